What follows belongs to an exercise in optimizing a design on an open flow for small area, a short achievable clock period and few clock cycles; a production flow would make more cautious choices.
RTL that was checked went through simulation tests only; none was proved equivalent to the original.
Order is by start time. A run may have started before the one above it ended, and the first run may already hold edits.
Some runs may be left out. An edit can pass the tests and still lose a function that they never use.
The RTL of run 2 was laid out without a check of its function.

<file path="design/flow/design.v">
package aip_pkg;
	localparam int COUNT_BITS = 16;
	localparam int CONSUMED_BITS = 16;
	localparam logic [COUNT_BITS-1:0] COUNT_MAX = {COUNT_BITS{1'b1}};
	localparam logic CFG_BASE_SELECT = 1'b0;
	localparam logic CFG_SIGNED_MODE = 1'b1;
	localparam int CFG_DATA_BITS = 5;
	localparam logic [7:0] CH_NUL = 8'h00;
	localparam logic [7:0] CH_ZERO = 8'h30;
	localparam logic [7:0] CH_NINE = 8'h39;
	localparam logic [7:0] CH_LO_A = 8'h61;
	localparam logic [7:0] CH_LO_F = 8'h66;
	localparam logic [7:0] CH_UP_A = 8'h41;
	localparam logic [7:0] CH_UP_F = 8'h46;
	localparam logic [7:0] CH_X = 8'h78;
	localparam logic [7:0] CH_MINUS = 8'h2d;
	localparam logic [4:0] BASE_AUTO = 5'd0;
	localparam logic [4:0] BASE_DEC = 5'd10;
	localparam logic [4:0] BASE_HEX = 5'd16;
	typedef enum logic [5:0] {
		PH_IDLE   = 6'b000001,
		PH_PREFIX = 6'b000010,
		PH_ZERO   = 6'b000100,
		PH_AUTO0  = 6'b001000,
		PH_AUTO0X = 6'b010000,
		PH_DIGITS = 6'b100000
	} aip_phase_t;
	typedef struct packed {
		logic [7:0] ch;
		logic       first;
	} aip_in_t;
	typedef struct packed {
		logic [63:0]              value;
		logic [CONSUMED_BITS-1:0] consumed;
	} aip_out_t;
	typedef struct packed {
		logic [4:0] base_select;
		logic       signed_mode;
	} aip_cfg_t;
	typedef struct packed {
		aip_phase_t            phase;
		logic                  neg;
		logic [63:0]           acc;
		logic [COUNT_BITS-1:0] cnt;
		logic [4:0]            base;
	} aip_state_t;
	function automatic logic [COUNT_BITS-1:0] sat_inc(input logic [COUNT_BITS-1:0] c);
		sat_inc = (c == COUNT_MAX) ? c : c + COUNT_BITS'(1);
	endfunction
endpackage
module aip_core (
	input  aip_pkg::aip_state_t st,
	input  aip_pkg::aip_in_t    item,
	input  aip_pkg::aip_cfg_t   cfg,
	output aip_pkg::aip_state_t nxt,
	output logic       emit,
	output aip_pkg::aip_out_t   res
);
	aip_pkg::aip_state_t  w;
	logic        want_prefix;
	logic        want_digit;
	logic        is_dec;
	logic        is_lo;
	logic        is_up;
	logic [3:0]  dval;
	logic [63:0] prod;
	logic [31:0] cnt_ext;
	always_comb begin
		w = st;
		want_prefix = 1'b0;
		want_digit = 1'b0;
		emit = 1'b0;
		is_dec = 1'b0;
		is_lo = 1'b0;
		is_up = 1'b0;
		dval = 4'd0;
		prod = 64'd0;
		if (item.first) begin
			w.neg = 1'b0;
			w.acc = 64'd0;
			w.cnt = '0;
			if (cfg.base_select == aip_pkg::BASE_AUTO && item.ch == aip_pkg::CH_ZERO) begin
				w.base = aip_pkg::BASE_DEC;
				w.cnt = aip_pkg::COUNT_BITS'(1);
				w.phase = aip_pkg::PH_AUTO0;
			end else begin
				w.base = (cfg.base_select == aip_pkg::BASE_AUTO) ? aip_pkg::BASE_DEC : cfg.base_select;
				if (cfg.signed_mode && item.ch == aip_pkg::CH_MINUS) begin
					w.neg = 1'b1;
					w.cnt = aip_pkg::COUNT_BITS'(1);
					w.phase = aip_pkg::PH_PREFIX;
				end else begin
					want_prefix = 1'b1;
				end
			end
		end else begin
			unique case (st.phase)
				aip_pkg::PH_PREFIX: want_prefix = 1'b1;
				aip_pkg::PH_ZERO: begin
					if (item.ch == aip_pkg::CH_X) begin
						w.cnt = aip_pkg::sat_inc(st.cnt);
						w.phase = aip_pkg::PH_DIGITS;
					end else begin
						want_digit = 1'b1;
					end
				end
				aip_pkg::PH_AUTO0: begin
					if (item.ch == aip_pkg::CH_X) begin
						w.phase = aip_pkg::PH_AUTO0X;
					end else begin
						w.base = aip_pkg::BASE_DEC;
						want_digit = 1'b1;
					end
				end
				aip_pkg::PH_AUTO0X: begin
					if (item.ch == aip_pkg::CH_NUL) begin
						w.base = aip_pkg::BASE_DEC;
						emit = 1'b1;
					end else begin
						w.base = aip_pkg::BASE_HEX;
						w.cnt = aip_pkg::COUNT_BITS'(2);
						want_digit = 1'b1;
					end
				end
				aip_pkg::PH_DIGITS: want_digit = 1'b1;
				default: ;
			endcase
		end
		if (want_prefix) begin
			if (w.base == aip_pkg::BASE_HEX && item.ch == aip_pkg::CH_ZERO) begin
				w.cnt = aip_pkg::sat_inc(w.cnt);
				w.phase = aip_pkg::PH_ZERO;
			end else begin
				want_digit = 1'b1;
			end
		end
		is_dec = (item.ch >= aip_pkg::CH_ZERO) && (item.ch <= aip_pkg::CH_NINE);
		is_lo = (w.base == aip_pkg::BASE_HEX) && (item.ch >= aip_pkg::CH_LO_A) && (item.ch <= aip_pkg::CH_LO_F);
		is_up = (w.base == aip_pkg::BASE_HEX) && (item.ch >= aip_pkg::CH_UP_A) && (item.ch <= aip_pkg::CH_UP_F);
		if (is_dec)
			dval = 4'(item.ch - aip_pkg::CH_ZERO);
		else if (is_lo)
			dval = 4'(item.ch - aip_pkg::CH_LO_A + 8'd10);
		else
			dval = 4'(item.ch - aip_pkg::CH_UP_A + 8'd10);
		prod = w.acc * {59'd0, w.base};
		if (want_digit) begin
			if (is_dec || is_lo || is_up) begin
				w.acc = prod + {60'd0, dval};
				w.cnt = aip_pkg::sat_inc(w.cnt);
				w.phase = aip_pkg::PH_DIGITS;
			end else begin
				emit = 1'b1;
			end
		end
		if (emit)
			w.phase = aip_pkg::PH_IDLE;
	end
	assign nxt = w;
	assign cnt_ext = 32'(w.cnt);
	assign res.value = w.neg ? (64'd0 - w.acc) : w.acc;
	assign res.consumed = (cnt_ext > 32'(16'hFFFF)) ? 16'hFFFF : cnt_ext[aip_pkg::CONSUMED_BITS-1:0];
endmodule
module aip_out (
	input  logic     clk,
	input  logic     arst_n,
	input  logic     load,
	input  aip_pkg::aip_out_t din,
	output logic     free,
	output logic     result_valid,
	input  logic     result_stall,
	output aip_pkg::aip_out_t result
);
	logic     valid_q;
	aip_pkg::aip_out_t data_q;
	assign free = !valid_q || !result_stall;
	always_ff @(posedge clk or negedge arst_n) begin
		if (!arst_n) begin
			valid_q <= 1'b0;
		end else if (free) begin
			valid_q <= load;
		end
	end
	always_ff @(posedge clk) begin
		if (free && load) begin
			data_q <= din;
		end
	end
	assign result_valid = valid_q;
	assign result = data_q;
endmodule
module ascii_integer_parser (
	input  logic                     clk,
	input  logic                     arst_n,
	input  logic                     item_valid,
	output logic                     item_stall,
	input  logic [8:0]               item,
	output logic                     result_valid,
	input  logic                     result_stall,
	output logic [79:0]              result,
	input  logic                     cfg_we,
	input  logic                     cfg_index,
	input  logic [aip_pkg::CFG_DATA_BITS-1:0] cfg_data
);
	aip_pkg::aip_cfg_t   cfg_q;
	aip_pkg::aip_state_t st_q;
	aip_pkg::aip_state_t st_nxt;
	aip_pkg::aip_in_t    item_s1;
	logic       valid_s1;
	logic       emit;
	aip_pkg::aip_out_t   res;
	logic       out_free;
	logic       advance;
	logic       take;
	always_ff @(posedge clk or negedge arst_n) begin
		if (!arst_n) begin
			cfg_q.base_select <= aip_pkg::BASE_AUTO;
			cfg_q.signed_mode <= 1'b1;
		end else if (cfg_we) begin
			unique case (cfg_index)
				aip_pkg::CFG_BASE_SELECT: cfg_q.base_select <= cfg_data[4:0];
				aip_pkg::CFG_SIGNED_MODE: cfg_q.signed_mode <= cfg_data[0];
				default: ;
			endcase
		end
	end
	assign advance = valid_s1 && (!emit || out_free);
	assign item_stall = valid_s1 && !advance;
	assign take = item_valid && !item_stall;
	always_ff @(posedge clk or negedge arst_n) begin
		if (!arst_n) begin
			valid_s1 <= 1'b0;
		end else if (take) begin
			valid_s1 <= 1'b1;
		end else if (advance) begin
			valid_s1 <= 1'b0;
		end
	end
	always_ff @(posedge clk) begin
		if (take) begin
			item_s1 <= item;
		end
	end
	aip_core u_core (
		.st   (st_q),
		.item (item_s1),
		.cfg  (cfg_q),
		.nxt  (st_nxt),
		.emit (emit),
		.res  (res)
	);
	always_ff @(posedge clk or negedge arst_n) begin
		if (!arst_n) begin
			st_q.phase <= aip_pkg::PH_IDLE;
			st_q.neg <= 1'b0;
			st_q.acc <= 64'd0;
			st_q.cnt <= '0;
			st_q.base <= aip_pkg::BASE_DEC;
		end else if (advance) begin
			st_q <= st_nxt;
		end
	end
	aip_out u_out (
		.clk          (clk),
		.arst_n       (arst_n),
		.load         (advance && emit),
		.din          (res),
		.free         (out_free),
		.result_valid (result_valid),
		.result_stall (result_stall),
		.result       (result)
	);
endmodule
</file>
<file path="design/flow/run.sh">
#!/bin/bash
# synth_recipe.tcl (not shown) runs the flow's synth.tcl, then flattens the netlist and writes it again
# the make line also repeats each setting of config.mk as NAME=value (left out here)
make -C /OpenROAD-flow-scripts/flow DESIGN_CONFIG=/design/flow/config.mk WORK_HOME=/design/flow/orfs CLKGATE_MAP_FILE= SYNTH_SCRIPT=/design/flow/synth_recipe.tcl finish
</file>
<file path="design/flow/config.mk">
export PLATFORM = sky130hd
export DESIGN_NAME = ascii_integer_parser
export DESIGN_NICKNAME = ascii_integer_parser
export VERILOG_FILES = /design/flow/design.v
export SDC_FILE = /design/flow/constraint.sdc
export NUM_CORES = 4
export LEC_CHECK = 0
export CAP_MARGIN = 20
export CORE_MARGIN = 2
export CORE_UTILIZATION = 40
export SLEW_MARGIN = 20
</file>
<file path="design/flow/constraint.sdc">
create_clock -name core_clock -period 9.0 [get_ports {clk}]
set_input_delay 1.8000 -clock core_clock [delete_from_list [all_inputs] [get_ports {clk}]]
set_output_delay 1.8000 -clock core_clock [all_outputs]
set_load 0.01 [all_outputs]
</file>
==> results of run 1 <==
-- synth_stat cells, drive strengths merged (16+ instances only) --
cell type and count:
and3 147, nor2b 22, a21o 39, o21a 21, xor2 44, a21oi 150
nor4 28, buf 31, o21ai 156, dfrtp 96, and2 20, or3 16
nand4 39, ha 134, a211oi 24, a31oi 40, nand2 294, nand3 50
o211ai 25, edfxtp 89, mux2 26, fa 182, inv 310, nor3 58
clkbuf 124, nor2 350, xnor2 83
-- final timing paths --
path / slack [ns] / end / cells past startpoint / start
worst max-delay path: 0.30 / u_out.data_q[77] / 23 / st_q[87]
worst min-delay path: 0.49 / st_q[1] / 2 / st_q[1]
worst max register to register: 0.30 / u_out.data_q[77] / 23 / st_q[87]
worst min register to register: 0.49 / st_q[1] / 2 / st_q[1]
max in group asynchronous: 6.35 / st_q[30] / 2 / arst_n
min in group asynchronous: 1.29 / st_q[72] / 1 / arst_n
-- state kept, by name, summed over array words and instances (netlist names) --
| signal | flops |
|---|---|
| st_q | 92 |
| u_out.data_q | 80 |
| item_s1 | 9 |
| cfg_q | 6 |
| u_out.valid_q | 1 |
| valid_s1 | 1 |
-- per-stage QoR --
stage / instance area, um2 / setup WS [ns] / hold slack [ns] / util [%]
floorplan: 23600 / 0.497 / 0.452 / -
global placement: 25600 / 0.229 / 0.469 / 44.0
detailed placement: 25600 / 0.247 / 0.475 / 44.0
CTS: 26100 / 0.175 / 0.489 / 45.0
global route: 26300 / 0.0351 / 0.505 / 45.2
finish: 26300 / 0.298 / 0.485 / 45.2
-- cell usage in the layout (no fill, tap or decap), types with 17 or more instances in the layout --
cell and n:
nor2_1 348, inv_1 308, nand2_1 293, fa_1 182, and3_1 147, a21oi_1 147
o21ai_0 141, ha_1 134, clkdlybuf4s50_1 100, dfrtp_1 96, edfxtp_1 89, xnor2_1 83
buf_4 69, nor3_1 57, nand3_1 49, xor2_1 44, a31oi_1 40, a21o_1 39
nand4_1 37, mux2_2 25, nor2b_1 21, nor4_1 21, o21a_1 20, and2_1 19
o211ai_1 19, clkbuf_16 17
-- final cells by class --
class	instances	area, um2
multi-input combinational	2230	16700
sequential	189	5180
clock inverter	11	139
timing repair buffer	175	1630
inverter	310	1170
tap	765	957
clock buffer	21	440
fill	5695	31800
-- worst max-delay path: stages, from the launching register on --
cell and delay, ns:
dfrtp_1 0.43, or4_4 0.58, a211oi_4 0.36, nor3_2 0.10, buf_12 0.20, and3_1 0.35, fa_1 0.47, fa_1 0.54
inv_1 0.05, fa_1 0.53, inv_1 0.06, ha_1 0.44, a21oi_1 0.32, o221ai_1 0.29, a21o_1 0.26, o21ai_1 0.40
a31o_1 0.31, a21boi_0 0.15, or4_1 0.46, a311o_1 0.36, nand4bb_1 0.40, or4_1 0.70, o41ai_1 0.36, xor2_1 0.12
-- logic make-up (layout without fill, tap and decap cells) --
kind of cell	after synthesis	after routing	synth area share (%)
buffers and inverters	465	517	7.56
and+or+nand+nor	1116	1116	23.3
muxes	41	41	1.89
AOI/OAI and AO/OA	630	630	18.0
adders and majority gates	316	316	22.6
DFF	189	189	22.0
xor gates and xnor gates	127	127	4.72
-- timing repair --
action	in CTS	in global routing
setup buffers	0	3
gates resized for setup	0	11
setup endpoints to repair	0	10
-- per-layer routing --
metal  routed length (um)  track usage, %
met4                 1760            8.49
met5                    0               0
met1                35000            35.4
met3                 5290            4.09
met2                35000            40.9
==> metrics.md, run 1 <==
| Metric | Value |
|---|---|
| Status | no timing/DRC/antenna violations |
| Unrepaired setup endpoints after global routing | false |
| Avg Cell Area, Syn | 8.18 um2 |
| Max_cap viols | 0 |
| Setup violations, final | 0 |
| Mapped Cells | between 2,000 and 3,000 |
| Vias/cell | 5.92 |
| I/O pins | 102 |
| Placed cells | 3,665 |
| Worst-Skew Late Latency | 0.52 ns |
| Htree depth | 4 |
| Tcrit/Tclk final | between 90% and 100% |
| CTS buffer count | 17 |
| Number of synthesized flops with an enable pin | 89 |
| Floorplan core area | 0.0580 mm2 |
| HPWL after DPL | 58,800 um |
| CTS Hold Bufs | 0 |
| Clock period minus worst slack | 8.70 ns |
| DR iter-0 viols | ~2,100 |
| Area delta synth->final | 11.3% |
| Port bufs | about 100 |
| Die Span Y | about 250 um |
| Synth area leaders | fa_1, edfxtp_1, dfrtp_1, ha_1, nor2_1 |
| Final Non-Filler Cells | 3,701 |
| Worst hold path class | reg2reg |
| DRC viols | 0 |
| Fin. max-slew vios | 0 |
| Final WL | 77,100 um |
| Largest net degree at the start of global routing | 130 |
| Post-synthesis register bit count | 189 |
| Final Hold Viols | 0 |
| Synth cell types | 102 |
| Clock transition at path regs | 0.09 ns |
| Cell taking the most area after synthesis | fa_1 |
| Die W | 247 um |
| Top FF cell, synth | dfrtp_1 |
| GRT Total Usage | 25.6% |
| Sequential-to-total area share from yosys stat | between 20% and 30% |
| Least-Margin Pin Slew | between 1 and 1.5 ns |
| Worst EP required | between 9 and 10 ns |
| F_max | between 100 and 150 MHz |
| CP Launch Type | flop |
| Crit end category | flop |
| Share of layout cells above drive strength 1 | 7.15% |
| CP arrival | slightly below 9 ns |
| Fraction of registers with async set/reset | 52.9% |
| Max Root-Sink Buffers | 2 |
| Final antenna-violating net count | 0 |
| Slew HR | approximately 22% |
| Final nets | 3,259 |
| Remaining Overflow, GRT | 0 |
| Vias in the first global route | 21,700 |
| Ys Warns | 3 |
| Syn Nets | 3,220 |
| Gpl congestion | 0.987 |
| Die Footprint | 0.0609 mm2 |
| # diodes | 0 |
| Fin Setup TNS | 0 ns |
| CTS tree | built |
| Critical path class | reg2reg |
| Worst-path fanout max | 121 |
| Per-cell routed wire length | 20.8 um |
| # rows | just under 90 |
| Initial antenna violation count | 0 |
| Via Count | 21,900 |
| Worst Skew | 0.0331 ns |
| Post-Syn Area | about 0.024 mm2 |
| First-pass GRT wire length | 122,000 um |
| First-pass DRT Iterations | 6 |
| Clock sinks | 189 |
| Root Buffer | clkbuf_16 |
| Post-synth top area share | between 10% and 20% |
| Starting density of the core | 40.6% |
Testbench counts, summed over its fixed seeds: cycles 48,268.
Power of run 1 is not shown: the default activity estimate is doubtful for this run.
==> run 2, diff against run 1 <==
==> design/flow/design.v (replaced) <==
package aip_pkg;
	localparam logic [7:0] CH_NUL = 8'h00;
	localparam logic [7:0] CH_ZERO = 8'h30;
	localparam logic [7:0] CH_X = 8'h78;
	localparam logic [7:0] CH_MINUS = 8'h2d;
	localparam logic [4:0] BASE_AUTO = 5'd0;
	localparam logic [4:0] BASE_DEC = 5'd10;
	localparam logic [4:0] BASE_HEX = 5'd16;
endpackage
module aip_core (
	input  logic [63:0] acc,
	input  logic [4:0]  mul,
	input  logic [5:0]  add,
	output logic [63:0] nxt
);
	assign nxt = acc * {59'd0, mul} + {58'd0, add};
endmodule
module aip_out (
	input  logic [63:0] acc,
	input  logic        inv,
	output logic [63:0] value
);
	assign value = acc ^ {64{inv}};
endmodule
module ascii_integer_parser (
	input  logic                     clk,
	input  logic                     arst_n,
	input  logic                     item_valid,
	output logic                     item_stall,
	input  logic [8:0]               item,
	output logic                     result_valid,
	input  logic                     result_stall,
	output logic [79:0]              result,
	input  logic                     cfg_we,
	input  logic                     cfg_index,
	input  logic [4:0]               cfg_data
);
	logic [4:0]  base_sel_q;
	logic        sgn_q;
	always_ff @(posedge clk or negedge arst_n) begin
		if (!arst_n) begin
			base_sel_q <= aip_pkg::BASE_AUTO;
			sgn_q <= 1'b1;
		end else if (cfg_we) begin
			if (cfg_index) sgn_q <= cfg_data[0];
			else base_sel_q <= cfg_data;
		end
	end
	logic        v1;
	logic [7:0]  c;
	logic        f1;
	always_ff @(posedge clk or negedge arst_n) begin
		if (!arst_n) v1 <= 1'b0;
		else if (!item_stall) v1 <= item_valid;
	end
	always_ff @(posedge clk) begin
		if (!item_stall) {c, f1} <= item;
	end
	logic        ph_prefix, ph_zero, ph_auto0, ph_auto0x, ph_digits;
	logic        neg, nz;
	logic [4:0]  base;
	logic [63:0] acc;
	logic [15:0] cnt;
	logic        rv;
	logic        adv;
	assign adv = v1 && !(rv && result_stall);
	assign item_stall = v1 && rv && result_stall;
	logic        is_dec, is_hl, is_x, is_zero, is_minus, is_nul;
	logic [3:0]  dval;
	assign is_dec = (c[7:4] == 4'h3) && (c[3:0] <= 4'd9);
	assign is_hl = (c[7:6] == 2'b01) && (c[4:3] == 2'b00) && (c[2:0] != 3'd0) && (c[2:0] != 3'd7);
	assign is_x = (c == aip_pkg::CH_X);
	assign is_zero = (c == aip_pkg::CH_ZERO);
	assign is_minus = (c == aip_pkg::CH_MINUS);
	assign is_nul = (c == aip_pkg::CH_NUL);
	assign dval = is_dec ? c[3:0] : (c[3:0] + 4'd9);
	logic        auto_sel;
	logic [4:0]  first_base;
	assign auto_sel = (base_sel_q == aip_pkg::BASE_AUTO);
	assign first_base = auto_sel ? aip_pkg::BASE_DEC : base_sel_q;
	logic        hex_eff, digit;
	logic        take_d, emit;
	logic        n_prefix, n_zero, n_auto0, n_auto0x, n_digits;
	logic        n_neg, n_nz;
	logic [4:0]  n_base;
	logic [15:0] n_cnt;
	logic [4:0]  mul;
	logic [5:0]  add;
	always_comb begin
		hex_eff = f1 ? (first_base == aip_pkg::BASE_HEX)
		        : ph_auto0x ? 1'b1
		        : ph_auto0 ? 1'b0
		        : (base == aip_pkg::BASE_HEX);
		digit = is_dec || (is_hl && hex_eff);
		take_d = 1'b0;
		emit = 1'b0;
		n_prefix = ph_prefix;
		n_zero = ph_zero;
		n_auto0 = ph_auto0;
		n_auto0x = ph_auto0x;
		n_digits = ph_digits;
		n_neg = neg;
		n_nz = nz;
		n_base = base;
		n_cnt = cnt;
		mul = 5'd1;
		add = 6'd0;
		if (adv) begin
			if (f1) begin
				n_prefix = 1'b0;
				n_zero = 1'b0;
				n_auto0 = 1'b0;
				n_auto0x = 1'b0;
				n_digits = 1'b0;
				n_neg = 1'b0;
				n_nz = 1'b0;
				n_cnt = 16'd1;
				mul = 5'd0;
				if (auto_sel && is_zero) begin
					n_base = aip_pkg::BASE_DEC;
					n_auto0 = 1'b1;
				end else begin
					n_base = first_base;
					if (sgn_q && is_minus) begin
						n_neg = 1'b1;
						n_prefix = 1'b1;
					end else if (first_base == aip_pkg::BASE_HEX && is_zero) begin
						n_zero = 1'b1;
					end else if (digit) begin
						n_digits = 1'b1;
						add = {2'b00, dval};
					end else begin
						n_cnt = 16'd0;
						emit = 1'b1;
					end
				end
			end else if (ph_prefix && base == aip_pkg::BASE_HEX && is_zero) begin
				n_cnt = cnt + 16'd1;
				n_prefix = 1'b0;
				n_zero = 1'b1;
			end else if (ph_zero && is_x) begin
				n_cnt = cnt + 16'd1;
				n_zero = 1'b0;
				n_digits = 1'b1;
			end else if (ph_auto0 && is_x) begin
				n_auto0 = 1'b0;
				n_auto0x = 1'b1;
			end else if (ph_auto0x && is_nul) begin
				n_base = aip_pkg::BASE_DEC;
				emit = 1'b1;
			end else if (ph_prefix || ph_zero || ph_auto0 || ph_auto0x || ph_digits) begin
				if (ph_auto0) n_base = aip_pkg::BASE_DEC;
				if (ph_auto0x) begin
					n_base = aip_pkg::BASE_HEX;
					n_cnt = 16'd2;
				end
				if (digit) begin
					take_d = 1'b1;
					if (ph_auto0x) n_cnt = 16'd3;
					else if (cnt != 16'hFFFF) n_cnt = cnt + 16'd1;
					mul = base;
					if (!neg) add = {2'b00, dval};
					else if (!nz) add = (dval == 4'd0) ? 6'd0 : {2'b00, dval - 4'd1};
					else add = {1'b0, base} + {2'b00, dval} - 6'd1;
					n_nz = nz || (dval != 4'd0);
				end else begin
					emit = 1'b1;
				end
			end
			if (take_d || emit) begin
				n_prefix = 1'b0;
				n_zero = 1'b0;
				n_auto0 = 1'b0;
				n_auto0x = 1'b0;
				n_digits = take_d;
			end
		end
	end
	logic [63:0] acc_nxt;
	aip_core u_core (
		.acc (acc),
		.mul (mul),
		.add (add),
		.nxt (acc_nxt)
	);
	always_ff @(posedge clk or negedge arst_n) begin
		if (!arst_n) begin
			ph_prefix <= 1'b0;
			ph_zero <= 1'b0;
			ph_auto0 <= 1'b0;
			ph_auto0x <= 1'b0;
			ph_digits <= 1'b0;
			rv <= 1'b0;
		end else begin
			ph_prefix <= n_prefix;
			ph_zero <= n_zero;
			ph_auto0 <= n_auto0;
			ph_auto0x <= n_auto0x;
			ph_digits <= n_digits;
			rv <= (adv && emit) || (rv && result_stall);
		end
	end
	always_ff @(posedge clk) begin
		neg <= n_neg;
		nz <= n_nz;
		base <= n_base;
		cnt <= n_cnt;
		acc <= acc_nxt;
	end
	logic [63:0] value;
	aip_out u_out (
		.acc   (acc),
		.inv   (neg && nz),
		.value (value)
	);
	assign result_valid = rv;
	assign result = {value, cnt};
endmodule
==> run 2 against run 1 <==
Against the previous run: sequential cell count decreased by 80; register-to-register slack better by 0.89 ns; sequential share of layout area fell by 5.3 points; clock-buffer cell count is 12 lower; via count shrank 43%; die area decreased by 32%; worst setup slack gained 0.88 ns; synthesized cell count shrank 36%; design area down 32%; non-clock buffer count shrank 59; largest cell class unchanged; highest routed layer unchanged.
==> metrics.md, run 2 <==
| Metric | Value |
|---|---|
| Per-cell routed wire length | 16.2 um (-22%) |
| Commonest non-fill, non-tap cell in the layout | inv_1 |
| DRC viols | 0 (unchanged) |
| First-pass GRT wire length | 66,700 um (-45%) |
| Critical path class | in2reg |
| Final WL | 39,200 um (-49%) |
| Slew HR | 40.1% (+18 points) |
| R2r setup slk | 1.19 ns (+0.89 ns) |
| Fraction of registers with async set/reset | 11.9% (-41 points) |
| Worst EP required | 9.23 ns (about the same) |
| Clock sinks | 109 (-42%) |
| Least-Margin Pin Slew | 0.896 ns (-0.264 ns) |
| Max_cap viols | 0 (unchanged) |
| Final hold slack | 0.537 ns (+0.0520 ns) |
| Starting density of the core | 40.4% (-0.21 points) |
| Met2 GRT Util | 31.4% (-9.5 points) |
| Via Count | 12,600 (-43%) |
| Max reg flops | 64 (-30%) |
| Sequential-to-total area share from yosys stat | 16.1% (-5.9 points) |
| Synth cell types | 77 (-25%) |
| Post-synth top area share | 23.2% (+7.7 points) |
| Mapped Cells | 1,852 (-36%) |
| Setup Buffers After CTS | 0 (unchanged) |
| CP arrival | 8.06 ns (-0.87 ns) |
| Max Root-Sink Buffers | 2 (unchanged) |
| Final antenna-violating net count | 0 (unchanged) |
| Die Span Y | 204 um (-17%) |
| Final Hold Viols | 0 (unchanged) |
| Status | no timing/DRC/antenna violations |
| Worst hold path class | reg2reg |
| Initial antenna violation count | 1 (+1) |
| Tcrit/Tclk final | 86.9% (-9.7 points) |
| Area delta synth->final | 11.0% |
| I/O pins | 102 (unchanged) |
| Biggest regs | acc x64, cnt x16, c x8 |
| Biggest register | acc |
| CP Launch Type | input port |
| GRT Total Usage | 19.6% (-6.1 points) |
| Number of synthesized flops with an enable pin | 32 (-64%) |
| Die Footprint | 0.0416 mm2 (-32%) |
| Root Buffer | clkbuf_16 |
| Setup violations, final | 0 (unchanged) |
| Synth area leaders | fa_1, ha_1, dfxtp_1, inv_1, and3_1 |
| Clock transition at path regs | 0.09 ns (about the same) |
| CTS buffer count | 9 (-8) |
| Vias in the first global route | 13,000 (-40%) |
| Crit end category | flop |
| Most numerous cell in the Yosys netlist | inv_1 |
| # resized after CTS | 0 (unchanged) |
| Fin. max-slew vios | 0 (unchanged) |
| First-pass DRT Iterations | 7 (+1) |
| Post-Syn Area | 0.0160 mm2 (-32%) |
| Worst Skew | 0.0172 ns (-0.0159 ns) |
| Fin Setup TNS | 0 ns (unchanged) |
| Port bufs | 101 (unchanged) |
| Htree depth | 3 (-1) |
| Routing usage on met1 | 28.3% (-7.1 points) |
| Share of layout cells above drive strength 1 | 3.81% (-3.3 points) |
| Vias/cell | 5.21 (-12%) |
| Filler cells | 3,857 (-32%) |
| Post-synthesis register bit count | 109 (-42%) |
| DR iter-0 viols | 729 (-65%) |
| Most frequent cells after synthesis | inv_1, fa_1, and3_1 |
| Worst-Skew Late Latency | 0.38 ns (-0.14 ns) |
| Worst stage delay on the critical path | 0.54 ns (-0.16 ns) |
| Ys Warns | 1 (-2) |
| Unrepaired setup endpoints after global routing | false |
| Top FF cell, synth | dfxtp_1 |
| # diodes | 0 (unchanged) |
| CTS tree | built |
| Gr busiest metal | met2 |
| Largest net degree at the start of global routing | 73 (-44%) |
| Worst-path fanout max | 21 (-83%) |
| Clock period minus worst slack | 7.83 ns (-0.876 ns) |
| Avg Cell Area, Syn | 8.63 um2 (+5.6%) |
| Most frequent cells in the layout | inv_1, fa_1, and3_1 |
| M3 GR Usage | 2.44% (-1.7 points) |
| Cell taking the most area after synthesis | fa_1 |
| F_max | 128 MHz (+11%) |
| Gpl congestion | 0.857 (-13%) |
| Remaining Overflow, GRT | 0 (unchanged) |
| CTS Hold Bufs | 0 (unchanged) |
| Core Util, Final | 44.9% (-0.39 points) |
| Worst path slowest cell | fa_1 |
| Die W | 204 um (-17%) |
| Crit-path cells | clkdlybuf4s50_1, nand2_1, nand2_1, nor2_4, and2_1, nand2_1, fa_1, fa_1, fa_1, inv_1, ha_1, a211o_1, a21oi_2, a211oi_2, o211a_1, o41ai_4, o21ai_2, a41oi_4, o41ai_2, nor4_1, a211oi_1 |
| HPWL after DPL | 30,000 um (-49%) |
| Final nets | 2,224 (-32%) |
| Floorplan core area | 0.0395 mm2 (-32%) |
| Syn Nets | 2,191 (-32%) |
| # rows | 73 (-17%) |
run 2: worst paths after layout:
check / start / endpoint / depth (start not counted)
max: result_stall / acc[60] / 21
min: ph_digits / ph_digits / 1
max reg2reg: c[0] / acc[60] / 26
min reg2reg: ph_digits / ph_digits / 1
max in group asynchronous: arst_n / ph_prefix / 1
min in group asynchronous: arst_n / base_sel_q[2] / 1
run 2: stage by stage:
step / area [um2] / worst slack [ns] / instances
floorplan: 16000 / 2.02 / 1852
global placement: 17400 / 0.961 / 2399
detailed placement: 17400 / 0.800 / 2399
CTS: 17700 / 1.20 / 2415
global route: 17700 / 0.764 / 2415
finish: 17700 / 1.17 / 2415
run 2: area by class of cell:
| class | instances | area (um2) | share of cell area [%] |
|---|---|---|---|
| Inverter | 300 | 1130 | 6.35 |
| Clock inverter | 7 | 86.3 | 0.487 |
| Tap cell | 525 | 657 | 3.70 |
| Multi-Input combinational cell | 1349 | 12000 | 67.4 |
| Clock buffer | 9 | 225 | 1.27 |
| Timing Repair Buffer | 116 | 1130 | 6.35 |
| Sequential cell | 109 | 2570 | 14.5 |
run 2: per-layer routing:
metal / part of all wire [%] / vias to the layer above
met1: 49 / 6142
met5: 0 / -
li1: - / 6151
met2: 45 / 255
met4: 1.4 / 0
met3: 4.6 / 29
run 2: kinds of logic (layout without fill, tap and decap cells):
family	Yosys count	after routing	share of synthesized area (%)
buf+inv	394	432	9.36
mux	10	10	0.681
flops	109	109	16.1
xor+xnor	139	139	7.61
simple gates	587	587	20.2
fa+ha+maj	319	319	33.6
compound gates	294	294	12.4
run 2: critical path: cells and delay by family:
kind / cells / cell delay (ns)
compound gates: 9 / 2.11
fa+ha+maj: 4 / 1.91
simple gates: 6 / 1.76
buf+inv: 2 / 0.46
Power of run 2 is not shown: the default activity estimate is doubtful for this run.
==> run 3, diff against run 2 <==
==> design/flow/design.v (replaced) <==
package aip_pkg;
	localparam logic [7:0] CH_NUL = 8'h00;
	localparam logic [7:0] CH_ZERO = 8'h30;
	localparam logic [7:0] CH_X = 8'h78;
	localparam logic [7:0] CH_MINUS = 8'h2d;
	localparam logic [4:0] BASE_AUTO = 5'd0;
	localparam logic [4:0] BASE_DEC = 5'd10;
	localparam logic [4:0] BASE_HEX = 5'd16;
endpackage
module aip_core (
	input  logic [63:0] acc,
	input  logic [2:0]  one,
	input  logic [2:0]  two,
	input  logic [1:0]  neg,
	input  logic [3:0]  d,
	output logic [63:0] nxt
);
	logic [63:0] r0, r1, r2;
	logic [64:0] a;
	logic [63:0] x, y;
	assign a = {acc, 1'b0};
	always_comb begin
		for (int j = 0; j < 64; j++) begin
			r0[j] = ((one[0] & a[j+1]) | (two[0] & a[j])) ^ neg[0];
			r1[j] = ((one[1] & a[j+1]) | (two[1] & a[j])) ^ neg[1];
			r2[j] = (one[2] & a[j+1]) | (two[2] & a[j]);
		end
	end
	always_comb begin
		x = '0;
		y = '0;
		x[0] = r0[0];
		y[0] = d[0];
		x[1] = r0[1];
		y[1] = d[1];
		x[2] = r0[2] ^ r1[0] ^ d[2];
		y[3] = (r0[2] & r1[0]) | (r0[2] & d[2]) | (r1[0] & d[2]);
		y[2] = neg[1];
		x[3] = r0[3] ^ r1[1] ^ d[3];
		y[4] = (r0[3] & r1[1]) | (r0[3] & d[3]) | (r1[1] & d[3]);
		for (int j = 4; j < 64; j++) begin
			x[j] = r0[j] ^ r1[j-2] ^ r2[j-4];
			if (j < 63)
				y[j+1] = (r0[j] & r1[j-2]) | (r0[j] & r2[j-4]) | (r1[j-2] & r2[j-4]);
		end
	end
	aip_add u_add (
		.x   (x),
		.y   (y),
		.cin (neg[0]),
		.s   (nxt)
	);
endmodule
module aip_add (
	input  logic [63:0] x,
	input  logic [63:0] y,
	input  logic        cin,
	output logic [63:0] s
);
	logic [63:0] p0;
	logic [64:0] g [0:6];
	logic [64:0] p [0:6];
	always_comb begin
		p0 = x ^ y;
		g[0][0] = cin;
		p[0][0] = 1'b0;
		for (int i = 0; i < 64; i++) begin
			g[0][i+1] = x[i] & y[i];
			p[0][i+1] = p0[i];
		end
		for (int l = 1; l <= 6; l++) begin
			for (int i = 0; i < 65; i++) begin
				if ((i >> (l-1)) & 1) begin
					g[l][i] = g[l-1][i] | (p[l-1][i] & g[l-1][((i >> (l-1)) << (l-1)) - 1]);
					p[l][i] = p[l-1][i] & p[l-1][((i >> (l-1)) << (l-1)) - 1];
				end else begin
					g[l][i] = g[l-1][i];
					p[l][i] = p[l-1][i];
				end
			end
		end
		for (int i = 0; i < 64; i++)
			s[i] = p0[i] ^ g[6][i];
	end
endmodule
module ascii_integer_parser (
	input  logic                     clk,
	input  logic                     arst_n,
	input  logic                     item_valid,
	output logic                     item_stall,
	input  logic [8:0]               item,
	output logic                     result_valid,
	input  logic                     result_stall,
	output logic [79:0]              result,
	input  logic                     cfg_we,
	input  logic                     cfg_index,
	input  logic [4:0]               cfg_data
);
	logic [4:0]  base_sel_q;
	logic        sgn_q;
	always_ff @(posedge clk or negedge arst_n) begin
		if (!arst_n) begin
			base_sel_q <= aip_pkg::BASE_AUTO;
			sgn_q <= 1'b1;
		end else if (cfg_we) begin
			if (cfg_index) sgn_q <= cfg_data[0];
			else base_sel_q <= cfg_data;
		end
	end
	logic        ph_prefix, ph_zero, ph_auto0, ph_auto0x, ph_digits;
	logic        neg;
	logic [4:0]  base;
	logic        hex;
	logic        op_v;           
	logic        op_ld;          
	logic [2:0]  op_one, op_two;
	logic [1:0]  op_neg;
	logic [3:0]  op_d;
	logic        op_cset;        
	logic [1:0]  op_cval;
	logic        op_cinc;        
	logic        op_emit;
	logic        rv;
	logic        hold;
	logic        take;
	assign hold = op_v && rv && result_stall;
	assign item_stall = hold;
	assign take = item_valid && !hold;
	logic [7:0]  c;
	logic        f;
	assign c = item[8:1];
	assign f = item[0];
	logic        is_dec, is_hl, is_x, is_zero, is_minus, is_nul;
	logic [3:0]  dval;
	assign is_dec = (c[7:4] == 4'h3) && (c[3:0] <= 4'd9);
	assign is_hl = (c[7:6] == 2'b01) && (c[4:3] == 2'b00) && (c[2:0] != 3'd0) && (c[2:0] != 3'd7);
	assign is_x = (c == aip_pkg::CH_X);
	assign is_zero = (c == aip_pkg::CH_ZERO);
	assign is_minus = (c == aip_pkg::CH_MINUS);
	assign is_nul = (c == aip_pkg::CH_NUL);
	assign dval = is_dec ? c[3:0] : (c[3:0] + 4'd9);
	logic        auto_sel;
	logic [4:0]  first_base;
	logic        first_hex;
	assign auto_sel = (base_sel_q == aip_pkg::BASE_AUTO);
	assign first_base = auto_sel ? aip_pkg::BASE_DEC : base_sel_q;
	assign first_hex = (base_sel_q == aip_pkg::BASE_HEX);
	logic [2:0]  b_one, b_two;
	logic [1:0]  b_neg;
	always_comb begin
		b_one[0] = base[0];
		b_two[0] = base[1] & ~base[0];
		b_neg[0] = base[1];
		b_one[1] = base[2] ^ base[1];
		b_two[1] = (base[3] & ~base[2] & ~base[1]) | (~base[3] & base[2] & base[1]);
		b_neg[1] = base[3];
		b_one[2] = base[4] ^ base[3];
		b_two[2] = base[4] & base[3];
	end
	logic        hex_eff, digit;
	logic        n_prefix, n_zero, n_auto0, n_auto0x, n_digits;
	logic        n_neg;
	logic [4:0]  n_base;
	logic        n_hex;
	logic        o_ld;
	logic [2:0]  o_one, o_two;
	logic [1:0]  o_neg;
	logic [3:0]  o_d;
	logic        o_cset;
	logic [1:0]  o_cval;
	logic        o_cinc;
	logic        o_emit;
	always_comb begin
		hex_eff = f ? first_hex : ph_auto0x ? 1'b1 : ph_auto0 ? 1'b0 : hex;
		digit = is_dec || (is_hl && hex_eff);
		n_prefix = ph_prefix;
		n_zero = ph_zero;
		n_auto0 = ph_auto0;
		n_auto0x = ph_auto0x;
		n_digits = ph_digits;
		n_neg = neg;
		n_base = base;
		n_hex = hex;
		o_ld = 1'b0;
		o_one = b_one;
		o_two = b_two;
		o_neg = b_neg;
		o_d = dval;
		o_cset = 1'b0;
		o_cval = 2'd1;
		o_cinc = 1'b0;
		o_emit = 1'b0;
		if (f) begin
			o_ld = 1'b1;
			o_one = 3'd0;
			o_two = 3'd0;
			o_neg = 2'd0;
			o_cset = 1'b1;
			n_prefix = 1'b0;
			n_zero = 1'b0;
			n_auto0 = 1'b0;
			n_auto0x = 1'b0;
			n_digits = 1'b0;
			n_neg = 1'b0;
			n_base = first_base;
			n_hex = first_hex;
			if (auto_sel && is_zero) begin
				o_d = 4'd0;
				n_auto0 = 1'b1;
			end else if (sgn_q && is_minus) begin
				o_d = 4'd0;
				n_neg = 1'b1;
				n_prefix = 1'b1;
			end else if (first_hex && is_zero) begin
				o_d = 4'd0;
				n_zero = 1'b1;
			end else if (digit) begin
				n_digits = 1'b1;
			end else begin
				o_d = 4'd0;
				o_cval = 2'd0;
				o_emit = 1'b1;
			end
		end else if (ph_prefix && hex && is_zero) begin
			o_cinc = 1'b1;
			n_prefix = 1'b0;
			n_zero = 1'b1;
		end else if (ph_zero && is_x) begin
			o_cinc = 1'b1;
			n_zero = 1'b0;
			n_digits = 1'b1;
		end else if (ph_auto0 && is_x) begin
			n_auto0 = 1'b0;
			n_auto0x = 1'b1;
		end else if (ph_auto0x && is_nul) begin
			n_base = aip_pkg::BASE_DEC;
			n_hex = 1'b0;
			n_auto0x = 1'b0;
			o_emit = 1'b1;
		end else if (ph_prefix || ph_zero || ph_auto0 || ph_auto0x || ph_digits) begin
			if (ph_auto0) begin
				n_base = aip_pkg::BASE_DEC;
				n_hex = 1'b0;
			end
			if (ph_auto0x) begin
				n_base = aip_pkg::BASE_HEX;
				n_hex = 1'b1;
				o_cset = 1'b1;
				o_cval = 2'd2;
			end
			n_prefix = 1'b0;
			n_zero = 1'b0;
			n_auto0 = 1'b0;
			n_auto0x = 1'b0;
			if (digit) begin
				o_ld = 1'b1;
				if (ph_auto0x) o_cval = 2'd3;
				else o_cinc = 1'b1;
				n_digits = 1'b1;
			end else begin
				o_ld = neg;
				o_one = 3'b001;
				o_two = 3'd0;
				o_neg = 2'b01;
				o_d = 4'd0;
				o_emit = 1'b1;
				n_digits = 1'b0;
			end
		end
	end
	always_ff @(posedge clk or negedge arst_n) begin
		if (!arst_n) begin
			ph_prefix <= 1'b0;
			ph_zero <= 1'b0;
			ph_auto0 <= 1'b0;
			ph_auto0x <= 1'b0;
			ph_digits <= 1'b0;
		end else if (take) begin
			ph_prefix <= n_prefix;
			ph_zero <= n_zero;
			ph_auto0 <= n_auto0;
			ph_auto0x <= n_auto0x;
			ph_digits <= n_digits;
		end
	end
	always_ff @(posedge clk) begin
		if (take) begin
			neg <= n_neg;
			base <= n_base;
			hex <= n_hex;
		end
	end
	always_ff @(posedge clk or negedge arst_n) begin
		if (!arst_n) begin
			op_v <= 1'b0;
		end else if (!hold) begin
			op_v <= take && (o_ld || o_cset || o_cinc || o_emit);
		end
	end
	always_ff @(posedge clk) begin
		if (!hold) begin
			op_ld <= take && o_ld;
			op_one <= o_one;
			op_two <= o_two;
			op_neg <= o_neg;
			op_d <= o_d;
			op_cset <= take && o_cset;
			op_cval <= o_cval;
			op_cinc <= take && o_cinc;
			op_emit <= take && o_emit;
		end
	end
	logic [63:0] acc;
	logic [63:0] acc_nxt;
	logic [15:0] cnt;
	aip_core u_core (
		.acc (acc),
		.one (op_one),
		.two (op_two),
		.neg (op_neg),
		.d   (op_d),
		.nxt (acc_nxt)
	);
	always_ff @(posedge clk) begin
		if (op_ld && !hold) acc <= acc_nxt;
		if (!hold) begin
			if (op_cset) cnt <= {14'd0, op_cval};
			else if (op_cinc && cnt != 16'hFFFF) cnt <= cnt + 16'd1;
		end
	end
	always_ff @(posedge clk or negedge arst_n) begin
		if (!arst_n) rv <= 1'b0;
		else if (!(rv && result_stall)) rv <= op_v && op_emit;
	end
	assign result_valid = rv;
	assign result = {acc, cnt};
endmodule
==> run 3 against run 2 <==
Against the previous run: non-clock buffer count is 2 higher; first-iteration DRC count is 13% lower; hold slack worse by 0.026 ns; register-to-register slack better by 2.5 ns; final cell count is 30% lower; via count is 24% lower; critical path depth is 6 lower; clock-buffer cell count is 11 higher; largest cell class unchanged; highest routed layer unchanged.
==> metrics.md, run 3 <==
| Metric | Value |
|---|---|
| Tcrit/Tclk final | 58.8% (-28 points) |
| F_max | 189 MHz (+48%) |
| Clock sinks | 118 (+8.3%) |
| Final Hold Viols | 0 (unchanged) |
| Avg Cell Area, Syn | 9.70 um2 (+12%) |
| Final nets | 1,441 (-35%) |
| Ys Warns | 5 (+4) |
| Fraction of registers with async set/reset | 11.0% (-0.91 points) |
| Crit path launch | op_one[0] |
| Final WL | 30,400 um (-22%) |
| Per-cell routed wire length | 18.0 um (+11%) |
| Mapped Cells | 1,217 (-34%) |
| Placed cells | 1,652 (-31%) |
| Clock period minus worst slack | 5.29 ns (-2.54 ns) |
| Setup violations, final | 0 (unchanged) |
| Most numerous cell in the Yosys netlist | a22oi_1 |
| Root Buffer | clkbuf_16 |
| Biggest register | acc |
| Fin Setup TNS | 0 ns (unchanged) |
| Final hold slack | 0.511 ns (-0.0257 ns) |
| Htree depth | 4 (+1) |
| Cell taking the most area after synthesis | edfxtp_1 |
| Status | no timing/DRC/antenna violations |
| Hold Startpoint | op_emit |
| First-pass GRT wire length | 50,400 um (-24%) |
| Share of layout cells above drive strength 1 | 5.85% (+2.0 points) |
| Sequential-to-total area share from yosys stat | 29.5% (+13 points) |
| Crit-path cells | buf_4, a22oi_1, xor2_1, fa_1, inv_1, ha_1, a21o_1, a31o_1, a221oi_2, nand4_2, a32o_1, o22ai_2, o21ai_2, a41oi_2, xnor2_1 |
| Fin. max-slew vios | 0 (unchanged) |
| DR iter-0 viols | 637 (-13%) |
| Setup Buffers After CTS | 0 (unchanged) |
| I/O pins | 102 (unchanged) |
| Final antenna-violating net count | 0 (unchanged) |
| # resized after CTS | 0 (unchanged) |
| Port bufs | 101 (unchanged) |
| Vias/cell | 5.66 (+8.6%) |
| Number of synthesized flops with an enable pin | 105 (+230%) |
| CTS buffer count | 17 (+8) |
| Worst hold path class | reg2reg |
| CP Launch Type | flop |
| Largest net degree at the start of global routing | 64 (-12%) |
| Die Span Y | 176 um (-14%) |
| Unrepaired setup endpoints after global routing | false |
| # diodes | 0 (unchanged) |
| First-pass DRT Iterations | 5 (-2) |
| Filler cells | 2,779 (-28%) |
| Most frequent cells after synthesis | a22oi_1, inv_1, xor2_1 |
| Crit end category | flop |
| Worst stage delay on the critical path | 1.03 ns (+0.49 ns) |
| Remaining Overflow, GRT | 0 (unchanged) |
| Post-synthesis register bit count | 118 (+8.3%) |
| Clock transition at path regs | 0.06 ns (-0.03 ns) |
| Post-Syn Area | 0.0118 mm2 (-26%) |
| Starting density of the core | 40.9% (+0.49 points) |
| Synth area leaders | edfxtp_1, fa_1, a22oi_1, xor2_1, ha_1 |
| CTS Hold Bufs | 0 (unchanged) |
| Core Util, Final | 47.7% (+2.8 points) |
| Area delta synth->final | 16.6% |
| Biggest regs | acc x64, cnt x16 |
| Syn Nets | 1,371 (-37%) |
| CTS tree | built |
| Max_cap viols | 0 (unchanged) |
| Synth cell types | 73 (-5.2%) |
| Worst Skew | 0.0101 ns (-0.00710 ns) |
| Worst path slowest cell | edfxtp_1 |
| Initial antenna violation count | 0 (-1) |
| Worst-Skew Late Latency | 0.42 ns (+0.04 ns) |
| Most frequent cells in the layout | a22oi_1, inv_1, xor2_1 |
| Die W | 176 um (-14%) |
| Critical path class | reg2reg |
| Post-synth top area share | 26.7% (+3.5 points) |
| Commonest non-fill, non-tap cell in the layout | a22oi_1 |
| CP arrival | 5.46 ns (-2.60 ns) |
| Worst-path fanout max | 43 (+100%) |
| Final Non-Filler Cells | 1,684 (-30%) |
| Worst EP required | 9.17 ns (-0.06 ns) |
| Via Count | 9,527 (-24%) |
| Die Footprint | 0.0309 mm2 (-26%) |
| Gpl congestion | 0.831 (-3.0%) |
| Reg-to-Reg Start | op_one[0] |
| Vias in the first global route | 9,641 (-26%) |
| # rows | 62 (-15%) |
| Floorplan core area | 0.0289 mm2 (-27%) |
| Top FF cell, synth | edfxtp_1 |
| Max Root-Sink Buffers | 2 (unchanged) |
| HPWL after DPL | 21,000 um (-30%) |
| DRC viols | 0 (unchanged) |
| Slew HR | 30.8% (-9.4 points) |
| Least-Margin Pin Slew | 1.04 ns (+0.143 ns) |
| GRT Total Usage | 20.2% (+0.61 points) |
| Max reg flops | 64 (unchanged) |
==> run 3: cell types whose count changed in the layout (fill, tap and decap cells not counted), sizes merged, moves of 73 or more <==
| cell | change |
|---|---|
| and3 | -170 |
| inv | -169 |
| a22oi | +165 |
| fa | -119 |
| xor2 | +84 |
| edfxtp | +73 |
==> run 3: routing by layer <==
metal  wire length [um]  up-vias  part of all wire, %  GRT usage, %
met5                  0        -                    0             0
met4                365        0                  1.2          5.41
met3               1470       32                  4.8          3.40
met2              14100      220                   46          32.1
met1              14500     4747                   48          28.5
li1                   -     4528                    -             -
==> run 3: critical path: cells and delay by family, from the launching register on <==
family | cells | cell delay, ns
flops | 1 | 1.03
simple gates | 1 | 0.26
xor+xnor | 2 | 0.28
compound gates | 8 | 1.89
fa+ha+maj | 2 | 0.90
buf+inv | 2 | 0.63
==> run 3: logic make-up after synthesis <==
family          synth area share [%]
compound gates                  21.3
xor+xnor                        14.0
fa+ha+maj                       18.4
buf+inv                         6.40
flops                           29.5
mux                             1.01
simple gates                    9.43
==> run 3: metrics by stage <==
stage	cell area [um2]	worst slack, ns
global route	13800	3.38
floorplan	11800	4.58
CTS	13800	3.69
finish	13800	3.71
detailed placement	13200	3.76
global placement	13200	3.86
==> run 3: path summary, 6_finish.rpt <==
path | cells past startpoint | endpoint | slack, ns
setup reg to reg | 15 | acc[54] | 3.71
max in group asynchronous | 1 | op_v | 6.87
min in group asynchronous | 1 | base_sel_q[3] | 1.75
hold / removal | 1 | rv | 0.51
setup / recovery | 15 | acc[54] | 3.71
hold reg to reg | 1 | rv | 0.51
==> run 3: cell type report <==
class | count | area (um2) | share of cell area [%]
Inverter | 133 | 499 | 3.63
Sequential cell | 118 | 3480 | 25.3
Tap cell | 384 | 480 | 3.49
Multi-Input combinational cell | 899 | 7570 | 55.0
Timing Repair Buffer | 118 | 1140 | 8.27
Clock buffer | 20 | 437 | 3.17
Clock inverter | 12 | 154 | 1.12
Testbench counts for the RTL of run 3, summed over its fixed seeds: cycles 48,268.
Power of run 3 is left out: the tool's default activity adds up to more than one toggle a clock period on the data nets, which glitch-free logic cannot reach.
==> run 4, diff against run 3 <==
--- a/design/flow/config.mk
+++ b/design/flow/config.mk
@@ -7,2 +7,3 @@
 export LEC_CHECK = 0
+export ABC_CLOCK_PERIOD_IN_PS = 4000
 export CAP_MARGIN = 20
@@ -10,2 +11,3 @@
 export CORE_UTILIZATION = 40
+export SETUP_SLACK_MARGIN = 4.5
 export SLEW_MARGIN = 20
==> run 4 against run 3 <==
Against the previous run: clock-buffer cell count is the same; via count grew 0.61%; register-to-register slack gained 1.0 ns; first-iteration DRC count shrank 2.8%; sequential cell count is the same; global-route usage is essentially flat; non-clock buffer count grew 6; final cell count grew 0.36%; fmax grew 21%; wire length grew 1.6%; worst setup slack gained 0.90 ns; synthesized cell count is the same; critical endpoint is now item_stall.
==> metrics.md, run 4 <==
| Metric | Value |
|---|---|
| Clock transition at path regs | 0.06 ns (about the same) |
| Worst-Skew Late Latency | 0.42 ns (about the same) |
| I/O pins | 102 (unchanged) |
| Cell taking the most area after synthesis | edfxtp_1 |
| Final setup margin | 4.61 ns (+0.900 ns) |
| Setup WS pre-CTS | 3.76 ns (unchanged) |
| Final nets | 1,447 (+0.42%) |
| F_max | 228 MHz (+21%) |
| CP arrival | 2.59 ns (-2.87 ns) |
| Die Footprint | 0.0309 mm2 (unchanged) |
| Critical path class | in2out |
| Port bufs | 101 (unchanged) |
| Syn Nets | 1,371 (unchanged) |
| Post-synthesis register bit count | 118 (unchanged) |
| Post-Syn Area | 0.0118 mm2 (unchanged) |
| Final Hold Viols | 0 (unchanged) |
| Mapped Cells | 1,217 (unchanged) |
| Remaining Overflow, GRT | 0 (unchanged) |
| Final WL | 30,900 um (+1.6%) |
| Most frequent cells after synthesis | a22oi_1, inv_1, xor2_1 |
| Via Count | 9,585 (+0.61%) |
| Initial antenna violation count | 0 (unchanged) |
| Setup violations, final | 0 (unchanged) |
| Max reg flops | 64 (unchanged) |
| DR iter-0 viols | 619 (-2.8%) |
| CP Launch Type | input port |
| Per-cell routed wire length | 18.3 um (+1.3%) |
| Slew HR | 43.0% (+12 points) |
| Commonest non-fill, non-tap cell in the layout | a22oi_1 |
| Final hold slack | 0.501 ns (-0.0108 ns) |
| Vias/cell | 5.67 (+0.25%) |
| Number of synthesized flops with an enable pin | 105 (unchanged) |
| Max Root-Sink Buffers | 2 (unchanged) |
| Worst hold path class | reg2reg |
| CTS tree | built |
| Vias in the first global route | 9,668 (+0.28%) |
| Fin. max-slew vios | 0 (unchanged) |
| Htree depth | 4 (unchanged) |
| Most numerous cell in the Yosys netlist | a22oi_1 |
| Die Span Y | 176 um (unchanged) |
| Root Buffer | clkbuf_16 |
| Ys Warns | 5 (unchanged) |
| Max_cap viols | 0 (unchanged) |
| First-pass GRT wire length | 50,500 um (+0.29%) |
| DRC viols | 0 (unchanged) |
| Clock period minus worst slack | 4.39 ns (-0.900 ns) |
| Gpl congestion | 0.831 (unchanged) |
| Post-synth top area share | 26.7% (unchanged) |
| Die W | 176 um (unchanged) |
| Avg Cell Area, Syn | 9.70 um2 (unchanged) |
| Crit end category | output port |
| CTS buffer count | 17 (unchanged) |
| # rows | 62 (unchanged) |
| Biggest register | acc |
| Most frequent cells in the layout | a22oi_1, inv_1, xor2_1 |
| Tcrit/Tclk final | 48.8% (-10 points) |
| Starting density of the core | 40.9% (unchanged) |
| Final antenna-violating net count | 0 (unchanged) |
| GRT Total Usage | 20.2% (+0.037 points) |
| Unrepaired setup endpoints after global routing | false |
| Fin Setup TNS | 0 ns (unchanged) |
| Fraction of registers with async set/reset | 11.0% (unchanged) |
| Status | no timing/DRC/antenna violations |
| Area delta synth->final | 17.9% |
| Floorplan core area | 0.0289 mm2 (unchanged) |
| Biggest regs | acc x64, cnt x16 |
| First-pass DRT Iterations | 5 (unchanged) |
| Synth area leaders | edfxtp_1, fa_1, a22oi_1, xor2_1, ha_1 |
| Least-Margin Pin Slew | 0.854 ns (-0.184 ns) |
| Worst-path fanout max | 2 (-95%) |
| Share of layout cells above drive strength 1 | 6.66% (+0.82 points) |
| Worst Skew | 0.00729 ns (-0.00279 ns) |
| Largest net degree at the start of global routing | 64 (unchanged) |
| Sequential-to-total area share from yosys stat | 29.5% (unchanged) |
| HPWL after DPL | 21,000 um (unchanged) |
| Top FF cell, synth | edfxtp_1 |
| Worst EP required | 7.20 ns (-1.97 ns) |
| # diodes | 0 (unchanged) |
| Clock sinks | 118 (unchanged) |
| Synth cell types | 73 (unchanged) |
[run 4: cell counts after synthesis]
No cell type changed its count.
[run 4: cell type report]
class	instances	area, um2
tap	384	480
multi-input combinational	899	7630
clock buffer	20	437
fill	2755	14900
clock inverter	12	154
timing repair buffer	124	1240
sequential	118	3480
inverter	133	499
[run 4: through the flow]
step           utilization [%]  std cells  instance area (um2)
6_report                  48.2       1690                13900
5_1_grt                   48.2       1690                13900
4_1_cts                   47.8       1688                13800
3_5_place_dp              45.6       1652                13200
3_3_place_gp              45.6       1652                13200
2_1_floorplan                -       1217                11800
[run 4: repair_timing]
action | in CTS | in global routing
hold buffers | 0 | 0
gates cloned | 0 | 1
endpoints found under the setup margin | 55 | 37
setup buffers | 4 | 1
pin swaps | 0 | 2
gates resized for setup | 5 | 20
[run 4: routing by layer]
metal	vias up	part of all wire [%]	track usage, %
li1	4543	-	-
met1	4730	47	28.5
met2	271	46	31.9
met3	41	5.3	3.38
met4	0	1.6	5.99
met5	-	0	0
[run 4: logic make-up (layout without fill, tap and decap cells)]
| group | count (synthesis) | count (layout) | share of synthesized area [%] |
|---|---|---|---|
| simple gates | 226 | 226 | 9.43 |
| fa+ha+maj | 134 | 134 | 18.4 |
| compound gates | 339 | 339 | 21.3 |
| mux | 11 | 11 | 1.01 |
| flops | 118 | 118 | 29.5 |
| buf+inv | 200 | 289 | 6.40 |
| xor+xnor | 189 | 189 | 14.0 |
[run 4: critical path: stages]
cell and delay, ns:
clkdlybuf4s50_1 0.48, nand3_1 0.10, inv_1 0.08, buf_2 0.12
[run 4: path summary, 6_finish.rpt]
| path | startpoint | endpoint | slack [ns] | cells after the start |
|---|---|---|---|---|
| setup / recovery | result_stall | item_stall | 4.61 | 4 |
| min in group asynchronous | arst_n | base_sel_q[1] | 1.75 | 1 |
| hold reg to reg | op_emit | rv | 0.50 | 1 |
| hold / removal | op_emit | rv | 0.50 | 1 |
| max in group asynchronous | arst_n | op_v | 6.87 | 1 |
| setup reg to reg | op_two[0] | acc[54] | 4.73 | 15 |
Power of run 4 is left out for the same reason.
==> run 5, diff against run 4 <==
--- a/design/flow/config.mk
+++ b/design/flow/config.mk
@@ -7,3 +7,3 @@
 export LEC_CHECK = 0
-export ABC_CLOCK_PERIOD_IN_PS = 4000
+export ABC_CLOCK_PERIOD_IN_PS = 3500
 export CAP_MARGIN = 20
@@ -11,3 +11,3 @@
 export CORE_UTILIZATION = 40
-export SETUP_SLACK_MARGIN = 4.5
+export SETUP_SLACK_MARGIN = 5
 export SLEW_MARGIN = 20
==> run 5 against run 4 <==
Against the previous run: still clean; core utilization increased by 4.7 points; first-iteration DRC count rose by 8.1%; clock-buffer cell count up 2; final cell count up 2.5%; synthesized cell count unchanged; critical endpoint is now acc[53].
==> metrics.md, run 5 <==
| Metric | Value |
|---|---|
| Adder-cell share of the synthesized area | 18.4% (unchanged) |
| Synth cell types | 73 (unchanged) |
| Max reg flops | 64 (unchanged) |
| CTS Hold Bufs | 0 (unchanged) |
| Critical path class | reg2reg |
| Fin. max-slew vios | 0 (unchanged) |
| Worst EP required | 9.13 ns (+1.93 ns) |
| Simple-Gate Fraction of Synth Area | 9.43% (unchanged) |
| F_max | 243 MHz (+6.6%) |
| Worst Skew | 0.0143 ns (+0.00706 ns) |
| Die W | 176 um (unchanged) |
| Portion of netlist area occupied by mux cells | 1.01% (unchanged) |
| Least-Margin Pin Slew | 0.779 ns (-0.0758 ns) |
| Clock transition at path regs | 0.06 ns (about the same) |
| Final Hold Viols | 0 (unchanged) |
| CTS buffer count | 17 (unchanged) |
| Vias/cell | 5.77 (+1.8%) |
| CP Launch Type | flop |
| Largest family of logic cells by synthesized area | compound AO/OA/AOI/OAI gates |
| Crit end category | flop |
| Clock sinks | 118 (unchanged) |
| Final WL | 33,900 um (+9.9%) |
| HPWL after DPL | 20,800 um (-1.1%) |
| Most numerous cell in the Yosys netlist | a22oi_1 |
| Worst-Skew Late Latency | 0.42 ns (about the same) |
| GRT Total Usage | 22.1% (+1.9 points) |
| Post-Syn Area | 0.0118 mm2 (unchanged) |
| DRC viols | 0 (unchanged) |
| Via Count | 10,000 (+4.4%) |
| Unrepaired setup endpoints after global routing | true |
| DR iter-0 viols | 669 (+8.1%) |
| Initial antenna violation count | 0 (unchanged) |
| Share of layout cells above drive strength 1 | 18.2% (+12 points) |
| Root Buffer | clkbuf_16 |
| Post-synthesis register bit count | 118 (unchanged) |
| Slew HR | 48.1% (+5.1 points) |
| Compound-cell area share of the yosys netlist | 21.3% (unchanged) |
| Worst hold path class | reg2reg |
| # diodes | 0 (unchanged) |
| Most frequent cells in the layout | a22oi_1, inv_1, xor2_1 |
| Worst-path fanout max | 5 (+3) |
| Die Footprint | 0.0309 mm2 (unchanged) |
| Xor/xnor cell area share of the yosys netlist | 14.0% (unchanged) |
| Gpl congestion | 0.825 (-0.78%) |
| Most frequent cells after synthesis | a22oi_1, inv_1, xor2_1 |
| Top FF cell, synth | edfxtp_1 |
| Biggest regs | acc x64, cnt x16 |
| Starting density of the core | 40.9% (unchanged) |
| Fraction of registers with async set/reset | 11.0% (unchanged) |
| M3 GR Usage | 3.83% (+0.45 points) |
| Biggest register | acc |
| Largest net degree at the start of global routing | 61 (-4.7%) |
| Mapped Cells | 1,217 (unchanged) |
| Port bufs | 101 (unchanged) |
| Floorplan core area | 0.0289 mm2 (unchanged) |
| Tcrit/Tclk final | 45.8% (-3.0 points) |
| Die Span Y | 176 um (unchanged) |
| Syn Nets | 1,371 (unchanged) |
| Clock period minus worst slack | 4.12 ns (-0.270 ns) |
| Max Root-Sink Buffers | 2 (unchanged) |
| Filler cells | 2,572 (-6.6%) |
| Vias in the first global route | 9,953 (+2.9%) |
| Number of synthesized flops with an enable pin | 105 (unchanged) |
| Synth area leaders | edfxtp_1, fa_1, a22oi_1, xor2_1, ha_1 |
| Max_cap viols | 0 (unchanged) |
| Area delta synth->final | 29.4% |
| # rows | 62 (unchanged) |
| Commonest non-fill, non-tap cell in the layout | a22oi_1 |
| I/O pins | 102 (unchanged) |
| First-pass DRT Iterations | 5 (unchanged) |
| Fin Setup TNS | 0 ns (unchanged) |
| First-pass GRT wire length | 54,600 um (+8.1%) |
| Avg Cell Area, Syn | 9.70 um2 (unchanged) |
| Met2 GRT Util | 36.5% (+4.6 points) |
| CP arrival | 4.24 ns (+1.65 ns) |
| Ys Warns | 5 (unchanged) |
| Htree depth | 4 (unchanged) |
| Routing usage on met1 | 30.3% (+1.8 points) |
| Per-cell routed wire length | 19.6 um (+7.2%) |
| Cell taking the most area after synthesis | edfxtp_1 |
| Remaining Overflow, GRT | 0 (unchanged) |
| Sequential-to-total area share from yosys stat | 29.5% (unchanged) |
| Final antenna-violating net count | 0 (unchanged) |
| Status | no timing/DRC/antenna violations |
| Gr busiest metal | met2 |
| Final nets | 1,490 (+3.0%) |
| Post-synth top area share | 26.7% (unchanged) |
| CTS tree | built |
| Setup violations, final | 0 (unchanged) |
-- run 5: changes by cell type in the layout (fill, tap and decap cells not counted), sizes merged, moves of 2 or more --
| cell | previous run | this run |
|---|---|---|
| clkinvlp | 3 | 0 |
| bufbuf | 0 | 4 |
| clkbuf | 21 | 23 |
| clkinv | 5 | 3 |
| buf | 23 | 62 |
| inv | 134 | 140 |
| dlygate4sd2 | 0 | 2 |
| clkdlybuf4s50 | 100 | 96 |
| bufinv | 3 | 0 |
-- run 5: stage by stage --
stage / hold WS, ns / setup slack [ns] / utilization, % / instance area [um2] / cells
global placement: 0.490 / 3.88 / 45.7 / 13200 / 1651
floorplan: 0.439 / 5.01 / - / 11800 / 1217
global route: 0.563 / 4.75 / 53.0 / 15300 / 1733
CTS: 0.513 / 4.94 / 51.2 / 14800 / 1719
finish: 0.506 / 4.88 / 53.0 / 15300 / 1733
detailed placement: 0.475 / 3.84 / 45.7 / 13200 / 1651
-- run 5: logic make-up after synthesis --
kind of cell / count (synthesis)
multiplexers: 11
buffers and inverters: 200
adder cells (fa/ha/maj): 134
AO/OA/AOI/OAI: 339
flip-flops: 118
XOR/XNOR: 189
AND/OR/NAND/NOR: 226
-- run 5: metal layers --
metal	wire length [um]	up-vias	share of wire, %
met2	16400	373	48
met5	0	-	0
met1	14900	4962	44
met4	468	0	1.4
met3	2190	38	6.4
li1	-	4632	-
-- run 5: what timing repair did --
action | in CTS | in global routing
setup buffers | 29 | 13
endpoints found under the setup margin | 80 | 51
gates cloned | 7 | 1
pin swaps | 56 | 58
resized for setup | 118 | 79
-- run 5: critical path, stage by stage, from the launching register on --
cell      delay [ns]
edfxtp_1        0.43
buf_6           0.17
buf_6           0.13
buf_16          0.14
a22oi_2         0.22
xor2_2          0.11
fa_2            0.55
inv_2           0.04
ha_4            0.14
a21o_1          0.15
a31o_1          0.21
a221oi_4        0.38
o41ai_4         0.20
a32o_2          0.32
o22ai_4         0.24
o21ai_4         0.15
nand4_1         0.11
o311ai_2        0.11
-- run 5: layout make-up --
class	instances	area, um2	area share [%]
Clock buffer	22	507	3.32
Clock inverter	10	80.1	0.524
Inverter	133	499	3.27
Multi-Input combinational cell	900	8450	55.3
Sequential cell	118	3480	22.8
Tap cell	384	480	3.14
Timing Repair Buffer	166	1780	11.7
-- run 5: final timing paths --
kind / slack, ns / endpoint / cells past startpoint / startpoint
max reg2reg: 4.88 / acc[53] / 17 / op_two[0]
max in group asynchronous: 6.85 / base_sel_q[0] / 1 / arst_n
min in group asynchronous: 1.76 / base_sel_q[4] / 1 / arst_n
min reg2reg: 0.51 / rv / 1 / op_emit
min: 0.51 / rv / 1 / op_emit
max: 4.88 / acc[53] / 17 / op_two[0]
Power of run 5 is left out for the same reason.
==> run 6, diff against run 5 <==
--- a/design/flow/config.mk
+++ b/design/flow/config.mk
@@ -7,7 +7,8 @@
 export LEC_CHECK = 0
-export ABC_CLOCK_PERIOD_IN_PS = 3500
+export ABC_CLOCK_PERIOD_IN_PS = 4000
 export CAP_MARGIN = 20
 export CORE_MARGIN = 2
-export CORE_UTILIZATION = 40
-export SETUP_SLACK_MARGIN = 5
+export CORE_UTILIZATION = 65
+export CTS_BUF_LIST = sky130_fd_sc_hd__clkbuf_4 sky130_fd_sc_hd__clkbuf_8
+export SETUP_SLACK_MARGIN = 4.5
 export SLEW_MARGIN = 20
==> run 6 against run 5 <==
Against the previous run: first-iteration DRC count up 50%; non-clock buffer count shrank 50; die area shrank 38%; sequential share of layout area rose by 2.9 points; critical path depth fell by 5; critical path type is now in2reg; register-to-register slack got worse by 0.21 ns; synthesized cell count did not move.
==> metrics.md, run 6 <==
| Metric | Value |
|---|---|
| Status | no timing/DRC/antenna violations |
| Via Count | 9,725 (-2.8%) |
| Top FF cell, synth | edfxtp_1 |
| DRC viols | 0 (unchanged) |
| First-pass GRT wire length | 48,000 um (-12%) |
| HPWL after DPL | 19,500 um (-6.0%) |
| DR iter-0 viols | 1,002 (+50%) |
| Per-cell routed wire length | 19.2 um (-1.8%) |
| Synth area leaders | edfxtp_1, fa_1, a22oi_1, xor2_1, ha_1 |
| Initial antenna violation count | 0 (unchanged) |
| I/O pins | 102 (unchanged) |
| Post-synth top area share | 26.7% (unchanged) |
| CP Launch Type | input port |
| Gpl congestion | 0.923 (+12%) |
| Biggest regs | acc x64, cnt x16 |
| Post-synthesis register bit count | 118 (unchanged) |
| Least-Margin Pin Slew | 0.927 ns (+0.149 ns) |
| GRT Total Usage | 30.3% (+8.2 points) |
| Clock sinks | 118 (unchanged) |
| Unrepaired setup endpoints after global routing | true |
| Setup Buffers After CTS | 0 (-100%) |
| Fin Setup TNS | 0 ns (unchanged) |
| Setup violations, final | 0 (unchanged) |
| Final Hold Viols | 0 (unchanged) |
| Max_cap viols | 0 (unchanged) |
| # diodes | 0 (unchanged) |
| Worst-Skew Late Latency | 0.46 ns (+0.04 ns) |
| Remaining Overflow, GRT | 0 (unchanged) |
| Placed cells | 1,494 (-9.5%) |
| First-pass DRT Iterations | 7 (+2) |
| Tcrit/Tclk final | 49.0% (+3.2 points) |
| Port bufs | 101 (unchanged) |
| Slew HR | 38.2% (-9.9 points) |
| Max reg flops | 64 (unchanged) |
| Most frequent cells after synthesis | a22oi_1, inv_1, xor2_1 |
| Post-Syn Area | 0.0118 mm2 (unchanged) |
| Root Buffer | clkbuf_8 |
| Die W | 139 um (-21%) |
| Share of layout cells above drive strength 1 | 6.32% (-12 points) |
| Syn Nets | 1,371 (unchanged) |
| Most frequent cells in the layout | a22oi_1, inv_1, xor2_1 |
| Number of synthesized flops with an enable pin | 105 (unchanged) |
| Hold Startpoint | op_emit |
| Clock period minus worst slack | 4.41 ns (+0.291 ns) |
| Starting density of the core | 66.0% (+25 points) |
| Htree depth | 4 (unchanged) |
| Ys Warns | 5 (unchanged) |
| Final WL | 29,400 um (-13%) |
| Fraction of registers with async set/reset | 11.0% (unchanged) |
| Synth cell types | 73 (unchanged) |
| Final antenna-violating net count | 0 (unchanged) |
| Most numerous cell in the Yosys netlist | a22oi_1 |
| Commonest non-fill, non-tap cell in the layout | a22oi_1 |
| Worst EP required | 9.35 ns (+0.22 ns) |
| Largest net degree at the start of global routing | 67 (+9.8%) |
| Worst Skew | 0.0198 ns (+0.00543 ns) |
| Vias in the first global route | 9,514 (-4.4%) |
| # rows | 49 (-21%) |
| Area delta synth->final | 15.0% |
| CTS Hold Bufs | 0 (unchanged) |
| F_max | 227 MHz (-6.6%) |
| Max Root-Sink Buffers | 2 (unchanged) |
| Worst path slowest cell | or4_1 |
| CTS buffer count | 17 (unchanged) |
| Worst stage delay on the critical path | 0.49 ns (-0.06 ns) |
| Die Footprint | 0.0193 mm2 (-38%) |
| Sequential-to-total area share from yosys stat | 29.5% (unchanged) |
| Worst hold path class | reg2reg |
| Avg Cell Area, Syn | 9.70 um2 (unchanged) |
| Reg-to-Reg Start | op_one[0] |
| Vias/cell | 6.37 (+10%) |
| Crit-path cells | clkdlybuf4s50_1, inv_1, ha_1, nand2b_1, or4_1, or3_1, nor2_1, nor2_1, or3_1, nor2b_1, nand3_1, o21ai_1 |
| Die Span Y | 139 um (-21%) |
| CTS tree | built |
| Final nets | 1,439 (-3.4%) |
| Crit end category | flop |
| Fin. max-slew vios | 0 (unchanged) |
| Filler cells | 1,309 (-49%) |
| Cell taking the most area after synthesis | edfxtp_1 |
| Critical path class | in2reg |
| Clock transition at path regs | 0.08 ns (+0.02 ns) |
| CP arrival | 4.76 ns (+0.52 ns) |
| Mapped Cells | 1,217 (unchanged) |
| Final Non-Filler Cells | 1,527 (-12%) |
| Biggest register | acc |
| Floorplan core area | 0.0179 mm2 (-38%) |
| Crit path launch | item[1] |
| Worst-path fanout max | 5 (unchanged) |
-- run 6: final timing paths --
check | slack, ns | cells after the start | endpoint
worst min register to register | 0.52 | 1 | rv
worst min-delay path | 0.52 | 1 | rv
max in group asynchronous | 6.85 | 1 | ph_digits
min in group asynchronous | 1.74 | 1 | rv
worst max register to register | 4.67 | 15 | acc[22]
worst max-delay path | 4.59 | 12 | ph_zero
-- run 6: worst max-delay path, delay by kind of cell --
kind / cells / cell delay, ns
and+or+nand+nor: 8 / 2.10
buffers and inverters: 2 / 0.58
adders and majority gates: 1 / 0.20
AOI/OAI and AO/OA: 1 / 0.06
-- run 6: cell type report --
| type | instances | area (um2) | share of cell area, % |
|---|---|---|---|
| sequential | 118 | 3480 | 25.6 |
| timing repair buffer | 116 | 1240 | 9.14 |
| clock inverter | 14 | 189 | 1.39 |
| multi-input combinational | 899 | 7640 | 56.3 |
| clock buffer | 18 | 241 | 1.78 |
| inverter | 133 | 499 | 3.68 |
| tap | 229 | 287 | 2.11 |
-- run 6: routing by layer --
metal | track usage (%) | vias up | wire (um)
li1 | - | 4538 | -
met1 | 42.8 | 4696 | 12500
met2 | 48.3 | 453 | 14200
met3 | 5.70 | 38 | 2270
met4 | 8.56 | 0 | 398
met5 | 0 | - | 0
-- run 6: cells by family after synthesis --
kind of cell	after synthesis	share of synthesized area, %
AO/OA/AOI/OAI	339	21.3
buffers and inverters	200	6.40
adder cells (fa/ha/maj)	134	18.4
flip-flops	118	29.5
multiplexers	11	1.01
AND/OR/NAND/NOR	226	9.43
XOR/XNOR	189	14.0
-- run 6: what timing repair did --
action / 4_1_cts / 5_1_grt
gates cloned: 0 / 1
resized for setup: 13 / 28
pin swaps: 0 / 2
endpoints found under the setup margin: 38 / 37
-- run 6: metrics by stage --
step                      cell area, um2  util [%]  setup slack [ns]  hold WS, ns
after detailed placement           13000      72.4              4.10        0.492
after floorplan                    11800         -              4.58        0.439
after CTS                          13400      75.0              4.50        0.520
after global routing               13600      75.8              4.47        0.552
after global placement             13000      72.4              4.19        0.474
final                              13600      75.8              4.59        0.523
Power of run 6 is left out for the same reason.
==> run 7, diff against run 6 <==
--- a/design/flow/config.mk
+++ b/design/flow/config.mk
@@ -7,7 +7,6 @@
 export LEC_CHECK = 0
-export ABC_CLOCK_PERIOD_IN_PS = 4000
+export ABC_AREA = 1
 export CAP_MARGIN = 20
 export CORE_MARGIN = 2
-export CORE_UTILIZATION = 65
-export CTS_BUF_LIST = sky130_fd_sc_hd__clkbuf_4 sky130_fd_sc_hd__clkbuf_8
+export CORE_UTILIZATION = 40
 export SETUP_SLACK_MARGIN = 4.5
==> run 7 against run 6 <==
Against the previous run: sequential share of layout area decreased by 2.5 points; non-clock buffer count down 3; global-route usage is 10 points lower; register-to-register slack better by 0.05 ns; synthesized cell count increased by 41%; critical path type is now in2out; critical endpoint is now item_stall.
==> metrics.md, run 7 <==
| Metric | Value |
|---|---|
| Status | no timing/DRC/antenna violations |
| Initial antenna violation count | 0 (unchanged) |
| Simple-Gate Fraction of Synth Area | 18.1% (+8.6 points) |
| DR iter-0 viols | 729 (-27%) |
| Worst-path fanout max | 2 (-3) |
| Sequential-to-total area share from yosys stat | 26.7% (-2.8 points) |
| Via Count | 11,400 (+18%) |
| Fin Setup TNS | 0 ns (unchanged) |
| Final Hold Viols | 0 (unchanged) |
| Final antenna-violating net count | 0 (unchanged) |
| Remaining Overflow, GRT | 0 (unchanged) |
| CP arrival | 2.58 ns (-2.18 ns) |
| Most frequent cells in the layout | inv_1, nand2_1, o22ai_1 |
| Htree depth | 4 (unchanged) |
| Port bufs | 101 (unchanged) |
| Post-Syn Area | 0.0131 mm2 (+11%) |
| Die W | 185 um (+33%) |
| CTS tree | built |
| Adder-cell share of the synthesized area | 16.6% (-1.8 points) |
| Starting density of the core | 40.3% (-26 points) |
| Final nets | 1,946 (+35%) |
| # diodes | 0 (unchanged) |
| # rows | 66 (+35%) |
| Max Root-Sink Buffers | 2 (unchanged) |
| CP Launch Type | input port |
| Clock sinks | 118 (unchanged) |
| Crit-path cells | clkdlybuf4s50_1, nand2_2, nor2_4, buf_2 |
| Number of synthesized flops with an enable pin | 105 (unchanged) |
| Worst Skew | 0.0137 ns (-0.00603 ns) |
| Worst-Skew Late Latency | 0.45 ns (about the same) |
| CTS buffer count | 17 (unchanged) |
| Slew HR | 37.1% (-1.1 points) |
| Setup violations, final | 0 (unchanged) |
| Max_cap viols | 0 (unchanged) |
| Synth area leaders | edfxtp_1, inv_1, fa_1, xor2_1, o22ai_1 |
| Per-cell routed wire length | 14.6 um (-24%) |
| Cell taking the most area after synthesis | edfxtp_1 |
| Vias in the first global route | 11,200 (+18%) |
| Register Area | 0.00348 mm2 (unchanged) |
| Most frequent cells after synthesis | inv_1, nand2_1, o22ai_1 |
| Gpl congestion | 0.867 (-6.1%) |
| CP top delay family | buffers and inverters |
| Unrepaired setup endpoints after global routing | false |
| Xor/xnor cell area share of the yosys netlist | 10.1% (-3.9 points) |
| Biggest register | acc |
| Worst path bufs/invs | 2 (unchanged) |
| Final WL | 32,800 um (+12%) |
| Top FF cell, synth | edfxtp_1 |
| Vias/cell | 5.09 (-20%) |
| F_max | 228 MHz (+0.58%) |
| Max reg flops | 64 (unchanged) |
| First-pass DRT Iterations | 5 (-2) |
| Die Footprint | 0.0341 mm2 (+77%) |
| Critical path class | in2out |
| Largest family of logic cells by synthesized area | simple AND/OR/NAND/NOR gates |
| Clock transition at path regs | 0.06 ns (-0.02 ns) |
| Avg Cell Area, Syn | 7.60 um2 (-22%) |
| HPWL after DPL | 23,600 um (+21%) |
| Worst path slowest cell | clkdlybuf4s50_1 |
| Root Buffer | clkbuf_16 |
| Mapped Cells | 1,718 (+41%) |
| Post-synth top area share | 24.2% (-2.5 points) |
| Worst hold path class | reg2reg |
| CTS Hold Bufs | 0 (unchanged) |
| Syn Nets | 1,872 (+37%) |
| Synth cell types | 48 (-34%) |
| Share of layout cells above drive strength 1 | 5.43% (-0.89 points) |
| Largest net degree at the start of global routing | 65 (-3.0%) |
| Fraction of registers with async set/reset | 11.0% (unchanged) |
| Multi-input gate area | 0.00789 mm2 (+3.3%) |
| Commonest non-fill, non-tap cell in the layout | inv_1 |
| Crit end category | output port |
| Biggest regs | acc x64, cnt x16 |
| Worst stage delay on the critical path | 0.47 ns (-0.02 ns) |
| I/O pins | 102 (unchanged) |
| Floorplan core area | 0.0324 mm2 (+81%) |
| DRC viols | 0 (unchanged) |
| Post-synthesis register bit count | 118 (unchanged) |
| First-pass GRT wire length | 54,900 um (+14%) |
| Worst EP required | 7.20 ns (-2.15 ns) |
| Die Span Y | 185 um (+33%) |
| Tcrit/Tclk final | 48.7% (-0.28 points) |
| Ys Warns | 5 (unchanged) |
| Clock period minus worst slack | 4.38 ns (-0.0256 ns) |
| Most numerous cell in the Yosys netlist | inv_1 |
| Area delta synth->final | 15.4% |
| Least-Margin Pin Slew | 0.943 ns (+0.0158 ns) |
| Portion of netlist area occupied by mux cells | 0.249% (-0.76 points) |
| GRT Total Usage | 20.0% (-10 points) |
| Compound-cell area share of the yosys netlist | 15.2% (-6.1 points) |
| Filler cells | 3,250 (+150%) |
| Fin. max-slew vios | 0 (unchanged) |
[run 7: path summary, 6_finish.rpt]
path,startpoint,to,slack [ns],cells after the start
max in group asynchronous,arst_n,rv,6.84,1
min in group asynchronous,arst_n,ph_prefix,1.75,1
setup reg to reg,op_one[0],acc[32],4.72,16
hold / removal,op_emit,rv,0.47,2
hold reg to reg,op_emit,rv,0.47,2
setup / recovery,result_stall,item_stall,4.62,4
[run 7: cell families after synthesis]
group | count (synthesis)
buf+inv | 437
fa+ha+maj | 134
flops | 118
simple gates | 540
compound gates | 335
mux | 3
xor+xnor | 151
[run 7: worst register-to-register path, stage by stage, from the launching register on]
cell      delay [ns]
edfxtp_1        0.45
inv_2           0.08
clkbuf_8        0.42
o22ai_1         0.21
xor2_1          0.21
fa_1            0.56
inv_1           0.04
ha_1            0.32
nand2_1         0.11
nor4_2          0.38
nand2_4         0.08
nand2_4         0.17
nand2_2         0.13
nand2_8         0.24
inv_1           0.11
fa_1            0.38
xnor2_1         0.13
[run 7: through the flow]
stage | worst slack [ns] | hold slack, ns | cell area, um2 | util (%) | instances
after detailed placement | 4.04 | 0.466 | 14400 | 44.5 | 2214
final | 4.62 | 0.472 | 15100 | 46.5 | 2247
after global routing | 4.52 | 0.493 | 15100 | 46.5 | 2247
after global placement | 4.06 | 0.457 | 14400 | 44.5 | 2214
after floorplan | 4.84 | 0.426 | 13100 | - | 1718
after CTS | 4.50 | 0.483 | 15000 | 46.5 | 2247
[run 7: layout make-up]
class / count / share of cell area [%]
multi-input cells: 1163 / 52.4
well taps: 442 / 3.67
flip-flops and latches: 118 / 23.1
clock inverters: 14 / 1.01
inverters: 379 / 9.50
repair buffers: 113 / 7.47
clock buffers: 18 / 2.85
[run 7: what timing repair did]
item / in CTS / in global routing
pin swaps: 1 / 0
endpoints found under the setup margin: 17 / 21
resized for setup: 11 / 9
setup buffers: 1 / 0
[run 7: metal layers]
metal  vias to the layer above  global-route usage [%]  share of wire [%]
li1                       5754                       -                  -
met2                       257                    33.0                 47
met3                        45                    2.83                4.0
met4                         0                    7.11                2.1
met1                      5392                    26.7                 46
met5                         -                       0                  0
Power of run 7 is left out for the same reason.
==> run 8, diff against run 7 <==
==> design/flow/flow/run.sh (new file) <==
#!/bin/bash
# The standard layout, with plain buf_1 cells as the port buffers instead of the
# delay buffers buffer_ports picks by default.
set -euo pipefail
bash standard.sh "BUFFER_PORTS_ARGS=-buffer_cell sky130_fd_sc_hd__buf_1" finish > make_finish.log 2>&1
==> design/flow/standard.sh (new file) <==
#!/bin/bash
# synth_recipe.tcl (not shown) runs the flow's synth.tcl, then flattens the netlist and writes it again
# the make line also repeats each setting of config.mk as NAME=value (left out here)
make -C /OpenROAD-flow-scripts/flow DESIGN_CONFIG=/design/flow/config.mk WORK_HOME=/design/flow/orfs CLKGATE_MAP_FILE= SYNTH_SCRIPT=/design/flow/synth_recipe.tcl "${@:-finish}"
--- a/design/flow/config.mk
+++ b/design/flow/config.mk
@@ -7,3 +7,3 @@
 export LEC_CHECK = 0
-export ABC_AREA = 1
+export ABC_CLOCK_PERIOD_IN_PS = 4000
 export CAP_MARGIN = 20
removed: design/flow/run.sh
==> run 8 against run 7 <==
Against the previous run: clock skew down 0.00092 ns; hold slack better by 0.029 ns; final cell count fell by 25%; via count is 16% lower; still clean on timing, DRC and antenna; synthesized area is 9.5% lower; non-clock buffer count is 16 higher; worst setup slack better by 0.089 ns; register-to-register slack lost 0.02 ns; largest cell class unchanged.
==> metrics.md, run 8 <==
| Metric | Value |
|---|---|
| Status | no timing/DRC/antenna violations |
| CTS Hold Bufs | 0 (unchanged) |
| Simple-Gate Fraction of Synth Area | 9.43% (-8.6 points) |
| Mapped Cells | 1,217 (-29%) |
| Gpl congestion | 0.826 (-4.6%) |
| Syn Nets | 1,371 (-27%) |
| Clock period minus worst slack | 4.30 ns (-0.0888 ns) |
| Via Count | 9,670 (-16%) |
| Post-Syn Area | 0.0118 mm2 (-9.5%) |
| Area delta synth->final | 13.7% |
| Max_cap viols | 0 (unchanged) |
| Commonest non-fill, non-tap cell in the layout | a22oi_1 |
| Vias/cell | 5.71 (+12%) |
| Root Buffer | clkbuf_16 |
| # diodes | 0 (unchanged) |
| Least-Margin Pin Slew | 0.863 ns (-0.0800 ns) |
| First-pass DRT Iterations | 6 (+1) |
| Initial antenna violation count | 0 (unchanged) |
| Share of layout cells above drive strength 1 | 7.02% (+1.6 points) |
| Top FF cell, synth | edfxtp_1 |
| Avg Cell Area, Syn | 9.70 um2 (+28%) |
| Worst-path fanout max | 19 (+17) |
| Most numerous cell in the Yosys netlist | a22oi_1 |
| Worst Skew | 0.0128 ns (-0.000920 ns) |
| Final Hold Viols | 0 (unchanged) |
| F_max | 233 MHz (+2.1%) |
| Post-synthesis register bit count | 118 (unchanged) |
| Compound-cell area share of the yosys netlist | 21.3% (+6.1 points) |
| Sequential-to-total area share from yosys stat | 29.5% (+2.8 points) |
| Xor/xnor cell area share of the yosys netlist | 14.0% (+3.9 points) |
| HPWL after DPL | 20,800 um (-12%) |
| Die W | 176 um (-4.8%) |
| Multi-input gate area | 0.00762 mm2 (-3.4%) |
| Ys Warns | 5 (unchanged) |
| Die Span Y | 176 um (-4.8%) |
| CP arrival | 4.47 ns (+1.89 ns) |
| Max Root-Sink Buffers | 2 (unchanged) |
| Vias in the first global route | 9,629 (-14%) |
| Crit end category | flop |
| Die Footprint | 0.0309 mm2 (-9.3%) |
| Most frequent cells after synthesis | a22oi_1, inv_1, xor2_1 |
| Final antenna-violating net count | 0 (unchanged) |
| # rows | 62 (-6.1%) |
| Portion of netlist area occupied by mux cells | 1.01% (+0.76 points) |
| I/O pins | 102 (unchanged) |
| Port bufs | 101 (unchanged) |
| Number of synthesized flops with an enable pin | 105 (unchanged) |
| CP Launch Type | flop |
| Cell taking the most area after synthesis | edfxtp_1 |
| CTS buffer count | 17 (unchanged) |
| First-pass GRT wire length | 51,000 um (-7.1%) |
| DR iter-0 viols | 743 (+1.9%) |
| Setup violations, final | 0 (unchanged) |
| Most frequent cells in the layout | a22oi_1, inv_1, xor2_1 |
| Worst hold path class | reg2reg |
| Final nets | 1,452 (-25%) |
| Floorplan core area | 0.0289 mm2 (-11%) |
| Slew HR | 42.5% (+5.3 points) |
| Fin Setup TNS | 0 ns (unchanged) |
| Register Area | 0.00348 mm2 (unchanged) |
| Biggest register | acc |
| Clock transition at path regs | 0.06 ns (about the same) |
| Unrepaired setup endpoints after global routing | true |
| DRC viols | 0 (unchanged) |
| CTS tree | built |
| Final WL | 32,000 um (-2.2%) |
| Tcrit/Tclk final | 47.7% (-0.99 points) |
| Largest net degree at the start of global routing | 67 (+3.1%) |
| Fraction of registers with async set/reset | 11.0% (unchanged) |
| GRT Total Usage | 20.3% (+0.36 points) |
| Starting density of the core | 40.9% (+0.60 points) |
| Worst EP required | 9.17 ns (+1.97 ns) |
| Clock sinks | 118 (unchanged) |
| Fin. max-slew vios | 0 (unchanged) |
| Filler cells | 2,751 (-15%) |
| Synth area leaders | edfxtp_1, fa_1, a22oi_1, xor2_1, ha_1 |
| Worst-Skew Late Latency | 0.42 ns (-0.03 ns) |
| Critical path class | reg2reg |
| Post-synth top area share | 26.7% (+2.5 points) |
| Max reg flops | 64 (unchanged) |
| Largest family of logic cells by synthesized area | compound AO/OA/AOI/OAI gates |
| Per-cell routed wire length | 18.9 um (+30%) |
| Htree depth | 4 (unchanged) |
| Adder-cell share of the synthesized area | 18.4% (+1.8 points) |
| Synth cell types | 73 (+52%) |
| Biggest regs | acc x64, cnt x16 |
| Remaining Overflow, GRT | 0 (unchanged) |
-- run 8: kinds of logic after synthesis --
kind of cell,count (synthesis)
AOI/OAI and AO/OA,339
and+or+nand+nor,226
buffers and inverters,200
xor gates and xnor gates,189
adders and majority gates,134
DFF,118
muxes,11
-- run 8: metrics by stage --
step / cell area [um2] / instances / hold slack, ns / utilization, % / setup slack, ns
CTS: 13200 / 1686 / 0.506 / 45.8 / 4.52
global placement: 12500 / 1649 / 0.479 / 43.4 / 3.77
global route: 13400 / 1695 / 0.523 / 46.5 / 4.50
detailed placement: 12500 / 1649 / 0.471 / 43.4 / 3.69
floorplan: 11800 / 1217 / 0.439 / - / 4.58
finish: 13400 / 1695 / 0.500 / 46.5 / 4.70
-- run 8: area by class of cell --
class,count,area share (%)
Multi-Input combinational cell,899,56.8
Sequential cell,118,25.9
Timing Repair Buffer,129,5.56
Clock buffer,22,3.86
Inverter,133,3.72
Tap cell,384,3.58
Clock inverter,10,0.578
-- run 8: repair_timing --
action                                  4_1_cts  5_1_grt
endpoints found under the setup margin       56       29
cloned                                        0        4
pin swaps                                     0        2
hold endpoints to repair                      0        0
setup buffers                                 5        5
gates resized for setup                      11       21
-- run 8: routing by layer --
| metal | part of all wire [%] | wire length (um) | vias up | track usage (%) |
|---|---|---|---|---|
| met5 | 0 | 0 | - | 0 |
| met4 | 1.4 | 451 | 0 | 5.41 |
| met2 | 46 | 14900 | 361 | 32.3 |
| met1 | 45 | 14400 | 4714 | 28.7 |
| li1 | - | - | 4558 | - |
| met3 | 7.3 | 2320 | 37 | 3.46 |
-- run 8: final timing paths --
kind / start / end / slack, ns / cells after the start
setup / recovery: op_two[1] / acc[54] / 4.70 / 15
hold / removal: op_emit / rv / 0.50 / 1
setup reg to reg: op_two[1] / acc[54] / 4.70 / 15
hold reg to reg: op_emit / rv / 0.50 / 1
max in group asynchronous: arst_n / ph_auto0 / 7.18 / 1
min in group asynchronous: arst_n / ph_zero / 1.39 / 1
-- run 8: worst max-delay path: stages (launching register included) --
cell	delay [ns]
edfxtp_1	0.51
buf_12	0.22
a22oi_1	0.20
xor2_1	0.12
fa_1	0.52
inv_1	0.05
ha_1	0.35
a21o_1	0.20
a31o_1	0.25
a221oi_4	0.41
o41ai_4	0.21
a32o_2	0.34
o22ai_4	0.19
o21ai_2	0.15
a41oi_2	0.22
xnor2_1	0.08
Power of run 8 is left out for the same reason.
==> run 9, diff against run 8 <==
--- a/design/flow/design.v
+++ b/design/flow/design.v
@@ -23,5 +23,5 @@
 		for (int j = 0; j < 64; j++) begin
-			r0[j] = ((one[0] & a[j+1]) | (two[0] & a[j])) ^ neg[0];
-			r1[j] = ((one[1] & a[j+1]) | (two[1] & a[j])) ^ neg[1];
-			r2[j] = (one[2] & a[j+1]) | (two[2] & a[j]);
+			r0[j] = ~(((one[0] & a[j+1]) | (two[0] & a[j])) ^ neg[0]);
+			r1[j] = ~(((one[1] & a[j+1]) | (two[1] & a[j])) ^ neg[1]);
+			r2[j] = ~((one[2] & a[j+1]) | (two[2] & a[j]));
 		end
@@ -29,13 +29,13 @@
 	always_comb begin
-		x = '0;
-		y = '0;
+		x = '1;
+		y = '1;
 		x[0] = r0[0];
-		y[0] = d[0];
+		y[0] = ~d[0];
 		x[1] = r0[1];
-		y[1] = d[1];
-		x[2] = r0[2] ^ r1[0] ^ d[2];
-		y[3] = (r0[2] & r1[0]) | (r0[2] & d[2]) | (r1[0] & d[2]);
-		y[2] = neg[1];
-		x[3] = r0[3] ^ r1[1] ^ d[3];
-		y[4] = (r0[3] & r1[1]) | (r0[3] & d[3]) | (r1[1] & d[3]);
+		y[1] = ~d[1];
+		x[2] = r0[2] ^ r1[0] ^ ~d[2];
+		y[3] = (r0[2] & r1[0]) | (r0[2] & ~d[2]) | (r1[0] & ~d[2]);
+		y[2] = ~neg[1];
+		x[3] = r0[3] ^ r1[1] ^ ~d[3];
+		y[4] = (r0[3] & r1[1]) | (r0[3] & ~d[3]) | (r1[1] & ~d[3]);
 		for (int j = 4; j < 64; j++) begin
@@ -63,3 +63,3 @@
 	always_comb begin
-		p0 = x ^ y;
+		p0 = x ^ y;   
 		g[0][0] = cin;
@@ -67,3 +67,3 @@
 		for (int i = 0; i < 64; i++) begin
-			g[0][i+1] = x[i] & y[i];
+			g[0][i+1] = ~(x[i] | y[i]);
 			p[0][i+1] = p0[i];
--- a/design/flow/config.mk
+++ b/design/flow/config.mk
@@ -10,3 +10,4 @@
 export CORE_MARGIN = 2
-export CORE_UTILIZATION = 40
+export CORE_UTILIZATION = 65
+export CTS_BUF_LIST = sky130_fd_sc_hd__clkbuf_4 sky130_fd_sc_hd__clkbuf_8
 export SETUP_SLACK_MARGIN = 4.5
==> run 9 against run 8 <==
Against the previous run: first-iteration DRC count up 20%; synthesized cell count shrank 6.3%; die area down 39%; clock skew grew 0.0074 ns; design area is 2.5% lower; via count is 2.7% lower; clock-buffer cell count is 1 higher; largest cell class unchanged.
==> metrics.md, run 9 <==
| Metric | Value |
|---|---|
| Post-synthesis register bit count | 118 (unchanged) |
| CTS buffer count | 17 (unchanged) |
| Placed cells | 1,414 (-14%) |
| DRC viols | 0 (unchanged) |
| # rows | 48 (-23%) |
| Worst hold path class | reg2reg |
| Unrepaired setup endpoints after global routing | true |
| Synth cell types | 72 (-1.4%) |
| Vias in the first global route | 8,907 (-7.5%) |
| Max reg flops | 64 (unchanged) |
| Root Buffer | clkbuf_8 |
| Max Root-Sink Buffers | 2 (unchanged) |
| Slew HR | 46.1% (+3.7 points) |
| CP Launch Type | flop |
| Port bufs | 101 (unchanged) |
| Worst EP required | 9.19 ns (+0.02 ns) |
| Final nets | 1,381 (-4.9%) |
| Multi-input gate area | 0.00775 mm2 (+1.7%) |
| Worst setup path end | acc[50] |
| Biggest register | acc |
| Starting density of the core | 66.4% (+26 points) |
| CTS tree | built |
| Register Area | 0.00348 mm2 (unchanged) |
| Fin Setup TNS | 0 ns (unchanged) |
| Post-Syn Area | 0.0115 mm2 (-2.7%) |
| Status | no timing/DRC/antenna violations |
| Worst-Skew Late Latency | 0.45 ns (+0.03 ns) |
| Worst Skew | 0.0202 ns (+0.00738 ns) |
| Worst path slowest cell | fa_1 |
| GRT Total Usage | 31.1% (+11 points) |
| Tcrit/Tclk final | 49.1% (+1.3 points) |
| Initial antenna violation count | 0 (unchanged) |
| Ys Warns | 5 (unchanged) |
| First-pass GRT wire length | 45,700 um (-10%) |
| Die W | 137 um (-22%) |
| Synth area leaders | edfxtp_1, fa_1, a22oi_1, xnor2_1, ha_1 |
| Clock sinks | 118 (unchanged) |
| CP arrival | 4.61 ns (+0.14 ns) |
| Critical path class | reg2reg |
| Max_cap viols | 0 (unchanged) |
| Share of layout cells above drive strength 1 | 10.7% (+3.7 points) |
| Biggest regs | acc x64, cnt x16 |
| First-pass DRT Iterations | 6 (unchanged) |
| Per-cell routed wire length | 20.2 um (+6.7%) |
| Reg-to-Reg Start | op_two[0] |
| Largest net degree at the start of global routing | 60 (-10%) |
| CTS Hold Bufs | 0 (unchanged) |
| Area delta synth->final | 13.9% |
| Final antenna-violating net count | 0 (unchanged) |
| Clock period minus worst slack | 4.42 ns (+0.120 ns) |
| Setup WS pre-CTS | 3.74 ns (+0.0513 ns) |
| Remaining Overflow, GRT | 0 (unchanged) |
| Setup violations, final | 0 (unchanged) |
| HPWL after DPL | 18,700 um (-9.9%) |
| Cell taking the most area after synthesis | edfxtp_1 |
| Worst path bufs/invs | 2 (unchanged) |
| Fin. max-slew vios | 0 (unchanged) |
| # diodes | 0 (unchanged) |
| Final WL | 29,600 um (-7.7%) |
| Crit path launch | op_two[0] |
| Most numerous cell in the Yosys netlist | a22oi_1 |
| Commonest non-fill, non-tap cell in the layout | a22oi_1 |
| Most frequent cells after synthesis | a22oi_1, xnor2_1, edfxtp_1 |
| Final Non-Filler Cells | 1,465 (-14%) |
| DR iter-0 viols | 891 (+20%) |
| Top FF cell, synth | edfxtp_1 |
| Via Count | 9,413 (-2.7%) |
| Die Span Y | 137 um (-22%) |
| Crit-path cells | buf_12, a22oi_1, xor2_1, fa_1, inv_1, ha_1, or3_4, a2111oi_4, o22ai_4, o21ai_4, a21oi_4, o21ai_2, nand3_4, a211oi_4, nor2_1, a311o_1 |
| Number of synthesized flops with an enable pin | 105 (unchanged) |
| Worst reg-to-reg path cell count | 16 (+1) |
| F_max | 226 MHz (-2.7%) |
| Critical Path Stages | 16 (+1) |
| Clock transition at path regs | 0.07 ns (about the same) |
| Mapped Cells | 1,140 (-6.3%) |
| Syn Nets | 1,294 (-5.6%) |
| Least-Margin Pin Slew | 0.808 ns (-0.0552 ns) |
| Post-synth top area share | 27.4% (+0.74 points) |
| Filler cells | 1,308 (-52%) |
| Vias/cell | 6.43 (+13%) |
| Final Hold Viols | 0 (unchanged) |
| Final setup margin | 4.58 ns (-0.120 ns) |
| Die Footprint | 0.0188 mm2 (-39%) |
| I/O pins | 102 (unchanged) |
| Most frequent cells in the layout | a22oi_1, xnor2_1, edfxtp_1 |
| Gpl congestion | 0.904 (+9.3%) |
| Floorplan core area | 0.0173 mm2 (-40%) |
| Avg Cell Area, Syn | 10.1 um2 (+3.9%) |
| CP top delay family | compound AO/OA/AOI/OAI gates |
| R2r endpoint | acc[50] |
| Crit end category | flop |
| Sequential-to-total area share from yosys stat | 30.3% (+0.81 points) |
| Worst stage delay on the critical path | 0.55 ns (+0.03 ns) |
| Fraction of registers with async set/reset | 11.0% (unchanged) |
| Htree depth | 4 (unchanged) |
| Worst-path fanout max | 12 (-7) |
| Final hold slack | 0.474 ns (-0.0260 ns) |
| R2r setup slk | 4.58 ns (-0.12 ns) |
-- run 9: cell count changes after synthesis, sizes merged, moves of 6 or more --
cell,before,now
xnor2,76,117
xor2,113,79
a22o,15,36
a21o,17,11
inv,133,81
nand3,28,19
nor3,20,11
nand2,40,52
a22oi,169,148
-- run 9: final cells by class --
| cell class | count | area share (%) |
|---|---|---|
| Multi-Input combinational cell | 876 | 59.2 |
| Sequential cell | 118 | 26.6 |
| Timing Repair Buffer | 133 | 6.12 |
| Inverter | 81 | 2.32 |
| Clock buffer | 23 | 2.23 |
| Tap cell | 225 | 2.15 |
| Clock inverter | 9 | 1.34 |
-- run 9: per-stage QoR --
step / area (um2) / util (%)
floorplan: 11500 / -
global placement: 12000 / 69.4
detailed placement: 12000 / 69.4
CTS: 12600 / 73.0
global route: 13100 / 75.6
finish: 13100 / 75.6
-- run 9: logic make-up after synthesis --
logic type	count (synthesis)	synth area share, %
adder cells (fa/ha/maj)	134	18.9
XOR/XNOR	196	14.9
flip-flops	118	30.3
AO/OA/AOI/OAI	330	21.5
AND/OR/NAND/NOR	206	8.58
buffers and inverters	146	4.80
multiplexers	10	0.958
-- run 9: how the worst min path moves through the flow --
stage | start | endpoint | cells after the start
floorplan | op_emit | rv | 1
global placement | op_emit | rv | 1
detailed placement | op_emit | rv | 1
CTS | op_emit | rv | 1
global route | op_emit | rv | 1
finish | op_emit | rv | 1
-- run 9: timing repair --
action / in CTS / in global routing
setup buffers: 9 / 6
cloned: 1 / 3
resized for setup: 16 / 62
endpoints found under the hold margin: 0 / 0
setup endpoints to repair: 46 / 28
pin swaps: 0 / 14
-- run 9: metal layers --
metal  GRT usage, %  vias up  share of wire (%)
met5              0        -                  0
met4           10.7        0                2.3
met3           5.78       51                7.6
met2           48.6      438                 47
met1           43.6     4599                 43
li1               -     4325                  -
Testbench counts for the RTL of run 9, summed over its fixed seeds: cycles 48,268.
Power of run 9 is not shown: the default activity estimate is doubtful for this run.
==> run 10, diff against run 9 <==
==> design/flow/config.mk (replaced) <==
export PLATFORM = sky130hd
export DESIGN_NAME = ascii_integer_parser
export DESIGN_NICKNAME = ascii_integer_parser
export VERILOG_FILES = /design/flow/design.v
export SDC_FILE = /design/flow/constraint.sdc
export NUM_CORES = 4
export LEC_CHECK = 0
export CAP_MARGIN = 20
export CORE_MARGIN = 2
export CORE_UTILIZATION = 50
export SETUP_SLACK_MARGIN = 4.6
export SLEW_MARGIN = 20
==> run 10 against run 9 <==
Against the previous run: sequential cell count unchanged; via count down 1.9%; design area up 1.3%; critical path depth unchanged; worst setup slack better by 0.099 ns; final cell count up 4.2%; non-clock buffer count up 1; fmax up 2.3%; highest routed layer unchanged.
==> metrics.md, run 10 <==
| Metric | Value |
|---|---|
| Biggest register | acc |
| Remaining Overflow, GRT | 0 (unchanged) |
| Die W | 156 um (+14%) |
| Final instance area | 0.0132 mm2 (+1.3%) |
| Cell taking the most area after synthesis | edfxtp_1 |
| Ys Warns | 5 (unchanged) |
| Crit end category | flop |
| CP Launch Type | flop |
| Via Count | 9,238 (-1.9%) |
| Final nets | 1,383 (+0.14%) |
| Synth area leaders | edfxtp_1, fa_1, a22oi_1, xnor2_1, ha_1 |
| Status | no timing/DRC/antenna violations |
| Port bufs | 101 (unchanged) |
| Htree depth | 4 (unchanged) |
| CTS Hold Bufs | 0 (unchanged) |
| Setup violations, final | 0 (unchanged) |
| Worst path bufs/invs | 4 (+2) |
| Fin. max-slew vios | 0 (unchanged) |
| Clock period minus worst slack | 4.32 ns (-0.0988 ns) |
| CTS buffer count | 17 (unchanged) |
| Clock transition at path regs | 0.06 ns (about the same) |
| Filler cells | 2,004 (+53%) |
| Worst Skew | 0.0168 ns (-0.00338 ns) |
| Fin Setup TNS | 0 ns (unchanged) |
| GRT Total Usage | 24.6% (-6.5 points) |
| Most frequent cells after synthesis | a22oi_1, xnor2_1, edfxtp_1 |
| Tcrit/Tclk final | 48.0% (-1.1 points) |
| Root Buffer | clkbuf_16 |
| Post-synthesis register bit count | 118 (unchanged) |
| Vias in the first global route | 9,130 (+2.5%) |
| Largest net degree at the start of global routing | 67 (+12%) |
| Top FF cell, synth | edfxtp_1 |
| Final antenna-violating net count | 0 (unchanged) |
| Max Root-Sink Buffers | 2 (unchanged) |
| Clock sinks | 118 (unchanged) |
| CP arrival | 4.48 ns (-0.13 ns) |
| Starting density of the core | 50.9% (-16 points) |
| First-pass DRT Iterations | 5 (-1) |
| Critical path class | reg2reg |
| Slew HR | 36.6% (-9.5 points) |
| Synth cell types | 72 (unchanged) |
| Final WL | 30,300 um (+2.6%) |
| Die Footprint | 0.0242 mm2 (+29%) |
| DP Area | 0.0121 mm2 (+0.71%) |
| First-pass GRT wire length | 47,800 um (+4.6%) |
| Unrepaired setup endpoints after global routing | true |
| # rows | 55 (+15%) |
| Worst path slowest cell | fa_1 |
| Per-cell routed wire length | 19.9 um (-1.5%) |
| Final Hold Viols | 0 (unchanged) |
| Crit-path cells | buf_4, buf_4, clkbuf_16, a22oi_1, xor2_1, fa_1, inv_1, ha_1, and3_4, a311o_1, o311a_1, o41a_4, nand2_2, nand2_1, a21oi_2, xnor2_1 |
| Initial antenna violation count | 0 (unchanged) |
| Least-Margin Pin Slew | 0.951 ns (+0.143 ns) |
| Worst-Skew Late Latency | 0.42 ns (-0.03 ns) |
| Commonest non-fill, non-tap cell in the layout | a22oi_1 |
| Most numerous cell in the Yosys netlist | a22oi_1 |
| Post-Syn Area | 0.0115 mm2 (unchanged) |
| Syn Nets | 1,294 (unchanged) |
| Post-synth top area share | 27.4% (unchanged) |
| Worst EP required | 9.16 ns (-0.03 ns) |
| CP top delay family | compound AO/OA/AOI/OAI gates |
| HPWL after DPL | 19,100 um (+2.4%) |
| CTS tree | built |
| Mapped Cells | 1,140 (unchanged) |
| Die Span Y | 156 um (+14%) |
| I/O pins | 102 (unchanged) |
| Most frequent cells in the layout | a22oi_1, xnor2_1, edfxtp_1 |
| Avg Cell Area, Syn | 10.1 um2 (unchanged) |
| Multi-input gate area | 0.00771 mm2 (-0.55%) |
| F_max | 232 MHz (+2.3%) |
| # diodes | 0 (unchanged) |
| Worst hold path class | reg2reg |
| Biggest regs | acc x64, cnt x16 |
| Share of layout cells above drive strength 1 | 10.8% (+0.063 points) |
| Fraction of registers with async set/reset | 11.0% (unchanged) |
| DR iter-0 viols | 601 (-33%) |
| Max_cap viols | 0 (unchanged) |
| Vias/cell | 6.05 (-5.8%) |
| Area delta synth->final | 15.3% |
| Max reg flops | 64 (unchanged) |
| Gpl congestion | 0.828 (-8.3%) |
| Worst stage delay on the critical path | 0.55 ns (about the same) |
| DRC viols | 0 (unchanged) |
| CP most frequent cell | buf_4 |
| Sequential-to-total area share from yosys stat | 30.3% (unchanged) |
| Register Area | 0.00348 mm2 (unchanged) |
| Floorplan core area | 0.0226 mm2 (+30%) |
| Worst-path fanout max | 24 (+12) |
| Number of synthesized flops with an enable pin | 105 (unchanged) |
-- run 10: cell types whose count changed in the layout (fill, tap and decap cells not counted), moves of 4 or more --
cell / previous run / this run
clkbuf_4: 5 / 0
xnor2_2: 4 / 0
xnor2_1: 113 / 117
clkbuf_16: 3 / 21
bufinv_16: 5 / 1
inv_6: 0 / 9
a22oi_1: 137 / 144
clkbuf_8: 20 / 0
a22oi_2: 11 / 4
-- run 10: worst reg2reg max path: cells and delay by family (launching register included) --
kind / cells / cell delay (ns)
fa+ha+maj: 2 / 0.89
buf+inv: 4 / 0.60
compound gates: 5 / 1.62
xor+xnor: 2 / 0.19
flops: 1 / 0.39
simple gates: 3 / 0.38
-- run 10: cell families (layout without fill, tap and decap cells) --
logic type	Yosys count	in the layout	synth area share, %
xor gates and xnor gates	196	196	14.9
DFF	118	118	30.3
and+or+nand+nor	206	207	8.58
adders and majority gates	134	134	18.9
buffers and inverters	146	247	4.80
AOI/OAI and AO/OA	330	330	21.5
muxes	10	10	0.958
-- run 10: layout make-up --
cell class | count | area share (%)
Sequential cell | 118 | 26.3
Multi-Input combinational cell | 877 | 58.2
Timing Repair Buffer | 134 | 6.19
Clock buffer | 17 | 3.21
Tap cell | 285 | 2.69
Clock inverter | 15 | 1.17
Inverter | 81 | 2.29
-- run 10: worst paths after layout --
kind / from / to / slack (ns) / depth (start not counted)
max in group asynchronous: arst_n / ph_auto0x / 7.13 / 1
min: op_emit / rv / 0.51 / 1
max: op_two[0] / acc[61] / 4.68 / 16
min in group asynchronous: arst_n / base_sel_q[3] / 1.41 / 1
max reg2reg: op_two[0] / acc[61] / 4.68 / 16
min reg2reg: op_emit / rv / 0.51 / 1
-- run 10: stage by stage --
step | hold slack (ns) | util, % | setup slack, ns | std cells
6_report | 0.505 | 58.7 | 4.68 | 1527
5_1_grt | 0.540 | 58.7 | 4.49 | 1527
4_1_cts | 0.505 | 56.9 | 4.60 | 1512
3_5_place_dp | 0.474 | 53.6 | 3.77 | 1474
3_3_place_gp | 0.470 | 53.5 | 3.87 | 1474
2_1_floorplan | 0.439 | - | 4.72 | 1140
-- run 10: repair_timing --
item / 4_1_cts / 5_1_grt
resized for setup: 25 / 50
setup buffers: 4 / 11
pin swaps: 2 / 17
hold endpoints to repair: 0 / 0
endpoints found under the setup margin: 48 / 35
gates cloned: 2 / 4
-- run 10: metal layers --
metal	vias up	wire [um]	GRT usage, %	share of wire [%]
met4	0	388	6.42	1.3
met2	298	14400	39.5	48
met5	-	0	0	0
met3	29	1660	4.19	5.5
met1	4562	13800	34.7	46
li1	4349	-	-	-
Power of run 10 is not shown: the default activity estimate is doubtful for this run.
==> run 11, diff against run 10 <==
--- a/design/flow/config.mk
+++ b/design/flow/config.mk
@@ -9,4 +9,4 @@
 export CORE_MARGIN = 2
-export CORE_UTILIZATION = 50
-export SETUP_SLACK_MARGIN = 4.6
+export CORE_UTILIZATION = 40
+export SETUP_SLACK_MARGIN = 4.7
 export SLEW_MARGIN = 20
==> run 11 against run 10 <==
Against the previous run: still clean; clock-buffer cell count is the same; hold slack lost 0.029 ns; critical path depth grew 1; register-to-register slack gained 0.08 ns; via count grew 2.6%; synthesized cell count is the same; worst setup slack gained 0.078 ns; non-clock buffer count grew 24; highest routed layer unchanged.
==> metrics.md, run 11 <==
| Metric | Value |
|---|---|
| Avg Cell Area, Syn | 10.1 um2 (unchanged) |
| F_max | 236 MHz (+1.8%) |
| Number of synthesized flops with an enable pin | 105 (unchanged) |
| Cell taking the most area after synthesis | edfxtp_1 |
| Slew HR | 34.0% (-2.6 points) |
| Gpl congestion | 0.833 (+0.53%) |
| HPWL after DPL | 19,300 um (+0.88%) |
| CP top delay family | compound AO/OA/AOI/OAI gates |
| Die Footprint | 0.0301 mm2 (+24%) |
| Worst path slowest cell | fa_1 |
| # diodes | 0 (unchanged) |
| Die W | 173 um (+11%) |
| Die Span Y | 173 um (+11%) |
| Post-Syn Area | 0.0115 mm2 (unchanged) |
| Most frequent cells after synthesis | a22oi_1, xnor2_1, edfxtp_1 |
| CP Launch Type | flop |
| Max Root-Sink Buffers | 2 (unchanged) |
| Worst Skew | 0.0171 ns (+0.000329 ns) |
| Via Count | 9,476 (+2.6%) |
| Root Buffer | clkbuf_16 |
| # rows | 62 (+13%) |
| Fraction of registers with async set/reset | 11.0% (unchanged) |
| Vias in the first global route | 9,352 (+2.4%) |
| DR iter-0 viols | 722 (+20%) |
| Final nets | 1,407 (+1.7%) |
| Clock transition at path regs | 0.07 ns (about the same) |
| Worst EP required | 9.18 ns (+0.02 ns) |
| Synth area leaders | edfxtp_1, fa_1, a22oi_1, xnor2_1, ha_1 |
| Critical path class | reg2reg |
| Synth cell types | 72 (unchanged) |
| Sequential-to-total area share from yosys stat | 30.3% (unchanged) |
| Final WL | 33,100 um (+9.1%) |
| Area delta synth->final | 23.9% |
| Top FF cell, synth | edfxtp_1 |
| Status | no timing/DRC/antenna violations |
| Unrepaired setup endpoints after global routing | true |
| DRC viols | 0 (unchanged) |
| Share of layout cells above drive strength 1 | 17.9% (+7.1 points) |
| Max_cap viols | 0 (unchanged) |
| Worst hold path class | reg2reg |
| CTS tree | built |
| Worst-Skew Late Latency | 0.43 ns (about the same) |
| Tcrit/Tclk final | 47.1% (-0.86 points) |
| First-pass GRT wire length | 50,200 um (+5.0%) |
| Floorplan core area | 0.0285 mm2 (+26%) |
| Crit-path cells | buf_6, clkbuf_16, a22oi_1, xnor2_1, fa_1, ha_1, nand4_1, nor4_4, buf_4, buf_4, nand2_1, a31oi_2, o311a_1, o41a_4, o21a_1, nor2_1, xnor2_1 |
| CP arrival | 4.41 ns (-0.07 ns) |
| First-pass DRT Iterations | 7 (+2) |
| Remaining Overflow, GRT | 0 (unchanged) |
| Post-synth top area share | 27.4% (unchanged) |
| Post-synthesis register bit count | 118 (unchanged) |
| Final Hold Viols | 0 (unchanged) |
| Clock sinks | 118 (unchanged) |
| Biggest regs | acc x64, cnt x16 |
| Setup violations, final | 0 (unchanged) |
| Starting density of the core | 40.4% (-11 points) |
| Least-Margin Pin Slew | 0.990 ns (+0.0396 ns) |
| Most numerous cell in the Yosys netlist | a22oi_1 |
| Vias/cell | 5.74 (-5.1%) |
| Most frequent cells in the layout | xnor2_1, a22oi_1, edfxtp_1 |
| Ys Warns | 5 (unchanged) |
| Clock period minus worst slack | 4.24 ns (-0.0776 ns) |
| GRT Total Usage | 20.7% (-3.9 points) |
| Biggest register | acc |
| Fin. max-slew vios | 0 (unchanged) |
| Initial antenna violation count | 0 (unchanged) |
| I/O pins | 102 (unchanged) |
| CTS buffer count | 17 (unchanged) |
| Fin Setup TNS | 0 ns (unchanged) |
| Crit end category | flop |
| Worst path bufs/invs | 4 (unchanged) |
| Syn Nets | 1,294 (unchanged) |
| Worst stage delay on the critical path | 0.50 ns (-0.05 ns) |
| Largest net degree at the start of global routing | 65 (-3.0%) |
| Port bufs | 101 (unchanged) |
| Worst-path fanout max | 16 (-33%) |
| Max reg flops | 64 (unchanged) |
| Htree depth | 4 (unchanged) |
| Mapped Cells | 1,140 (unchanged) |
| Per-cell routed wire length | 20.1 um (+0.95%) |
| Commonest non-fill, non-tap cell in the layout | xnor2_1 |
| Final antenna-violating net count | 0 (unchanged) |
[run 11: worst paths after layout]
kind                            from  depth (start not counted)  slack, ns            end
setup / recovery           op_one[0]                         17       4.76        acc[57]
min in group asynchronous     arst_n                          1       1.40      ph_prefix
max in group asynchronous     arst_n                          1       7.13  base_sel_q[4]
hold reg to reg              op_emit                          1       0.48             rv
hold / removal               op_emit                          1       0.48             rv
setup reg to reg           op_one[0]                         17       4.76        acc[57]
[run 11: cell type report]
type / instances / area, um2
clock buffer: 17 / 425
sequential: 118 / 3480
clock inverter: 15 / 144
multi-input combinational: 877 / 8250
tap: 384 / 480
inverter: 81 / 304
timing repair buffer: 158 / 1150
fill: 2606 / 14200
[run 11: timing repair]
action,4_1_cts,5_1_grt
setup buffers,12,22
hold buffers,0,0
pin swaps,10,68
endpoints found under the setup margin,49,35
hold endpoints to repair,0,0
gates resized for setup,44,113
cloned,6,6
[run 11: cells by family (layout without fill, tap and decap cells)]
logic type	count (synthesis)	count (layout)	share of synthesized area [%]
compound gates	330	330	21.5
xor+xnor	196	196	14.9
fa+ha+maj	134	134	18.9
buf+inv	146	271	4.80
flops	118	118	30.3
mux	10	10	0.958
simple gates	206	207	8.58
[run 11: layer usage]
metal | up-vias | share of wire (%) | wire length (um) | global-route usage [%]
met5 | - | 0 | 0 | 0
met4 | 0 | 2.7 | 905 | 6.67
met3 | 67 | 6.2 | 2070 | 3.95
met2 | 324 | 48 | 15900 | 34.4
met1 | 4698 | 43 | 14200 | 27.4
li1 | 4387 | - | - | -
[run 11: stage by stage]
| stage | setup WS, ns | hold WS (ns) | utilization [%] | instances | instance area (um2) |
|---|---|---|---|---|---|
| floorplan | 4.72 | 0.439 | - | 1140 | 11500 |
| global placement | 3.88 | 0.461 | 42.8 | 1572 | 12200 |
| detailed placement | 3.81 | 0.475 | 42.8 | 1572 | 12200 |
| CTS | 4.66 | 0.483 | 46.5 | 1622 | 13200 |
| global route | 4.59 | 0.496 | 50.0 | 1650 | 14200 |
| finish | 4.76 | 0.476 | 50.0 | 1650 | 14200 |
Power of run 11 is not shown: the default activity estimate is doubtful for this run.
==> run 12, diff against run 11 <==
--- a/design/flow/config.mk
+++ b/design/flow/config.mk
@@ -7,2 +7,3 @@
 export LEC_CHECK = 0
+export ABC_CLOCK_PERIOD_IN_PS = 4000
 export CAP_MARGIN = 20
@@ -10,3 +11,3 @@
 export CORE_UTILIZATION = 40
-export SETUP_SLACK_MARGIN = 4.7
+export SETUP_SLACK_MARGIN = 4.5
 export SLEW_MARGIN = 20
==> run 12 against run 11 <==
Against the previous run: clock skew is 0.0055 ns lower; via count is 3.1% lower; sequential cell count is the same; sequential share of layout area up 2.0 points; core utilization shrank 3.8 points; critical endpoint is now item_stall; highest routed layer unchanged.
==> metrics.md, run 12 <==
| Metric | Value |
|---|---|
| Unrepaired setup endpoints after global routing | true |
| Worst-path fanout max | 22 (+6) |
| Remaining Overflow, GRT | 0 (unchanged) |
| CP Launch Type | input port |
| Starting density of the core | 40.4% (unchanged) |
| Commonest non-fill, non-tap cell in the layout | a22oi_1 |
| Biggest regs | acc x64, cnt x16 |
| Avg Cell Area, Syn | 10.1 um2 (unchanged) |
| Gpl congestion | 0.813 (-2.3%) |
| Most frequent cells after synthesis | a22oi_1, xnor2_1, edfxtp_1 |
| Filler cells | 2,712 (+4.1%) |
| Root Buffer | clkbuf_16 |
| Per-cell routed wire length | 18.4 um (-8.1%) |
| DR iter-0 viols | 655 (-9.3%) |
| Fin Setup TNS | 0 ns (unchanged) |
| Initial antenna violation count | 0 (unchanged) |
| Met2 GRT Util | 32.8% (-1.7 points) |
| Worst hold path class | reg2reg |
| Vias in the first global route | 9,192 (-1.7%) |
| Clock sinks | 118 (unchanged) |
| I/O pins | 102 (unchanged) |
| # rows | 62 (unchanged) |
| CP arrival | 2.58 ns (-1.83 ns) |
| Die W | 173 um (unchanged) |
| Max reg flops | 64 (unchanged) |
| First-pass GRT wire length | 47,600 um (-5.1%) |
| Share of layout cells above drive strength 1 | 8.53% (-9.3 points) |
| Biggest register | acc |
| Most numerous cell in the Yosys netlist | a22oi_1 |
| Cell taking the most area after synthesis | edfxtp_1 |
| Max Root-Sink Buffers | 2 (unchanged) |
| Worst-Skew Late Latency | 0.43 ns (about the same) |
| DP Area | 0.0122 mm2 (about the same) |
| Routing usage on met1 | 25.7% (-1.7 points) |
| Ys Warns | 5 (unchanged) |
| Number of synthesized flops with an enable pin | 105 (unchanged) |
| Least-Margin Pin Slew | 0.965 ns (-0.0247 ns) |
| Sequential-to-total area share from yosys stat | 30.3% (unchanged) |
| CTS buffer count | 17 (unchanged) |
| Largest net degree at the start of global routing | 67 (+3.1%) |
| Post-synth top area share | 27.4% (unchanged) |
| Syn Nets | 1,294 (unchanged) |
| Port bufs | 101 (unchanged) |
| Clock transition at path regs | 0.06 ns (about the same) |
| DRC viols | 0 (unchanged) |
| Area delta synth->final | 14.5% |
| Final antenna-violating net count | 0 (unchanged) |
| Reg-to-Reg Start | op_neg[0] |
| First-pass DRT Iterations | 8 (+1) |
| # diodes | 0 (unchanged) |
| Floorplan core area | 0.0285 mm2 (unchanged) |
| Die Span Y | 173 um (unchanged) |
| Via Count | 9,180 (-3.1%) |
| Final nets | 1,372 (-2.5%) |
| Hold Startpoint | op_emit |
| Fin. max-slew vios | 0 (unchanged) |
| Multi-input gate area | 0.00762 mm2 (-7.7%) |
| Htree depth | 4 (unchanged) |
| Final Hold Viols | 0 (unchanged) |
| Die Footprint | 0.0301 mm2 (unchanged) |
| M3 GR Usage | 3.53% (-0.42 points) |
| CTS tree | built |
| Synth area leaders | edfxtp_1, fa_1, a22oi_1, xnor2_1, ha_1 |
| Synth cell types | 72 (unchanged) |
| Top FF cell, synth | edfxtp_1 |
| Slew HR | 35.6% (+1.6 points) |
| Crit end category | output port |
| Critical path class | in2out |
| Vias/cell | 5.68 (-1.0%) |
| Final WL | 29,800 um (-10%) |
| Gr busiest metal | met2 |
| Status | no timing/DRC/antenna violations |
| HPWL after DPL | 19,200 um (-0.39%) |
| CTS Hold Bufs | 0 (unchanged) |
| F_max | 228 MHz (-3.2%) |
| Crit path launch | result_stall |
| Tcrit/Tclk final | 48.7% (+1.6 points) |
| Post-synthesis register bit count | 118 (unchanged) |
| Worst Hold Path Cells | 1 (unchanged) |
| GRT Total Usage | 19.5% (-1.3 points) |
| Worst Skew | 0.0117 ns (-0.00546 ns) |
| Worst reg-to-reg path cell count | 16 (-1) |
| Final instance area | 0.0132 mm2 (-7.6%) |
| Post-Syn Area | 0.0115 mm2 (unchanged) |
| Worst EP required | 7.20 ns (-1.98 ns) |
| Max_cap viols | 0 (unchanged) |
| Fraction of registers with async set/reset | 11.0% (unchanged) |
| Clock period minus worst slack | 4.38 ns (+0.140 ns) |
| Register Area | 0.00348 mm2 (unchanged) |
| Mapped Cells | 1,140 (unchanged) |
| Setup violations, final | 0 (unchanged) |
| Most frequent cells in the layout | a22oi_1, xnor2_1, edfxtp_1 |
## run 12: path summary, 6_finish.rpt
kind,slack [ns],endpoint
max,4.62,item_stall
min,0.47,rv
max reg2reg,4.67,acc[50]
min reg2reg,0.47,rv
max in group asynchronous,7.11,op_v
min in group asynchronous,1.41,ph_zero
## run 12: metrics by stage
step | hold WS [ns] | setup slack (ns) | std cells | utilization, %
6_report | 0.468 | 4.62 | 1615 | 46.2
5_1_grt | 0.506 | 4.48 | 1615 | 46.2
4_1_cts | 0.475 | 4.49 | 1605 | 45.1
3_5_place_dp | 0.465 | 3.93 | 1572 | 42.8
3_3_place_gp | 0.463 | 3.93 | 1572 | 42.8
2_1_floorplan | 0.439 | 4.59 | 1140 | -
## run 12: worst max-delay path: stages
cell and delay (ns):
buf_1 0.15, nand3_4 0.27, inv_1 0.17, buf_1 0.19
## run 12: area by class of cell
cell class	instances	area share, %
clock buffers	17	3.23
clock inverters	15	0.903
inverters	81	2.31
multi-input cells	876	57.9
flip-flops and latches	118	26.4
well taps	384	3.65
repair buffers	124	5.59
## run 12: cells by family (layout without fill, tap and decap cells)
family / Yosys count / count (layout) / share of synthesized area [%]
compound gates: 330 / 330 / 21.5
fa+ha+maj: 134 / 134 / 18.9
buf+inv: 146 / 237 / 4.80
mux: 10 / 10 / 0.958
flops: 118 / 118 / 30.3
xor+xnor: 196 / 196 / 14.9
simple gates: 206 / 206 / 8.58
## run 12: metal layers
metal | wire (um) | share of wire (%)
met1 | 13300 | 45
met2 | 14500 | 49
met3 | 1560 | 5.2
met4 | 457 | 1.5
met5 | 0 | 0
## run 12: repair_timing
action                     CTS  global route
resized for setup           21            36
setup buffers                1             5
setup endpoints to repair   41            27
gates cloned                 0             5
pin swaps                    0             8
Power of run 12 is not shown: the default activity estimate is doubtful for this run.
==> run 13, diff against run 12 <==
--- a/design/flow/config.mk
+++ b/design/flow/config.mk
@@ -7,3 +7,2 @@
 export LEC_CHECK = 0
-export ABC_CLOCK_PERIOD_IN_PS = 4000
 export CAP_MARGIN = 20
@@ -11,2 +10,5 @@
 export CORE_UTILIZATION = 40
+export CTS_BUF_LIST = sky130_fd_sc_hd__clkbuf_8
+export CTS_CLUSTER_DIAMETER = 50
+export CTS_CLUSTER_SIZE = 20
 export SETUP_SLACK_MARGIN = 4.5
==> run 13 against run 12 <==
Against the previous run: die area is the same; core utilization down 0.65 points; design area decreased by 1.4%; clock-buffer cell count stayed put; register-to-register slack barely moved; sequential cell count is the same; hold slack gained 0.0081 ns; critical path type unchanged; largest cell class unchanged; highest routed layer unchanged.
==> metrics.md, run 13 <==
| Metric | Value |
|---|---|
| Most numerous cell in the Yosys netlist | a22oi_1 |
| Fin Setup TNS | 0 ns (unchanged) |
| Ys Warns | 5 (unchanged) |
| Mapped Cells | 1,140 (unchanged) |
| GRT Total Usage | 19.3% (-0.17 points) |
| Crit end category | output port |
| HPWL after DPL | 19,200 um (unchanged) |
| Die Footprint | 0.0301 mm2 (unchanged) |
| Die Span Y | 173 um (unchanged) |
| Synth area leaders | edfxtp_1, fa_1, a22oi_1, xnor2_1, ha_1 |
| Worst hold path class | reg2reg |
| Worst EP required | 7.20 ns (about the same) |
| Cell taking the most area after synthesis | edfxtp_1 |
| Tcrit/Tclk final | 48.6% (about the same) |
| Vias/cell | 5.70 (+0.23%) |
| CTS tree | built |
| Most frequent cells in the layout | a22oi_1, xnor2_1, edfxtp_1 |
| Avg Cell Area, Syn | 10.1 um2 (unchanged) |
| Syn Nets | 1,294 (unchanged) |
| Max_cap viols | 0 (unchanged) |
| Initial antenna violation count | 0 (unchanged) |
| Die W | 173 um (unchanged) |
| Sequential-to-total area share from yosys stat | 30.3% (unchanged) |
| Final Hold Viols | 0 (unchanged) |
| Clock sinks | 118 (unchanged) |
| Biggest regs | acc x64, cnt x16 |
| First-pass DRT Iterations | 8 (unchanged) |
| Post-Syn Area | 0.0115 mm2 (unchanged) |
| Max reg flops | 64 (unchanged) |
| Critical path class | in2out |
| Filler cells | 2,730 (+0.66%) |
| Slew HR | 34.6% (-1.0 points) |
| Simple-Gate Fraction of Synth Area | 8.58% (unchanged) |
| Area delta synth->final | 12.9% |
| Worst-path fanout max | 22 (unchanged) |
| Top FF cell, synth | edfxtp_1 |
| DR iter-0 viols | 745 (+14%) |
| Post-synth top area share | 27.4% (unchanged) |
| Via Count | 9,201 (+0.23%) |
| F_max | 228 MHz (about the same) |
| DRC viols | 0 (unchanged) |
| Compound-cell area share of the yosys netlist | 21.5% (unchanged) |
| Floorplan core area | 0.0285 mm2 (unchanged) |
| CP arrival | 2.58 ns (about the same) |
| Root Buffer | clkbuf_8 |
| I/O pins | 102 (unchanged) |
| Xor/xnor cell area share of the yosys netlist | 14.9% (unchanged) |
| Adder-cell share of the synthesized area | 18.9% (unchanged) |
| CTS Hold Bufs | 0 (unchanged) |
| Setup violations, final | 0 (unchanged) |
| Portion of netlist area occupied by mux cells | 0.958% (unchanged) |
| Largest family of logic cells by synthesized area | compound AO/OA/AOI/OAI gates |
| Unrepaired setup endpoints after global routing | true |
| Final setup margin | 4.62 ns (+0.00182 ns) |
| Clock period minus worst slack | 4.38 ns (-0.00182 ns) |
| Commonest non-fill, non-tap cell in the layout | a22oi_1 |
| First-pass GRT wire length | 47,400 um (-0.55%) |
| Vias in the first global route | 9,155 (-0.40%) |
| Max Root-Sink Buffers | 2 (unchanged) |
| CTS buffer count | 17 (unchanged) |
| Starting density of the core | 40.4% (unchanged) |
| Share of layout cells above drive strength 1 | 8.61% (+0.081 points) |
| CP Launch Type | input port |
| # diodes | 0 (unchanged) |
| Most frequent cells after synthesis | a22oi_1, xnor2_1, edfxtp_1 |
| Fraction of registers with async set/reset | 11.0% (unchanged) |
| Htree depth | 4 (unchanged) |
| Setup WS pre-CTS | 3.93 ns (unchanged) |
| Largest net degree at the start of global routing | 67 (unchanged) |
| Remaining Overflow, GRT | 0 (unchanged) |
| Clock transition at path regs | 0.08 ns (+0.02 ns) |
| Worst Skew | 0.0198 ns (+0.00816 ns) |
| Per-cell routed wire length | 18.5 um (+0.30%) |
| Biggest register | acc |
| Status | no timing/DRC/antenna violations |
| Number of synthesized flops with an enable pin | 105 (unchanged) |
| # rows | 62 (unchanged) |
| Fin. max-slew vios | 0 (unchanged) |
| Least-Margin Pin Slew | 0.981 ns (+0.0155 ns) |
| Gpl congestion | 0.813 (unchanged) |
| Final antenna-violating net count | 0 (unchanged) |
| Synth cell types | 72 (unchanged) |
| Port bufs | 101 (unchanged) |
| Final nets | 1,372 (unchanged) |
| Worst-Skew Late Latency | 0.46 ns (+0.03 ns) |
| Post-synthesis register bit count | 118 (unchanged) |
| Final WL | 29,900 um (+0.30%) |
## run 13: changes by cell type in the layout (fill, tap and decap cells not counted)
| cell | previous run | this run |
|---|---|---|
| a211oi_2 | 1 | 2 |
| clkbuf_16 | 22 | 5 |
| a211oi_4 | 2 | 1 |
| nor4_4 | 0 | 1 |
| clkbuf_8 | 0 | 17 |
| nor4_1 | 4 | 3 |
## run 13: layer usage
| layer | vias up | part of all wire (%) | global-route usage, % |
|---|---|---|---|
| li1 | 4312 | - | - |
| met1 | 4580 | 44 | 25.6 |
| met2 | 271 | 49 | 32.6 |
| met3 | 38 | 5.0 | 3.27 |
| met4 | 0 | 1.5 | 5.23 |
| met5 | - | 0 | 0 |
## run 13: area by class of cell
| cell class | count | area [um2] | area share [%] |
|---|---|---|---|
| Clock buffer | 17 | 234 | 1.80 |
| Multi-Input combinational cell | 876 | 7620 | 58.8 |
| Sequential cell | 118 | 3480 | 26.8 |
| Timing Repair Buffer | 124 | 736 | 5.67 |
| Tap cell | 384 | 480 | 3.70 |
| Clock inverter | 15 | 119 | 0.916 |
| Inverter | 81 | 304 | 2.34 |
## run 13: what timing repair did
action                                  in CTS  in global routing
gates cloned                                 0                  5
endpoints found under the setup margin      41                 30
resized for setup                           20                 38
pin swaps                                    0                  7
setup buffers                                1                  5
## run 13: metrics by stage
stage / instances / hold WS [ns] / util, % / instance area, um2
after floorplan: 1140 / 0.439 / - / 11500
after global placement: 1572 / 0.463 / 42.8 / 12200
after detailed placement: 1572 / 0.465 / 42.8 / 12200
after CTS: 1605 / 0.477 / 44.4 / 12600
after global routing: 1615 / 0.509 / 45.6 / 13000
final: 1615 / 0.476 / 45.6 / 13000
## run 13: path summary, 6_finish.rpt
check                                 to  slack, ns  cells after the start    startpoint
max                           item_stall       4.62                      4  result_stall
min                                   rv       0.48                      1       op_emit
max reg2reg                      acc[50]       4.68                     16     op_neg[0]
min in group asynchronous  base_sel_q[2]       1.39                      1        arst_n
min reg2reg                           rv       0.48                      1       op_emit
max in group asynchronous           op_v       7.12                      1        arst_n
## run 13: cell families (layout without fill, tap and decap cells)
group | after synthesis | count (layout)
AOI/OAI and AO/OA | 330 | 330
xor gates and xnor gates | 196 | 196
adders and majority gates | 134 | 134
buffers and inverters | 146 | 237
DFF | 118 | 118
muxes | 10 | 10
and+or+nand+nor | 206 | 206
## run 13: critical path, cell delays in order
cell and delay [ns]:
buf_1 0.15, nand3_4 0.27, inv_1 0.17, buf_1 0.19
Power of run 13 is not shown: the default activity estimate is doubtful for this run.
==> run 14, diff against run 13 <==
--- a/design/flow/config.mk
+++ b/design/flow/config.mk
@@ -11,4 +11,4 @@
 export CTS_BUF_LIST = sky130_fd_sc_hd__clkbuf_8
-export CTS_CLUSTER_DIAMETER = 50
-export CTS_CLUSTER_SIZE = 20
+export CTS_CLUSTER_DIAMETER = 70
+export CTS_CLUSTER_SIZE = 28
 export SETUP_SLACK_MARGIN = 4.5
==> run 14 against run 13 <==
Against the previous run: sequential share of layout area is the same; core utilization stayed put; final cell count unchanged; sequential cell count unchanged; worst setup slack stayed put; synthesized cell count did not move; design area did not move; clock-buffer cell count is the same; die area stayed put; register-to-register slack hardly changed; via count stayed put; first-iteration DRC count unchanged; largest cell class unchanged.
==> metrics.md, run 14 <==
| Metric | Value |
|---|---|
| Status | no timing/DRC/antenna violations |
| Clock period minus worst slack | 4.38 ns (unchanged) |
| Die W | 173 um (unchanged) |
| Worst-path fanout max | 22 (unchanged) |
| Floorplan core area | 0.0285 mm2 (unchanged) |
| DRC viols | 0 (unchanged) |
| Worst path slowest cell | nand3_4 |
| Worst EP required | 7.20 ns (about the same) |
| Post-Syn Area | 0.0115 mm2 (unchanged) |
| Crit path launch | result_stall |
| CTS tree | built |
| Fin. max-slew vios | 0 (unchanged) |
| Die Footprint | 0.0301 mm2 (unchanged) |
| Worst stage delay on the critical path | 0.27 ns (about the same) |
| Fin Setup TNS | 0 ns (unchanged) |
| Slew HR | 34.6% (unchanged) |
| Avg Cell Area, Syn | 10.1 um2 (unchanged) |
| Clock sinks | 118 (unchanged) |
| First-pass DRT Iterations | 8 (unchanged) |
| Synth area leaders | edfxtp_1, fa_1, a22oi_1, xnor2_1, ha_1 |
| Sequential-to-total area share from yosys stat | 30.3% (unchanged) |
| Crit end category | output port |
| Share of layout cells above drive strength 1 | 8.61% (unchanged) |
| CP most frequent cell | buf_1 |
| GRT Total Usage | 19.3% (unchanged) |
| Hold Startpoint | op_emit |
| Worst hold path class | reg2reg |
| Post-synthesis register bit count | 118 (unchanged) |
| Area delta synth->final | 12.9% (unchanged) |
| Synth cell types | 72 (unchanged) |
| Ys Warns | 5 (unchanged) |
| Cell taking the most area after synthesis | edfxtp_1 |
| Unrepaired setup endpoints after global routing | true |
| Die Span Y | 173 um (unchanged) |
| Initial antenna violation count | 0 (unchanged) |
| Gpl congestion | 0.813 (unchanged) |
| Reg-to-Reg Start | op_neg[0] |
| Commonest non-fill, non-tap cell in the layout | a22oi_1 |
| Per-cell routed wire length | 18.5 um (unchanged) |
| Most numerous cell in the Yosys netlist | a22oi_1 |
| Remaining Overflow, GRT | 0 (unchanged) |
| Clock transition at path regs | 0.08 ns (about the same) |
| Vias/cell | 5.70 (unchanged) |
| CP Launch Type | input port |
| Largest net degree at the start of global routing | 67 (unchanged) |
| Worst Skew | 0.0198 ns (unchanged) |
| CTS buffer count | 17 (unchanged) |
| Number of synthesized flops with an enable pin | 105 (unchanged) |
| Syn Nets | 1,294 (unchanged) |
| Via Count | 9,201 (unchanged) |
| Setup violations, final | 0 (unchanged) |
| Htree depth | 4 (unchanged) |
| Final Hold Viols | 0 (unchanged) |
| Root Buffer | clkbuf_8 |
| Critical path class | in2out |
| Vias in the first global route | 9,155 (unchanged) |
| Port bufs | 101 (unchanged) |
| Final nets | 1,372 (unchanged) |
| Final antenna-violating net count | 0 (unchanged) |
| Worst-Skew Late Latency | 0.46 ns (about the same) |
| Post-synth top area share | 27.4% (unchanged) |
| I/O pins | 102 (unchanged) |
| F_max | 228 MHz (unchanged) |
| Max Root-Sink Buffers | 2 (unchanged) |
| Tcrit/Tclk final | 48.6% (unchanged) |
| HPWL after DPL | 19,200 um (unchanged) |
| Max reg flops | 64 (unchanged) |
| Max_cap viols | 0 (unchanged) |
| Starting density of the core | 40.4% (unchanged) |
| Crit-path cells | buf_1, nand3_4, inv_1, buf_1 |
| Mapped Cells | 1,140 (unchanged) |
| Top FF cell, synth | edfxtp_1 |
| First-pass GRT wire length | 47,400 um (unchanged) |
| Fraction of registers with async set/reset | 11.0% (unchanged) |
| DR iter-0 viols | 745 (unchanged) |
| Biggest register | acc |
| CTS Hold Bufs | 0 (unchanged) |
| Most frequent cells in the layout | a22oi_1, xnor2_1, edfxtp_1 |
| Biggest regs | acc x64, cnt x16 |
| Final WL | 29,900 um (unchanged) |
| CP arrival | 2.58 ns (about the same) |
| # rows | 62 (unchanged) |
| Most frequent cells after synthesis | a22oi_1, xnor2_1, edfxtp_1 |
| # diodes | 0 (unchanged) |
| Least-Margin Pin Slew | 0.981 ns (unchanged) |
-- run 14: logic make-up after synthesis --
kind of cell    count (synthesis)  synth area share [%]
compound gates                330                  21.5
flops                         118                  30.3
buf+inv                       146                  4.80
xor+xnor                      196                  14.9
mux                            10                 0.958
fa+ha+maj                     134                  18.9
simple gates                  206                  8.58
-- run 14: repair_timing --
item                       in CTS  in global routing
setup endpoints to repair      41                 30
resized for setup              20                 38
pin swaps                       0                  7
setup buffers                   1                  5
gates cloned                    0                  5
-- run 14: per-layer routing --
metal / up-vias / global-route usage, % / share of wire [%]
met5: - / 0 / 0
met2: 271 / 32.6 / 49
li1: 4312 / - / -
met1: 4580 / 25.6 / 44
met3: 38 / 3.27 / 5.0
met4: 0 / 5.23 / 1.5
-- run 14: layout make-up --
cell class              instances  area (um2)
clock inverters                15         119
clock buffers                  17         234
repair buffers                124         736
inverters                      81         304
well taps                     384         480
flip-flops and latches        118        3480
multi-input cells             876        7620
fillers                      2730       15500
-- run 14: worst max-delay path, delay by kind of cell --
family	cells	cell delay, ns
and+or+nand+nor	1	0.27
buffers and inverters	3	0.51
-- run 14: final timing paths --
kind / slack (ns) / end / cells after the start
worst max-delay path: 4.62 / item_stall / 4
worst min-delay path: 0.48 / rv / 1
worst max register to register: 4.68 / acc[50] / 16
worst min register to register: 0.48 / rv / 1
max in group asynchronous: 7.12 / op_v / 1
min in group asynchronous: 1.39 / base_sel_q[2] / 1
-- run 14: per-stage QoR --
step | area (um2) | worst slack, ns | instances | util (%) | hold slack [ns]
final | 13000 | 4.62 | 1615 | 45.6 | 0.476
after global routing | 13000 | 4.48 | 1615 | 45.6 | 0.509
after CTS | 12600 | 4.48 | 1605 | 44.4 | 0.477
after detailed placement | 12200 | 3.93 | 1572 | 42.8 | 0.465
after global placement | 12200 | 3.93 | 1572 | 42.8 | 0.463
after floorplan | 11500 | 4.59 | 1140 | - | 0.439
Power of run 14 is not shown: the default activity estimate is doubtful for this run.
==> run 15, diff against run 14 <==
--- a/design/flow/config.mk
+++ b/design/flow/config.mk
@@ -9,6 +9,6 @@
 export CORE_MARGIN = 2
-export CORE_UTILIZATION = 40
+export CORE_UTILIZATION = 55
 export CTS_BUF_LIST = sky130_fd_sc_hd__clkbuf_8
-export CTS_CLUSTER_DIAMETER = 70
-export CTS_CLUSTER_SIZE = 28
+export CTS_CLUSTER_DIAMETER = 50
+export CTS_CLUSTER_SIZE = 20
 export SETUP_SLACK_MARGIN = 4.5
==> run 15 against run 14 <==
Against the previous run: global-route usage rose by 7.3 points; largest cell class unchanged; worst setup slack improved by 0.051 ns; non-clock buffer count rose by 7; critical path type is now reg2reg; synthesized cell count did not move; register-to-register slack barely moved.
==> metrics.md, run 15 <==
| Metric | Value |
|---|---|
| Status | no timing/DRC/antenna violations |
| Port bufs | 101 (unchanged) |
| Most frequent cells in the layout | a22oi_1, xnor2_1, edfxtp_1 |
| Worst-Skew Late Latency | 0.45 ns (about the same) |
| Clock period minus worst slack | 4.33 ns (-0.0506 ns) |
| Number of synthesized flops with an enable pin | 105 (unchanged) |
| Post-Syn Area | 0.0115 mm2 (unchanged) |
| Final WL | 28,800 um (-3.4%) |
| DRC viols | 0 (unchanged) |
| Vias/cell | 6.08 (+6.8%) |
| Remaining Overflow, GRT | 0 (unchanged) |
| Final Hold Viols | 0 (unchanged) |
| Biggest regs | acc x64, cnt x16 |
| I/O pins | 102 (unchanged) |
| Share of layout cells above drive strength 1 | 9.37% (+0.76 points) |
| Cell taking the most area after synthesis | edfxtp_1 |
| Max reg flops | 64 (unchanged) |
| Worst hold path class | reg2reg |
| # diodes | 0 (unchanged) |
| Crit end category | flop |
| Floorplan core area | 0.0204 mm2 (-28%) |
| GRT Total Usage | 26.6% (+7.3 points) |
| CTS buffer count | 17 (unchanged) |
| Post-synthesis register bit count | 118 (unchanged) |
| Final nets | 1,379 (+0.51%) |
| Clock sinks | 118 (unchanged) |
| Mapped Cells | 1,140 (unchanged) |
| Clock transition at path regs | 0.07 ns (about the same) |
| Ys Warns | 5 (unchanged) |
| Fin. max-slew vios | 0 (unchanged) |
| First-pass DRT Iterations | 5 (-3) |
| Setup violations, final | 0 (unchanged) |
| Fraction of registers with async set/reset | 11.0% (unchanged) |
| Via Count | 9,173 (-0.30%) |
| CP Launch Type | flop |
| Vias in the first global route | 8,968 (-2.0%) |
| Worst-path fanout max | 41 (+86%) |
| Gpl congestion | 0.879 (+8.0%) |
| Top FF cell, synth | edfxtp_1 |
| Least-Margin Pin Slew | 0.813 ns (-0.168 ns) |
| Synth cell types | 72 (unchanged) |
| Most numerous cell in the Yosys netlist | a22oi_1 |
| Worst Skew | 0.0235 ns (+0.00364 ns) |
| Unrepaired setup endpoints after global routing | true |
| First-pass GRT wire length | 47,300 um (-0.19%) |
| Commonest non-fill, non-tap cell in the layout | a22oi_1 |
| Largest net degree at the start of global routing | 63 (-6.0%) |
| Syn Nets | 1,294 (unchanged) |
| Initial antenna violation count | 0 (unchanged) |
| Root Buffer | clkbuf_8 |
| Avg Cell Area, Syn | 10.1 um2 (unchanged) |
| Fin Setup TNS | 0 ns (unchanged) |
| HPWL after DPL | 19,000 um (-1.2%) |
| Die Span Y | 149 um (-14%) |
| Area delta synth->final | 11.4% |
| Tcrit/Tclk final | 48.1% (-0.56 points) |
| Max Root-Sink Buffers | 2 (unchanged) |
| Max_cap viols | 0 (unchanged) |
| Biggest register | acc |
| Slew HR | 45.8% (+11 points) |
| Per-cell routed wire length | 19.1 um (+3.5%) |
| Final antenna-violating net count | 0 (unchanged) |
| Worst EP required | 9.19 ns (+1.99 ns) |
| Post-synth top area share | 27.4% (unchanged) |
| Die W | 149 um (-14%) |
| Sequential-to-total area share from yosys stat | 30.3% (unchanged) |
| Die Footprint | 0.0221 mm2 (-27%) |
| # rows | 52 (-16%) |
| CP arrival | 4.52 ns (+1.94 ns) |
| CTS tree | built |
| Starting density of the core | 56.4% (+16 points) |
| F_max | 231 MHz (+1.2%) |
| DR iter-0 viols | 632 (-15%) |
| Htree depth | 4 (unchanged) |
| Critical path class | reg2reg |
| Most frequent cells after synthesis | a22oi_1, xnor2_1, edfxtp_1 |
| Synth area leaders | edfxtp_1, fa_1, a22oi_1, xnor2_1, ha_1 |
==> run 15: cell count changes in the layout (fill, tap and decap cells not counted), sizes merged <==
cell,delta
bufinv,+1
buf,+9
clkinv,+3
clkbuf,-1
inv,-6
clkinvlp,+1
==> run 15: logic make-up (layout without fill, tap and decap cells) <==
logic type	Yosys count	in the layout	share of synthesized area, %
DFF	118	118	30.3
AOI/OAI and AO/OA	330	330	21.5
xor gates and xnor gates	196	196	14.9
muxes	10	10	0.958
and+or+nand+nor	206	206	8.58
adders and majority gates	134	134	18.9
buffers and inverters	146	244	4.80
==> run 15: worst paths after layout <==
check	start	end	slack [ns]	depth (start not counted)
min in group asynchronous	arst_n	base_sel_q[4]	1.41	1
min	op_emit	rv	0.50	1
max in group asynchronous	arst_n	ph_auto0x	7.10	1
min reg2reg	op_emit	rv	0.50	1
max	op_two[0]	acc[50]	4.67	15
max reg2reg	op_two[0]	acc[50]	4.67	15
==> run 15: worst max-delay path, stage by stage (launching register included) <==
cell       delay (ns)
edfxtp_1         0.45
buf_12           0.21
a22oi_1          0.23
xnor2_1          0.12
fa_1             0.51
ha_1             0.27
or3_4            0.36
a2111oi_4        0.33
o22ai_2          0.16
nor2b_2          0.19
a21oi_2          0.13
o21ai_2          0.18
nand3_4          0.14
a211oi_4         0.32
nor2_1           0.10
a311o_1          0.35
==> run 15: area by class of cell <==
type / count / area (um2)
clock buffer: 18 / 248
clock inverter: 14 / 129
fill: 1785 / 7560
inverter: 81 / 304
multi-input combinational: 876 / 7580
sequential: 118 / 3480
tap: 270 / 338
timing repair buffer: 131 / 721
==> run 15: metrics by stage <==
stage | cell area, um2 | std cells | utilization [%] | hold WS, ns | setup slack, ns
2_1_floorplan | 11500 | 1140 | - | 0.439 | 4.59
5_1_grt | 12800 | 1508 | 62.9 | 0.538 | 4.43
6_report | 12800 | 1508 | 62.9 | 0.502 | 4.67
4_1_cts | 12600 | 1500 | 61.6 | 0.502 | 4.51
3_5_place_dp | 12100 | 1459 | 59.2 | 0.455 | 3.83
3_3_place_gp | 12100 | 1459 | 59.2 | 0.476 | 3.83
==> run 15: layer usage <==
metal	wire length (um)	track usage (%)	share of wire, %
met2	13400	41.6	47
met3	2190	3.77	7.6
met1	12800	38.7	44
met4	436	7.90	1.5
met5	0	0	0
==> run 15: timing repair <==
action | 4_1_cts | 5_1_grt
setup buffers | 9 | 5
pin swaps | 0 | 4
resized for setup | 12 | 35
cloned | 0 | 3
endpoints found under the hold margin | 0 | 0
hold buffers | 0 | 0
endpoints found under the setup margin | 44 | 26
Power of run 15 is not shown: the default activity estimate is doubtful for this run.
==> run 16, diff against run 15 <==
--- a/design/flow/config.mk
+++ b/design/flow/config.mk
@@ -13,3 +13,3 @@
 export CTS_CLUSTER_SIZE = 20
-export SETUP_SLACK_MARGIN = 4.5
+export SETUP_SLACK_MARGIN = 4.6
 export SLEW_MARGIN = 20
==> run 16 against run 15 <==
Against the previous run: still clean on timing, DRC and antenna; wire length up 5.3%; design area up 4.0%; synthesized area unchanged; sequential cell count unchanged; die area unchanged; sequential share of layout area down 1.0 points; core utilization up 2.5 points; fmax up 1.1%; final cell count up 0.93%; register-to-register slack better by 0.05 ns; largest cell class unchanged.
==> metrics.md, run 16 <==
| Metric | Value |
|---|---|
| Worst-path fanout max | 60 (+46%) |
| Vias in the first global route | 9,051 (+0.93%) |
| Final nets | 1,393 (+1.0%) |
| Crit end category | flop |
| Vias/cell | 6.06 (-0.36%) |
| R2r setup slk | 4.72 ns (+0.05 ns) |
| Die Footprint | 0.0221 mm2 (unchanged) |
| Starting density of the core | 56.4% (unchanged) |
| Biggest register | acc |
| Crit path launch | op_one[2] |
| Final Hold Viols | 0 (unchanged) |
| Floorplan core area | 0.0204 mm2 (unchanged) |
| Setup violations, final | 0 (unchanged) |
| Filler cells | 1,721 (-3.6%) |
| Worst path slowest cell | fa_1 |
| CP top delay family | compound AO/OA/AOI/OAI gates |
| Slew HR | 45.9% (+0.11 points) |
| Fraction of registers with async set/reset | 11.0% (unchanged) |
| First-pass GRT wire length | 47,100 um (-0.28%) |
| Top FF cell, synth | edfxtp_1 |
| Ys Warns | 5 (unchanged) |
| Fin Setup TNS | 0 ns (unchanged) |
| Reg-to-Reg Start | op_one[2] |
| Hold Startpoint | op_emit |
| Final hold slack | 0.508 ns (+0.00676 ns) |
| Gpl congestion | 0.864 (-1.7%) |
| Worst Hold Path EP | rv |
| Most frequent cells after synthesis | a22oi_1, xnor2_1, edfxtp_1 |
| Synth cell types | 72 (unchanged) |
| Max reg flops | 64 (unchanged) |
| Worst Hold Path Cells | 1 (unchanged) |
| Unrepaired setup endpoints after global routing | true |
| Via Count | 9,225 (+0.57%) |
| Root Buffer | clkbuf_8 |
| Worst path bufs/invs | 2 (+1) |
| Clock transition at path regs | 0.08 ns (about the same) |
| F_max | 234 MHz (+1.1%) |
| Port bufs | 101 (unchanged) |
| Worst Skew | 0.0187 ns (-0.00478 ns) |
| DRC viols | 0 (unchanged) |
| Worst hold path class | reg2reg |
| CP most frequent cell | o21ai_2 |
| Post-Syn Area | 0.0115 mm2 (unchanged) |
| Multi-input gate area | 0.00789 mm2 (+4.0%) |
| Die W | 149 um (unchanged) |
| Biggest regs | acc x64, cnt x16 |
| Fin. max-slew vios | 0 (unchanged) |
| Per-cell routed wire length | 20.0 um (+4.3%) |
| CP arrival | 4.49 ns (-0.03 ns) |
| Critical path class | reg2reg |
| Crit-path cells | buf_6, a22oi_1, fa_1, inv_1, ha_1, or3_4, o32ai_2, o22ai_2, o21ai_2, a21oi_4, o21ai_2, nand3_4, a211oi_4, nor2_2, a311o_1 |
| Htree depth | 4 (unchanged) |
| Cell taking the most area after synthesis | edfxtp_1 |
| Area delta synth->final | 15.8% |
| Placed cells | 1,459 (unchanged) |
| Die Span Y | 149 um (unchanged) |
| Clock sinks | 118 (unchanged) |
| DR iter-0 viols | 574 (-9.2%) |
| # rows | 52 (unchanged) |
| Max Root-Sink Buffers | 2 (unchanged) |
| Final instance area | 0.0133 mm2 (+4.0%) |
| GRT Total Usage | 26.8% (+0.19 points) |
| Final antenna-violating net count | 0 (unchanged) |
| I/O pins | 102 (unchanged) |
| Syn Nets | 1,294 (unchanged) |
| Max_cap viols | 0 (unchanged) |
| R2r endpoint | acc[50] |
| Worst-Skew Late Latency | 0.46 ns (about the same) |
| Synth area leaders | edfxtp_1, fa_1, a22oi_1, xnor2_1, ha_1 |
| Register Area | 0.00348 mm2 (unchanged) |
| Sequential-to-total area share from yosys stat | 30.3% (unchanged) |
| Worst EP required | 9.21 ns (+0.02 ns) |
| Tcrit/Tclk final | 47.6% (-0.53 points) |
| Initial antenna violation count | 0 (unchanged) |
| CP Launch Type | flop |
| First-pass DRT Iterations | 5 (unchanged) |
| Number of synthesized flops with an enable pin | 105 (unchanged) |
| Post-synthesis register bit count | 118 (unchanged) |
| # diodes | 0 (unchanged) |
| CTS Hold Bufs | 0 (unchanged) |
| Avg Cell Area, Syn | 10.1 um2 (unchanged) |
| CTS tree | built |
| Least-Margin Pin Slew | 0.812 ns (-0.00164 ns) |
| Post-synth top area share | 27.4% (unchanged) |
| Mapped Cells | 1,140 (unchanged) |
| Worst reg-to-reg path cell count | 15 (unchanged) |
| Most frequent cells in the layout | a22oi_1, xnor2_1, edfxtp_1 |
| Status | no timing/DRC/antenna violations |
| Share of layout cells above drive strength 1 | 13.3% (+4.0 points) |
| Final WL | 30,400 um (+5.3%) |
| Remaining Overflow, GRT | 0 (unchanged) |
| Largest net degree at the start of global routing | 61 (-3.2%) |
| Final Non-Filler Cells | 1,522 (+0.93%) |
| CTS buffer count | 17 (unchanged) |
| DP Area | 0.0121 mm2 (about the same) |
| Clock period minus worst slack | 4.28 ns (-0.0474 ns) |
| Worst stage delay on the critical path | 0.52 ns (about the same) |
| Commonest non-fill, non-tap cell in the layout | a22oi_1 |
| Most numerous cell in the Yosys netlist | a22oi_1 |
| HPWL after DPL | 19,200 um (+1.2%) |
## run 16: cell types whose count changed in the layout (fill, tap and decap cells not counted), sizes merged
cell,delta
buf,+12
bufinv,+1
clkinv,+1
clkinvlp,-4
inv,+3
nand3,+1
## run 16: per-stage QoR
stage / utilization, % / worst slack [ns]
after global placement: 59.2 / 3.78
after global routing: 65.4 / 4.53
after detailed placement: 59.3 / 3.69
after CTS: 62.4 / 4.57
after floorplan: - / 4.72
final: 65.4 / 4.72
## run 16: what timing repair did
item / 4_1_cts / 5_1_grt
setup endpoints to repair: 45 / 30
endpoints found under the hold margin: 0 / 0
pin swaps: 1 / 32
setup buffers: 16 / 9
cloned: 2 / 4
gates resized for setup: 22 / 77
## run 16: how the worst max path moves through the flow
stage	slack, ns	depth (start not counted)	endpoint
2_1_floorplan	4.72	17	acc[50]
3_3_place_gp	3.78	16	acc[50]
3_5_place_dp	3.69	16	acc[50]
4_1_cts	4.57	16	acc[50]
5_1_grt	4.53	17	acc[50]
6_report	4.72	15	acc[50]
## run 16: worst register-to-register path: stages (launching register included)
cell and delay (ns):
edfxtp_1 0.34, buf_6 0.44, a22oi_1 0.23, fa_1 0.52, inv_1 0.04, ha_1 0.21
or3_4 0.42, o32ai_2 0.23, o22ai_2 0.17, o21ai_2 0.26, a21oi_4 0.08, o21ai_2 0.18
nand3_4 0.13, a211oi_4 0.35, nor2_2 0.09, a311o_1 0.35
## run 16: area by class of cell
cell class / instances / share of cell area, %
sequential: 118 / 26.1
timing repair buffer: 144 / 6.87
multi-input combinational: 877 / 59.3
tap: 270 / 2.54
inverter: 81 / 2.28
clock buffer: 17 / 1.76
clock inverter: 15 / 1.16
## run 16: cells by family (layout without fill, tap and decap cells)
| kind of cell | Yosys count | count (layout) | synth area share (%) |
|---|---|---|---|
| buffers and inverters | 146 | 257 | 4.80 |
| xor gates and xnor gates | 196 | 196 | 14.9 |
| and+or+nand+nor | 206 | 207 | 8.58 |
| muxes | 10 | 10 | 0.958 |
| DFF | 118 | 118 | 30.3 |
| AOI/OAI and AO/OA | 330 | 330 | 21.5 |
| adders and majority gates | 134 | 134 | 18.9 |
## run 16: per-layer routing
layer / track usage (%) / wire, um / up-vias
li1: - / - / 4343
met1: 37.9 / 13700 / 4565
met2: 42.8 / 14500 / 285
met3: 4.05 / 1800 / 32
met4: 8.14 / 403 / 0
met5: 0 / 0 / -
Power of run 16 is not shown: the default activity estimate is doubtful for this run.
==> run 17, diff against run 16 <==
--- a/design/flow/config.mk
+++ b/design/flow/config.mk
@@ -13,3 +13,3 @@
 export CTS_CLUSTER_SIZE = 20
-export SETUP_SLACK_MARGIN = 4.6
+export SETUP_SLACK_MARGIN = 4.35
 export SLEW_MARGIN = 20
==> run 17 against run 16 <==
Against the previous run: wire length shrank 8.0%; sequential cell count unchanged; clock skew increased by 0.0027 ns; critical path type unchanged; still clean; synthesized cell count unchanged; non-clock buffer count shrank 21; final cell count shrank 1.4%; clock-buffer cell count up 1.
==> metrics.md, run 17 <==
| Metric | Value |
|---|---|
| Most numerous cell in the Yosys netlist | a22oi_1 |
| Cell taking the most area after synthesis | edfxtp_1 |
| Max_cap viols | 0 (unchanged) |
| Most frequent cells after synthesis | a22oi_1, xnor2_1, edfxtp_1 |
| Crit-path cells | buf_8, a22oi_1, xor2_1, fa_1, inv_1, ha_1, or3_4, a2111oi_4, o22ai_2, nor2b_2, a21oi_2, o21ai_2, nand3_2, a211oi_4, nor2_1, a311o_1 |
| Worst EP required | 9.19 ns (-0.02 ns) |
| Slew HR | 47.1% (+1.2 points) |
| Vias/cell | 6.09 (+0.43%) |
| Worst stage delay on the critical path | 0.55 ns (+0.03 ns) |
| First-pass GRT wire length | 47,400 um (+0.45%) |
| Vias in the first global route | 8,959 (-1.0%) |
| Initial antenna violation count | 0 (unchanged) |
| Hold Startpoint | op_emit |
| Top Layer Used | met4 |
| Worst Skew | 0.0214 ns (+0.00271 ns) |
| Max reg flops | 64 (unchanged) |
| Worst Hold Path Cells | 1 (unchanged) |
| Die Footprint | 0.0221 mm2 (unchanged) |
| Synth area leaders | edfxtp_1, fa_1, a22oi_1, xnor2_1, ha_1 |
| Setup violations, final | 0 (unchanged) |
| Least-Margin Pin Slew | 0.793 ns (-0.0186 ns) |
| Final antenna-violating net count | 0 (unchanged) |
| I/O pins | 102 (unchanged) |
| Post-Syn Area | 0.0115 mm2 (unchanged) |
| Final nets | 1,371 (-1.6%) |
| Die W | 149 um (unchanged) |
| CTS buffer count | 17 (unchanged) |
| Area delta synth->final | 9.70% |
| Top FF cell, synth | edfxtp_1 |
| Status | no timing/DRC/antenna violations |
| Fin. max-slew vios | 0 (unchanged) |
| R2r setup slk | 4.59 ns (-0.13 ns) |
| CP Launch Type | flop |
| Tcrit/Tclk final | 49.0% (+1.5 points) |
| Root Buffer | clkbuf_8 |
| Adder-cell share of the synthesized area | 18.9% (unchanged) |
| Htree depth | 4 (unchanged) |
| Worst reg-to-reg path cell count | 16 (+1) |
| Worst Hold Path EP | rv |
| Biggest regs | acc x64, cnt x16 |
| Clock period minus worst slack | 4.41 ns (+0.134 ns) |
| Biggest register | acc |
| Clock transition at path regs | 0.08 ns (about the same) |
| Remaining Overflow, GRT | 0 (unchanged) |
| Crit end category | flop |
| Number of synthesized flops with an enable pin | 105 (unchanged) |
| Most frequent cells in the layout | a22oi_1, xnor2_1, edfxtp_1 |
| Mapped Cells | 1,140 (unchanged) |
| Share of layout cells above drive strength 1 | 7.72% (-5.6 points) |
| Gpl congestion | 0.879 (+1.7%) |
| CTS tree | built |
| F_max | 227 MHz (-3.0%) |
| Avg Cell Area, Syn | 10.1 um2 (unchanged) |
| Worst path slowest cell | fa_1 |
| Clock sinks | 118 (unchanged) |
| Met3 wire len | 2050 um (+14%) |
| # diodes | 0 (unchanged) |
| Port bufs | 101 (unchanged) |
| Syn Nets | 1,294 (unchanged) |
| Commonest non-fill, non-tap cell in the layout | a22oi_1 |
| Worst-path fanout max | 49 (-18%) |
| R2r endpoint | acc[50] |
| Fraction of registers with async set/reset | 11.0% (unchanged) |
| Worst hold path class | reg2reg |
| Simple-Gate Fraction of Synth Area | 8.58% (unchanged) |
| Largest family of logic cells by synthesized area | compound AO/OA/AOI/OAI gates |
| Unrepaired setup endpoints after global routing | true |
| Compound-cell area share of the yosys netlist | 21.5% (unchanged) |
| Max Root-Sink Buffers | 2 (unchanged) |
| Largest net degree at the start of global routing | 63 (+3.3%) |
| CP arrival | 4.61 ns (+0.12 ns) |
| Worst-Skew Late Latency | 0.45 ns (about the same) |
| Floorplan core area | 0.0204 mm2 (unchanged) |
| Die Span Y | 149 um (unchanged) |
| Synth cell types | 72 (unchanged) |
| Sequential-to-total area share from yosys stat | 30.3% (unchanged) |
| Starting density of the core | 56.4% (unchanged) |
| # rows | 52 (unchanged) |
| First-pass DRT Iterations | 5 (unchanged) |
| Via Count | 9,131 (-1.0%) |
| DR iter-0 viols | 613 (+6.8%) |
| HPWL after DPL | 19,000 um (-1.2%) |
| GRT Total Usage | 26.7% (-0.13 points) |
| Critical path class | reg2reg |
| Metal2 WL | 12,800 um (-11%) |
| Reg-to-Reg Start | op_one[0] |
| Final WL | 27,900 um (-8.0%) |
| Ys Warns | 5 (unchanged) |
| Portion of netlist area occupied by mux cells | 0.958% (unchanged) |
| Final Hold Viols | 0 (unchanged) |
| Xor/xnor cell area share of the yosys netlist | 14.9% (unchanged) |
| Post-synth top area share | 27.4% (unchanged) |
| M1 WL | 12,600 um (-8.1%) |
| DRC viols | 0 (unchanged) |
| Post-synthesis register bit count | 118 (unchanged) |
| Per-cell routed wire length | 18.6 um (-6.7%) |
| Fin Setup TNS | 0 ns (unchanged) |
-- run 17: cell counts after synthesis --
Identical to the previous run, type by type.
-- run 17: cells by family after synthesis --
logic type | count (synthesis)
adder cells (fa/ha/maj) | 134
flip-flops | 118
XOR/XNOR | 196
multiplexers | 10
AO/OA/AOI/OAI | 330
buffers and inverters | 146
AND/OR/NAND/NOR | 206
-- run 17: cell type report --
class	instances	area, um2
clock inverter	14	129
fill	1802	7760
tap	270	338
timing repair buffer	123	599
inverter	81	304
sequential	118	3480
clock buffer	18	248
multi-input combinational	876	7510
-- run 17: how the worst max path moves through the flow --
stage | from | endpoint | cells after the start
6_report | op_one[0] | acc[50] | 16
5_1_grt | op_one[1] | acc[29] | 16
4_1_cts | op_neg[1] | acc[29] | 16
3_5_place_dp | op_two[0] | acc[63] | 16
3_3_place_gp | op_one[2] | acc[29] | 16
2_1_floorplan | result_stall | item_stall | 2
-- run 17: metal layers --
metal | track usage (%) | up-vias
li1 | - | 4307
met3 | 3.65 | 36
met1 | 38.8 | 4404
met5 | 0 | -
met4 | 7.90 | 0
met2 | 41.8 | 384
-- run 17: worst max-delay path: cells and delay by family, from the launching register on --
family	cells	cell delay, ns
and+or+nand+nor	4	0.88
AOI/OAI and AO/OA	7	1.58
DFF	1	0.40
buffers and inverters	2	0.37
adders and majority gates	2	0.75
xor gates and xnor gates	1	0.18
-- run 17: metrics by stage --
| step | std cells | worst slack, ns | util [%] | area (um2) | hold WS, ns |
|---|---|---|---|---|---|
| 3_5_place_dp | 1459 | 3.83 | 59.2 | 12100 | 0.455 |
| 5_1_grt | 1500 | 4.26 | 61.9 | 12600 | 0.538 |
| 6_report | 1500 | 4.59 | 61.9 | 12600 | 0.502 |
| 4_1_cts | 1500 | 4.37 | 61.5 | 12500 | 0.502 |
| 2_1_floorplan | 1140 | 4.59 | - | 11500 | 0.439 |
| 3_3_place_gp | 1459 | 3.83 | 59.2 | 12100 | 0.476 |
-- run 17: repair_timing --
item	4_1_cts	5_1_grt
setup endpoints to repair	41	15
pin swaps	0	0
setup buffers	9	0
gates cloned	0	0
resized for setup	6	20
hold buffers	0	0
Power of run 17 is not shown: the default activity estimate is doubtful for this run.
==> run 18, diff against run 17 <==
--- a/design/flow/config.mk
+++ b/design/flow/config.mk
@@ -9,3 +9,3 @@
 export CORE_MARGIN = 2
-export CORE_UTILIZATION = 55
+export CORE_UTILIZATION = 65
 export CTS_BUF_LIST = sky130_fd_sc_hd__clkbuf_8
@@ -13,3 +13,3 @@
 export CTS_CLUSTER_SIZE = 20
-export SETUP_SLACK_MARGIN = 4.35
+export SETUP_SLACK_MARGIN = 4.5
 export SLEW_MARGIN = 20
==> run 18 against run 17 <==
Against the previous run: synthesized cell count unchanged; design area rose by 4.1%; non-clock buffer count rose by 14; clock-buffer cell count up 1; wire length rose by 6.7%; register-to-register slack got worse by 0.03 ns; global-route usage increased by 4.4 points; highest routed layer unchanged; hold slack got worse by 0.026 ns.
==> metrics.md, run 18 <==
| Metric | Value |
|---|---|
| Status | no timing/DRC/antenna violations |
| Slew HR | 46.1% (-1.0 points) |
| Max_cap viols | 0 (unchanged) |
| Critical path class | reg2reg |
| Setup violations, final | 0 (unchanged) |
| Most frequent cells after synthesis | a22oi_1, xnor2_1, edfxtp_1 |
| Syn Nets | 1,294 (unchanged) |
| Tcrit/Tclk final | 49.3% (+0.30 points) |
| Port bufs | 101 (unchanged) |
| Reg-to-Reg Start | op_two[0] |
| Worst reg-to-reg path cell count | 17 (+1) |
| Least-Margin Pin Slew | 0.809 ns (+0.0157 ns) |
| DP Area | 0.0120 mm2 (-0.51%) |
| Worst-Skew Late Latency | 0.46 ns (about the same) |
| Most frequent cells in the layout | a22oi_1, xnor2_1, edfxtp_1 |
| Largest net degree at the start of global routing | 60 (-4.8%) |
| Final WL | 29,800 um (+6.7%) |
| DRC viols | 0 (unchanged) |
| Clock period minus worst slack | 4.44 ns (+0.0273 ns) |
| Synth cell types | 72 (unchanged) |
| Commonest non-fill, non-tap cell in the layout | a22oi_1 |
| Crit end category | flop |
| Per-cell routed wire length | 20.3 um (+9.0%) |
| Unrepaired setup endpoints after global routing | true |
| Worst stage delay on the critical path | 0.55 ns (about the same) |
| Die W | 137 um (-7.8%) |
| Area delta synth->final | 14.2% |
| I/O pins | 102 (unchanged) |
| Hold Startpoint | op_emit |
| Clock transition at path regs | 0.07 ns (about the same) |
| Avg Cell Area, Syn | 10.1 um2 (unchanged) |
| Worst path slowest cell | fa_1 |
| Clock sinks | 118 (unchanged) |
| Worst-path fanout max | 6 (-88%) |
| F_max | 225 MHz (-0.61%) |
| Final nets | 1,385 (+1.0%) |
| Fin Setup TNS | 0 ns (unchanged) |
| Worst hold path class | reg2reg |
| R2r endpoint | acc[50] |
| # diodes | 0 (unchanged) |
| CTS tree | built |
| Post-synthesis register bit count | 118 (unchanged) |
| Top FF cell, synth | edfxtp_1 |
| Remaining Overflow, GRT | 0 (unchanged) |
| Floorplan core area | 0.0173 mm2 (-15%) |
| Fraction of registers with async set/reset | 11.0% (unchanged) |
| Vias in the first global route | 8,907 (-0.58%) |
| Crit-path cells | buf_4, buf_12, a22oi_1, xor2_1, fa_1, inv_1, ha_1, or3_4, a2111oi_4, o22ai_4, o21ai_4, a21oi_4, o21ai_2, nand3_4, a211oi_4, nor2_2, a311o_1 |
| Mapped Cells | 1,140 (unchanged) |
| Die Span Y | 137 um (-7.8%) |
| Worst EP required | 9.20 ns (about the same) |
| Die Footprint | 0.0188 mm2 (-15%) |
| Synth area leaders | edfxtp_1, fa_1, a22oi_1, xnor2_1, ha_1 |
| CP Launch Type | flop |
| # rows | 48 (-7.7%) |
| Final hold slack | 0.475 ns (-0.0262 ns) |
| Biggest regs | acc x64, cnt x16 |
| Worst Skew | 0.0186 ns (-0.00286 ns) |
| Max reg flops | 64 (unchanged) |
| Sequential-to-total area share from yosys stat | 30.3% (unchanged) |
| Filler cells | 1,302 (-28%) |
| Most numerous cell in the Yosys netlist | a22oi_1 |
| HPWL after DPL | 18,700 um (-1.6%) |
| Fin. max-slew vios | 0 (unchanged) |
| Final instance area | 0.0131 mm2 (+4.1%) |
| First-pass GRT wire length | 45,700 um (-3.6%) |
| GRT Total Usage | 31.1% (+4.4 points) |
| Share of layout cells above drive strength 1 | 10.9% (+3.1 points) |
| Starting density of the core | 66.4% (+10 points) |
| First-pass DRT Iterations | 6 (+1) |
| Gpl congestion | 0.904 (+2.8%) |
| Initial antenna violation count | 0 (unchanged) |
| Number of synthesized flops with an enable pin | 105 (unchanged) |
| DR iter-0 viols | 888 (+45%) |
| CTS buffer count | 17 (unchanged) |
| Post-synth top area share | 27.4% (unchanged) |
| Final antenna-violating net count | 0 (unchanged) |
| Via Count | 9,426 (+3.2%) |
| CP arrival | 4.64 ns (+0.03 ns) |
| Max Root-Sink Buffers | 2 (unchanged) |
| Ys Warns | 5 (unchanged) |
| Post-Syn Area | 0.0115 mm2 (unchanged) |
| Worst Hold Path Cells | 1 (unchanged) |
| Worst Hold Path EP | rv |
| Final Hold Viols | 0 (unchanged) |
| Cell taking the most area after synthesis | edfxtp_1 |
| Root Buffer | clkbuf_8 |
| Htree depth | 4 (unchanged) |
| R2r setup slk | 4.56 ns (-0.03 ns) |
| Biggest register | acc |
| Vias/cell | 6.42 (+5.4%) |
## run 18: cell types whose count changed in the layout (fill, tap and decap cells not counted), moves of 5 or more
cell / delta
clkinvlp_4: -5
buf_4: +5
a22oi_2: +11
a22oi_1: -11
## run 18: kinds of logic (layout without fill, tap and decap cells)
group                    after synthesis  count (layout)  share of synthesized area [%]
adder cells (fa/ha/maj)              134             134                           18.9
AO/OA/AOI/OAI                        330             330                           21.5
AND/OR/NAND/NOR                      206             206                           8.58
flip-flops                           118             118                           30.3
multiplexers                          10              10                          0.958
buffers and inverters                146             250                           4.80
XOR/XNOR                             196             196                           14.9
## run 18: cell type report
type	instances	area, um2	share of cell area (%)
multi-input cells	876	7760	59.1
repair buffers	137	850	6.47
clock buffers	19	262	1.99
clock inverters	13	190	1.45
flip-flops and latches	118	3480	26.5
inverters	81	304	2.32
well taps	225	282	2.15
## run 18: per-layer routing
| metal | wire (um) | up-vias | global-route usage [%] |
|---|---|---|---|
| met5 | 0 | - | 0 |
| met4 | 726 | 0 | 10.7 |
| met3 | 2510 | 55 | 5.78 |
| met2 | 13900 | 443 | 48.6 |
| met1 | 12600 | 4590 | 43.6 |
| li1 | - | 4338 | - |
## run 18: what timing repair did
action,4_1_cts,5_1_grt
gates resized for setup,16,64
pin swaps,0,15
setup buffers,9,9
gates cloned,1,4
hold buffers,0,0
setup endpoints to repair,46,28
## run 18: critical path, delay by kind of cell, from the launching register on
kind                       cells  cell delay [ns]
buffers and inverters          3             0.38
adders and majority gates      2             0.76
xor gates and xnor gates       1             0.12
DFF                            1             0.44
and+or+nand+nor                3             0.65
AOI/OAI and AO/OA              8             1.82
## run 18: per-stage QoR
| step | worst slack (ns) | instances | util [%] |
|---|---|---|---|
| floorplan | 4.59 | 1140 | - |
| global placement | 3.85 | 1414 | 69.4 |
| detailed placement | 3.74 | 1414 | 69.4 |
| CTS | 4.52 | 1456 | 73.0 |
| global route | 4.41 | 1469 | 75.9 |
| finish | 4.56 | 1469 | 75.9 |
## run 18: worst max path at each step
stage	start	slack [ns]	to	cells past startpoint
global placement	op_two[1]	3.85	acc[50]	16
detailed placement	op_two[1]	3.74	acc[50]	16
global route	op_two[0]	4.41	acc[59]	17
CTS	op_two[0]	4.52	acc[63]	15
finish	op_two[0]	4.56	acc[50]	17
floorplan	result_stall	4.59	item_stall	2
Power of run 18 is not shown: the default activity estimate is doubtful for this run.
==> run 19, diff against run 18 <==
--- a/design/flow/config.mk
+++ b/design/flow/config.mk
@@ -9,3 +9,3 @@
 export CORE_MARGIN = 2
-export CORE_UTILIZATION = 65
+export CORE_UTILIZATION = 55
 export CTS_BUF_LIST = sky130_fd_sc_hd__clkbuf_8
@@ -13,2 +13,3 @@
 export CTS_CLUSTER_SIZE = 20
+export PLACE_DENSITY = 0.75
 export SETUP_SLACK_MARGIN = 4.5
==> run 19 against run 18 <==
Against the previous run: synthesized cell count is the same; via count decreased by 0.68%; design area down 1.9%; still clean on timing, DRC and antenna; register-to-register slack better by 0.04 ns; non-clock buffer count fell by 9; wire length decreased by 0.90%.
==> metrics.md, run 19 <==
| Metric | Value |
|---|---|
| Setup violations, final | 0 (unchanged) |
| Biggest register | acc |
| Most numerous cell in the Yosys netlist | a22oi_1 |
| Final nets | 1,376 (-0.65%) |
| Synth cell types | 72 (unchanged) |
| Worst Skew | 0.0107 ns (-0.00788 ns) |
| Post-synthesis register bit count | 118 (unchanged) |
| Filler cells | 1,676 (+29%) |
| Initial antenna violation count | 0 (unchanged) |
| Final Hold Viols | 0 (unchanged) |
| # diodes | 0 (unchanged) |
| DR iter-0 viols | 732 (-18%) |
| Most frequent cells after synthesis | a22oi_1, xnor2_1, edfxtp_1 |
| Share of layout cells above drive strength 1 | 8.99% (-1.9 points) |
| Clock sinks | 118 (unchanged) |
| # rows | 52 (+8.3%) |
| Most frequent cells in the layout | a22oi_1, xnor2_1, edfxtp_1 |
| Post-Syn Area | 0.0115 mm2 (unchanged) |
| Synth area leaders | edfxtp_1, fa_1, a22oi_1, xnor2_1, ha_1 |
| Biggest regs | acc x64, cnt x16 |
| CTS buffer count | 17 (unchanged) |
| Register Area | 0.00348 mm2 (unchanged) |
| Worst Hold Path Cells | 1 (unchanged) |
| Via Count | 9,362 (-0.68%) |
| Htree depth | 4 (unchanged) |
| Die Span Y | 149 um (+8.5%) |
| Remaining Overflow, GRT | 0 (unchanged) |
| Port bufs | 101 (unchanged) |
| Syn Nets | 1,294 (unchanged) |
| Floorplan core area | 0.0204 mm2 (+18%) |
| Vias/cell | 6.22 (-3.1%) |
| Per-cell routed wire length | 19.6 um (-3.3%) |
| CTS Hold Bufs | 0 (unchanged) |
| Top FF cell, synth | edfxtp_1 |
| Commonest non-fill, non-tap cell in the layout | a22oi_1 |
| Starting density of the core | 56.4% (-10 points) |
| Max_cap viols | 0 (unchanged) |
| Status | no timing/DRC/antenna violations |
| CTS tree | built |
| Root Buffer | clkbuf_8 |
| Worst setup path end | acc[50] |
| Die W | 149 um (+8.5%) |
| DRC viols | 0 (unchanged) |
| Unrepaired setup endpoints after global routing | true |
| Mapped Cells | 1,140 (unchanged) |
| Sequential-to-total area share from yosys stat | 30.3% (unchanged) |
| Area delta synth->final | 12.0% |
| Vias in the first global route | 8,948 (+0.46%) |
| Least-Margin Pin Slew | 0.927 ns (+0.118 ns) |
| Final antenna-violating net count | 0 (unchanged) |
| Worst reg-to-reg path cell count | 15 (-2) |
| Clock transition at path regs | 0.08 ns (about the same) |
| Largest net degree at the start of global routing | 67 (+12%) |
| Critical path class | reg2reg |
| Final WL | 29,500 um (-0.90%) |
| Final hold slack | 0.488 ns (+0.0128 ns) |
| Die Footprint | 0.0221 mm2 (+18%) |
| First-pass GRT wire length | 45,400 um (-0.62%) |
| Tcrit/Tclk final | 48.8% (-0.49 points) |
| Worst EP required | 9.23 ns (+0.03 ns) |
| Worst-path fanout max | 31 (+25) |
| Crit path launch | op_one[1] |
| Fraction of registers with async set/reset | 11.0% (unchanged) |
| R2r setup slk | 4.60 ns (+0.04 ns) |
| CP arrival | 4.62 ns (-0.02 ns) |
| HPWL after DPL | 18,200 um (-2.4%) |
| Fin. max-slew vios | 0 (unchanged) |
| Fin Setup TNS | 0 ns (unchanged) |
| Post-synth top area share | 27.4% (unchanged) |
| Max reg flops | 64 (unchanged) |
| Worst-Skew Late Latency | 0.47 ns (about the same) |
| CP Launch Type | flop |
| Multi-input gate area | 0.00762 mm2 (-1.7%) |
| Reg-to-Reg Start | op_one[1] |
| R2r endpoint | acc[50] |
| Crit end category | flop |
| Cell taking the most area after synthesis | edfxtp_1 |
| F_max | 227 MHz (+1.0%) |
| Ys Warns | 5 (unchanged) |
| Slew HR | 38.2% (-7.9 points) |
| Number of synthesized flops with an enable pin | 105 (unchanged) |
| Gpl congestion | 0.856 (-5.3%) |
| Clock period minus worst slack | 4.40 ns (-0.0445 ns) |
| Max Root-Sink Buffers | 2 (unchanged) |
| Worst hold path class | reg2reg |
| Avg Cell Area, Syn | 10.1 um2 (unchanged) |
| GRT Total Usage | 25.6% (-5.5 points) |
| I/O pins | 102 (unchanged) |
| First-pass DRT Iterations | 5 (-1) |
[run 19: cell counts after synthesis]
Identical to the previous run, type by type.
[run 19: metrics by stage]
| step | cell area [um2] | setup WS (ns) | cells | util, % |
|---|---|---|---|---|
| 6_report | 12900 | 4.60 | 1505 | 63.2 |
| 5_1_grt | 12900 | 4.43 | 1505 | 63.2 |
| 4_1_cts | 12500 | 4.50 | 1490 | 61.3 |
| 3_5_place_dp | 12100 | 4.01 | 1458 | 59.2 |
| 3_3_place_gp | 12100 | 4.19 | 1458 | 59.2 |
| 2_1_floorplan | 11500 | 4.59 | 1140 | - |
[run 19: kinds of logic (layout without fill, tap and decap cells)]
group | after synthesis | in the layout | synth area share (%)
AO/OA/AOI/OAI | 330 | 330 | 21.5
AND/OR/NAND/NOR | 206 | 206 | 8.58
XOR/XNOR | 196 | 196 | 14.9
buffers and inverters | 146 | 241 | 4.80
adder cells (fa/ha/maj) | 134 | 134 | 18.9
flip-flops | 118 | 118 | 30.3
multiplexers | 10 | 10 | 0.958
[run 19: repair_timing]
item	4_1_cts	5_1_grt
resized for setup	14	46
setup buffers	0	8
pin swaps	0	7
cloned	0	7
setup endpoints to repair	33	26
[run 19: final cells by class]
cell class / count / share of cell area, %
Clock buffer: 17 / 1.82
Sequential cell: 118 / 27.0
Timing Repair Buffer: 128 / 5.89
Tap cell: 270 / 2.63
Clock inverter: 15 / 1.03
Inverter: 81 / 2.36
Multi-Input combinational cell: 876 / 59.2
[run 19: critical path: stages (launching register included)]
cell and delay (ns):
edfxtp_1 0.42, clkbuf_16 0.23, a22oi_2 0.26, xnor2_2 0.17, fa_1 0.46, ha_1 0.25, or3_4 0.41, a2111oi_4 0.34
o22ai_2 0.17, nor2b_4 0.19, a21oi_2 0.13, o21ai_2 0.20, nand3_4 0.14, a211oi_4 0.30, nor2_1 0.10, a311o_1 0.35
[run 19: how the worst min path moves through the flow]
stage                 start  endpoint
floorplan           op_emit        rv
global placement    op_emit        rv
detailed placement  op_emit        rv
CTS                 op_emit        rv
global route        op_emit        rv
finish              op_emit        rv
[run 19: metal layers]
layer	track usage [%]	part of all wire [%]	up-vias
met5	0	0	-
met4	7.62	2.3	0
met3	5.18	8.3	53
met2	40.7	47	419
met1	35.5	42	4565
li1	-	-	4325
Power of run 19 is not shown: the default activity estimate is doubtful for this run.
==> run 20, diff against run 19 <==
--- a/design/flow/design.v
+++ b/design/flow/design.v
@@ -115,3 +115,4 @@
 	logic        op_ld;          
-	logic [2:0]  op_one, op_two;
+	logic [1:0]  op_mode;        
+	logic [2:0]  op_one, op_two;   
 	logic [1:0]  op_neg;
@@ -165,2 +166,3 @@
 	logic        o_ld;
+	logic [1:0]  o_mode;
 	logic [2:0]  o_one, o_two;
@@ -184,2 +186,3 @@
 		o_ld = 1'b0;
+		o_mode = 2'd1;
 		o_one = b_one;
@@ -194,2 +197,3 @@
 			o_ld = 1'b1;
+			o_mode = 2'd0;
 			o_one = 3'd0;
@@ -261,2 +265,3 @@
 				o_ld = neg;
+				o_mode = 2'd2;
 				o_one = 3'b001;
@@ -302,5 +307,3 @@
 			op_ld <= take && o_ld;
-			op_one <= o_one;
-			op_two <= o_two;
-			op_neg <= o_neg;
+			op_mode <= o_mode;
 			op_d <= o_d;
@@ -311,2 +314,13 @@
 		end
+	end
+	always_ff @(posedge clk) begin
+		if (hold) begin
+			op_one <= (op_mode == 2'd1) ? b_one : (op_mode == 2'd2) ? 3'b001 : 3'd0;
+			op_two <= (op_mode == 2'd1) ? b_two : 3'd0;
+			op_neg <= (op_mode == 2'd1) ? b_neg : (op_mode == 2'd2) ? 2'b01 : 2'd0;
+		end else begin
+			op_one <= o_one;
+			op_two <= o_two;
+			op_neg <= o_neg;
+		end
 	end
--- a/design/flow/config.mk
+++ b/design/flow/config.mk
@@ -13,3 +13,2 @@
 export CTS_CLUSTER_SIZE = 20
-export PLACE_DENSITY = 0.75
 export SETUP_SLACK_MARGIN = 4.5
==> run 20 against run 19 <==
Against the previous run: still clean; fmax is 1.7% higher; die area is 1.3% higher; register-to-register slack better by 0.07 ns; critical endpoint is now acc[45]; highest routed layer unchanged.
==> metrics.md, run 20 <==
| Metric | Value |
|---|---|
| Status | no timing/DRC/antenna violations |
| Root Buffer | clkbuf_8 |
| Worst-Skew Late Latency | 0.46 ns (about the same) |
| Biggest regs | acc x64, cnt x16 |
| # diodes | 0 (unchanged) |
| Synth cell types | 67 (-6.9%) |
| Vias in the first global route | 9,180 (+2.6%) |
| Top FF cell, synth | edfxtp_1 |
| Share of layout cells above drive strength 1 | 7.09% (-1.9 points) |
| Routing usage on met1 | 37.8% (+2.3 points) |
| Filler cells | 1,789 (+6.7%) |
| Clock sinks | 120 (+1.7%) |
| Avg Cell Area, Syn | 9.92 um2 (-1.6%) |
| Unrepaired setup endpoints after global routing | true |
| Worst reg-to-reg path cell count | 15 (unchanged) |
| Gr busiest metal | met2 |
| Worst Hold Path Cells | 1 (unchanged) |
| Worst-path fanout max | 32 (+3.2%) |
| Initial antenna violation count | 0 (unchanged) |
| Gpl congestion | 0.895 (+4.6%) |
| CP top delay family | compound AO/OA/AOI/OAI gates |
| Most frequent cells after synthesis | a22oi_1, xnor2_1, edfxtp_1 |
| Fin Setup TNS | 0 ns (unchanged) |
| CTS tree | built |
| Post-Syn Area | 0.0116 mm2 (+1.3%) |
| Floorplan core area | 0.0209 mm2 (+2.6%) |
| Post-synth top area share | 25.5% (-1.9 points) |
| First-pass DRT Iterations | 5 (unchanged) |
| First-pass GRT wire length | 47,700 um (+5.0%) |
| I/O pins | 102 (unchanged) |
| Crit end category | flop |
| Area delta synth->final | 10.8% |
| Crit-path cells | buf_12, a22oi_1, xor2_1, fa_1, inv_1, ha_1, a21oi_1, o21ai_1, a21oi_1, o211ai_1, nor2_2, or4_4, o21ai_4, a31oi_1, xnor2_1 |
| Max reg flops | 64 (unchanged) |
| CP Launch Type | flop |
| Synth area leaders | edfxtp_1, fa_1, a22oi_1, xnor2_1, ha_1 |
| Critical Path Stages | 15 (unchanged) |
| Die Footprint | 0.0223 mm2 (+1.3%) |
| Core Util, Final | 61.7% (-1.4 points) |
| Final nets | 1,396 (+1.5%) |
| Cell taking the most area after synthesis | edfxtp_1 |
| Final antenna-violating net count | 0 (unchanged) |
| Starting density of the core | 55.7% (-0.70 points) |
| Max_cap viols | 0 (unchanged) |
| Fin. max-slew vios | 0 (unchanged) |
| Worst stage delay on the critical path | 0.60 ns (+0.14 ns) |
| HPWL after DPL | 19,500 um (+6.8%) |
| Port bufs | 101 (unchanged) |
| Most frequent cells in the layout | a22oi_1, xnor2_1, buf_1 |
| Least-Margin Pin Slew | 1.05 ns (+0.120 ns) |
| Ys Warns | 5 (unchanged) |
| Commonest non-fill, non-tap cell in the layout | a22oi_1 |
| Most numerous cell in the Yosys netlist | a22oi_1 |
| Fraction of registers with async set/reset | 10.8% (-0.18 points) |
| Clock transition at path regs | 0.08 ns (about the same) |
| Mapped Cells | 1,173 (+2.9%) |
| Number of synthesized flops with an enable pin | 99 (-5.7%) |
| Worst EP required | 9.20 ns (-0.03 ns) |
| Tcrit/Tclk final | 48.0% (-0.81 points) |
| Biggest register | acc |
| GRT Total Usage | 26.6% (+1.1 points) |
| # rows | 53 (+1.9%) |
| Worst path bufs/invs | 2 (+1) |
| Htree depth | 4 (unchanged) |
| Final Hold Viols | 0 (unchanged) |
| Die Span Y | 149 um (+0.63%) |
| Setup violations, final | 0 (unchanged) |
| Die W | 149 um (+0.63%) |
| Met2 GRT Util | 43.5% (+2.7 points) |
| DRC viols | 0 (unchanged) |
| Syn Nets | 1,327 (+2.6%) |
| Post-synthesis register bit count | 120 (+1.7%) |
| Clock period minus worst slack | 4.32 ns (-0.0727 ns) |
| Worst path slowest cell | or4_4 |
| Critical path class | reg2reg |
| Remaining Overflow, GRT | 0 (unchanged) |
| DR iter-0 viols | 663 (-9.4%) |
| F_max | 231 MHz (+1.7%) |
| CP arrival | 4.52 ns (-0.10 ns) |
| M3 GR Usage | 3.05% (-2.1 points) |
| Via Count | 9,372 (+0.11%) |
| Sequential-to-total area share from yosys stat | 29.7% (-0.56 points) |
| CTS buffer count | 17 (unchanged) |
| Per-cell routed wire length | 19.4 um (-1.1%) |
| Final WL | 29,700 um (+0.51%) |
| Vias/cell | 6.13 (-1.5%) |
| Worst Skew | 0.0186 ns (+0.00792 ns) |
| Largest net degree at the start of global routing | 67 (unchanged) |
| Slew HR | 29.2% (-9.0 points) |
| CP most frequent cell | a21oi_1 |
| Worst hold path class | reg2reg |
| Max Root-Sink Buffers | 2 (unchanged) |
## run 20: cell types whose count changed in the layout (fill, tap and decap cells not counted), sizes merged, moves of 5 or more
cell	delta
clkinvlp	-5
inv	+5
a211oi	-7
buf	-8
a21o	+7
dfxtp	+8
nor2b	+6
nand2	-9
edfxtp	-6
o21ai	+14
xnor2	+5
## run 20: logic make-up after synthesis
family	synth area share, %
buffers and inverters	4.84
xor gates and xnor gates	14.9
and+or+nand+nor	9.16
AOI/OAI and AO/OA	21.8
adders and majority gates	18.7
muxes	0.946
DFF	29.7
## run 20: timing repair
item                       in CTS  in global routing
setup endpoints to repair      38                 26
resized for setup              19                 16
setup buffers                   0                  2
cloned                          0                  4
pin swaps                       0                  3
hold buffers                    0                  0
## run 20: final timing paths
kind                            from             to  slack (ns)
setup / recovery           op_two[0]        acc[45]        4.68
hold / removal               op_emit             rv        0.48
setup reg to reg           op_two[0]        acc[45]        4.68
hold reg to reg              op_emit             rv        0.48
max in group asynchronous     arst_n             rv        7.16
min in group asynchronous     arst_n  base_sel_q[2]        1.37
## run 20: area by class of cell
cell class	instances	area [um2]	share of cell area, %
clock buffers	17	234	1.81
multi-input cells	904	7700	59.7
flip-flops and latches	120	3470	26.9
well taps	275	344	2.67
inverters	81	304	2.36
repair buffers	118	667	5.17
clock inverters	15	178	1.38
## run 20: per-layer routing
metal,wire (um),share of wire [%]
met1,13300,45
met2,14600,49
met3,1450,4.9
met4,404,1.4
met5,0,0
## run 20: stage by stage
| step | std cells | area [um2] | hold slack, ns | worst slack [ns] |
|---|---|---|---|---|
| finish | 1530 | 12900 | 0.481 | 4.68 |
| global route | 1530 | 12900 | 0.493 | 4.42 |
| CTS | 1524 | 12700 | 0.482 | 4.49 |
| detailed placement | 1492 | 12200 | 0.462 | 3.94 |
| global placement | 1492 | 12200 | 0.476 | 4.00 |
| floorplan | 1173 | 11600 | 0.436 | 4.74 |
Testbench counts for the RTL of run 20, summed over its fixed seeds: cycles 48,268.
Power of run 20 is not shown: the default activity estimate is doubtful for this run.
==> run 21, diff against run 20 <==
--- a/design/flow/config.mk
+++ b/design/flow/config.mk
@@ -13,3 +13,3 @@
 export CTS_CLUSTER_SIZE = 20
-export SETUP_SLACK_MARGIN = 4.5
+export SETUP_SLACK_MARGIN = 4.8
 export SLEW_MARGIN = 20
==> run 21 against run 20 <==
Against the previous run: still clean on timing, DRC and antenna; hold slack gained 0.010 ns; via count up 5.3%; core utilization increased by 4.8 points; die area unchanged; non-clock buffer count grew 47; largest cell class unchanged; highest routed layer unchanged; design area rose by 7.8%.
==> metrics.md, run 21 <==
| Metric | Value |
|---|---|
| DR iter-0 viols | 738 (+11%) |
| Placed cells | 1,491 (-0.067%) |
| DRC viols | 0 (unchanged) |
| Critical path class | reg2reg |
| CP Launch Type | flop |
| Max reg flops | 64 (unchanged) |
| Gr busiest metal | met2 |
| Worst Skew | 0.0180 ns (-0.000606 ns) |
| Final antenna-violating net count | 0 (unchanged) |
| Biggest register | acc |
| Syn Nets | 1,327 (unchanged) |
| Setup violations, final | 0 (unchanged) |
| Commonest non-fill, non-tap cell in the layout | a22oi_1 |
| Synth cell types | 67 (unchanged) |
| F_max | 240 MHz (+3.8%) |
| CTS tree | built |
| Worst-Skew Late Latency | 0.47 ns (about the same) |
| Die Footprint | 0.0223 mm2 (unchanged) |
| # diodes | 0 (unchanged) |
| Most numerous cell in the Yosys netlist | a22oi_1 |
| Number of synthesized flops with an enable pin | 99 (unchanged) |
| Port bufs | 101 (unchanged) |
| Die W | 149 um (unchanged) |
| Gpl congestion | 0.888 (-0.82%) |
| Met2 GRT Util | 47.7% (+4.2 points) |
| CP arrival | 4.39 ns (-0.13 ns) |
| Vias in the first global route | 9,404 (+2.4%) |
| Biggest regs | acc x64, cnt x16 |
| Fraction of registers with async set/reset | 10.8% (unchanged) |
| Cell taking the most area after synthesis | edfxtp_1 |
| Share of layout cells above drive strength 1 | 14.9% (+7.8 points) |
| Slew HR | 34.8% (+5.5 points) |
| Top FF cell, synth | edfxtp_1 |
| Clock sinks | 120 (unchanged) |
| Most frequent cells after synthesis | a22oi_1, xnor2_1, edfxtp_1 |
| Fin Setup TNS | 0 ns (unchanged) |
| Final nets | 1,443 (+3.4%) |
| Starting density of the core | 55.7% (unchanged) |
| GRT Total Usage | 28.8% (+2.2 points) |
| # rows | 53 (unchanged) |
| Sequential-to-total area share from yosys stat | 29.7% (unchanged) |
| Final Non-Filler Cells | 1,577 (+3.1%) |
| Die Span Y | 149 um (unchanged) |
| Vias/cell | 6.26 (+2.2%) |
| Synth area leaders | edfxtp_1, fa_1, a22oi_1, xnor2_1, ha_1 |
| Root Buffer | clkbuf_8 |
| Most frequent cells in the layout | a22oi_1, xnor2_1, buf_1 |
| Remaining Overflow, GRT | 0 (unchanged) |
| I/O pins | 102 (unchanged) |
| Mapped Cells | 1,173 (unchanged) |
| Crit end category | flop |
| CTS buffer count | 17 (unchanged) |
| Htree depth | 4 (unchanged) |
| First-pass GRT wire length | 50,700 um (+6.4%) |
| Unrepaired setup endpoints after global routing | true |
| Floorplan core area | 0.0209 mm2 (unchanged) |
| Final setup margin | 4.84 ns (+0.159 ns) |
| Initial antenna violation count | 0 (unchanged) |
| Worst hold path class | reg2reg |
| Worst EP required | 9.22 ns (+0.02 ns) |
| Post-synth top area share | 25.5% (unchanged) |
| Post-Syn Area | 0.0116 mm2 (unchanged) |
| HPWL after DPL | 19,800 um (+1.8%) |
| Post-synthesis register bit count | 120 (unchanged) |
| Avg Cell Area, Syn | 9.92 um2 (unchanged) |
| Max_cap viols | 0 (unchanged) |
| Ys Warns | 5 (unchanged) |
| Tcrit/Tclk final | 46.3% (-1.8 points) |
| Final WL | 33,000 um (+11%) |
| Status | no timing/DRC/antenna violations |
| Routing usage on met1 | 38.9% (+1.1 points) |
| Clock transition at path regs | 0.10 ns (+0.02 ns) |
| Max Root-Sink Buffers | 2 (unchanged) |
| Per-cell routed wire length | 20.9 um (+7.9%) |
| M3 GR Usage | 4.33% (+1.3 points) |
| Fin. max-slew vios | 0 (unchanged) |
| Largest net degree at the start of global routing | 65 (-3.0%) |
| Area delta synth->final | 19.4% |
| Via Count | 9,870 (+5.3%) |
| Worst-path fanout max | 9 (-72%) |
| Clock period minus worst slack | 4.16 ns (-0.159 ns) |
| Least-Margin Pin Slew | 0.979 ns (-0.0687 ns) |
| Setup WS pre-CTS | 3.94 ns (+0.00224 ns) |
| Final Hold Viols | 0 (unchanged) |
| First-pass DRT Iterations | 6 (+1) |
-- run 21: cell counts after synthesis --
No cell type changed its count.
-- run 21: logic make-up after synthesis --
logic type	synth area share (%)
DFF	29.7
buffers and inverters	4.84
xor gates and xnor gates	14.9
AOI/OAI and AO/OA	21.8
adders and majority gates	18.7
muxes	0.946
and+or+nand+nor	9.16
-- run 21: per-stage QoR --
| step | instance area [um2] | utilization (%) | hold slack, ns |
|---|---|---|---|
| 2_1_floorplan | 11600 | - | 0.436 |
| 3_3_place_gp | 12200 | 58.4 | 0.456 |
| 3_5_place_dp | 12200 | 58.4 | 0.466 |
| 4_1_cts | 13100 | 62.8 | 0.488 |
| 5_1_grt | 13900 | 66.5 | 0.506 |
| 6_report | 13900 | 66.5 | 0.492 |
-- run 21: routing by layer --
metal  share of wire, %  vias to the layer above  routed length (um)
met3                6.8                       57                2260
met4                2.3                        0                 760
met2                 50                      419               16400
li1                   -                     4521                   -
met1                 41                     4873               13600
met5                  0                        -                   0
-- run 21: area by class of cell --
cell class	instances	area [um2]
well taps	275	344
clock inverters	15	155
multi-input cells	904	8160
repair buffers	165	1220
clock buffers	17	234
fillers	1748	6990
inverters	81	304
flip-flops and latches	120	3480
-- run 21: worst max-delay path, stage by stage, from the launching register on --
cell and delay, ns:
dfxtp_4 0.42, buf_12 0.16, buf_8 0.17, a22oi_1 0.11, xor2_1 0.18, fa_1 0.53, inv_1 0.05, ha_1 0.35
nand3_1 0.11, nand2_1 0.10, a221oi_4 0.38, a21oi_1 0.15, o31a_1 0.34, o31ai_4 0.37, o21bai_1 0.17, a211oi_2 0.27
nor2_1 0.07
-- run 21: worst paths after layout --
kind | startpoint | endpoint | slack (ns) | cells after the start
max | op_two[1] | acc[21] | 4.84 | 16
min | base[0] | op_two[0] | 0.49 | 1
max reg2reg | op_two[1] | acc[21] | 4.84 | 16
min reg2reg | base[0] | op_two[0] | 0.49 | 1
max in group asynchronous | arst_n | op_v | 7.18 | 1
min in group asynchronous | arst_n | base_sel_q[4] | 1.35 | 1
-- run 21: repair_timing --
item	4_1_cts	5_1_grt
endpoints found under the setup margin	50	34
hold endpoints to repair	0	0
gates resized for setup	42	90
cloned	8	3
setup buffers	10	33
hold buffers	0	0
pin swaps	6	38
Power of run 21 is not shown: the default activity estimate is doubtful for this run.
==> run 22, diff against run 21 <==
--- a/design/flow/design.v
+++ b/design/flow/design.v
@@ -115,4 +115,3 @@
 	logic        op_ld;          
-	logic [1:0]  op_mode;        
-	logic [2:0]  op_one, op_two;   
+	logic [2:0]  op_one, op_two;
 	logic [1:0]  op_neg;
@@ -166,3 +165,2 @@
 	logic        o_ld;
-	logic [1:0]  o_mode;
 	logic [2:0]  o_one, o_two;
@@ -186,3 +184,2 @@
 		o_ld = 1'b0;
-		o_mode = 2'd1;
 		o_one = b_one;
@@ -197,3 +194,2 @@
 			o_ld = 1'b1;
-			o_mode = 2'd0;
 			o_one = 3'd0;
@@ -265,3 +261,2 @@
 				o_ld = neg;
-				o_mode = 2'd2;
 				o_one = 3'b001;
@@ -307,3 +302,5 @@
 			op_ld <= take && o_ld;
-			op_mode <= o_mode;
+			op_one <= o_one;
+			op_two <= o_two;
+			op_neg <= o_neg;
 			op_d <= o_d;
@@ -314,13 +311,2 @@
 		end
-	end
-	always_ff @(posedge clk) begin
-		if (hold) begin
-			op_one <= (op_mode == 2'd1) ? b_one : (op_mode == 2'd2) ? 3'b001 : 3'd0;
-			op_two <= (op_mode == 2'd1) ? b_two : 3'd0;
-			op_neg <= (op_mode == 2'd1) ? b_neg : (op_mode == 2'd2) ? 2'b01 : 2'd0;
-		end else begin
-			op_one <= o_one;
-			op_two <= o_two;
-			op_neg <= o_neg;
-		end
 	end
--- a/design/flow/config.mk
+++ b/design/flow/config.mk
@@ -9,3 +9,3 @@
 export CORE_MARGIN = 2
-export CORE_UTILIZATION = 55
+export CORE_UTILIZATION = 50
 export CTS_BUF_LIST = sky130_fd_sc_hd__clkbuf_8
@@ -13,3 +13,3 @@
 export CTS_CLUSTER_SIZE = 20
-export SETUP_SLACK_MARGIN = 4.8
+export SETUP_SLACK_MARGIN = 4.5
 export SLEW_MARGIN = 20
==> run 22 against run 21 <==
Against the previous run: hold slack worse by 0.019 ns; first-iteration DRC count up 1.4%; final cell count down 3.3%; register-to-register slack worse by 0.14 ns.
==> metrics.md, run 22 <==
| Metric | Value |
|---|---|
| CP Launch Type | flop |
| Largest net degree at the start of global routing | 62 (-4.6%) |
| Max Root-Sink Buffers | 2 (unchanged) |
| Most numerous cell in the Yosys netlist | a22oi_1 |
| Worst Hold Path Cells | 1 (unchanged) |
| CTS buffer count | 17 (unchanged) |
| R2r endpoint | acc[59] |
| Status | no timing/DRC/antenna violations |
| First-pass DRT Iterations | 5 (-1) |
| Area delta synth->final | 12.3% |
| # diodes | 0 (unchanged) |
| Ys Warns | 5 (unchanged) |
| Clock period minus worst slack | 4.31 ns (+0.144 ns) |
| Worst EP required | 9.20 ns (-0.02 ns) |
| Die W | 156 um (+4.1%) |
| Hold Startpoint | op_emit |
| Max reg flops | 64 (unchanged) |
| CP arrival | 4.51 ns (+0.12 ns) |
| Via Count | 9,267 (-6.1%) |
| Avg Cell Area, Syn | 10.1 um2 (+1.6%) |
| Share of layout cells above drive strength 1 | 8.95% (-5.9 points) |
| Post-synth top area share | 27.4% (+1.9 points) |
| Sequential-to-total area share from yosys stat | 30.3% (+0.56 points) |
| Mapped Cells | 1,140 (-2.8%) |
| Final WL | 29,900 um (-9.4%) |
| Fin. max-slew vios | 0 (unchanged) |
| Syn Nets | 1,294 (-2.5%) |
| Die Footprint | 0.0242 mm2 (+8.4%) |
| F_max | 232 MHz (-3.3%) |
| Gr busiest metal | met2 |
| Fin Setup TNS | 0 ns (unchanged) |
| Worst hold path class | reg2reg |
| Reg-to-Reg Start | op_two[0] |
| GRT Total Usage | 24.4% (-4.4 points) |
| Synth area leaders | edfxtp_1, fa_1, a22oi_1, xnor2_1, ha_1 |
| Met2 GRT Util | 39.4% (-8.2 points) |
| CTS tree | built |
| Clock transition at path regs | 0.10 ns (about the same) |
| Number of synthesized flops with an enable pin | 105 (+6.1%) |
| Slew HR | 41.8% (+7.0 points) |
| R2r setup slk | 4.69 ns (-0.14 ns) |
| Final nets | 1,381 (-4.3%) |
| First-pass GRT wire length | 47,600 um (-6.2%) |
| Vias in the first global route | 9,173 (-2.5%) |
| Most frequent cells after synthesis | a22oi_1, xnor2_1, edfxtp_1 |
| Post-synthesis register bit count | 118 (-1.7%) |
| Biggest regs | acc x64, cnt x16 |
| Final Hold Viols | 0 (unchanged) |
| Starting density of the core | 50.9% (-4.8 points) |
| Port bufs | 101 (unchanged) |
| Final hold slack | 0.473 ns (-0.0189 ns) |
| Commonest non-fill, non-tap cell in the layout | a22oi_1 |
| Tcrit/Tclk final | 47.9% (+1.6 points) |
| Routing usage on met1 | 34.1% (-4.8 points) |
| Post-Syn Area | 0.0115 mm2 (-1.3%) |
| # rows | 55 (+3.8%) |
| Clock sinks | 118 (-1.7%) |
| Die Span Y | 156 um (+4.1%) |
| Most frequent cells in the layout | a22oi_1, xnor2_1, edfxtp_1 |
| Per-cell routed wire length | 19.6 um (-6.3%) |
| DR iter-0 viols | 748 (+1.4%) |
| Unrepaired setup endpoints after global routing | true |
| Max_cap viols | 0 (unchanged) |
| Fraction of registers with async set/reset | 11.0% (+0.18 points) |
| CTS Hold Bufs | 0 (unchanged) |
| DRC viols | 0 (unchanged) |
| Worst-path fanout max | 29 (+20) |
| Crit end category | flop |
| Biggest register | acc |
| Htree depth | 4 (unchanged) |
| Worst reg-to-reg path cell count | 16 (unchanged) |
| Final antenna-violating net count | 0 (unchanged) |
| Root Buffer | clkbuf_8 |
| HPWL after DPL | 19,400 um (-2.3%) |
| Least-Margin Pin Slew | 0.874 ns (-0.105 ns) |
| Vias/cell | 6.08 (-2.9%) |
| Floorplan core area | 0.0226 mm2 (+8.1%) |
| Remaining Overflow, GRT | 0 (unchanged) |
| Setup violations, final | 0 (unchanged) |
| Gpl congestion | 0.858 (-3.3%) |
| Critical path class | reg2reg |
| M3 GR Usage | 3.56% (-0.77 points) |
| Cell taking the most area after synthesis | edfxtp_1 |
| Top FF cell, synth | edfxtp_1 |
| Initial antenna violation count | 0 (unchanged) |
| Worst Skew | 0.0150 ns (-0.00300 ns) |
| Synth cell types | 72 (+7.5%) |
| I/O pins | 102 (unchanged) |
| Worst-Skew Late Latency | 0.45 ns (-0.02 ns) |
| Worst Hold Path EP | rv |
-- run 22: cell count changes in the layout (fill, tap and decap cells not counted), sizes merged, moves of 5 or more --
cell	change
a211oi	+7
a21o	-7
buf	-30
dfxtp	-8
edfxtp	+6
nand2	+9
nor2b	-6
o21ai	-14
xnor2	-5
-- run 22: what timing repair did --
item / in CTS / in global routing
setup buffers: 6 / 8
pin swaps: 0 / 7
gates cloned: 0 / 5
gates resized for setup: 19 / 22
setup endpoints to repair: 44 / 33
-- run 22: worst max-delay path: stages, from the launching register on --
cell and delay (ns):
edfxtp_1 0.45, buf_4 0.18, clkbuf_16 0.20, a22oi_1 0.22, xnor2_1 0.12, fa_1 0.52, ha_1 0.24, a21o_1 0.18
a21oi_1 0.17, o21bai_1 0.17, a311o_1 0.39, o311a_1 0.36, o41a_4 0.40, a31oi_4 0.21, nor2b_1 0.08, nor2_2 0.10
xnor2_1 0.07
-- run 22: cells by family (layout without fill, tap and decap cells) --
family | Yosys count | count (layout) | synth area share (%)
buffers and inverters | 146 | 246 | 4.80
DFF | 118 | 118 | 30.3
and+or+nand+nor | 206 | 206 | 8.58
adders and majority gates | 134 | 134 | 18.9
xor gates and xnor gates | 196 | 196 | 14.9
muxes | 10 | 10 | 0.958
AOI/OAI and AO/OA | 330 | 330 | 21.5
-- run 22: final cells by class --
| cell class | count | area [um2] |
|---|---|---|
| inverter | 81 | 304 |
| timing repair buffer | 133 | 788 |
| sequential | 118 | 3480 |
| clock inverter | 15 | 183 |
| tap | 285 | 357 |
| multi-input combinational | 876 | 7560 |
| fill | 2019 | 9670 |
| clock buffer | 17 | 234 |
-- run 22: per-layer routing --
metal | vias to the layer above | share of wire, %
met2 | 329 | 47
met4 | 0 | 2.0
met1 | 4560 | 45
met3 | 43 | 6.4
met5 | - | 0
li1 | 4335 | -
-- run 22: worst max-delay path by stage --
stage / startpoint / endpoint / slack [ns]
detailed placement: op_one[1] / acc[50] / 3.89
floorplan: result_stall / item_stall / 4.59
finish: op_two[0] / acc[59] / 4.69
global route: op_one[0] / acc[63] / 4.46
CTS: op_two[0] / acc[63] / 4.51
global placement: op_one[1] / acc[50] / 3.97
-- run 22: per-stage QoR --
| step | instance area, um2 | worst slack (ns) | cells | utilization [%] |
|---|---|---|---|---|
| final | 12900 | 4.69 | 1525 | 57.2 |
| after global routing | 12900 | 4.46 | 1525 | 57.2 |
| after CTS | 12600 | 4.51 | 1512 | 55.9 |
| after detailed placement | 12100 | 3.89 | 1474 | 53.5 |
| after global placement | 12100 | 3.97 | 1474 | 53.5 |
| after floorplan | 11500 | 4.59 | 1140 | - |
Testbench counts for the RTL of run 22, summed over its fixed seeds: cycles 48,268.
Power of run 22 is not shown: the default activity estimate is doubtful for this run.
==> run 23, diff against run 22 <==
--- a/design/flow/config.mk
+++ b/design/flow/config.mk
@@ -9,3 +9,3 @@
 export CORE_MARGIN = 2
-export CORE_UTILIZATION = 50
+export CORE_UTILIZATION = 55
 export CTS_BUF_LIST = sky130_fd_sc_hd__clkbuf_8
@@ -13,2 +13,3 @@
 export CTS_CLUSTER_SIZE = 20
+export GPL_TIMING_DRIVEN = 0
 export SETUP_SLACK_MARGIN = 4.5
==> run 23 against run 22 <==
Against the previous run: still clean; register-to-register slack lost 0.095 ns; non-clock buffer count grew 45; synthesized cell count is the same; hold slack gained 0.047 ns; sequential cell count is the same; final cell count grew 2.0%; first-iteration DRC count shrank 13%; sequential share of layout area shrank 0.97 points; clock-buffer cell count grew 1.
==> metrics.md, run 23 <==
| Metric | Value |
|---|---|
| Largest net degree at the start of global routing | 42 (-32%) |
| Clock transition at path regs | 0.10 ns (about the same) |
| Max_cap viols | 0 (unchanged) |
| Port bufs | 101 (unchanged) |
| Number of synthesized flops with an enable pin | 105 (unchanged) |
| Floorplan core area | 0.0204 mm2 (-9.8%) |
| CP most frequent cell | buf_1 |
| Final nets | 1,427 (+3.3%) |
| Post-Syn Area | 0.0115 mm2 (unchanged) |
| Worst stage delay on the critical path | 0.26 ns (-0.26 ns) |
| Mapped Cells | 1,140 (unchanged) |
| Vias/cell | 6.04 (-0.54%) |
| CTS tree | built |
| Per-cell routed wire length | 20.0 um (+1.9%) |
| Fraction of registers with async set/reset | 11.0% (unchanged) |
| Biggest register | acc |
| Unrepaired setup endpoints after global routing | true |
| Worst EP required | 7.20 ns (-2.00 ns) |
| CP arrival | 2.60 ns (-1.91 ns) |
| Avg Cell Area, Syn | 10.1 um2 (unchanged) |
| Worst-Skew Late Latency | 0.46 ns (about the same) |
| # diodes | 0 (unchanged) |
| Area delta synth->final | 16.5% |
| Setup violations, final | 0 (unchanged) |
| CP Launch Type | input port |
| Die Footprint | 0.0221 mm2 (-8.9%) |
| Max reg flops | 64 (unchanged) |
| Root Buffer | clkbuf_8 |
| Post-synth top area share | 27.4% (unchanged) |
| Clock sinks | 118 (unchanged) |
| Clock period minus worst slack | 4.40 ns (+0.0953 ns) |
| Die W | 149 um (-4.5%) |
| Most numerous cell in the Yosys netlist | a22oi_1 |
| Worst hold path class | reg2reg |
| Worst-path fanout max | 11 (-62%) |
| Final antenna-violating net count | 0 (unchanged) |
| Top FF cell, synth | edfxtp_1 |
| Ys Warns | 5 (unchanged) |
| DRC viols | 0 (unchanged) |
| Synth cell types | 72 (unchanged) |
| CTS buffer count | 17 (unchanged) |
| Tcrit/Tclk final | 48.9% (+1.1 points) |
| CTS Hold Bufs | 0 (unchanged) |
| Final Non-Filler Cells | 1,556 (+2.0%) |
| Synth area leaders | edfxtp_1, fa_1, a22oi_1, xnor2_1, ha_1 |
| Critical path class | in2out |
| Crit-path cells | buf_1, nand3_4, inv_1, buf_1 |
| Fin Setup TNS | 0 ns (unchanged) |
| Post-synthesis register bit count | 118 (unchanged) |
| Htree depth | 4 (unchanged) |
| Syn Nets | 1,294 (unchanged) |
| Die Span Y | 149 um (-4.5%) |
| Crit end category | output port |
| DR iter-0 viols | 654 (-13%) |
| Fin. max-slew vios | 0 (unchanged) |
| Starting density of the core | 56.4% (+5.5 points) |
| Cell taking the most area after synthesis | edfxtp_1 |
| Via Count | 9,404 (+1.5%) |
| Initial antenna violation count | 0 (unchanged) |
| Final WL | 31,100 um (+4.0%) |
| Worst path slowest cell | buf_1 |
| Placed cells | 1,512 (+2.6%) |
| I/O pins | 102 (unchanged) |
| Most frequent cells after synthesis | a22oi_1, xnor2_1, edfxtp_1 |
| Final hold slack | 0.520 ns (+0.0475 ns) |
| Biggest regs | acc x64, cnt x16 |
| Remaining Overflow, GRT | 0 (unchanged) |
| Worst Skew | 0.0232 ns (+0.00824 ns) |
| HPWL after DPL | 22,500 um (+16%) |
| Max Root-Sink Buffers | 2 (unchanged) |
| First-pass GRT wire length | 49,300 um (+3.5%) |
| Sequential-to-total area share from yosys stat | 30.3% (unchanged) |
| # rows | 52 (-5.5%) |
| Share of layout cells above drive strength 1 | 15.6% (+6.7 points) |
| F_max | 227 MHz (-2.2%) |
| Gpl congestion | 0.904 (+5.3%) |
| Least-Margin Pin Slew | 0.771 ns (-0.102 ns) |
| GRT Total Usage | 28.4% (+4.1 points) |
| Most frequent cells in the layout | a22oi_1, xnor2_1, edfxtp_1 |
| First-pass DRT Iterations | 6 (+1) |
| Status | no timing/DRC/antenna violations |
| Final Hold Viols | 0 (unchanged) |
| Slew HR | 48.5% (+6.8 points) |
| Vias in the first global route | 9,197 (+0.26%) |
| Commonest non-fill, non-tap cell in the layout | a22oi_1 |
[run 23: cell counts after synthesis]
No cell type changed its count.
[run 23: per-stage QoR]
step           worst slack, ns  utilization, %  area (um2)
6_report                  4.60            65.7       13400
5_1_grt                   4.44            65.7       13400
4_1_cts                   4.51            63.3       12900
3_5_place_dp              3.49            60.1       12200
3_3_place_gp              3.45            59.9       12200
2_1_floorplan             4.59               -       11500
[run 23: repair_timing]
item,in CTS,in global routing
setup buffers,3,8
gates cloned,0,1
endpoints found under the setup margin,50,28
pin swaps,5,22
gates resized for setup,96,126
[run 23: kinds of logic (layout without fill, tap and decap cells)]
family	Yosys count	after routing	synth area share (%)
xor+xnor	196	196	14.9
fa+ha+maj	134	134	18.9
flops	118	118	30.3
buf+inv	146	291	4.80
mux	10	10	0.958
simple gates	206	207	8.58
compound gates	330	330	21.5
[run 23: layout make-up]
type	instances	area, um2
Inverter	81	304
Sequential cell	118	3480
Multi-Input combinational cell	877	7980
Clock inverter	14	141
Tap cell	270	338
Buffer	65	417
Fill cell	1735	6980
Timing Repair Buffer	113	482
Clock buffer	18	248
[run 23: routing by layer]
| metal | GRT usage, % | wire (um) |
|---|---|---|
| met1 | 39.5 | 13600 |
| met4 | 9.19 | 611 |
| met5 | 0 | 0 |
| met3 | 4.88 | 1980 |
| met2 | 45.6 | 15000 |
[run 23: path summary, 6_finish.rpt]
check	from	to	slack [ns]	cells past startpoint
worst max-delay path	result_stall	item_stall	4.60	4
worst min-delay path	op_cval[0]	cnt[0]	0.52	2
worst max register to register	op_one[0]	acc[50]	4.60	16
worst min register to register	op_cval[0]	cnt[0]	0.52	2
max in group asynchronous	arst_n	ph_auto0x	7.11	1
min in group asynchronous	arst_n	base_sel_q[4]	1.39	1
[run 23: worst max-delay path: cells and delay by family]
kind	cells	cell delay (ns)
buf+inv	3	0.59
simple gates	1	0.22
Power of run 23 is not shown: the default activity estimate is doubtful for this run.
==> run 24, diff against run 23 <==
--- a/design/flow/design.v
+++ b/design/flow/design.v
@@ -115,3 +115,4 @@
 	logic        op_ld;          
-	logic [2:0]  op_one, op_two;
+	logic [1:0]  op_mode;        
+	logic [2:0]  op_one, op_two;   
 	logic [1:0]  op_neg;
@@ -165,2 +166,3 @@
 	logic        o_ld;
+	logic [1:0]  o_mode;
 	logic [2:0]  o_one, o_two;
@@ -184,2 +186,3 @@
 		o_ld = 1'b0;
+		o_mode = 2'd1;
 		o_one = b_one;
@@ -194,2 +197,3 @@
 			o_ld = 1'b1;
+			o_mode = 2'd0;
 			o_one = 3'd0;
@@ -261,2 +265,3 @@
 				o_ld = neg;
+				o_mode = 2'd2;
 				o_one = 3'b001;
@@ -302,5 +307,3 @@
 			op_ld <= take && o_ld;
-			op_one <= o_one;
-			op_two <= o_two;
-			op_neg <= o_neg;
+			op_mode <= o_mode;
 			op_d <= o_d;
@@ -311,2 +314,13 @@
 		end
+	end
+	always_ff @(posedge clk) begin
+		if (hold) begin
+			op_one <= (op_mode == 2'd1) ? b_one : (op_mode == 2'd2) ? 3'b001 : 3'd0;
+			op_two <= (op_mode == 2'd1) ? b_two : 3'd0;
+			op_neg <= (op_mode == 2'd1) ? b_neg : (op_mode == 2'd2) ? 2'b01 : 2'd0;
+		end else begin
+			op_one <= o_one;
+			op_two <= o_two;
+			op_neg <= o_neg;
+		end
 	end
--- a/design/flow/config.mk
+++ b/design/flow/config.mk
@@ -13,4 +13,3 @@
 export CTS_CLUSTER_SIZE = 20
-export GPL_TIMING_DRIVEN = 0
-export SETUP_SLACK_MARGIN = 4.5
+export SETUP_SLACK_MARGIN = 4.7
 export SLEW_MARGIN = 20
==> run 24 against run 23 <==
Against the previous run: core utilization down 1.8 points; non-clock buffer count is 36 lower; clock-buffer cell count down 1; design area shrank 0.31%; critical path depth decreased by 1; clock skew fell by 0.0055 ns; register-to-register slack improved by 0.25 ns; die area is 1.3% higher; sequential share of layout area grew 0.12 points; fmax grew 4.2%; critical path type unchanged; largest cell class unchanged.
==> metrics.md, run 24 <==
| Metric | Value |
|---|---|
| Root Buffer | clkbuf_8 |
| DRC viols | 0 (unchanged) |
| Tcrit/Tclk final | 47.0% (-2.0 points) |
| Final nets | 1,420 (-0.49%) |
| Critical path class | in2out |
| Core Util, Final | 63.9% (-1.8 points) |
| Gpl congestion | 0.895 (-0.93%) |
| Vias/cell | 6.17 (+2.1%) |
| Remaining Overflow, GRT | 0 (unchanged) |
| Final Hold Viols | 0 (unchanged) |
| Fraction of registers with async set/reset | 10.8% (-0.18 points) |
| Worst path slowest cell | and3_1 |
| Cell taking the most area after synthesis | edfxtp_1 |
| Die Footprint | 0.0223 mm2 (+1.3%) |
| Per-cell routed wire length | 20.2 um (+0.87%) |
| R2r endpoint | acc[53] |
| Critical Path Stages | 3 (-1) |
| F_max | 237 MHz (+4.2%) |
| # rows | 53 (+1.9%) |
| Worst Skew | 0.0177 ns (-0.00553 ns) |
| Syn Nets | 1,327 (+2.6%) |
| Status | no timing/DRC/antenna violations |
| CP most frequent cell | buf_1 |
| Max Root-Sink Buffers | 2 (unchanged) |
| Post-Syn Area | 0.0116 mm2 (+1.3%) |
| Htree depth | 4 (unchanged) |
| Share of layout cells above drive strength 1 | 10.0% (-5.6 points) |
| Die Span Y | 149 um (+0.63%) |
| Largest net degree at the start of global routing | 65 (+55%) |
| Sequential-to-total area share from yosys stat | 29.7% (-0.56 points) |
| I/O pins | 102 (unchanged) |
| Worst reg-to-reg path cell count | 15 (-1) |
| Fin. max-slew vios | 0 (unchanged) |
| Final hold slack | 0.481 ns (-0.0388 ns) |
| First-pass GRT wire length | 48,500 um (-1.6%) |
| Worst EP required | 7.20 ns (about the same) |
| Worst stage delay on the critical path | 0.35 ns (+0.09 ns) |
| Final setup margin | 4.77 ns (+0.178 ns) |
| Synth area leaders | edfxtp_1, fa_1, a22oi_1, xnor2_1, ha_1 |
| Die W | 149 um (+0.63%) |
| CP arrival | 2.43 ns (-0.17 ns) |
| Clock period minus worst slack | 4.23 ns (-0.178 ns) |
| Slew HR | 29.3% (-19 points) |
| Most frequent cells in the layout | a22oi_1, xnor2_1, buf_1 |
| Max reg flops | 64 (unchanged) |
| CTS buffer count | 17 (unchanged) |
| # diodes | 0 (unchanged) |
| CP top delay family | simple AND/OR/NAND/NOR gates |
| Final WL | 31,300 um (+0.74%) |
| Worst-path fanout max | 7 (-4) |
| Worst-Skew Late Latency | 0.46 ns (about the same) |
| HPWL after DPL | 19,500 um (-13%) |
| Setup WS pre-CTS | 3.94 ns (+0.445 ns) |
| Unrepaired setup endpoints after global routing | true |
| Setup violations, final | 0 (unchanged) |
| GRT Total Usage | 27.1% (-1.3 points) |
| Clock transition at path regs | 0.08 ns (-0.02 ns) |
| Starting density of the core | 55.7% (-0.70 points) |
| R2r setup slk | 4.85 ns (+0.25 ns) |
| Crit end category | output port |
| Top FF cell, synth | edfxtp_1 |
| Via Count | 9,585 (+1.9%) |
| Least-Margin Pin Slew | 1.05 ns (+0.275 ns) |
| CP Launch Type | input port |
| Reg-to-Reg Start | acc[24] |
| Biggest regs | acc x64, cnt x16 |
| Commonest non-fill, non-tap cell in the layout | a22oi_1 |
| Vias in the first global route | 9,218 (+0.23%) |
| Final antenna-violating net count | 0 (unchanged) |
| Post-synth top area share | 25.5% (-1.9 points) |
| Synth cell types | 67 (-6.9%) |
| Port bufs | 101 (unchanged) |
| Avg Cell Area, Syn | 9.92 um2 (-1.6%) |
| CTS Hold Bufs | 0 (unchanged) |
| First-pass DRT Iterations | 5 (-1) |
| DR iter-0 viols | 648 (-0.92%) |
| Area delta synth->final | 14.6% |
| Most numerous cell in the Yosys netlist | a22oi_1 |
| Floorplan core area | 0.0209 mm2 (+2.6%) |
| CTS tree | built |
| Hold Startpoint | op_emit |
| Worst Hold Path Cells | 1 (-1) |
| Worst hold path class | reg2reg |
| Worst Hold Path EP | rv |
| Ys Warns | 5 (unchanged) |
| Initial antenna violation count | 0 (unchanged) |
| Worst path bufs/invs | 2 (-1) |
| Clock sinks | 120 (+1.7%) |
| Biggest register | acc |
| Most frequent cells after synthesis | a22oi_1, xnor2_1, edfxtp_1 |
| Mapped Cells | 1,173 (+2.9%) |
| Number of synthesized flops with an enable pin | 99 (-5.7%) |
| Post-synthesis register bit count | 120 (+1.7%) |
| Fin Setup TNS | 0 ns (unchanged) |
| Crit-path cells | buf_1, and3_1, buf_1 |
| Max_cap viols | 0 (unchanged) |
## run 24: changes by cell type after synthesis, moves of 7 or more
cell / before / now
o21ai_0: 19 / 36
a21o_1: 8 / 18
nand2_1: 51 / 43
nor2b_1: 5 / 12
dfxtp_1: 0 / 8
## run 24: logic make-up after synthesis
group	count (synthesis)	synth area share, %
XOR/XNOR	198	14.9
buffers and inverters	149	4.84
multiplexers	10	0.946
flip-flops	120	29.7
AND/OR/NAND/NOR	211	9.16
adder cells (fa/ha/maj)	134	18.7
AO/OA/AOI/OAI	351	21.8
## run 24: worst max-delay path by stage
stage	startpoint	end	slack, ns
after floorplan	op_one[0]	acc[45]	4.74
after detailed placement	op_neg[1]	acc[57]	3.94
after global routing	op_two[1]	acc[27]	4.67
after CTS	op_neg[1]	acc[57]	4.70
after global placement	op_neg[1]	acc[57]	4.00
final	result_stall	item_stall	4.77
## run 24: cell type report
class	count	area [um2]
Clock buffer	17	234
Clock inverter	15	178
Fill cell	1767	7550
Inverter	81	304
Multi-Input combinational cell	904	7810
Sequential cell	120	3480
Tap cell	275	344
Timing Repair Buffer	142	985
## run 24: metrics by stage
stage | instance area (um2) | std cells
floorplan | 11600 | 1173
global placement | 12200 | 1492
detailed placement | 12200 | 1492
CTS | 12800 | 1529
global route | 13300 | 1554
finish | 13300 | 1554
## run 24: layer usage
layer | wire (um) | part of all wire, % | GRT usage, % | vias to the layer above
li1 | - | - | - | 4469
met1 | 13700 | 44 | 38.4 | 4749
met5 | 0 | 0 | 0 | -
met3 | 1660 | 5.3 | 3.02 | 52
met2 | 15300 | 49 | 44.6 | 315
met4 | 677 | 2.2 | 6.95 | 0
## run 24: what timing repair did
| item | CTS | global route |
|---|---|---|
| setup endpoints to repair | 48 | 28 |
| setup buffers | 2 | 18 |
| resized for setup | 26 | 41 |
| pin swaps | 2 | 15 |
| endpoints found under the hold margin | 0 | 0 |
| cloned | 3 | 7 |
## run 24: worst register-to-register path, stage by stage (launching register included)
cell and delay [ns]:
edfxtp_1 0.53, buf_4 0.20, a22oi_1 0.16, xnor2_1 0.12
fa_1 0.49, ha_1 0.36, a21o_1 0.22, a221oi_2 0.29
a211o_1 0.16, o211ai_1 0.16, o2111ai_2 0.32, buf_4 0.17
nand2_2 0.10, a41o_1 0.31, a211o_1 0.29, o311ai_0 0.09
Testbench counts for the RTL of run 24, summed over its fixed seeds: cycles 48,268.
Power of run 24 is not shown: the default activity estimate is doubtful for this run.
==> run 25, diff against run 24 <==
--- a/design/flow/config.mk
+++ b/design/flow/config.mk
@@ -13,3 +13,3 @@
 export CTS_CLUSTER_SIZE = 20
-export SETUP_SLACK_MARGIN = 4.7
+export SETUP_SLACK_MARGIN = 4.6
 export SLEW_MARGIN = 20
==> run 25 against run 24 <==
Against the previous run: wire length shrank 1.1%; critical path depth is the same; clock-buffer cell count is the same; worst setup slack is essentially flat; clock skew is essentially flat; final cell count shrank 0.64%; fmax is essentially flat.
==> metrics.md, run 25 <==
| Metric | Value |
|---|---|
| Max Root-Sink Buffers | 2 (unchanged) |
| Vias/cell | 6.19 (+0.35%) |
| F_max | 237 MHz (about the same) |
| DR iter-0 viols | 693 (+6.9%) |
| # rows | 53 (unchanged) |
| Status | no timing/DRC/antenna violations |
| DRC viols | 0 (unchanged) |
| I/O pins | 102 (unchanged) |
| Crit path launch | result_stall |
| Port bufs | 101 (unchanged) |
| Die W | 149 um (unchanged) |
| Final Hold Viols | 0 (unchanged) |
| Fin Setup TNS | 0 ns (unchanged) |
| DP Area | 0.0122 mm2 (unchanged) |
| Fraction of registers with async set/reset | 10.8% (unchanged) |
| Top FF cell, synth | edfxtp_1 |
| Root Buffer | clkbuf_8 |
| Max_cap viols | 0 (unchanged) |
| Unrepaired setup endpoints after global routing | false |
| Setup violations, final | 0 (unchanged) |
| Syn Nets | 1,327 (unchanged) |
| Htree depth | 4 (unchanged) |
| Gpl congestion | 0.895 (unchanged) |
| Area delta synth->final | 13.3% |
| First-pass GRT wire length | 47,900 um (-1.2%) |
| Per-cell routed wire length | 20.1 um (-0.45%) |
| Crit end category | output port |
| Clock transition at path regs | 0.08 ns (about the same) |
| Biggest regs | acc x64, cnt x16 |
| First-pass DRT Iterations | 5 (unchanged) |
| Final nets | 1,410 (-0.70%) |
| Sequential-to-total area share from yosys stat | 29.7% (unchanged) |
| Worst EP required | 7.20 ns (about the same) |
| Die Footprint | 0.0223 mm2 (unchanged) |
| Critical path class | in2out |
| Worst Skew | 0.0180 ns (+0.000326 ns) |
| Worst hold path class | reg2reg |
| Most frequent cells in the layout | a22oi_1, xnor2_1, buf_1 |
| # diodes | 0 (unchanged) |
| Starting density of the core | 55.7% (unchanged) |
| Least-Margin Pin Slew | 1.05 ns (-0.000226 ns) |
| CP Launch Type | input port |
| Post-synth top area share | 25.5% (unchanged) |
| Final antenna-violating net count | 0 (unchanged) |
| CTS buffer count | 17 (unchanged) |
| Initial antenna violation count | 0 (unchanged) |
| Synth cell types | 67 (unchanged) |
| Ys Warns | 5 (unchanged) |
| CTS tree | built |
| Reg-to-Reg Start | acc[2] |
| CP arrival | 2.43 ns (about the same) |
| Final WL | 31,000 um (-1.1%) |
| Fin. max-slew vios | 0 (unchanged) |
| Commonest non-fill, non-tap cell in the layout | a22oi_1 |
| Worst-Skew Late Latency | 0.46 ns (about the same) |
| Hold Startpoint | op_emit |
| Number of synthesized flops with an enable pin | 99 (unchanged) |
| HPWL after DPL | 19,500 um (unchanged) |
| Most numerous cell in the Yosys netlist | a22oi_1 |
| Clock period minus worst slack | 4.23 ns (+0.0000300 ns) |
| GRT Total Usage | 26.8% (-0.37 points) |
| Mapped Cells | 1,173 (unchanged) |
| Most frequent cells after synthesis | a22oi_1, xnor2_1, edfxtp_1 |
| Avg Cell Area, Syn | 9.92 um2 (unchanged) |
| Clock sinks | 120 (unchanged) |
| Filler cells | 1,766 (-0.057%) |
| Worst-path fanout max | 7 (unchanged) |
| Via Count | 9,557 (-0.29%) |
| Tcrit/Tclk final | 47.0% (about the same) |
| Vias in the first global route | 9,211 (-0.076%) |
| Final instance area | 0.0132 mm2 (-1.2%) |
| Slew HR | 29.3% (about the same) |
| Post-synthesis register bit count | 120 (unchanged) |
| Die Span Y | 149 um (unchanged) |
| Largest net degree at the start of global routing | 67 (+3.1%) |
| Synth area leaders | edfxtp_1, fa_1, a22oi_1, xnor2_1, ha_1 |
| Final hold slack | 0.481 ns (-0.0000730 ns) |
| Max reg flops | 64 (unchanged) |
| Post-Syn Area | 0.0116 mm2 (unchanged) |
| Biggest register | acc |
| Floorplan core area | 0.0209 mm2 (unchanged) |
| Cell taking the most area after synthesis | edfxtp_1 |
| Remaining Overflow, GRT | 0 (unchanged) |
| Share of layout cells above drive strength 1 | 8.59% (-1.4 points) |
## run 25: critical path, stage by stage
cell,delay (ns)
buf_1,0.09
and3_1,0.35
buf_1,0.19
## run 25: cells by family (layout without fill, tap and decap cells)
| group | Yosys count | in the layout | share of synthesized area, % |
|---|---|---|---|
| simple gates | 211 | 211 | 9.16 |
| compound gates | 351 | 351 | 21.8 |
| flops | 120 | 120 | 29.7 |
| fa+ha+maj | 134 | 134 | 18.7 |
| xor+xnor | 198 | 198 | 14.9 |
| mux | 10 | 10 | 0.946 |
| buf+inv | 149 | 245 | 4.84 |
## run 25: worst paths after layout
check                                end  slack (ns)  depth (start not counted)
min in group asynchronous  base_sel_q[2]        1.37                          1
setup / recovery              item_stall        4.77                          3
setup reg to reg                 acc[45]        4.82                         13
hold reg to reg                       rv        0.48                          1
hold / removal                        rv        0.48                          1
max in group asynchronous             rv        7.17                          1
## run 25: metal layers
metal	global-route usage, %	vias to the layer above	routed length (um)
li1	-	4448	-
met1	37.8	4723	13600
met2	43.9	346	15200
met3	3.11	40	1760
met4	7.24	0	437
met5	0	-	0
## run 25: cell type report
| cell class | count | area [um2] | area share (%) |
|---|---|---|---|
| multi-input combinational | 904 | 7740 | 58.7 |
| sequential | 120 | 3480 | 26.4 |
| timing repair buffer | 132 | 898 | 6.81 |
| tap | 275 | 344 | 2.61 |
| inverter | 81 | 304 | 2.31 |
| clock buffer | 17 | 234 | 1.77 |
| clock inverter | 15 | 178 | 1.35 |
## run 25: repair_timing
action,CTS,global route
endpoints found under the setup margin,44,27
gates resized for setup,23,29
pin swaps,0,6
cloned,1,9
setup buffers,0,10
hold buffers,0,0
## run 25: through the flow
step | worst slack (ns) | cells | util, %
finish | 4.77 | 1544 | 63.1
global route | 4.59 | 1544 | 63.1
CTS | 4.56 | 1525 | 61.0
detailed placement | 3.94 | 1492 | 58.4
global placement | 4.00 | 1492 | 58.4
floorplan | 4.74 | 1173 | -
Power of run 25 is not shown: the default activity estimate is doubtful for this run.

-- what the ideal ports hide --
No port has a modelled driver above. Below, the same layouts with a new extraction and two added sets of constraints. Step 1, drivers: a clkbuf_16 drives clk and a buf_2 each remaining input, both assumed. Step 2 times the ports against the registers' clock, not the clock port: input delays grow and output delays shrink by t, the midpoint of the rising clock arrivals with the driver on. Slacks: ideal / step 1 / step 2; pairs: ideal / step 1.
run | t (ns) | setup slack, ns | worst data-port slew with drivers (ns) | pins driven straight from the clock port
run 1 | 0.555 | 0.298 / 0.298 / 0.298 | 0.04 | 1
run 2 | 0.423 | 1.175 / 1.192 / 0.779 | 0.04 | 1
run 3 | 0.469 | 3.712 / 3.712 / 3.712 | 0.03 | 1
run 4 | 0.468 | 4.612 / 4.584 / 4.293 | 0.03 | 1
run 5 | 0.466 | 4.882 / 4.882 / 4.688 | 0.03 | 1
run 6 | 0.495 | 4.591 / 4.600 / 4.118 | 0.03 | 1
run 7 | 0.488 | 4.616 / 4.593 / 4.544 | 0.03 | 1
run 8 | 0.465 | 4.705 / 4.701 / 4.426 | 0.04 | 1
run 9 | 0.481 | 4.585 / 4.585 / 4.363 | 0.03 | 1
run 10 | 0.465 | 4.684 / 4.659 / 4.537 | 0.05 | 1
run 11 | 0.474 | 4.761 / 4.758 / 4.481 | 0.05 | 1
run 12 | 0.477 | 4.621 / 4.574 / 4.400 | 0.05 | 1
run 13 | 0.493 | 4.622 / 4.580 / 4.407 | 0.04 | 1
run 14 | 0.493 | 4.622 / 4.580 / 4.407 | 0.04 | 1
run 15 | 0.477 | 4.673 / 4.673 / 4.383 | 0.03 | 1
run 16 | 0.490 | 4.720 / 4.719 / 4.367 | 0.03 | 1
run 17 | 0.476 | 4.587 / 4.587 / 4.260 | 0.03 | 1
run 18 | 0.488 | 4.559 / 4.559 / 4.371 | 0.03 | 1
run 19 | 0.508 | 4.604 / 4.604 / 4.369 | 0.03 | 1
run 20 | 0.492 | 4.677 / 4.677 / 4.416 | 0.03 | 1
run 21 | 0.506 | 4.836 / 4.836 / 4.655 | 0.03 | 1
run 22 | 0.487 | 4.692 / 4.692 / 4.273 | 0.05 | 1
run 23 | 0.490 | 4.597 / 4.576 / 4.323 | 0.03 | 1
run 24 | 0.497 | 4.774 / 4.753 / 4.415 | 0.03 | 1
run 25 | 0.491 | 4.774 / 4.753 / 4.429 | 0.03 | 1
After both steps setup and hold are still met in every run listed. The setup slack of run 6, which loses most, moves by +0.009 ns with the drivers and by -0.473 ns with both steps.
